Source: an optimization exercise on an open RTL-to-GDS flow (aim: small area, a short achievable clock period and few clock cycles). Production flows keep margins and buffers that such runs may drop.
RTL that was checked went through simulation tests only; none was proved equivalent to the original.
Runs are listed by start time; runs that overlapped did not see each other's results, and the first one shown may already differ from the original design.
Some runs may be left out. An edit can pass the tests and still lose a function that they never use.
No functional check of the RTL was part of run 2.

## design.v

```verilog
package mxu_pkg;
        localparam int NUM_LANES = 4;
        localparam int SAMPLE_W         = 16;
        localparam int SAMPLES_PER_WORD = 4;
        localparam int WORD_W           = SAMPLE_W * SAMPLES_PER_WORD;
        localparam int PROD_W = 2 * SAMPLE_W;
        localparam int SUM_W  = PROD_W + $clog2(SAMPLES_PER_WORD);
        localparam int ACC_W = 40;
        localparam int BEAT_W    = 4;
        localparam int COL_W     = 6;
        localparam int COE_ADR_W = COL_W + BEAT_W;  
        localparam int LANE_W = $clog2(NUM_LANES);
        localparam int GROUP_SLOTS = 2;
        localparam int SLOT_W      = $clog2(GROUP_SLOTS + 1);
        localparam int GRP_PTR_W   = $clog2(GROUP_SLOTS);
        localparam int OUT_CREDITS = 4;
        localparam int CRED_W      = $clog2(OUT_CREDITS + 1);
        typedef enum logic [1:0] {
                ST_IDLE  = 2'd0,  
                ST_RUN   = 2'd1,  
                ST_STALL = 2'd2   
        } seq_state_t;
endpackage
`timescale 1ns/1ps
import mxu_pkg::*;
module matrix_seq (
        input  logic                 clk,
        input  logic                 rst,
        input  logic                 trg,
        input  logic [COL_W-1:0]     num_cols,   
        input  logic [BEAT_W-1:0]    num_beats,  
        input  logic                 slot_free,
        output logic [BEAT_W-1:0]    adc_adr,
        output logic [COE_ADR_W-1:0] coe_adr,
        output logic                 busy,
        output logic                 beat_valid,
        output logic                 beat_first,
        output logic                 beat_last
);
        mxu_pkg::seq_state_t state;
        logic [COL_W-1:0]    cols_hld;
        logic [BEAT_W-1:0]   beats_hld;
        logic [COL_W-1:0]    col_cnt;
        logic [BEAT_W-1:0]   beat_cnt;
        logic [SLOT_W-1:0]   slot_cnt;
        logic                slot_ok;
        logic                last_beat;
        logic                last_col;
        logic                issue;
        logic                col_start;
        assign slot_ok   = (slot_cnt != '0) || slot_free;
        assign last_beat = (beat_cnt == beats_hld);
        assign last_col  = (col_cnt == cols_hld);
        assign issue     = (state == ST_RUN);
        always_comb begin
                case (state)
                        ST_IDLE:  col_start = trg && slot_ok;
                        ST_RUN:   col_start = last_beat && !last_col && slot_ok;
                        ST_STALL: col_start = slot_ok;
                        default:  col_start = 1'b0;
                endcase
        end
        always_ff @(posedge clk) begin
                if (rst) begin
                        state     <= ST_IDLE;
                        cols_hld  <= '0;
                        beats_hld <= '0;
                        col_cnt   <= '0;
                        beat_cnt  <= '0;
                        slot_cnt  <= SLOT_W'(GROUP_SLOTS);
                end else begin
                        slot_cnt <= slot_cnt + SLOT_W'(slot_free) - SLOT_W'(col_start);
                        case (state)
                                ST_IDLE: begin
                                        if (trg) begin
                                                cols_hld  <= num_cols;
                                                beats_hld <= num_beats;
                                                col_cnt   <= '0;
                                                beat_cnt  <= '0;
                                                state     <= slot_ok ? ST_RUN : ST_STALL;
                                        end
                                end
                                ST_RUN: begin
                                        if (last_beat) begin
                                                beat_cnt <= '0;  
                                                if (last_col) begin
                                                        state <= ST_IDLE;
                                                end else begin
                                                        col_cnt <= col_cnt + 1'b1;
                                                        if (!slot_ok)
                                                                state <= ST_STALL;
                                                end
                                        end else begin
                                                beat_cnt <= beat_cnt + 1'b1;
                                        end
                                end
                                ST_STALL: begin
                                        if (slot_ok)
                                                state <= ST_RUN;
                                end
                                default: state <= ST_IDLE;
                        endcase
                end
        end
        always_ff @(posedge clk) begin
                if (rst) begin
                        beat_valid <= 1'b0;
                        beat_first <= 1'b0;
                        beat_last  <= 1'b0;
                end else begin
                        beat_valid <= issue;
                        beat_first <= issue && (beat_cnt == '0);
                        beat_last  <= issue && last_beat;
                end
        end
        assign adc_adr = beat_cnt;
        assign coe_adr = {col_cnt, beat_cnt};
        assign busy    = (state != ST_IDLE);
endmodule
`timescale 1ns/1ps
import mxu_pkg::*;
module mac_lane (
        input  logic              clk,
        input  logic              rst,
        input  logic [WORD_W-1:0] adc_word,
        input  logic [WORD_W-1:0] coe_word,
        input  logic              beat_valid,
        input  logic              beat_first,
        input  logic              beat_last,
        output logic              lane_valid,
        output logic [ACC_W-1:0]  lane_acc
);
        logic signed [PROD_W-1:0] prod [SAMPLES_PER_WORD];
        logic signed [SUM_W-1:0]  pair_sum [SAMPLES_PER_WORD/2];
        logic signed [SUM_W-1:0]  word_sum;
        logic signed [ACC_W-1:0]  acc;
        logic                     p_valid;
        logic                     p_first;
        logic                     p_last;
        always_ff @(posedge clk) begin
                for (int i = 0; i < SAMPLES_PER_WORD; i++) begin
                        prod[i] <= $signed(adc_word[i*SAMPLE_W +: SAMPLE_W]) *
                                   $signed(coe_word[i*SAMPLE_W +: SAMPLE_W]);
                end
        end
        always_ff @(posedge clk) begin
                if (rst) begin
                        p_valid <= 1'b0;
                        p_first <= 1'b0;
                        p_last  <= 1'b0;
                end else begin
                        p_valid <= beat_valid;
                        p_first <= beat_first;
                        p_last  <= beat_last;
                end
        end
        always_comb begin
                for (int j = 0; j < SAMPLES_PER_WORD/2; j++) begin
                        pair_sum[j] = prod[2*j] + prod[2*j+1];
                end
                word_sum = '0;
                for (int j = 0; j < SAMPLES_PER_WORD/2; j++) begin
                        word_sum = word_sum + pair_sum[j];
                end
        end
        always_ff @(posedge clk) begin
                if (p_valid)
                        acc <= p_first ? word_sum : acc + word_sum;
        end
        always_ff @(posedge clk) begin
                if (rst)
                        lane_valid <= 1'b0;
                else
                        lane_valid <= p_valid && p_last;
        end
        assign lane_acc = acc;  
endmodule
`timescale 1ns/1ps
import mxu_pkg::*;
module result_drain (
        input  logic                       clk,
        input  logic                       rst,
        input  logic [NUM_LANES-1:0]       lane_valid,
        input  logic [NUM_LANES*ACC_W-1:0] lane_acc,
        input  logic                       res_credit,
        output logic                       res_valid,
        output logic [LANE_W-1:0]          res_lane,
        output logic [ACC_W-1:0]           res_dat,
        output logic                       slot_free
);
        logic [NUM_LANES*ACC_W-1:0] grp_mem [GROUP_SLOTS];
        logic [GRP_PTR_W-1:0]       wr_ptr;
        logic [GRP_PTR_W-1:0]       rd_ptr;
        logic [SLOT_W-1:0]          grp_cnt;
        logic [CRED_W-1:0]          cred_cnt;
        logic [LANE_W-1:0]          lane_idx;
        logic                       grp_wr;
        logic                       send;
        logic                       grp_done;
        assign grp_wr   = &lane_valid;  
        assign send     = (grp_cnt != '0) && (cred_cnt != '0);
        assign grp_done = send && (lane_idx == LANE_W'(NUM_LANES - 1));
        always_ff @(posedge clk) begin
                if (grp_wr)
                        grp_mem[wr_ptr] <= lane_acc;
        end
        always_ff @(posedge clk) begin
                if (rst) begin
                        wr_ptr  <= '0;
                        rd_ptr  <= '0;
                        grp_cnt <= '0;
                end else begin
                        grp_cnt <= grp_cnt + SLOT_W'(grp_wr) - SLOT_W'(grp_done);
                        if (grp_wr)
                                wr_ptr <= (wr_ptr == GRP_PTR_W'(GROUP_SLOTS - 1)) ?
                                          '0 : wr_ptr + 1'b1;
                        if (grp_done)
                                rd_ptr <= (rd_ptr == GRP_PTR_W'(GROUP_SLOTS - 1)) ?
                                          '0 : rd_ptr + 1'b1;
                end
        end
        always_ff @(posedge clk) begin
                if (rst) begin
                        lane_idx  <= '0;
                        cred_cnt  <= CRED_W'(OUT_CREDITS);
                        res_valid <= 1'b0;
                        slot_free <= 1'b0;
                end else begin
                        cred_cnt  <= cred_cnt + CRED_W'(res_credit) - CRED_W'(send);
                        res_valid <= send;
                        slot_free <= grp_done;  
                        if (send)
                                lane_idx <= grp_done ? '0 : lane_idx + 1'b1;
                end
        end
        always_ff @(posedge clk) begin
                if (send) begin
                        res_lane <= lane_idx;
                        res_dat  <= grp_mem[rd_ptr][lane_idx*ACC_W +: ACC_W];
                end
        end
endmodule
`timescale 1ns/1ps
import mxu_pkg::*;
module matrix_mac_top (
        input  logic                        clk,
        input  logic                        rst,
        input  logic                        trg,
        input  logic [COL_W-1:0]            num_cols,
        input  logic [BEAT_W-1:0]           num_beats,
        input  logic [NUM_LANES*WORD_W-1:0] adc_rdat,
        input  logic [WORD_W-1:0]           coe_rdat,
        input  logic                        res_credit,
        output logic [BEAT_W-1:0]           adc_adr,
        output logic [COE_ADR_W-1:0]        coe_adr,
        output logic                        busy,
        output logic                        res_valid,
        output logic [LANE_W-1:0]           res_lane,
        output logic [ACC_W-1:0]            res_dat
);
        logic                       beat_valid;
        logic                       beat_first;
        logic                       beat_last;
        logic                       slot_free;
        logic [NUM_LANES-1:0]       lane_valid;
        logic [NUM_LANES*ACC_W-1:0] lane_acc;
        matrix_seq i_matrix_seq (
                .clk        (clk),
                .rst        (rst),
                .trg        (trg),
                .num_cols   (num_cols),
                .num_beats  (num_beats),
                .slot_free  (slot_free),
                .adc_adr    (adc_adr),
                .coe_adr    (coe_adr),
                .busy       (busy),
                .beat_valid (beat_valid),
                .beat_first (beat_first),
                .beat_last  (beat_last)
        );
        for (genvar i = 0; i < NUM_LANES; i++) begin : g_lane
                mac_lane i_mac_lane (
                        .clk        (clk),
                        .rst        (rst),
                        .adc_word   (adc_rdat[i*WORD_W +: WORD_W]),
                        .coe_word   (coe_rdat),
                        .beat_valid (beat_valid),
                        .beat_first (beat_first),
                        .beat_last  (beat_last),
                        .lane_valid (lane_valid[i]),
                        .lane_acc   (lane_acc[i*ACC_W +: ACC_W])
                );
        end
        result_drain i_result_drain (
                .clk        (clk),
                .rst        (rst),
                .lane_valid (lane_valid),
                .lane_acc   (lane_acc),
                .res_credit (res_credit),
                .res_valid  (res_valid),
                .res_lane   (res_lane),
                .res_dat    (res_dat),
                .slot_free  (slot_free)
        );
endmodule
```

## run.sh

```bash
#!/bin/bash
# synth_recipe.tcl (not shown) runs the flow's synth.tcl, then flattens the netlist and writes it again
# the make line also repeats each setting of config.mk as NAME=value (left out here)
make -C /OpenROAD-flow-scripts/flow DESIGN_CONFIG=/design/flow/config.mk WORK_HOME=/design/flow/orfs CLKGATE_MAP_FILE= SYNTH_SCRIPT=/design/flow/synth_recipe.tcl finish
```

## config.mk

```make
export PLATFORM = sky130hd
export DESIGN_NAME = matrix_mac_top
export DESIGN_NICKNAME = matrix_mac_top
export VERILOG_FILES = /design/flow/design.v
export SDC_FILE = /design/flow/constraint.sdc
export NUM_CORES = 4
export LEC_CHECK = 0
export CAP_MARGIN = 20
export CORE_MARGIN = 2
export CORE_UTILIZATION = 40
export SLEW_MARGIN = 20
```

## constraint.sdc

```tcl
create_clock -name core_clock -period 10.0 [get_ports {clk}]
set_input_delay 2.0000 -clock core_clock [delete_from_list [all_inputs] [get_ports {clk}]]
set_output_delay 2.0000 -clock core_clock [all_outputs]
set_load 0.01 [all_outputs]
```

==> impl_results.md, run 1 <==
* Startpoint type of the worst setup path: flop
* Dominant synthesized flop cell: dfxtp_1
* Clock sink total at 1077
* WS Path Type: reg -> reg
* Max-cap violations at 0
* Slowest cell on crit path: xnor2_1
* Hold Fails Final Rpt at 0
* Period utilization at 0.873
* Syn Area/Cell at 9.51 µm²
* Die W at 732 µm
* Grt ovf at 0
* Max_slew headroom at 0.151
* CP Capture Type: flop
* Largest stage delay on the critical path at 0.72 ns
* Sequential fraction of the synthesis area at 0.126
* Total Routed Length at 619000 µm
* GP Congestion at 0.930
* Placement Rows at 267
* Post-synth net total at 28700
* Fin nets at 28800
* Commonest non-fill, non-tap cell in the layout: inv_1
* Worst-margin pin slew at 1.26 ns
* Status: timing/DRC/antenna clean
* Gr usage total at 0.234
* Synth Cell Area at 212000 µm²
* Post-Syn Instances at 22300
* Placed wire-length estimate at 520000 µm
* Starting Density at 0.401
* Critical path arrival at 9.34 ns
* Synth top area share at 0.398
* Worst path required time at 10.61 ns
* Wire per inst at 20.9 µm
* Yosys reg bits at 1077
* Synth-to-Final Area Change at 8.26%
* CTS buffer count at 134
* Clk root buf: clkbuf_16
* CTS H-tree depth at 4
* DRT iter0 DRCs at 10900
* Clock latency on the worst-skew pair at 0.87 ns
* Unrepaired setup endpoints after global routing: false
* Post-CTS Setup Bufs at 0
* Cell variety after synth at 93
* YS warnings at 5
* CTS Buffer Depth at 4
* Area leader, netlist: fa_1
* DR vias at 152000
* Asr flop ratio synth at 0
* Die area at 535000 µm²
* TNS Setup at 0 ns
* Most frequent cells in the layout: 4689 x inv_1, 4209 x fa_1, 2684 x nand2_1, 1882 x ha_1, 1654 x and2_1
* Share of cells above drive strength 1 at 0.0404
* Vias in the first global route at 162000
* DRC at 0
* CTS tree: built
* Pin count of the biggest net entering global routing at 95
* Final setup viols at 0
* Max Freq at 115 MHz
* Reg clk slew, reported paths at 0.06 ns
* DRT antenna net count at 0
* Max-slew violation count at 0
* Clock Skew at 0.0929 ns
* Initial antenna violation count at 110
* Synth top area cells: fa_1 40%, ha_1 11%, inv_1 8.3%, edfxtp_1 7.4%, dfxtp_1 5.2%
* CTS hold repair buffers at 0
* Number of I/O pins at 392
* Port bufs at 391
* CTS resizes at 0
* Overall die height at 732 µm
* Min Clock Period, post-route at 8.73 ns
* Max FO, Critical Path at 6
* Post-synth EDFFs at 522
* DRT Pass-1 Iters at 8
* First-pass GRT wire length at 965000 µm
* Post-DR vias/cell at 5.14
* Core ar. at 528000 µm²
* Worst Hold Class: reg -> reg
## routing by layer
metal	vias up	routed length [µm]	GRT usage
met4	38	23600	0.0813
met3	846	46100	0.0422
li1	68900	-	-
met1	77700	261000	0.314
met5	-	249	0
met2	4583	287000	0.381
## final cells by class
class / count / area [µm²]
Antenna cell: 72 / 180
Clock buffer: 166 / 3600
Clock inverter: 75 / 932
Fill cell: 51000 / 299000
Inverter: 4693 / 17600
Multi-Input combinational cell: 15700 / 165000
Sequential cell: 1077 / 26800
Tap cell: 6994 / 8750
Timing Repair Buffer: 786 / 6890
## cell usage after synthesis (14+ instances only)
library cell	instances
inv_1	4691
fa_1	4209
nand2_1	2684
ha_1	1882
and2_1	1655
a21oi_1	798
xnor2_1	773
clkbuf_1	756
dfxtp_1	555
o21ai_0	523
edfxtp_1	522
nor2_1	482
a21o_1	437
nand2b_1	354
xor2_1	282
o21bai_1	150
nand3_1	136
o21a_1	123
nor3_1	122
nor2b_1	103
and3_1	89
mux4_2	80
a31oi_1	76
a211oi_1	72
mux2_2	65
nand4_1	56
o211ai_1	42
o31ai_1	42
or3_1	34
buf_1	27
o31a_1	26
a31o_2	25
or2_2	25
o21ai_1	22
a211o_1	21
nor4_1	21
a21boi_0	20
a2111oi_0	17
and4_1	16
o22ai_1	15
o2111ai_1	14
## worst max-delay path: cells and delay by family (launching register included)
kind	cells	cell delay (ns)
fa+ha+maj	3	1.45
compound gates	17	3.84
flops	1	0.44
simple gates	5	0.68
xor+xnor	4	1.59
buf+inv	3	0.51
## per-stage QoR
stage	utilization	instances	area [µm²]	hold slack, ns	worst slack [ns]
after global routing	0.434	29600	229000	0.461	0.924
final	0.434	29600	229000	0.428	1.27
after detailed placement	0.425	29300	225000	0.414	0.631
after CTS	0.434	29500	229000	0.434	1.47
after global placement	0.425	29300	225000	0.411	0.519
after floorplan	-	22300	212000	0.395	1.63
## logic make-up after synthesis
family / after synthesis / synth area share
flops: 1077 / 0.126
mux: 149 / 0.0122
fa+ha+maj: 6091 / 0.509
xor+xnor: 1055 / 0.0436
compound gates: 2601 / 0.0781
buf+inv: 5480 / 0.0972
simple gates: 5823 / 0.134
## state kept, by name (all words and copies together) (netlist names), 4 cells and up, named ones only
| name | count |
|---|---|
| i_matrix_seq.col_cnt | 6 |
| i_result_drain.res_dat | 40 |
| i_result_drain.grp_mem | 320 |
| g_lane.i_mac_lane.acc | 160 |
| i_matrix_seq.cols_hld | 6 |
| i_matrix_seq.beats_hld | 4 |
| g_lane.i_mac_lane.prod | 512 |
| i_matrix_seq.beat_cnt | 4 |
## worst paths after layout
check	to	cells after the start	slack, ns	start
setup / recovery	g_lane[0].i_mac_lane.acc[39]$_DFFE_PP_	32	1.27	g_lane[0].i_mac_lane.prod[1][1]$_DFF_P_
setup reg to reg	g_lane[0].i_mac_lane.acc[39]$_DFFE_PP_	32	1.27	g_lane[0].i_mac_lane.prod[1][1]$_DFF_P_
hold reg to reg	i_result_drain.grp_mem[1][120]$_DFFE_PP_	0	0.43	g_lane[3].i_mac_lane.acc[0]$_DFFE_PP_
hold / removal	i_result_drain.grp_mem[1][120]$_DFFE_PP_	0	0.43	g_lane[3].i_mac_lane.acc[0]$_DFFE_PP_
Testbench counts, summed over its fixed seeds: cycles 39,980.
Power of run 1 is left out: the tool's default activity adds up to more than one toggle a clock period on the data nets, which glitch-free logic cannot reach.
## Run 2: large edit since run 1, in outline
design.v: 305 -> 3522 lines; modules unchanged: 0
  matrix_seq: edited, 94 -> 114 lines
  mac_lane: edited, 56 -> 65 lines
  mac_ylane: new, 53 lines
  booth_enc17: new, 34 lines
  booth_enc16: new, 31 lines
  wino_lane_tree: new, 1663 lines, shown in part
  wino_y_tree: new, 1399 lines, not shown
  result_drain: edited, 63 -> 62 lines
  matrix_mac_top: edited, 61 -> 78 lines
  code outside the modules changed too, not shown
==> module matrix_seq as of run 2 <==
module matrix_seq (
        input  logic                 clk,
        input  logic                 rst,
        input  logic                 trg,
        input  logic [COL_W-1:0]     num_cols,   
        input  logic [BEAT_W-1:0]    num_beats,  
        input  logic                 flush,
        output logic [BEAT_W-1:0]    adc_adr,
        output logic [COE_ADR_W-1:0] coe_adr,
        output logic                 busy,
        output logic                 s1_pre,     
        output logic                 t3_v,
        output logic                 t3_first,
        output logic                 t3_last,
        output logic                 t3_pre
);
        logic              busy_r;
        logic              rd_r;
        logic              pre_r;
        logic [COL_W-1:0]  col_r;
        logic [BEAT_W-1:0] beat_r;
        logic [2:0]        cnt_r;
        logic [COL_W-1:0]  cols_hld;
        logic [BEAT_W-1:0] beats_hld;
        logic t0_v, t0_first, t0_last, t0_pre;
        logic t1_v, t1_first, t1_last, t1_pre;
        logic t2_v, t2_first, t2_last, t2_pre;
        logic go;
        logic last_beat;
        logic job_end;
        assign t0_v     = rd_r || (!busy_r && trg);
        assign t0_pre   = busy_r ? pre_r : 1'b1;
        assign t0_first = (beat_r == '0);
        assign t0_last  = busy_r ? (beat_r == beats_hld) : (num_beats == '0);
        assign last_beat = (beat_r == beats_hld);
        assign job_end   = !pre_r && (col_r == cols_hld);
        assign go        = (cnt_r >= 3'd3) && !flush;
        always_ff @(posedge clk) begin
                if (rst) begin
                        busy_r    <= 1'b0;
                        rd_r      <= 1'b0;
                        pre_r     <= 1'b0;
                        col_r     <= '0;
                        beat_r    <= '0;
                        cnt_r     <= '0;
                        cols_hld  <= '0;
                        beats_hld <= '0;
                end else if (!busy_r) begin
                        if (trg) begin
                                busy_r    <= 1'b1;
                                cols_hld  <= num_cols;
                                beats_hld <= num_beats;
                                pre_r     <= 1'b1;
                                col_r     <= '0;
                                cnt_r     <= 3'd1;
                                rd_r      <= (num_beats != '0);
                                beat_r    <= (num_beats != '0) ? BEAT_W'(1) : '0;
                        end
                end else if (flush) begin
                        rd_r   <= 1'b1;
                        beat_r <= '0;
                        cnt_r  <= '0;
                end else if (rd_r && !last_beat) begin
                        beat_r <= beat_r + 1'b1;
                        if (cnt_r != 3'd7)
                                cnt_r <= cnt_r + 1'b1;
                end else begin
                        beat_r <= '0;
                        if (go) begin
                                if (job_end) begin
                                        busy_r <= 1'b0;
                                        rd_r   <= 1'b0;
                                        col_r  <= '0;
                                        pre_r  <= 1'b0;
                                end else begin
                                        rd_r  <= 1'b1;
                                        cnt_r <= '0;
                                        pre_r <= 1'b0;
                                        col_r <= pre_r ? '0 : col_r + 1'b1;
                                end
                        end else begin
                                rd_r <= 1'b0;
                                if (cnt_r != 3'd7)
                                        cnt_r <= cnt_r + 1'b1;
                        end
                end
        end
        always_ff @(posedge clk) begin
                if (rst) begin
                        t1_v <= 1'b0;
                        t2_v <= 1'b0;
                        t3_v <= 1'b0;
                end else begin
                        t1_v <= t0_v && !flush;
                        t2_v <= t1_v && !flush;
                        t3_v <= t2_v && !flush;
                end
        end
        always_ff @(posedge clk) begin
                t1_first <= t0_first;
                t1_last  <= t0_last;
                t1_pre   <= t0_pre;
                t2_first <= t1_first;
                t2_last  <= t1_last;
                t2_pre   <= t1_pre;
                t3_first <= t2_first;
                t3_last  <= t2_last;
                t3_pre   <= t2_pre;
        end
        assign s1_pre  = t1_pre;
        assign adc_adr = beat_r;
        assign coe_adr = {col_r, beat_r};
        assign busy    = busy_r;
endmodule
==> module mac_lane as of run 2 <==
module mac_lane (
        input  logic              clk,
        input  logic [WORD_W-1:0] adc_word,
        input  logic [WORD_W-1:0] coe_word,   
        input  logic              acc_en,     
        input  logic              first,
        input  logic              pre,
        input  logic              x_ld,       
        output logic [ACC_W-1:0]  acc
);
        logic [16:0]        ub, ud;
        logic [8:0]         ub_one, ub_two, ub_neg, ud_one, ud_two, ud_neg;
        logic [16:0]        ua_r, uc_r;
        logic [8:0]         ub_one_r, ub_two_r, ub_neg_r, ud_one_r, ud_two_r, ud_neg_r;
        logic [ACC_W-1:0]   ts, tc;
        logic [ACC_W-1:0]   s_r, c_r;
        logic [CORR_W-1:0]  x_r;
        logic [ACC_W-1:0]   base;
        logic [ACC_W-1:0]   cs_s, cs_c;
        logic [ACC_W-1:0]   acc_nx;
        assign ub = {adc_word[31], adc_word[31:16]} + {coe_word[15], coe_word[15:0]};
        assign ud = {adc_word[63], adc_word[63:48]} + {coe_word[47], coe_word[47:32]};
        booth_enc17 i_enc_b (.b(ub), .one(ub_one), .two(ub_two), .neg(ub_neg));
        booth_enc17 i_enc_d (.b(ud), .one(ud_one), .two(ud_two), .neg(ud_neg));
        always_ff @(posedge clk) begin
                ua_r     <= {adc_word[15], adc_word[15:0]} + {coe_word[31], coe_word[31:16]};
                uc_r     <= {adc_word[47], adc_word[47:32]} + {coe_word[63], coe_word[63:48]};
                ub_one_r <= ub_one;
                ub_two_r <= ub_two;
                ub_neg_r <= ub_neg;
                ud_one_r <= ud_one;
                ud_two_r <= ud_two;
                ud_neg_r <= ud_neg;
        end
        wino_lane_tree i_tree (
                .ua     (ua_r),
                .uc     (uc_r),
                .ub_one (ub_one_r),
                .ub_two (ub_two_r),
                .ub_neg (ub_neg_r),
                .ud_one (ud_one_r),
                .ud_two (ud_two_r),
                .ud_neg (ud_neg_r),
                .s      (ts),
                .c      (tc)
        );
        always_ff @(posedge clk) begin
                s_r <= ts;
                c_r <= tc;
        end
        assign base = first ? (pre ? '0 : ~{{(ACC_W-CORR_W){x_r[CORR_W-1]}}, x_r}) : acc;
        always_comb begin
                cs_s = base ^ s_r ^ c_r;
                cs_c = {(base[ACC_W-2:0] & s_r[ACC_W-2:0]) |
                        (base[ACC_W-2:0] & c_r[ACC_W-2:0]) |
                        (s_r[ACC_W-2:0] & c_r[ACC_W-2:0]), first & !pre};
        end
        assign acc_nx = cs_s + cs_c;
        always_ff @(posedge clk) begin
                if (acc_en)
                        acc <= acc_nx;
                if (x_ld)
                        x_r <= acc_nx[CORR_W-1:0];
        end
endmodule
==> module mac_ylane as of run 2 <==
module mac_ylane (
        input  logic              clk,
        input  logic [WORD_W-1:0] coe_word,
        input  logic              acc_en,
        input  logic              first,
        output logic [CORR_W-1:0] acc
);
        logic [7:0]        yb_one, yb_two, yb_neg, yd_one, yd_two, yd_neg;
        logic [15:0]       ya_r, yc_r;
        logic [7:0]        yb_one_r, yb_two_r, yb_neg_r, yd_one_r, yd_two_r, yd_neg_r;
        logic [CORR_W-1:0] ts, tc;
        logic [CORR_W-1:0] s_r, c_r;
        logic [CORR_W-1:0] base;
        logic [CORR_W-1:0] cs_s, cs_c;
        booth_enc16 i_enc_b (.b(coe_word[15:0]),  .one(yb_one), .two(yb_two), .neg(yb_neg));
        booth_enc16 i_enc_d (.b(coe_word[47:32]), .one(yd_one), .two(yd_two), .neg(yd_neg));
        always_ff @(posedge clk) begin
                ya_r     <= coe_word[31:16];
                yc_r     <= coe_word[63:48];
                yb_one_r <= yb_one;
                yb_two_r <= yb_two;
                yb_neg_r <= yb_neg;
                yd_one_r <= yd_one;
                yd_two_r <= yd_two;
                yd_neg_r <= yd_neg;
        end
        wino_y_tree i_tree (
                .ya     (ya_r),
                .yc     (yc_r),
                .yb_one (yb_one_r),
                .yb_two (yb_two_r),
                .yb_neg (yb_neg_r),
                .yd_one (yd_one_r),
                .yd_two (yd_two_r),
                .yd_neg (yd_neg_r),
                .s      (ts),
                .c      (tc)
        );
        always_ff @(posedge clk) begin
                s_r <= ts;
                c_r <= tc;
        end
        assign base = first ? '0 : acc;
        always_comb begin
                cs_s = base ^ s_r ^ c_r;
                cs_c = {(base[CORR_W-2:0] & s_r[CORR_W-2:0]) |
                        (base[CORR_W-2:0] & c_r[CORR_W-2:0]) |
                        (s_r[CORR_W-2:0] & c_r[CORR_W-2:0]), 1'b0};
        end
        always_ff @(posedge clk)
                if (acc_en)
                        acc <= cs_s + cs_c;
endmodule
==> module booth_enc17 as of run 2 <==
module booth_enc17 (
  input  logic [16:0] b,
  output logic [8:0] one,
  output logic [8:0] two,
  output logic [8:0] neg
);
  assign one[0] = b[0] ^ 1'b0;
  assign two[0] = (b[1] & ~b[0] & ~1'b0) | (~b[1] & b[0] & 1'b0);
  assign neg[0] = b[1] & ~(b[0] & 1'b0);
  assign one[1] = b[2] ^ b[1];
  assign two[1] = (b[3] & ~b[2] & ~b[1]) | (~b[3] & b[2] & b[1]);
  assign neg[1] = b[3] & ~(b[2] & b[1]);
  assign one[2] = b[4] ^ b[3];
  assign two[2] = (b[5] & ~b[4] & ~b[3]) | (~b[5] & b[4] & b[3]);
  assign neg[2] = b[5] & ~(b[4] & b[3]);
  assign one[3] = b[6] ^ b[5];
  assign two[3] = (b[7] & ~b[6] & ~b[5]) | (~b[7] & b[6] & b[5]);
  assign neg[3] = b[7] & ~(b[6] & b[5]);
  assign one[4] = b[8] ^ b[7];
  assign two[4] = (b[9] & ~b[8] & ~b[7]) | (~b[9] & b[8] & b[7]);
  assign neg[4] = b[9] & ~(b[8] & b[7]);
  assign one[5] = b[10] ^ b[9];
  assign two[5] = (b[11] & ~b[10] & ~b[9]) | (~b[11] & b[10] & b[9]);
  assign neg[5] = b[11] & ~(b[10] & b[9]);
  assign one[6] = b[12] ^ b[11];
  assign two[6] = (b[13] & ~b[12] & ~b[11]) | (~b[13] & b[12] & b[11]);
  assign neg[6] = b[13] & ~(b[12] & b[11]);
  assign one[7] = b[14] ^ b[13];
  assign two[7] = (b[15] & ~b[14] & ~b[13]) | (~b[15] & b[14] & b[13]);
  assign neg[7] = b[15] & ~(b[14] & b[13]);
  assign one[8] = b[16] ^ b[15];
  assign two[8] = (b[16] & ~b[16] & ~b[15]) | (~b[16] & b[16] & b[15]);
  assign neg[8] = b[16] & ~(b[16] & b[15]);
endmodule
==> module booth_enc16 as of run 2 <==
module booth_enc16 (
  input  logic [15:0] b,
  output logic [7:0] one,
  output logic [7:0] two,
  output logic [7:0] neg
);
  assign one[0] = b[0] ^ 1'b0;
  assign two[0] = (b[1] & ~b[0] & ~1'b0) | (~b[1] & b[0] & 1'b0);
  assign neg[0] = b[1] & ~(b[0] & 1'b0);
  assign one[1] = b[2] ^ b[1];
  assign two[1] = (b[3] & ~b[2] & ~b[1]) | (~b[3] & b[2] & b[1]);
  assign neg[1] = b[3] & ~(b[2] & b[1]);
  assign one[2] = b[4] ^ b[3];
  assign two[2] = (b[5] & ~b[4] & ~b[3]) | (~b[5] & b[4] & b[3]);
  assign neg[2] = b[5] & ~(b[4] & b[3]);
  assign one[3] = b[6] ^ b[5];
  assign two[3] = (b[7] & ~b[6] & ~b[5]) | (~b[7] & b[6] & b[5]);
  assign neg[3] = b[7] & ~(b[6] & b[5]);
  assign one[4] = b[8] ^ b[7];
  assign two[4] = (b[9] & ~b[8] & ~b[7]) | (~b[9] & b[8] & b[7]);
  assign neg[4] = b[9] & ~(b[8] & b[7]);
  assign one[5] = b[10] ^ b[9];
  assign two[5] = (b[11] & ~b[10] & ~b[9]) | (~b[11] & b[10] & b[9]);
  assign neg[5] = b[11] & ~(b[10] & b[9]);
  assign one[6] = b[12] ^ b[11];
  assign two[6] = (b[13] & ~b[12] & ~b[11]) | (~b[13] & b[12] & b[11]);
  assign neg[6] = b[13] & ~(b[12] & b[11]);
  assign one[7] = b[14] ^ b[13];
  assign two[7] = (b[15] & ~b[14] & ~b[13]) | (~b[15] & b[14] & b[13]);
  assign neg[7] = b[15] & ~(b[14] & b[13]);
endmodule
==> module wino_lane_tree as of run 2, first 108 of 1663 lines <==
module wino_lane_tree (
  input  logic [16:0] ua,
  input  logic [16:0] uc,
  input  logic [8:0] ub_one,
  input  logic [8:0] ub_two,
  input  logic [8:0] ub_neg,
  input  logic [8:0] ud_one,
  input  logic [8:0] ud_two,
  input  logic [8:0] ud_neg,
  output logic [39:0] s,
  output logic [39:0] c
);
  logic [17:0] p0_pp0;
  logic [17:0] p0_pp1;
  logic [17:0] p0_pp2;
  logic [17:0] p0_pp3;
  logic [17:0] p0_pp4;
  logic [17:0] p0_pp5;
  logic [17:0] p0_pp6;
  logic [17:0] p0_pp7;
  logic [17:0] p0_pp8;
  logic [17:0] p1_pp0;
  logic [17:0] p1_pp1;
  logic [17:0] p1_pp2;
  logic [17:0] p1_pp3;
  logic [17:0] p1_pp4;
  logic [17:0] p1_pp5;
  logic [17:0] p1_pp6;
  logic [17:0] p1_pp7;
  logic [17:0] p1_pp8;
  logic fs0;
  logic fc0;
  logic fs1;
  logic fc1;
  logic fs2;
  logic fc2;
  logic fs3;
  logic fc3;
  logic fs4;
  logic fc4;
  logic fs5;
  logic fc5;
  logic fs6;
  logic fc6;
  logic fs7;
  logic fc7;
  logic fs8;
  logic fc8;
  logic fs9;
  logic fc9;
  logic fs10;
  logic fc10;
  logic fs11;
  logic fc11;
  logic fs12;
  logic fc12;
  logic fs13;
  logic fc13;
  logic fs14;
  logic fc14;
  logic fs15;
  logic fc15;
  logic fs16;
  logic fc16;
  logic fs17;
  logic fc17;
  logic fs18;
  logic fc18;
  logic fs19;
  logic fc19;
  logic fs20;
  logic fc20;
  logic fs21;
  logic fc21;
  logic fs22;
  logic fc22;
  logic fs23;
  logic fc23;
  logic fs24;
  logic fc24;
  logic fs25;
  logic fc25;
  logic fs26;
  logic fc26;
  logic fs27;
  logic fc27;
  logic fs28;
  logic fc28;
  logic fs29;
  logic fc29;
  logic fs30;
  logic fc30;
  logic fs31;
  logic fc31;
  logic fs32;
  logic fc32;
  logic fs33;
  logic fc33;
  logic fs34;
  logic fc34;
  logic fs35;
  logic fc35;
  logic fs36;
  logic fc36;
  logic fs37;
  logic fc37;
  logic fs38;
  logic fc38;
==> module result_drain as of run 2 <==
module result_drain (
        input  logic                       clk,
        input  logic                       rst,
        input  logic                       t3_v,
        input  logic                       t3_last,
        input  logic                       t3_pre,
        input  logic [NUM_LANES*ACC_W-1:0] lane_acc,
        input  logic [CORR_W-1:0]          y_acc,
        input  logic                       res_credit,
        output logic                       flush,
        output logic                       acc_en,
        output logic                       res_valid,
        output logic [LANE_W-1:0]          res_lane,
        output logic [ACC_W-1:0]           res_dat
);
        logic [ACC_W-1:0]  grp [NUM_LANES];
        logic [CORR_W-1:0] grp_y;
        logic              grp_v;
        logic [LANE_W-1:0] lane_idx;
        logic [CRED_W-1:0] cred_cnt;
        logic              acc_full;
        logic              send;
        logic              grp_free;
        logic              xfer;
        assign send     = grp_v && (cred_cnt != '0);
        assign grp_free = !grp_v || (send && lane_idx == LANE_W'(NUM_LANES - 1));
        assign xfer     = acc_full && grp_free;
        assign flush    = acc_full && !grp_free && t3_v;
        assign acc_en   = t3_v && !flush;
        always_ff @(posedge clk) begin
                if (rst) begin
                        acc_full  <= 1'b0;
                        grp_v     <= 1'b0;
                        lane_idx  <= '0;
                        cred_cnt  <= CRED_W'(OUT_CREDITS);
                        res_valid <= 1'b0;
                end else begin
                        acc_full  <= (acc_full && !xfer) || (acc_en && t3_last && !t3_pre);
                        cred_cnt  <= cred_cnt + CRED_W'(res_credit) - CRED_W'(send);
                        res_valid <= send;
                        if (xfer) begin
                                grp_v    <= 1'b1;
                                lane_idx <= '0;
                        end else if (send) begin
                                lane_idx <= lane_idx + 1'b1;
                                if (lane_idx == LANE_W'(NUM_LANES - 1))
                                        grp_v <= 1'b0;
                        end
                end
        end
        always_ff @(posedge clk) begin
                if (xfer) begin
                        for (int i = 0; i < NUM_LANES; i++)
                                grp[i] <= lane_acc[i*ACC_W +: ACC_W];
                        grp_y <= y_acc;
                end
        end
        always_ff @(posedge clk) begin
                res_lane <= lane_idx;
                res_dat  <= grp[lane_idx] - {{(ACC_W-CORR_W){grp_y[CORR_W-1]}}, grp_y};
        end
endmodule
==> module matrix_mac_top as of run 2 <==
module matrix_mac_top (
        input  logic                        clk,
        input  logic                        rst,
        input  logic                        trg,
        input  logic [COL_W-1:0]            num_cols,
        input  logic [BEAT_W-1:0]           num_beats,
        input  logic [NUM_LANES*WORD_W-1:0] adc_rdat,
        input  logic [WORD_W-1:0]           coe_rdat,
        input  logic                        res_credit,
        output logic [BEAT_W-1:0]           adc_adr,
        output logic [COE_ADR_W-1:0]        coe_adr,
        output logic                        busy,
        output logic                        res_valid,
        output logic [LANE_W-1:0]           res_lane,
        output logic [ACC_W-1:0]            res_dat
);
        logic                       flush;
        logic                       acc_en;
        logic                       s1_pre;
        logic                       t3_v;
        logic                       t3_first;
        logic                       t3_last;
        logic                       t3_pre;
        logic [WORD_W-1:0]          coe_m;
        logic [NUM_LANES*ACC_W-1:0] lane_acc;
        logic [CORR_W-1:0]          y_acc;
        matrix_seq i_matrix_seq (
                .clk       (clk),
                .rst       (rst),
                .trg       (trg),
                .num_cols  (num_cols),
                .num_beats (num_beats),
                .flush     (flush),
                .adc_adr   (adc_adr),
                .coe_adr   (coe_adr),
                .busy      (busy),
                .s1_pre    (s1_pre),
                .t3_v      (t3_v),
                .t3_first  (t3_first),
                .t3_last   (t3_last),
                .t3_pre    (t3_pre)
        );
        assign coe_m = s1_pre ? '0 : coe_rdat;
        for (genvar i = 0; i < NUM_LANES; i++) begin : g_lane
                mac_lane i_mac_lane (
                        .clk      (clk),
                        .adc_word (adc_rdat[i*WORD_W +: WORD_W]),
                        .coe_word (coe_m),
                        .acc_en   (acc_en),
                        .first    (t3_first),
                        .pre      (t3_pre),
                        .x_ld     (acc_en && t3_pre && t3_last),
                        .acc      (lane_acc[i*ACC_W +: ACC_W])
                );
        end
        mac_ylane i_mac_ylane (
                .clk      (clk),
                .coe_word (coe_rdat),
                .acc_en   (acc_en),
                .first    (t3_first),
                .acc      (y_acc)
        );
        result_drain i_result_drain (
                .clk        (clk),
                .rst        (rst),
                .t3_v       (t3_v),
                .t3_last    (t3_last),
                .t3_pre     (t3_pre),
                .lane_acc   (lane_acc),
                .y_acc      (y_acc),
                .res_credit (res_credit),
                .flush      (flush),
                .acc_en     (acc_en),
                .res_valid  (res_valid),
                .res_lane   (res_lane),
                .res_dat    (res_dat)
        );
endmodule
removed: run.sh
==> flow/run.sh (new file) <==
#!/bin/bash
# Layout flow: the standard ORFS flow, with the synthesis script changed so that
# Yosys's generic "synth -run fine:" step skips its quick ABC pass (-noabc). That pass
# scrambles the polarity of the carry-save adder trees, which extract_fa then maps with
# extra inverters. Registers and everything after synthesis are as in the standard flow.
# Extra ORFS variables for the layout steps are read from flow/extra_vars.txt.
set -euo pipefail
D=$(pwd)
mkdir -p "$D/mylogs"
sed -e 's/synth -top \$::env(DESIGN_NAME) -run fine: {\*}\$synth_full_args/synth -top $::env(DESIGN_NAME) -run fine: -noabc {*}$synth_full_args/' \
    "$FLOW_HOME/scripts/synth.tcl" > "$D/synth_noabc.tcl"
grep -q 'run fine: -noabc' "$D/synth_noabc.tcl"
sed -e "s#source \$::env(SCRIPTS_DIR)/synth.tcl#source $D/synth_noabc.tcl#" synth_recipe.tcl > "$D/my_synth.tcl"
grep -q "synth_noabc.tcl" "$D/my_synth.tcl"
EXTRA=""
if [[ -f flow/extra_vars.txt ]]; then EXTRA=$(grep -v '^#' flow/extra_vars.txt | tr '\n' ' '); fi
sed -e "s#SYNTH_SCRIPT=[^ ]*#SYNTH_SCRIPT=$D/my_synth.tcl $EXTRA#" standard.sh > "$D/my_standard.sh"
bash "$D/my_standard.sh" > "$D/mylogs/flow_make.log" 2>&1
==> flow/extra_vars.txt (new file) <==
SETUP_SLACK_MARGIN=6.0
==> standard.sh (new file) <==
#!/bin/bash
# synth_recipe.tcl (not shown) runs the flow's synth.tcl, then flattens the netlist and writes it again
# the make line also repeats each setting of config.mk as NAME=value (left out here)
make -C /OpenROAD-flow-scripts/flow DESIGN_CONFIG=/design/flow/config.mk WORK_HOME=/design/flow/orfs CLKGATE_MAP_FILE= SYNTH_SCRIPT=/design/flow/synth_recipe.tcl "${@:-finish}"
--- a/config.mk
+++ b/config.mk
@@ -5,7 +5,9 @@
 export SDC_FILE = /design/flow/constraint.sdc
 export NUM_CORES = 4
 export LEC_CHECK = 0
+export ABC_CLOCK_PERIOD_IN_PS = 4000
 export CAP_MARGIN = 20
 export CORE_MARGIN = 2
 export CORE_UTILIZATION = 40
+export SETUP_SLACK_MARGIN = 5
 export SLEW_MARGIN = 20
==> impl_results.md, run 2 <==
* Cell variety after synth at 94
* Flop2flop setup slack at 5.14 ns
* Fin nets at 13900
* FF-to-FF Start: i_matrix_seq.t3_first$_DFF_P_
* CTS buffer count at 167
* Worst-margin pin slew at 1.30 ns
* TNS Setup at 0 ns
* Number of I/O pins at 392
* Grt ovf at 0
* Worst Hold Class: reg -> reg
* Synth-to-Final Area Change at 11.2%
* Met1 Use GR at 0.405
* Core ar. at 308000 µm²
* Placed wire-length estimate at 355000 µm
* Max Freq at 204 MHz
* CP delay by family, top: compound AO/OA/AOI/OAI gates
* Most frequent cells in the layout: 1715 x xnor2_1, 1526 x fa_1, 1267 x a22oi_1, 833 x dfxtp_1, 740 x ha_1
* CP endpoint: g_lane[0].i_mac_lane.ub_one_r[8]$_DFF_P_
* Largest regs: g_lane.i_mac_lane.acc: 160 flops, i_result_drain.grp: 160 flops, g_lane.i_mac_lane.x_r: 148 flops
* Compound-cell area share of the yosys netlist at 0.158
* Critical path depth in cells at 14
* Post-Syn Instances at 11400
* Starting Density at 0.401
* CTS H-tree depth at 4
* DRT Pass-1 Iters at 13
* Final setup viols at 0
* CP Capture Type: flop
* Adder-cell share of the synthesized area at 0.323
* Max-slew violation count at 0
* CTS hold repair buffers at 0
* Post-synth net total at 14000
* Design Area, Final at 137000 µm²
* Syn Area/Cell at 10.8 µm²
* DR vias at 95000
* Overall die height at 560 µm
* Met2 Use GR at 0.433
* Cell Area, Placed at 131000 µm²
* Max FO, Critical Path at 7
* Commonest non-fill, non-tap cell in the layout: xnor2_1
* Busiest grt layer: met2
* Period utilization at 0.491
* Synth Cell Area at 124000 µm²
* Die W at 560 µm
* Post-DR vias/cell at 6.08
* Initial antenna violation count at 68
* Synth top area share at 0.247
* Post-synthesis simple-gate area fraction at 0.0616
* Area leader, netlist: fa_1
* DRT antenna net count at 0
* GP Congestion at 0.995
* Asr flop ratio synth at 0
* Status: timing/DRC/antenna clean
* GRT met3 Usage at 0.0946
* CP Launch Point: coe_rdat[3]
* Clk root buf: clkbuf_16
* Crit path buffers/inverters at 3
* Top-count cell post-synth: xnor2_1
* Gr usage total at 0.303
* Clock latency on the worst-skew pair at 0.87 ns
* CTS tree: built
* DRT iter0 DRCs at 11600
* WS Path Type: in -> reg
* FF-to-FF path depth at 14
* Port bufs at 391
* Largest stage delay on the critical path at 0.62 ns
* Min Clock Period, post-route at 4.91 ns
* Synth top cells by count: 1717 x xnor2_1, 1526 x fa_1, 1267 x a22oi_1, 856 x dfxtp_1, 840 x clkbuf_1
* Placement Rows at 204
* Critical path arrival at 5.71 ns
* Total Routed Length at 486000 µm
* Post-synth EDFFs at 542
* YS warnings at 5
* Largest family of logic cells by synthesized area: adder cells
* CTS Buffer Depth at 4
* Yosys reg bits at 1398
* First-pass GRT wire length at 694000 µm
* Pin count of the biggest net entering global routing at 198
* Wire per inst at 31.1 µm
* Max-cap violations at 0
* Clock sink total at 1398
* Die area at 313000 µm²
* Unrepaired setup endpoints after global routing: true
* DRC at 0
* Max_slew headroom at 0.131
* Hold Fails Final Rpt at 0
* CP Cell Sequence: clkdlybuf4s50_1 > nor2b_2 > buf_4 > ha_1 > o21a_1 > a211oi_2 > o311ai_1 > nor4_1 > nor3_1 > a211oi_2 > a22oi_1 > xnor2_1 > ha_1 > inv_1
* XOR/XNOR share of the synthesized area at 0.140
* Dominant synthesized flop cell: dfxtp_1
* Startpoint type of the worst setup path: input pin
* Sequential fraction of the synthesis area at 0.271
* Synth top area cells: fa_1 25%, dfxtp_1 14%, edfxtp_1 13%, xnor2_1 12%, a22oi_1 7.7%
* Vias in the first global route at 97000
* Reg clk slew, reported paths at 0.06 ns
* Multiplexer share of the synthesized area at 0.00465
* Worst path required time at 10.80 ns
* Clock Skew at 0.0556 ns
* Slowest cell on crit path: clkdlybuf4s50_1
* Share of cells above drive strength 1 at 0.0620
* RR Endpoint: g_lane[1].i_mac_lane.acc[37]$_DFFE_PP_
==> run 2: cell types whose count changed in the layout (fill, tap and decap cells not counted), sizes merged, moves of 301 or more <==
| cell | change |
|---|---|
| xnor2 | +944 |
| and2 | -1626 |
| inv | -4235 |
| a21oi | -413 |
| fa | -2683 |
| dfxtp | +301 |
| nand2 | -2137 |
| a22oi | +1262 |
| ha | -1139 |
| nand2b | -308 |
==> run 2: worst register-to-register path: stages (launching register included) <==
cell       delay, ns
dfxtp_4         0.39
buf_4           0.20
nand2b_2        0.37
o2bb2ai_1       0.44
fa_1            0.46
ha_1            0.39
nand3_1         0.12
o21ai_0         0.10
or3b_1          0.40
o31a_1          0.31
o21ai_4         0.26
a2111oi_4       0.14
o31ai_4         0.57
nor3_1          0.13
a211o_2         0.30
==> run 2: final cells by class <==
cell class,instances,area [µm²]
clock inverters,75,851
diodes,50,125
flip-flops and latches,1398,33400
clock buffers,233,4690
inverters,451,1710
multi-input cells,8650,85200
well taps,4120,5150
repair buffers,650,6150
fillers,28400,171000
==> run 2: metrics by stage <==
stage                     hold WS (ns)  utilization  std cells  setup WS, ns
final                            0.337        0.446      15600          5.09
after detailed placement         0.315        0.425      15200          3.70
after floorplan                  0.310            -      11400          5.05
after global placement           0.315        0.425      15200          3.75
after global routing             0.333        0.446      15600          4.94
after CTS                        0.332        0.444      15600          5.01
==> run 2: what timing repair did <==
item,in CTS,in global routing
pin swaps,0,8
resized for setup,29,44
cloned,4,0
endpoints found under the setup margin,177,95
setup buffers,9,8
==> run 2: how the worst min path moves through the flow <==
| stage | cells after the start | from | endpoint | slack [ns] |
|---|---|---|---|---|
| 2_1_floorplan | 0 | i_matrix_seq.t1_first$_DFF_P_ | i_matrix_seq.t2_first$_DFF_P_ | 0.31 |
| 3_3_place_gp | 0 | i_matrix_seq.t2_pre$_DFF_P_ | i_matrix_seq.t3_pre$_DFF_P_ | 0.31 |
| 3_5_place_dp | 0 | i_matrix_seq.t1_last$_DFF_P_ | i_matrix_seq.t2_last$_DFF_P_ | 0.32 |
| 4_1_cts | 0 | i_matrix_seq.t1_last$_DFF_P_ | i_matrix_seq.t2_last$_DFF_P_ | 0.33 |
| 5_1_grt | 0 | i_matrix_seq.t2_pre$_DFF_P_ | i_matrix_seq.t3_pre$_DFF_P_ | 0.33 |
| 6_report | 0 | i_matrix_seq.t2_pre$_DFF_P_ | i_matrix_seq.t3_pre$_DFF_P_ | 0.34 |
==> run 2: layer usage <==
layer	part of all wire	up-vias	routed length [µm]
met5	0.00051	-	249
met4	0.064	30	30900
met3	0.12	1344	60000
met2	0.41	6568	201000
met1	0.40	47500	194000
li1	-	39500	-
==> run 2: logic make-up (layout without fill, tap and decap cells) <==
logic type / after synthesis / count (layout)
compound gates: 2754 / 2754
fa+ha+maj: 2269 / 2269
xor+xnor: 1976 / 1976
simple gates: 1592 / 1594
flops: 1398 / 1398
buf+inv: 1392 / 1409
mux: 57 / 57
other cells: 0 / 50
Power of run 2 is left out for the same reason.
==> run 3: changes to the inputs <==
--- a/design.v
+++ b/design.v
@@ -29,7 +29,8 @@
         output logic                 t3_v,
         output logic                 t3_first,
         output logic                 t3_last,
-        output logic                 t3_pre
+        output logic                 t3_pre,
+        output logic                 t3_jl       
 );
         logic              busy_r;
         logic              rd_r;
@@ -39,9 +40,9 @@
         logic [2:0]        cnt_r;
         logic [COL_W-1:0]  cols_hld;
         logic [BEAT_W-1:0] beats_hld;
-        logic t0_v, t0_first, t0_last, t0_pre;
-        logic t1_v, t1_first, t1_last, t1_pre;
-        logic t2_v, t2_first, t2_last, t2_pre;
+        logic t0_v, t0_first, t0_last, t0_pre, t0_jl;
+        logic t1_v, t1_first, t1_last, t1_pre, t1_jl;
+        logic t2_v, t2_first, t2_last, t2_pre, t2_jl;
         logic go;
         logic last_beat;
         logic job_end;
@@ -49,6 +50,7 @@
         assign t0_pre   = busy_r ? pre_r : 1'b1;
         assign t0_first = (beat_r == '0);
         assign t0_last  = busy_r ? (beat_r == beats_hld) : (num_beats == '0);
+        assign t0_jl    = busy_r && job_end;
         assign last_beat = (beat_r == beats_hld);
         assign job_end   = !pre_r && (col_r == cols_hld);
         assign go        = (cnt_r >= 3'd3) && !flush;
@@ -123,6 +125,9 @@
                 t3_first <= t2_first;
                 t3_last  <= t2_last;
                 t3_pre   <= t2_pre;
+                t1_jl    <= t0_jl;
+                t2_jl    <= t1_jl;
+                t3_jl    <= t2_jl;
         end
         assign s1_pre  = t1_pre;
         assign adc_adr = beat_r;
@@ -135,10 +140,13 @@
         input  logic              clk,
         input  logic [WORD_W-1:0] adc_word,
         input  logic [WORD_W-1:0] coe_word,   
-        input  logic              acc_en,     
-        input  logic              first,
-        input  logic              pre,
-        input  logic              x_ld,       
+        input  logic              cin,        
+        input  logic              ld_nx,      
+        input  logic              ld_inv,     
+        input  logic              ld_init,    
+        input  logic              init_zero,  
+        input  logic              grp_now,    
+        output logic [ACC_W-1:0]  acc_out,    
         output logic [ACC_W-1:0]  acc
 );
         logic [16:0]        ub, ud;
@@ -148,7 +156,6 @@
         logic [ACC_W-1:0]   ts, tc;
         logic [ACC_W-1:0]   s_r, c_r;
         logic [CORR_W-1:0]  x_r;
-        logic [ACC_W-1:0]   base;
         logic [ACC_W-1:0]   cs_s, cs_c;
         logic [ACC_W-1:0]   acc_nx;
         assign ub = {adc_word[31], adc_word[31:16]} + {coe_word[15], coe_word[15:0]};
@@ -181,35 +188,41 @@
                 s_r <= ts;
                 c_r <= tc;
         end
-        assign base = first ? (pre ? '0 : ~{{(ACC_W-CORR_W){x_r[CORR_W-1]}}, x_r}) : acc;
         always_comb begin
-                cs_s = base ^ s_r ^ c_r;
-                cs_c = {(base[ACC_W-2:0] & s_r[ACC_W-2:0]) |
-                        (base[ACC_W-2:0] & c_r[ACC_W-2:0]) |
-                        (s_r[ACC_W-2:0] & c_r[ACC_W-2:0]), first & !pre};
+                cs_s = acc ^ s_r ^ c_r;
+                cs_c = {(acc[ACC_W-2:0] & s_r[ACC_W-2:0]) |
+                        (acc[ACC_W-2:0] & c_r[ACC_W-2:0]) |
+                        (s_r[ACC_W-2:0] & c_r[ACC_W-2:0]), cin};
         end
-        assign acc_nx = cs_s + cs_c;
+        assign acc_nx  = cs_s + cs_c;
+        assign acc_out = grp_now ? acc_nx : acc;
         always_ff @(posedge clk) begin
-                if (acc_en)
+                if (ld_inv)
+                        acc <= ~acc_nx;
+                else if (ld_init)
+                        acc <= init_zero ? '0 : ~{{(ACC_W-CORR_W){x_r[CORR_W-1]}}, x_r};
+                else if (ld_nx)
                         acc <= acc_nx;
-                if (x_ld)
+                if (ld_inv)
                         x_r <= acc_nx[CORR_W-1:0];
         end
 endmodule
 module mac_ylane (
         input  logic              clk,
         input  logic [WORD_W-1:0] coe_word,
-        input  logic              acc_en,
-        input  logic              first,
-        output logic [CORR_W-1:0] acc
+        input  logic              ld_nx,
+        input  logic              ld_zero,
+        input  logic              grp_now,
+        output logic [CORR_W-1:0] acc_out
 );
         logic [7:0]        yb_one, yb_two, yb_neg, yd_one, yd_two, yd_neg;
         logic [15:0]       ya_r, yc_r;
         logic [7:0]        yb_one_r, yb_two_r, yb_neg_r, yd_one_r, yd_two_r, yd_neg_r;
         logic [CORR_W-1:0] ts, tc;
         logic [CORR_W-1:0] s_r, c_r;
-        logic [CORR_W-1:0] base;
+        logic [CORR_W-1:0] acc;
         logic [CORR_W-1:0] cs_s, cs_c;
+        logic [CORR_W-1:0] acc_nx;
         booth_enc16 i_enc_b (.b(coe_word[15:0]),  .one(yb_one), .two(yb_two), .neg(yb_neg));
         booth_enc16 i_enc_d (.b(coe_word[47:32]), .one(yd_one), .two(yd_two), .neg(yd_neg));
         always_ff @(posedge clk) begin
@@ -238,16 +251,20 @@
                 s_r <= ts;
                 c_r <= tc;
         end
-        assign base = first ? '0 : acc;
         always_comb begin
-                cs_s = base ^ s_r ^ c_r;
-                cs_c = {(base[CORR_W-2:0] & s_r[CORR_W-2:0]) |
-                        (base[CORR_W-2:0] & c_r[CORR_W-2:0]) |
+                cs_s = acc ^ s_r ^ c_r;
+                cs_c = {(acc[CORR_W-2:0] & s_r[CORR_W-2:0]) |
+                        (acc[CORR_W-2:0] & c_r[CORR_W-2:0]) |
                         (s_r[CORR_W-2:0] & c_r[CORR_W-2:0]), 1'b0};
         end
-        always_ff @(posedge clk)
-                if (acc_en)
-                        acc <= cs_s + cs_c;
+        assign acc_nx  = cs_s + cs_c;
+        assign acc_out = grp_now ? acc_nx : acc;
+        always_ff @(posedge clk) begin
+                if (ld_zero)
+                        acc <= '0;
+                else if (ld_nx)
+                        acc <= acc_nx;
+        end
 endmodule
 module booth_enc17 (
   input  logic [16:0] b,
@@ -3384,11 +3401,18 @@
         input  logic                       t3_v,
         input  logic                       t3_last,
         input  logic                       t3_pre,
-        input  logic [NUM_LANES*ACC_W-1:0] lane_acc,
+        input  logic                       t3_jl,
+        input  logic [NUM_LANES*ACC_W-1:0] lane_acc,    
         input  logic [CORR_W-1:0]          y_acc,
         input  logic                       res_credit,
         output logic                       flush,
-        output logic                       acc_en,
+        output logic                       cin,
+        output logic                       ld_nx,
+        output logic                       ld_inv,
+        output logic                       ld_init,
+        output logic                       init_zero,
+        output logic                       y_zero,
+        output logic                       grp_now,
         output logic                       res_valid,
         output logic [LANE_W-1:0]          res_lane,
         output logic [ACC_W-1:0]           res_dat
@@ -3399,23 +3423,47 @@
         logic [LANE_W-1:0] lane_idx;
         logic [CRED_W-1:0] cred_cnt;
         logic              acc_full;
+        logic              pend_jl;
+        logic              acc_en;
+        logic              pre_done;
+        logic              col_done;
+        logic              xfer_late;
+        logic              xfer;
         logic              send;
         logic              grp_free;
-        logic              xfer;
-        assign send     = grp_v && (cred_cnt != '0);
-        assign grp_free = !grp_v || (send && lane_idx == LANE_W'(NUM_LANES - 1));
-        assign xfer     = acc_full && grp_free;
-        assign flush    = acc_full && !grp_free && t3_v;
-        assign acc_en   = t3_v && !flush;
+        assign send      = grp_v && (cred_cnt != '0);
+        assign grp_free  = !grp_v || (send && lane_idx == LANE_W'(NUM_LANES - 1));
+        assign flush     = t3_v && acc_full;
+        assign acc_en    = t3_v && !acc_full && !rst;
+        assign pre_done  = acc_en && t3_last && t3_pre;
+        assign col_done  = acc_en && t3_last && !t3_pre;
+        assign grp_now   = col_done && grp_free;
+        assign xfer_late = acc_full && grp_free;
+        assign xfer      = grp_now || xfer_late;
+        assign ld_inv    = pre_done;
+        assign ld_init   = xfer || rst;
+        assign init_zero = rst || (grp_now ? t3_jl : pend_jl);
+        assign ld_nx     = acc_en && !pre_done && !grp_now;
+        assign y_zero    = rst || pre_done || xfer;
         always_ff @(posedge clk) begin
                 if (rst) begin
                         acc_full  <= 1'b0;
+                        pend_jl   <= 1'b0;
+                        cin       <= 1'b0;
                         grp_v     <= 1'b0;
                         lane_idx  <= '0;
                         cred_cnt  <= CRED_W'(OUT_CREDITS);
                         res_valid <= 1'b0;
                 end else begin
-                        acc_full  <= (acc_full && !xfer) || (acc_en && t3_last && !t3_pre);
+                        acc_full  <= (acc_full || col_done) && !grp_free;
+                        if (col_done)
+                                pend_jl <= t3_jl;
+                        if (ld_inv)
+                                cin <= 1'b1;
+                        else if (ld_init)
+                                cin <= !init_zero;
+                        else if (ld_nx)
+                                cin <= 1'b0;
                         cred_cnt  <= cred_cnt + CRED_W'(res_credit) - CRED_W'(send);
                         res_valid <= send;
                         if (xfer) begin
@@ -3459,12 +3507,19 @@
         output logic [ACC_W-1:0]            res_dat
 );
         logic                       flush;
-        logic                       acc_en;
         logic                       s1_pre;
         logic                       t3_v;
         logic                       t3_first;
         logic                       t3_last;
         logic                       t3_pre;
+        logic                       t3_jl;
+        logic                       cin;
+        logic                       ld_nx;
+        logic                       ld_inv;
+        logic                       ld_init;
+        logic                       init_zero;
+        logic                       y_zero;
+        logic                       grp_now;
         logic [WORD_W-1:0]          coe_m;
         logic [NUM_LANES*ACC_W-1:0] lane_acc;
         logic [CORR_W-1:0]          y_acc;
@@ -3482,27 +3537,32 @@
                 .t3_v      (t3_v),
                 .t3_first  (t3_first),
                 .t3_last   (t3_last),
-                .t3_pre    (t3_pre)
+                .t3_pre    (t3_pre),
+                .t3_jl     (t3_jl)
         );
         assign coe_m = s1_pre ? '0 : coe_rdat;
         for (genvar i = 0; i < NUM_LANES; i++) begin : g_lane
                 mac_lane i_mac_lane (
-                        .clk      (clk),
-                        .adc_word (adc_rdat[i*WORD_W +: WORD_W]),
-                        .coe_word (coe_m),
-                        .acc_en   (acc_en),
-                        .first    (t3_first),
-                        .pre      (t3_pre),
-                        .x_ld     (acc_en && t3_pre && t3_last),
-                        .acc      (lane_acc[i*ACC_W +: ACC_W])
+                        .clk       (clk),
+                        .adc_word  (adc_rdat[i*WORD_W +: WORD_W]),
+                        .coe_word  (coe_m),
+                        .cin       (cin),
+                        .ld_nx     (ld_nx),
+                        .ld_inv    (ld_inv),
+                        .ld_init   (ld_init),
+                        .init_zero (init_zero),
+                        .grp_now   (grp_now),
+                        .acc_out   (lane_acc[i*ACC_W +: ACC_W]),
+                        .acc       ()
                 );
         end
         mac_ylane i_mac_ylane (
                 .clk      (clk),
                 .coe_word (coe_rdat),
-                .acc_en   (acc_en),
-                .first    (t3_first),
-                .acc      (y_acc)
+                .ld_nx    (ld_nx),
+                .ld_zero  (y_zero),
+                .grp_now  (grp_now),
+                .acc_out  (y_acc)
         );
         result_drain i_result_drain (
                 .clk        (clk),
@@ -3510,11 +3570,18 @@
                 .t3_v       (t3_v),
                 .t3_last    (t3_last),
                 .t3_pre     (t3_pre),
+                .t3_jl      (t3_jl),
                 .lane_acc   (lane_acc),
                 .y_acc      (y_acc),
                 .res_credit (res_credit),
                 .flush      (flush),
-                .acc_en     (acc_en),
+                .cin        (cin),
+                .ld_nx      (ld_nx),
+                .ld_inv     (ld_inv),
+                .ld_init    (ld_init),
+                .init_zero  (init_zero),
+                .y_zero     (y_zero),
+                .grp_now    (grp_now),
                 .res_valid  (res_valid),
                 .res_lane   (res_lane),
                 .res_dat    (res_dat)
--- a/flow/run.sh
+++ b/flow/run.sh
@@ -14,5 +14,7 @@
 grep -q "synth_noabc.tcl" "$D/my_synth.tcl"
 EXTRA=""
 if [[ -f flow/extra_vars.txt ]]; then EXTRA=$(grep -v '^#' flow/extra_vars.txt | tr '\n' ' '); fi
-sed -e "s#SYNTH_SCRIPT=[^ ]*#SYNTH_SCRIPT=$D/my_synth.tcl $EXTRA#" standard.sh > "$D/my_standard.sh"
+sed -e "s#SYNTH_SCRIPT=[^ ]*#SYNTH_SCRIPT=$D/my_synth.tcl#" \
+    -e "s#\"\${@:-finish}\"#$EXTRA \"\${@:-finish}\"#" standard.sh > "$D/my_standard.sh"
+grep -q "my_synth.tcl" "$D/my_standard.sh"
 bash "$D/my_standard.sh" > "$D/mylogs/flow_make.log" 2>&1
==> flow/extra_vars.txt (replaced) <==
SETUP_SLACK_MARGIN=5.5
==> impl_results.md, run 3 <==
* Largest stage delay on the critical path at 0.80 ns
* Synth top cells by count: 1704 x xnor2_1, 1526 x fa_1, 1267 x a22oi_1, 1105 x nand2_1, 895 x dfxtp_1
* Status: timing/DRC/antenna clean
* Most frequent cells in the layout: 1698 x xnor2_1, 1520 x fa_1, 1267 x a22oi_1, 1102 x nand2_1, 732 x ha_1
* Yosys reg bits at 1400
* Synth-to-Final Area Change at 12.8%
* DRC at 0
* Post-place setup slack at 3.13 ns
* DRT Pass-1 Iters at 9
* First-pass GRT wire length at 671000 µm
* Worst path required time at 10.74 ns
* Max_slew headroom at 0.227
* Synth top area share at 0.241
* GP Congestion at 0.952
* Reg area at 33300 µm²
* DRT iter0 DRCs at 12500
* Asr flop ratio synth at 0
* Placed wire-length estimate at 339000 µm
* Clk root buf: clkbuf_16
* Number of I/O pins at 392
* Commonest non-fill, non-tap cell in the layout: xnor2_1
* Hold Fails Final Rpt at 0
* CTS buffer count at 166
* Post-synth net total at 14800
* Clock Skew at 0.0568 ns
* CTS Buffer Depth at 4
* Clock sink total at 1400
* TNS Setup at 0 ns
* Max Freq at 214 MHz
* Post-Syn Instances at 12200
* Port bufs at 391
* Min-delay src: i_matrix_seq.t1_last$_DFF_P_
* Placement Rows at 206
* Fin nets at 14800
* Max-slew violation count at 0
* Unrepaired setup endpoints after global routing: true
* Clock latency on the worst-skew pair at 0.87 ns
* CP Launch Point: i_result_drain.lane_idx[0]$_SDFFE_PP0P_
* Period utilization at 0.466
* Die area at 321000 µm²
* Footprint of the multi-input gates at 89100 µm²
* Post-DR vias/cell at 5.87
* Pin count of the biggest net entering global routing at 77
* Sequential fraction of the synthesis area at 0.261
* Initial antenna violation count at 58
* Area leader, netlist: fa_1
* Vias in the first global route at 94500
* Reg clk slew, reported paths at 0.06 ns
* Synth Cell Area at 127000 µm²
* Total Routed Length at 466000 µm
* Syn Area/Cell at 10.3 µm²
* Overall die height at 566 µm
* Critical path arrival at 5.40 ns
* DR vias at 96800
* Final setup viols at 0
* Synth top area cells: fa_1 24%, dfxtp_1 14%, edfxtp_1 12%, xnor2_1 12%, a22oi_1 7.5%
* CTS H-tree depth at 4
* Starting Density at 0.402
* Top-count cell post-synth: xnor2_1
* FF-to-FF Start: i_result_drain.lane_idx[0]$_SDFFE_PP0P_
* Min Clock Period, post-route at 4.66 ns
* CTS tree: built
* Dominant synthesized flop cell: dfxtp_1
* Setup slack after layout at 5.34 ns
* Slowest cell on crit path: a222oi_1
* CP Cell Sequence: inv_4 > ha_4 > buf_12 > a222oi_1 > mux2i_2 > ha_1 > nor2b_4 > o31a_1 > a21oi_2 > a21oi_2 > o211ai_1 > o21a_2 > a21oi_4 > nor4_2 > o211ai_1 > xor2_2
* Grt ovf at 0
* Share of cells above drive strength 1 at 0.0894
* Crit path buffers/inverters at 2
* WS Path Type: reg -> reg
* Max FO, Critical Path at 10
* DRT antenna net count at 0
* Wire per inst at 28.2 µm
* Post-synth EDFFs at 505
* CP delay by family, top: compound AO/OA/AOI/OAI gates
* Die W at 566 µm
* Worst-margin pin slew at 1.16 ns
* Worst Hold Class: reg -> reg
* Max-cap violations at 0
* Startpoint type of the worst setup path: flop
* Fill cells at 29500
* YS warnings at 5
* CTS hold repair buffers at 0
* Largest regs: g_lane.i_mac_lane.acc: 160 flops, i_result_drain.grp: 160 flops, g_lane.i_mac_lane.x_r: 148 flops
* Core ar. at 315000 µm²
* CP Capture Type: flop
* Gr usage total at 0.283
* Cell variety after synth at 110
run 3: cell count changes in the layout (fill, tap and decap cells not counted), sizes merged, moves of 39 or more:
cell,change
dfxtp,+39
o2bb2ai,-140
buf,+90
nand2,+561
nor2b,-39
o21ai,+70
o221ai,+127
run 3: cell type report:
cell class                 instances  area share
multi-input combinational       9351       0.624
sequential                      1400       0.233
timing repair buffer             748      0.0521
tap                             4160      0.0365
clock buffer                     219      0.0330
inverter                         485      0.0128
clock inverter                    82     0.00713
antenna                           45    0.000789
run 3: repair_timing:
action                                  4_1_cts  5_1_grt
endpoints found under the setup margin      774      407
hold endpoints to repair                      0        0
pin swaps                                    42       66
gates resized for setup                     176      228
gates cloned                                  8        8
setup buffers                                79       36
run 3: logic make-up after synthesis:
group	count (synthesis)	synth area share
buffers and inverters	1481	0.0441
and+or+nand+nor	2136	0.0755
DFF	1400	0.261
AOI/OAI and AO/OA	2855	0.158
xor gates and xnor gates	1986	0.138
muxes	101	0.00829
adders and majority gates	2268	0.315
run 3: final timing paths:
kind / slack, ns / endpoint / cells after the start
worst max-delay path: 5.34 / i_result_drain.res_dat[38]$_DFF_P_ / 16
worst min-delay path: 0.31 / i_matrix_seq.t2_last$_DFF_P_ / 0
worst max register to register: 5.34 / i_result_drain.res_dat[38]$_DFF_P_ / 16
worst min register to register: 0.31 / i_matrix_seq.t2_last$_DFF_P_ / 0
run 3: metal layers:
metal	up-vias	routed length (µm)	GRT usage
met5	-	227	0.000595
met4	32	32500	0.164
met3	1093	49900	0.0677
met2	5569	193000	0.407
met1	48000	190000	0.388
li1	42100	-	-
run 3: metrics by stage:
step                      hold WS [ns]  instances  cell area (µm²)  utilization
after floorplan                  0.310      12200           127000            -
after global placement           0.313      16000           134000        0.426
after detailed placement         0.312      16000           134000        0.426
after CTS                        0.294      16400           142000        0.449
after global routing             0.311      16500           143000        0.453
final                            0.310      16500           143000        0.453
Testbench counts for the RTL of run 3, summed over its fixed seeds: cycles 38,803.
Power of run 3 is left out for the same reason.
==> run 4: changes to the inputs <==
==> flow/extra_vars.txt (replaced) <==
SETUP_SLACK_MARGIN=6.0
==> impl_results.md, run 4 <==
* Post-Syn Instances at 12200
* Hold Fails Final Rpt at 0
* Commonest non-fill, non-tap cell in the layout: xnor2_1
* Clock sink total at 1400
* CTS tree: built
* WS Path Type: reg -> reg
* Max FO, Critical Path at 7
* DRT Pass-1 Iters at 10
* Max-slew violation count at 0
* Clock Skew at 0.0598 ns
* Initial antenna violation count at 61
* CTS H-tree depth at 4
* Starting Density at 0.402
* Worst path required time at 10.73 ns
* Post-synth net total at 14800
* Hold-critical path depth at 0
* Core ar. at 315000 µm²
* Slowest cell on crit path: a222oi_1
* Vias in the first global route at 96400
* Synth top area cells: fa_1 24%, dfxtp_1 14%, edfxtp_1 12%, xnor2_1 12%, a22oi_1 7.5%
* DRT iter0 DRCs at 12900
* Cell variety after synth at 110
* Die W at 566 µm
* CTS Buffer Depth at 4
* Startpoint type of the worst setup path: flop
* CTS buffer count at 166
* Asr flop ratio synth at 0
* Largest regs: g_lane.i_mac_lane.acc: 160 flops, i_result_drain.grp: 160 flops, g_lane.i_mac_lane.x_r: 148 flops
* Max_slew headroom at 0.218
* Critical path arrival at 5.30 ns
* Pin count of the biggest net entering global routing at 77
* Critical path depth in cells at 18
* Total Routed Length at 482000 µm
* Area leader, netlist: fa_1
* Max Freq at 219 MHz
* Placed wire-length estimate at 339000 µm
* Unrepaired setup endpoints after global routing: true
* FF-to-FF path depth at 18
* Synth top area share at 0.241
* Grt ovf at 0
* Post-DR vias/cell at 5.88
* Top-count cell post-synth: xnor2_1
* CP delay by family, top: compound AO/OA/AOI/OAI gates
* Synth Cell Area at 127000 µm²
* CP Cell Sequence: buf_6 > ha_4 > buf_12 > buf_4 > a222oi_1 > mux2i_1 > ha_2 > buf_4 > a21o_1 > o22a_1 > nand2_1 > a21oi_2 > o211ai_1 > o21a_2 > a21oi_4 > nor4_2 > o211ai_1 > xor2_2
* CP Capture Type: flop
* Status: timing/DRC/antenna clean
* Worst Hold Class: reg -> reg
* Synth-to-Final Area Change at 20.5%
* Min Clock Period, post-route at 4.57 ns
* Synth top cells by count: 1704 x xnor2_1, 1526 x fa_1, 1267 x a22oi_1, 1105 x nand2_1, 895 x dfxtp_1
* YS warnings at 5
* Die area at 321000 µm²
* Number of I/O pins at 392
* Yosys reg bits at 1400
* Port bufs at 391
* Share of cells above drive strength 1 at 0.173
* Clock latency on the worst-skew pair at 0.87 ns
* Most frequent cells in the layout: 1666 x xnor2_1, 1428 x fa_1, 1227 x a22oi_1, 1095 x nand2_1, 680 x ha_1
* Syn Area/Cell at 10.3 µm²
* Dominant synthesized flop cell: dfxtp_1
* Sequential fraction of the synthesis area at 0.261
* Gr usage total at 0.288
* Period utilization at 0.457
* Fin nets at 15400
* Placement Rows at 206
* TNS Setup at 0 ns
* Wire per inst at 28.2 µm
* Max-cap violations at 0
* Post-synth EDFFs at 505
* DR vias at 101000
* Largest stage delay on the critical path at 0.71 ns
* Worst-margin pin slew at 1.17 ns
* DRC at 0
* First-pass GRT wire length at 682000 µm
* Overall die height at 566 µm
* Final setup viols at 0
* Clk root buf: clkbuf_16
* DRT antenna net count at 0
* Crit path buffers/inverters at 4
* GP Congestion at 0.952
* Reg clk slew, reported paths at 0.06 ns
-- run 4: stage by stage --
step            util  cell area [µm²]  setup slack, ns  instances  hold WS, ns
2_1_floorplan      -           127000             2.15      12200        0.310
5_1_grt        0.484           152000             5.42      17100        0.315
6_report       0.484           153000             5.43      17100        0.316
3_5_place_dp   0.426           134000             3.13      16000        0.312
4_1_cts        0.463           146000             5.58      16600        0.294
3_3_place_gp   0.426           134000             3.21      16000        0.313
-- run 4: final timing paths --
check                                                           to                                    start  slack (ns)
worst max register to register  i_result_drain.res_dat[38]$_DFF_P_  i_result_drain.lane_idx[0]$_SDFFE_PP0P_        5.43
worst min register to register        i_matrix_seq.t2_last$_DFF_P_             i_matrix_seq.t1_last$_DFF_P_        0.32
worst max-delay path            i_result_drain.res_dat[38]$_DFF_P_  i_result_drain.lane_idx[0]$_SDFFE_PP0P_        5.43
worst min-delay path                  i_matrix_seq.t2_last$_DFF_P_             i_matrix_seq.t1_last$_DFF_P_        0.32
-- run 4: cells by family after synthesis --
family / share of synthesized area
DFF: 0.261
AOI/OAI and AO/OA: 0.158
buffers and inverters: 0.0441
muxes: 0.00829
and+or+nand+nor: 0.0755
xor gates and xnor gates: 0.138
adders and majority gates: 0.315
-- run 4: layout make-up --
| cell class | count | area (µm²) |
|---|---|---|
| repair buffers | 1365 | 14000 |
| fillers | 28600 | 162000 |
| clock inverters | 82 | 1020 |
| well taps | 4160 | 5200 |
| clock buffers | 219 | 4710 |
| multi-input cells | 9352 | 91700 |
| inverters | 485 | 1830 |
| diodes | 44 | 110 |
| flip-flops and latches | 1400 | 33900 |
-- run 4: per-layer routing --
layer  part of all wire  GRT usage
met2               0.41      0.413
met5            0.00040   0.000595
met4              0.072      0.173
met1               0.40      0.391
met3               0.11     0.0726
-- run 4: timing repair --
action / in CTS / in global routing
pin swaps: 204 / 349
setup endpoints to repair: 1090 / 524
gates resized for setup: 976 / 654
setup buffers: 243 / 477
gates cloned: 18 / 12
hold buffers: 0 / 0
Power of run 4 is left out for the same reason.
==> run 5: changes to the inputs <==
--- a/design.v
+++ b/design.v
@@ -149,7 +149,6 @@
         output logic [ACC_W-1:0]  acc_out,    
         output logic [ACC_W-1:0]  acc
 );
-        logic [16:0]        ub, ud;
         logic [8:0]         ub_one, ub_two, ub_neg, ud_one, ud_two, ud_neg;
         logic [16:0]        ua_r, uc_r;
         logic [8:0]         ub_one_r, ub_two_r, ub_neg_r, ud_one_r, ud_two_r, ud_neg_r;
@@ -158,10 +157,10 @@
         logic [CORR_W-1:0]  x_r;
         logic [ACC_W-1:0]   cs_s, cs_c;
         logic [ACC_W-1:0]   acc_nx;
-        assign ub = {adc_word[31], adc_word[31:16]} + {coe_word[15], coe_word[15:0]};
-        assign ud = {adc_word[63], adc_word[63:48]} + {coe_word[47], coe_word[47:32]};
-        booth_enc17 i_enc_b (.b(ub), .one(ub_one), .two(ub_two), .neg(ub_neg));
-        booth_enc17 i_enc_d (.b(ud), .one(ud_one), .two(ud_two), .neg(ud_neg));
+        smb_enc17 i_enc_b (.a(adc_word[31:16]), .b(coe_word[15:0]),
+                           .one(ub_one), .two(ub_two), .neg(ub_neg));
+        smb_enc17 i_enc_d (.a(adc_word[63:48]), .b(coe_word[47:32]),
+                           .one(ud_one), .two(ud_two), .neg(ud_neg));
         always_ff @(posedge clk) begin
                 ua_r     <= {adc_word[15], adc_word[15:0]} + {coe_word[31], coe_word[31:16]};
                 uc_r     <= {adc_word[47], adc_word[47:32]} + {coe_word[63], coe_word[63:48]};
@@ -266,39 +265,103 @@
                         acc <= acc_nx;
         end
 endmodule
-module booth_enc17 (
-  input  logic [16:0] b,
-  output logic [8:0] one,
-  output logic [8:0] two,
-  output logic [8:0] neg
+module smb_enc17 (
+  input  logic [15:0] a,
+  input  logic [15:0] b,
+  output logic [8:0]  one,
+  output logic [8:0]  two,
+  output logic [8:0]  neg
 );
-  assign one[0] = b[0] ^ 1'b0;
-  assign two[0] = (b[1] & ~b[0] & ~1'b0) | (~b[1] & b[0] & 1'b0);
-  assign neg[0] = b[1] & ~(b[0] & 1'b0);
-  assign one[1] = b[2] ^ b[1];
-  assign two[1] = (b[3] & ~b[2] & ~b[1]) | (~b[3] & b[2] & b[1]);
-  assign neg[1] = b[3] & ~(b[2] & b[1]);
-  assign one[2] = b[4] ^ b[3];
-  assign two[2] = (b[5] & ~b[4] & ~b[3]) | (~b[5] & b[4] & b[3]);
-  assign neg[2] = b[5] & ~(b[4] & b[3]);
-  assign one[3] = b[6] ^ b[5];
-  assign two[3] = (b[7] & ~b[6] & ~b[5]) | (~b[7] & b[6] & b[5]);
-  assign neg[3] = b[7] & ~(b[6] & b[5]);
-  assign one[4] = b[8] ^ b[7];
-  assign two[4] = (b[9] & ~b[8] & ~b[7]) | (~b[9] & b[8] & b[7]);
-  assign neg[4] = b[9] & ~(b[8] & b[7]);
-  assign one[5] = b[10] ^ b[9];
-  assign two[5] = (b[11] & ~b[10] & ~b[9]) | (~b[11] & b[10] & b[9]);
-  assign neg[5] = b[11] & ~(b[10] & b[9]);
-  assign one[6] = b[12] ^ b[11];
-  assign two[6] = (b[13] & ~b[12] & ~b[11]) | (~b[13] & b[12] & b[11]);
-  assign neg[6] = b[13] & ~(b[12] & b[11]);
-  assign one[7] = b[14] ^ b[13];
-  assign two[7] = (b[15] & ~b[14] & ~b[13]) | (~b[15] & b[14] & b[13]);
-  assign neg[7] = b[15] & ~(b[14] & b[13]);
-  assign one[8] = b[16] ^ b[15];
-  assign two[8] = (b[16] & ~b[16] & ~b[15]) | (~b[16] & b[16] & b[15]);
-  assign neg[8] = b[16] & ~(b[16] & b[15]);
+  logic [15:0] ap, bp;
+  logic [15:0] s;
+  logic [16:0] c;
+  logic [7:0]  e;
+  assign ap = {~a[15], a[14:0]};
+  assign bp = {~b[15], b[14:0]};
+  assign c[0] = 1'b0;
+  logic h0;
+  assign s[0] = ap[0] ^ bp[0];
+  assign h0 = ap[0] & bp[0];
+  assign s[1] = ap[1] ^ bp[1] ^ h0;
+  assign c[2] = (ap[1] & bp[1]) | (ap[1] & h0) | (bp[1] & h0);
+  assign c[1] = 1'b0;
+  logic h1;
+  assign s[2] = ap[2] ^ bp[2];
+  assign h1 = ap[2] & bp[2];
+  assign s[3] = ap[3] ^ bp[3] ^ h1;
+  assign c[4] = (ap[3] & bp[3]) | (ap[3] & h1) | (bp[3] & h1);
+  assign c[3] = 1'b0;
+  logic h2;
+  assign s[4] = ap[4] ^ bp[4];
+  assign h2 = ap[4] & bp[4];
+  assign s[5] = ap[5] ^ bp[5] ^ h2;
+  assign c[6] = (ap[5] & bp[5]) | (ap[5] & h2) | (bp[5] & h2);
+  assign c[5] = 1'b0;
+  logic h3;
+  assign s[6] = ap[6] ^ bp[6];
+  assign h3 = ap[6] & bp[6];
+  assign s[7] = ap[7] ^ bp[7] ^ h3;
+  assign c[8] = (ap[7] & bp[7]) | (ap[7] & h3) | (bp[7] & h3);
+  assign c[7] = 1'b0;
+  logic h4;
+  assign s[8] = ap[8] ^ bp[8];
+  assign h4 = ap[8] & bp[8];
+  assign s[9] = ap[9] ^ bp[9] ^ h4;
+  assign c[10] = (ap[9] & bp[9]) | (ap[9] & h4) | (bp[9] & h4);
+  assign c[9] = 1'b0;
+  logic h5;
+  assign s[10] = ap[10] ^ bp[10];
+  assign h5 = ap[10] & bp[10];
+  assign s[11] = ap[11] ^ bp[11] ^ h5;
+  assign c[12] = (ap[11] & bp[11]) | (ap[11] & h5) | (bp[11] & h5);
+  assign c[11] = 1'b0;
+  logic h6;
+  assign s[12] = ap[12] ^ bp[12];
+  assign h6 = ap[12] & bp[12];
+  assign s[13] = ap[13] ^ bp[13] ^ h6;
+  assign c[14] = (ap[13] & bp[13]) | (ap[13] & h6) | (bp[13] & h6);
+  assign c[13] = 1'b0;
+  logic h7;
+  assign s[14] = ap[14] ^ bp[14];
+  assign h7 = ap[14] & bp[14];
+  assign s[15] = ap[15] ^ bp[15] ^ h7;
+  assign c[16] = (ap[15] & bp[15]) | (ap[15] & h7) | (bp[15] & h7);
+  assign c[15] = 1'b0;
+  assign e[0] = s[1] | (c[0] & s[0]);
+  assign e[1] = s[3] | (c[2] & s[2]);
+  assign e[2] = s[5] | (c[4] & s[4]);
+  assign e[3] = s[7] | (c[6] & s[6]);
+  assign e[4] = s[9] | (c[8] & s[8]);
+  assign e[5] = s[11] | (c[10] & s[10]);
+  assign e[6] = s[13] | (c[12] & s[12]);
+  assign e[7] = s[15] | (c[14] & s[14]);
+  assign one[0] = (~c[0] & s[0] & ~s[1] & ~1'b0) | (~c[0] & s[0] & s[1] & ~1'b0) | (c[0] & ~s[0] & ~s[1] & ~1'b0) | (c[0] & ~s[0] & s[1] & ~1'b0);
+  assign two[0] = (~c[0] & ~s[0] & s[1] & ~1'b0) | (c[0] & s[0] & ~s[1] & ~1'b0);
+  assign neg[0] = (~c[0] & ~s[0] & s[1] & ~1'b0) | (~c[0] & s[0] & s[1] & ~1'b0) | (c[0] & ~s[0] & s[1] & ~1'b0) | (c[0] & s[0] & ~s[1] & ~1'b0);
+  assign one[1] = (~c[2] & ~s[2] & ~s[3] & e[0]) | (~c[2] & ~s[2] & s[3] & e[0]) | (~c[2] & s[2] & ~s[3] & ~e[0]) | (~c[2] & s[2] & s[3] & ~e[0]) | (c[2] & ~s[2] & ~s[3] & ~e[0]) | (c[2] & ~s[2] & s[3] & ~e[0]) | (c[2] & s[2] & ~s[3] & e[0]) | (c[2] & s[2] & s[3] & e[0]);
+  assign two[1] = (~c[2] & ~s[2] & s[3] & ~e[0]) | (~c[2] & s[2] & ~s[3] & e[0]) | (c[2] & ~s[2] & ~s[3] & e[0]) | (c[2] & s[2] & ~s[3] & ~e[0]);
+  assign neg[1] = (~c[2] & ~s[2] & s[3] & ~e[0]) | (~c[2] & ~s[2] & s[3] & e[0]) | (~c[2] & s[2] & s[3] & ~e[0]) | (c[2] & ~s[2] & s[3] & ~e[0]) | (c[2] & s[2] & ~s[3] & ~e[0]) | (c[2] & s[2] & ~s[3] & e[0]);
+  assign one[2] = (~c[4] & ~s[4] & ~s[5] & e[1]) | (~c[4] & ~s[4] & s[5] & e[1]) | (~c[4] & s[4] & ~s[5] & ~e[1]) | (~c[4] & s[4] & s[5] & ~e[1]) | (c[4] & ~s[4] & ~s[5] & ~e[1]) | (c[4] & ~s[4] & s[5] & ~e[1]) | (c[4] & s[4] & ~s[5] & e[1]) | (c[4] & s[4] & s[5] & e[1]);
+  assign two[2] = (~c[4] & ~s[4] & s[5] & ~e[1]) | (~c[4] & s[4] & ~s[5] & e[1]) | (c[4] & ~s[4] & ~s[5] & e[1]) | (c[4] & s[4] & ~s[5] & ~e[1]);
+  assign neg[2] = (~c[4] & ~s[4] & s[5] & ~e[1]) | (~c[4] & ~s[4] & s[5] & e[1]) | (~c[4] & s[4] & s[5] & ~e[1]) | (c[4] & ~s[4] & s[5] & ~e[1]) | (c[4] & s[4] & ~s[5] & ~e[1]) | (c[4] & s[4] & ~s[5] & e[1]);
+  assign one[3] = (~c[6] & ~s[6] & ~s[7] & e[2]) | (~c[6] & ~s[6] & s[7] & e[2]) | (~c[6] & s[6] & ~s[7] & ~e[2]) | (~c[6] & s[6] & s[7] & ~e[2]) | (c[6] & ~s[6] & ~s[7] & ~e[2]) | (c[6] & ~s[6] & s[7] & ~e[2]) | (c[6] & s[6] & ~s[7] & e[2]) | (c[6] & s[6] & s[7] & e[2]);
+  assign two[3] = (~c[6] & ~s[6] & s[7] & ~e[2]) | (~c[6] & s[6] & ~s[7] & e[2]) | (c[6] & ~s[6] & ~s[7] & e[2]) | (c[6] & s[6] & ~s[7] & ~e[2]);
+  assign neg[3] = (~c[6] & ~s[6] & s[7] & ~e[2]) | (~c[6] & ~s[6] & s[7] & e[2]) | (~c[6] & s[6] & s[7] & ~e[2]) | (c[6] & ~s[6] & s[7] & ~e[2]) | (c[6] & s[6] & ~s[7] & ~e[2]) | (c[6] & s[6] & ~s[7] & e[2]);
+  assign one[4] = (~c[8] & ~s[8] & ~s[9] & e[3]) | (~c[8] & ~s[8] & s[9] & e[3]) | (~c[8] & s[8] & ~s[9] & ~e[3]) | (~c[8] & s[8] & s[9] & ~e[3]) | (c[8] & ~s[8] & ~s[9] & ~e[3]) | (c[8] & ~s[8] & s[9] & ~e[3]) | (c[8] & s[8] & ~s[9] & e[3]) | (c[8] & s[8] & s[9] & e[3]);
+  assign two[4] = (~c[8] & ~s[8] & s[9] & ~e[3]) | (~c[8] & s[8] & ~s[9] & e[3]) | (c[8] & ~s[8] & ~s[9] & e[3]) | (c[8] & s[8] & ~s[9] & ~e[3]);
+  assign neg[4] = (~c[8] & ~s[8] & s[9] & ~e[3]) | (~c[8] & ~s[8] & s[9] & e[3]) | (~c[8] & s[8] & s[9] & ~e[3]) | (c[8] & ~s[8] & s[9] & ~e[3]) | (c[8] & s[8] & ~s[9] & ~e[3]) | (c[8] & s[8] & ~s[9] & e[3]);
+  assign one[5] = (~c[10] & ~s[10] & ~s[11] & e[4]) | (~c[10] & ~s[10] & s[11] & e[4]) | (~c[10] & s[10] & ~s[11] & ~e[4]) | (~c[10] & s[10] & s[11] & ~e[4]) | (c[10] & ~s[10] & ~s[11] & ~e[4]) | (c[10] & ~s[10] & s[11] & ~e[4]) | (c[10] & s[10] & ~s[11] & e[4]) | (c[10] & s[10] & s[11] & e[4]);
+  assign two[5] = (~c[10] & ~s[10] & s[11] & ~e[4]) | (~c[10] & s[10] & ~s[11] & e[4]) | (c[10] & ~s[10] & ~s[11] & e[4]) | (c[10] & s[10] & ~s[11] & ~e[4]);
+  assign neg[5] = (~c[10] & ~s[10] & s[11] & ~e[4]) | (~c[10] & ~s[10] & s[11] & e[4]) | (~c[10] & s[10] & s[11] & ~e[4]) | (c[10] & ~s[10] & s[11] & ~e[4]) | (c[10] & s[10] & ~s[11] & ~e[4]) | (c[10] & s[10] & ~s[11] & e[4]);
+  assign one[6] = (~c[12] & ~s[12] & ~s[13] & e[5]) | (~c[12] & ~s[12] & s[13] & e[5]) | (~c[12] & s[12] & ~s[13] & ~e[5]) | (~c[12] & s[12] & s[13] & ~e[5]) | (c[12] & ~s[12] & ~s[13] & ~e[5]) | (c[12] & ~s[12] & s[13] & ~e[5]) | (c[12] & s[12] & ~s[13] & e[5]) | (c[12] & s[12] & s[13] & e[5]);
+  assign two[6] = (~c[12] & ~s[12] & s[13] & ~e[5]) | (~c[12] & s[12] & ~s[13] & e[5]) | (c[12] & ~s[12] & ~s[13] & e[5]) | (c[12] & s[12] & ~s[13] & ~e[5]);
+  assign neg[6] = (~c[12] & ~s[12] & s[13] & ~e[5]) | (~c[12] & ~s[12] & s[13] & e[5]) | (~c[12] & s[12] & s[13] & ~e[5]) | (c[12] & ~s[12] & s[13] & ~e[5]) | (c[12] & s[12] & ~s[13] & ~e[5]) | (c[12] & s[12] & ~s[13] & e[5]);
+  assign one[7] = (~c[14] & ~s[14] & ~s[15] & e[6]) | (~c[14] & ~s[14] & s[15] & e[6]) | (~c[14] & s[14] & ~s[15] & ~e[6]) | (~c[14] & s[14] & s[15] & ~e[6]) | (c[14] & ~s[14] & ~s[15] & ~e[6]) | (c[14] & ~s[14] & s[15] & ~e[6]) | (c[14] & s[14] & ~s[15] & e[6]) | (c[14] & s[14] & s[15] & e[6]);
+  assign two[7] = (~c[14] & ~s[14] & s[15] & ~e[6]) | (~c[14] & s[14] & ~s[15] & e[6]) | (c[14] & ~s[14] & ~s[15] & e[6]) | (c[14] & s[14] & ~s[15] & ~e[6]);
+  assign neg[7] = (~c[14] & ~s[14] & s[15] & ~e[6]) | (~c[14] & ~s[14] & s[15] & e[6]) | (~c[14] & s[14] & s[15] & ~e[6]) | (c[14] & ~s[14] & s[15] & ~e[6]) | (c[14] & s[14] & ~s[15] & ~e[6]) | (c[14] & s[14] & ~s[15] & e[6]);
+  assign one[8] = ~(c[16] ^ e[7]);
+  assign two[8] = 1'b0;
+  assign neg[8] = ~c[16] & ~e[7];
 endmodule
 module booth_enc16 (
   input  logic [15:0] b,
@@ -331,6 +394,274 @@
   assign two[7] = (b[15] & ~b[14] & ~b[13]) | (~b[15] & b[14] & b[13]);
   assign neg[7] = b[15] & ~(b[14] & b[13]);
 endmodule
+module bk_add40 (
+  input  logic [39:0] a,
+  input  logic [39:0] b,
+  input  logic        ci,
+  output logic [39:0] y
+);
+  logic [39:0] p, g;
+  assign p = a ^ b;
+  assign g = a & b;
+  logic G0c;
+  assign G0c = g[0] | (p[0] & ci);
+  logic G0, P0;
+  assign G0 = g[1] | (p[1] & G0c);
+  assign P0 = p[1] & 1'b0;
+  logic G1, P1;
+  assign G1 = g[3] | (p[3] & g[2]);
+  assign P1 = p[3] & p[2];
+  logic G2, P2;
+  assign G2 = g[5] | (p[5] & g[4]);
+  assign P2 = p[5] & p[4];
+  logic G3, P3;
+  assign G3 = g[7] | (p[7] & g[6]);
+  assign P3 = p[7] & p[6];
+  logic G4, P4;
+  assign G4 = g[9] | (p[9] & g[8]);
+  assign P4 = p[9] & p[8];
+  logic G5, P5;
+  assign G5 = g[11] | (p[11] & g[10]);
+  assign P5 = p[11] & p[10];
+  logic G6, P6;
+  assign G6 = g[13] | (p[13] & g[12]);
+  assign P6 = p[13] & p[12];
+  logic G7, P7;
+  assign G7 = g[15] | (p[15] & g[14]);
+  assign P7 = p[15] & p[14];
+  logic G8, P8;
+  assign G8 = g[17] | (p[17] & g[16]);
+  assign P8 = p[17] & p[16];
+  logic G9, P9;
+  assign G9 = g[19] | (p[19] & g[18]);
+  assign P9 = p[19] & p[18];
+  logic G10, P10;
+  assign G10 = g[21] | (p[21] & g[20]);
+  assign P10 = p[21] & p[20];
+  logic G11, P11;
+  assign G11 = g[23] | (p[23] & g[22]);
+  assign P11 = p[23] & p[22];
+  logic G12, P12;
+  assign G12 = g[25] | (p[25] & g[24]);
+  assign P12 = p[25] & p[24];
+  logic G13, P13;
+  assign G13 = g[27] | (p[27] & g[26]);
+  assign P13 = p[27] & p[26];
+  logic G14, P14;
+  assign G14 = g[29] | (p[29] & g[28]);
+  assign P14 = p[29] & p[28];
+  logic G15, P15;
+  assign G15 = g[31] | (p[31] & g[30]);
+  assign P15 = p[31] & p[30];
+  logic G16, P16;
+  assign G16 = g[33] | (p[33] & g[32]);
+  assign P16 = p[33] & p[32];
+  logic G17, P17;
+  assign G17 = g[35] | (p[35] & g[34]);
+  assign P17 = p[35] & p[34];
+  logic G18, P18;
+  assign G18 = g[37] | (p[37] & g[36]);
+  assign P18 = p[37] & p[36];
+  logic G19, P19;
+  assign G19 = g[39] | (p[39] & g[38]);
+  assign P19 = p[39] & p[38];
+  logic G20, P20;
+  assign G20 = G1 | (P1 & G0);
+  assign P20 = P1 & P0;
+  logic G21, P21;
+  assign G21 = G3 | (P3 & G2);
+  assign P21 = P3 & P2;
+  logic G22, P22;
+  assign G22 = G5 | (P5 & G4);
+  assign P22 = P5 & P4;
+  logic G23, P23;
+  assign G23 = G7 | (P7 & G6);
+  assign P23 = P7 & P6;
+  logic G24, P24;
+  assign G24 = G9 | (P9 & G8);
+  assign P24 = P9 & P8;
+  logic G25, P25;
+  assign G25 = G11 | (P11 & G10);
+  assign P25 = P11 & P10;
+  logic G26, P26;
+  assign G26 = G13 | (P13 & G12);
+  assign P26 = P13 & P12;
+  logic G27, P27;
+  assign G27 = G15 | (P15 & G14);
+  assign P27 = P15 & P14;
+  logic G28, P28;
+  assign G28 = G17 | (P17 & G16);
+  assign P28 = P17 & P16;
+  logic G29, P29;
+  assign G29 = G19 | (P19 & G18);
+  assign P29 = P19 & P18;
+  logic G30, P30;
+  assign G30 = G21 | (P21 & G20);
+  assign P30 = P21 & P20;
+  logic G31, P31;
+  assign G31 = G23 | (P23 & G22);
+  assign P31 = P23 & P22;
+  logic G32, P32;
+  assign G32 = G25 | (P25 & G24);
+  assign P32 = P25 & P24;
+  logic G33, P33;
+  assign G33 = G27 | (P27 & G26);
+  assign P33 = P27 & P26;
+  logic G34, P34;
+  assign G34 = G29 | (P29 & G28);
+  assign P34 = P29 & P28;
+  logic G35, P35;
+  assign G35 = G31 | (P31 & G30);
+  assign P35 = P31 & P30;
+  logic G36, P36;
+  assign G36 = G33 | (P33 & G32);
+  assign P36 = P33 & P32;
+  logic G37, P37;
+  assign G37 = G36 | (P36 & G35);
+  assign P37 = P36 & P35;
+  logic G38, P38;
+  assign G38 = G32 | (P32 & G35);
+  assign P38 = P32 & P35;
+  logic G39, P39;
+  assign G39 = G34 | (P34 & G37);
+  assign P39 = P34 & P37;
+  logic G40, P40;
+  assign G40 = G22 | (P22 & G30);
+  assign P40 = P22 & P30;
+  logic G41, P41;
+  assign G41 = G24 | (P24 & G35);
+  assign P41 = P24 & P35;
+  logic G42, P42;
+  assign G42 = G26 | (P26 & G38);
+  assign P42 = P26 & P38;
+  logic G43, P43;
+  assign G43 = G28 | (P28 & G37);
+  assign P43 = P28 & P37;
+  logic G44, P44;
+  assign G44 = G2 | (P2 & G20);
+  assign P44 = P2 & P20;
+  logic G45, P45;
+  assign G45 = G4 | (P4 & G30);
+  assign P45 = P4 & P30;
+  logic G46, P46;
+  assign G46 = G6 | (P6 & G40);
+  assign P46 = P6 & P40;
+  logic G47, P47;
+  assign G47 = G8 | (P8 & G35);
+  assign P47 = P8 & P35;
+  logic G48, P48;
+  assign G48 = G10 | (P10 & G41);
+  assign P48 = P10 & P41;
+  logic G49, P49;
+  assign G49 = G12 | (P12 & G38);
+  assign P49 = P12 & P38;
+  logic G50, P50;
+  assign G50 = G14 | (P14 & G42);
+  assign P50 = P14 & P42;
+  logic G51, P51;
+  assign G51 = G16 | (P16 & G37);
+  assign P51 = P16 & P37;
+  logic G52, P52;
+  assign G52 = G18 | (P18 & G43);
+  assign P52 = P18 & P43;
+  logic G53, P53;
+  assign G53 = g[2] | (p[2] & G0);
+  assign P53 = p[2] & P0;
+  logic G54, P54;
+  assign G54 = g[4] | (p[4] & G20);
+  assign P54 = p[4] & P20;
+  logic G55, P55;
+  assign G55 = g[6] | (p[6] & G44);
+  assign P55 = p[6] & P44;
+  logic G56, P56;
+  assign G56 = g[8] | (p[8] & G30);
+  assign P56 = p[8] & P30;
+  logic G57, P57;
+  assign G57 = g[10] | (p[10] & G45);
+  assign P57 = p[10] & P45;
+  logic G58, P58;
+  assign G58 = g[12] | (p[12] & G40);
+  assign P58 = p[12] & P40;
+  logic G59, P59;
+  assign G59 = g[14] | (p[14] & G46);
+  assign P59 = p[14] & P46;
+  logic G60, P60;
+  assign G60 = g[16] | (p[16] & G35);
+  assign P60 = p[16] & P35;
+  logic G61, P61;
+  assign G61 = g[18] | (p[18] & G47);
+  assign P61 = p[18] & P47;
+  logic G62, P62;
+  assign G62 = g[20] | (p[20] & G41);
+  assign P62 = p[20] & P41;
+  logic G63, P63;
+  assign G63 = g[22] | (p[22] & G48);
+  assign P63 = p[22] & P48;
+  logic G64, P64;
+  assign G64 = g[24] | (p[24] & G38);
+  assign P64 = p[24] & P38;
+  logic G65, P65;
+  assign G65 = g[26] | (p[26] & G49);
+  assign P65 = p[26] & P49;
+  logic G66, P66;
+  assign G66 = g[28] | (p[28] & G42);
+  assign P66 = p[28] & P42;
+  logic G67, P67;
+  assign G67 = g[30] | (p[30] & G50);
+  assign P67 = p[30] & P50;
+  logic G68, P68;
+  assign G68 = g[32] | (p[32] & G37);
+  assign P68 = p[32] & P37;
+  logic G69, P69;
+  assign G69 = g[34] | (p[34] & G51);
+  assign P69 = p[34] & P51;
+  logic G70, P70;
+  assign G70 = g[36] | (p[36] & G43);
+  assign P70 = p[36] & P43;
+  logic G71, P71;
+  assign G71 = g[38] | (p[38] & G52);
+  assign P71 = p[38] & P52;
+  assign y[0] = p[0] ^ ci;
+  assign y[1] = p[1] ^ G0c;
+  assign y[2] = p[2] ^ G0;
+  assign y[3] = p[3] ^ G53;
+  assign y[4] = p[4] ^ G20;
+  assign y[5] = p[5] ^ G54;
+  assign y[6] = p[6] ^ G44;
+  assign y[7] = p[7] ^ G55;
+  assign y[8] = p[8] ^ G30;
+  assign y[9] = p[9] ^ G56;
+  assign y[10] = p[10] ^ G45;
+  assign y[11] = p[11] ^ G57;
+  assign y[12] = p[12] ^ G40;
+  assign y[13] = p[13] ^ G58;
+  assign y[14] = p[14] ^ G46;
+  assign y[15] = p[15] ^ G59;
+  assign y[16] = p[16] ^ G35;
+  assign y[17] = p[17] ^ G60;
+  assign y[18] = p[18] ^ G47;
+  assign y[19] = p[19] ^ G61;
+  assign y[20] = p[20] ^ G41;
+  assign y[21] = p[21] ^ G62;
+  assign y[22] = p[22] ^ G48;
+  assign y[23] = p[23] ^ G63;
+  assign y[24] = p[24] ^ G38;
+  assign y[25] = p[25] ^ G64;
+  assign y[26] = p[26] ^ G49;
+  assign y[27] = p[27] ^ G65;
+  assign y[28] = p[28] ^ G42;
+  assign y[29] = p[29] ^ G66;
+  assign y[30] = p[30] ^ G50;
+  assign y[31] = p[31] ^ G67;
+  assign y[32] = p[32] ^ G37;
+  assign y[33] = p[33] ^ G68;
+  assign y[34] = p[34] ^ G51;
+  assign y[35] = p[35] ^ G69;
+  assign y[36] = p[36] ^ G43;
+  assign y[37] = p[37] ^ G70;
+  assign y[38] = p[38] ^ G52;
+  assign y[39] = p[39] ^ G71;
+endmodule
 module wino_lane_tree (
   input  logic [16:0] ua,
   input  logic [16:0] uc,
@@ -3421,6 +3752,9 @@
         logic [CORR_W-1:0] grp_y;
         logic              grp_v;
         logic [LANE_W-1:0] lane_idx;
+        logic [NUM_LANES-1:0] lane_sel;   
+        logic [ACC_W-1:0]  grp_sel;
+        logic              rst_dp;     
         logic [CRED_W-1:0] cred_cnt;
         logic              acc_full;
         logic              pend_jl;
@@ -3441,10 +3775,10 @@
         assign xfer_late = acc_full && grp_free;
         assign xfer      = grp_now || xfer_late;
         assign ld_inv    = pre_done;
-        assign ld_init   = xfer || rst;
-        assign init_zero = rst || (grp_now ? t3_jl : pend_jl);
+        assign ld_init   = xfer || rst_dp;
+        assign init_zero = rst_dp || (grp_now ? t3_jl : pend_jl);
         assign ld_nx     = acc_en && !pre_done && !grp_now;
-        assign y_zero    = rst || pre_done || xfer;
+        assign y_zero    = rst_dp || pre_done || xfer;
         always_ff @(posedge clk) begin
                 if (rst) begin
                         acc_full  <= 1'b0;
@@ -3452,6 +3786,7 @@
                         cin       <= 1'b0;
                         grp_v     <= 1'b0;
                         lane_idx  <= '0;
+                        lane_sel  <= NUM_LANES'(1);
                         cred_cnt  <= CRED_W'(OUT_CREDITS);
                         res_valid <= 1'b0;
                 end else begin
@@ -3469,13 +3804,17 @@
                         if (xfer) begin
                                 grp_v    <= 1'b1;
                                 lane_idx <= '0;
+                                lane_sel <= NUM_LANES'(1);
                         end else if (send) begin
                                 lane_idx <= lane_idx + 1'b1;
+                                lane_sel <= {lane_sel[NUM_LANES-2:0], lane_sel[NUM_LANES-1]};
                                 if (lane_idx == LANE_W'(NUM_LANES - 1))
                                         grp_v <= 1'b0;
                         end
                 end
         end
+        always_ff @(posedge clk)
+                rst_dp <= rst;
         always_ff @(posedge clk) begin
                 if (xfer) begin
                         for (int i = 0; i < NUM_LANES; i++)
@@ -3483,9 +3822,17 @@
                         grp_y <= y_acc;
                 end
         end
+        always_comb begin
+                grp_sel = '0;
+                for (int i = 0; i < NUM_LANES; i++)
+                        grp_sel = grp_sel | (grp[i] & {ACC_W{lane_sel[i]}});
+        end
+        logic [ACC_W-1:0] res_nx;
+        bk_add40 i_sub (.a(grp_sel), .b(~{{(ACC_W-CORR_W){grp_y[CORR_W-1]}}, grp_y}),
+                        .ci(1'b1), .y(res_nx));
         always_ff @(posedge clk) begin
                 res_lane <= lane_idx;
-                res_dat  <= grp[lane_idx] - {{(ACC_W-CORR_W){grp_y[CORR_W-1]}}, grp_y};
+                res_dat  <= res_nx;
         end
 endmodule
 `timescale 1ns/1ps
--- a/flow/run.sh
+++ b/flow/run.sh
@@ -3,7 +3,8 @@
 # Yosys's generic "synth -run fine:" step skips its quick ABC pass (-noabc). That pass
 # scrambles the polarity of the carry-save adder trees, which extract_fa then maps with
 # extra inverters. Registers and everything after synthesis are as in the standard flow.
-# Extra ORFS variables for the layout steps are read from flow/extra_vars.txt.
+# Extra ORFS variables for the layout steps (e.g. a tighter setup slack margin for the
+# repair steps) are read from flow/extra_vars.txt.
 set -euo pipefail
 D=$(pwd)
 mkdir -p "$D/mylogs"
==> flow/extra_vars.txt (replaced) <==
SETUP_SLACK_MARGIN=5.7
==> impl_results.md, run 5 <==
* Fin nets at 14300
* Syn Area/Cell at 10.5 µm²
* Reg clk slew, reported paths at 0.06 ns
* Dominant synthesized flop cell: dfxtp_1
* Met2 Use GR at 0.428
* Min Clock Period, post-route at 4.29 ns
* Initial antenna violation count at 37
* Fill cells at 28600
* GP Congestion at 0.983
* Post-synth net total at 14400
* Commonest non-fill, non-tap cell in the layout: xnor2_1
* CTS tree: built
* FF-to-FF path depth at 8
* Number of I/O pins at 392
* Worst path required time at 10.70 ns
* Worst-margin pin slew at 1.20 ns
* DRT iter0 DRCs at 11100
* Wire per inst at 29.3 µm
* Clock latency on the worst-skew pair at 0.87 ns
* Clock Skew at 0.0665 ns
* CTS Buffer Depth at 4
* Status: timing/DRC/antenna clean
* Post-Syn Instances at 11900
* Max-slew violation count at 0
* First-pass GRT wire length at 674000 µm
* Port bufs at 391
* Grt ovf at 0
* Max Freq at 233 MHz
* Placed wire-length estimate at 340000 µm
* Synth-to-Final Area Change at 12.5%
* Hold Fails Final Rpt at 0
* Critical path arrival at 4.99 ns
* Largest regs: g_lane.i_mac_lane.acc: 160 flops, i_result_drain.grp: 160 flops, g_lane.i_mac_lane.x_r: 148 flops
* Asr flop ratio synth at 0
* Vias in the first global route at 96700
* Pin count of the biggest net entering global routing at 85
* Die W at 562 µm
* YS warnings at 5
* Startpoint type of the worst setup path: flop
* Max_slew headroom at 0.201
* Overall die height at 562 µm
* CTS buffer count at 165
* Hold-critical path depth at 0
* Core ar. at 309000 µm²
* DRT Pass-1 Iters at 9
* CTS hold repair buffers at 0
* Share of cells above drive strength 1 at 0.0937
* Synth top area cells: fa_1 26%, dfxtp_1 14%, edfxtp_1 12%, xnor2_1 12%, a22oi_1 8.1%
* Clk root buf: clkbuf_16
* Gr usage total at 0.291
* Clock sink total at 1405
* Max FO, Critical Path at 17
* DR vias at 96100
* Area leader, netlist: fa_1
* Met1 Use GR at 0.363
* Die area at 316000 µm²
* GRT met3 Usage at 0.0814
* DRT antenna net count at 0
* Post-synth EDFFs at 505
* Sequential fraction of the synthesis area at 0.266
* Synth top area share at 0.257
* Max-cap violations at 0
* Cell variety after synth at 88
* DRC at 0
* CTS H-tree depth at 4
* Placement Rows at 204
* Top-count cell post-synth: xnor2_1
* Final setup viols at 0
* Unrepaired setup endpoints after global routing: true
* WS Path Type: reg -> reg
* CP Capture Type: flop
* Worst Hold Class: reg -> reg
* TNS Setup at 0 ns
* Post-DR vias/cell at 5.99
* Busiest grt layer: met2
* Synth Cell Area at 125000 µm²
* Most frequent cells in the layout: 1695 x xnor2_1, 1591 x fa_1, 1333 x a22oi_1, 1111 x nand2_1, 649 x dfxtp_1
* Flop2flop setup slack at 5.71 ns
* Yosys reg bits at 1405
* Synth top cells by count: 1698 x xnor2_1, 1601 x fa_1, 1337 x a22oi_1, 1116 x nand2_1, 926 x clkbuf_1
* Period utilization at 0.429
* Starting Density at 0.403
* Total Routed Length at 469000 µm
## run 5: layer usage
layer,routed length [µm],part of all wire
met1,177000,0.38
met2,204000,0.43
met3,49500,0.11
met4,38900,0.083
met5,131,0.00028
## run 5: layout make-up
type | count | area, µm² | area share
inverters | 443 | 1680 | 0.0120
diodes | 34 | 85.1 | 0.000607
clock buffers | 209 | 4600 | 0.0328
repair buffers | 706 | 7090 | 0.0506
repair inverters | 1 | 8.76 | 0.0000624
flip-flops and latches | 1405 | 33500 | 0.239
clock inverters | 92 | 978 | 0.00698
well taps | 4120 | 5150 | 0.0368
multi-input cells | 9028 | 87100 | 0.621
## run 5: cells by family (layout without fill, tap and decap cells)
family	count (synthesis)	count (layout)	share of synthesized area
AOI/OAI and AO/OA	2840	2840	0.158
adders and majority gates	2223	2223	0.319
and+or+nand+nor	1904	1911	0.0670
muxes	69	69	0.00585
xor gates and xnor gates	1985	1985	0.140
other	0	34	0
DFF	1405	1405	0.266
buffers and inverters	1467	1451	0.0443
## run 5: worst paths after layout
kind | endpoint | start
min reg2reg | i_matrix_seq.t2_jl$_DFF_P_ | i_matrix_seq.t1_jl$_DFF_P_
max | g_lane[1].i_mac_lane.c_r[22]$_DFF_P_ | g_lane[1].i_mac_lane.ua_r[14]$_DFF_P_
max reg2reg | g_lane[1].i_mac_lane.c_r[22]$_DFF_P_ | g_lane[1].i_mac_lane.ua_r[14]$_DFF_P_
min | i_matrix_seq.t2_jl$_DFF_P_ | i_matrix_seq.t1_jl$_DFF_P_
## run 5: critical path, stage by stage, from the launching register on
cell and delay (ns):
dfxtp_2 0.75, a22oi_1 0.22, xnor2_1 0.24, fa_1 0.49, fa_1 0.51, fa_1 0.41
fa_1 0.47, fa_1 0.55, fa_1 0.51
## run 5: through the flow
step	cells	area [µm²]	hold WS (ns)	util	setup slack [ns]
final	16000	140000	0.333	0.453	5.71
after global routing	16000	140000	0.344	0.453	5.61
after CTS	16000	139000	0.337	0.450	5.67
after detailed placement	15600	132000	0.313	0.426	2.84
after global placement	15600	132000	0.312	0.426	2.90
after floorplan	11900	125000	0.310	-	2.40
## run 5: timing repair
item	in CTS	in global routing
gates cloned	17	5
endpoints found under the setup margin	845	483
gates resized for setup	340	157
pin swaps	40	50
setup buffers	68	37
Testbench counts for the RTL of run 5, summed over its fixed seeds: cycles 38,803.
Power of run 5 is left out for the same reason.
--- run 6: outline of the changes from run 5 ---
design.v: 3936 -> 3904 lines; modules unchanged: 8
  mac_lane: edited, 70 -> 70 lines
  wino_lane_tree: edited, 1663 -> 1631 lines, shown in part
==> module mac_lane, changes in run 6 <==
@@ -16,7 +16,7 @@
         logic [8:0]         ub_one_r, ub_two_r, ub_neg_r, ud_one_r, ud_two_r, ud_neg_r;
         logic [ACC_W-1:0]   ts, tc;
         logic [ACC_W-1:0]   s_r, c_r;
-        logic [CORR_W-1:0]  x_r;
+        logic [ACC_W-1:0]   x_r;        
         logic [ACC_W-1:0]   cs_s, cs_c;
         logic [ACC_W-1:0]   acc_nx;
         smb_enc17 i_enc_b (.a(adc_word[31:16]), .b(coe_word[15:0]),
@@ -61,10 +61,10 @@
                 if (ld_inv)
                         acc <= ~acc_nx;
                 else if (ld_init)
-                        acc <= init_zero ? '0 : ~{{(ACC_W-CORR_W){x_r[CORR_W-1]}}, x_r};
+                        acc <= init_zero ? '0 : ~x_r;
                 else if (ld_nx)
                         acc <= acc_nx;
                 if (ld_inv)
-                        x_r <= acc_nx[CORR_W-1:0];
+                        x_r <= acc_nx;
         end
 endmodule
==> module wino_lane_tree as of run 6, first 108 of 1631 lines <==
module wino_lane_tree (
  input  logic [16:0] ua,
  input  logic [16:0] uc,
  input  logic [8:0] ub_one,
  input  logic [8:0] ub_two,
  input  logic [8:0] ub_neg,
  input  logic [8:0] ud_one,
  input  logic [8:0] ud_two,
  input  logic [8:0] ud_neg,
  output logic [39:0] s,
  output logic [39:0] c
);
  logic [17:0] p0_pp0;
  logic [17:0] p0_pp1;
  logic [17:0] p0_pp2;
  logic [17:0] p0_pp3;
  logic [17:0] p0_pp4;
  logic [17:0] p0_pp5;
  logic [17:0] p0_pp6;
  logic [17:0] p0_pp7;
  logic [17:0] p0_pp8;
  logic [17:0] p1_pp0;
  logic [17:0] p1_pp1;
  logic [17:0] p1_pp2;
  logic [17:0] p1_pp3;
  logic [17:0] p1_pp4;
  logic [17:0] p1_pp5;
  logic [17:0] p1_pp6;
  logic [17:0] p1_pp7;
  logic [17:0] p1_pp8;
  logic fs0;
  logic fc0;
  logic fs1;
  logic fc1;
  logic fs2;
  logic fc2;
  logic fs3;
  logic fc3;
  logic fs4;
  logic fc4;
  logic fs5;
  logic fc5;
  logic fs6;
  logic fc6;
  logic fs7;
  logic fc7;
  logic fs8;
  logic fc8;
  logic fs9;
  logic fc9;
  logic fs10;
  logic fc10;
  logic fs11;
  logic fc11;
  logic fs12;
  logic fc12;
  logic fs13;
  logic fc13;
  logic fs14;
  logic fc14;
  logic fs15;
  logic fc15;
  logic fs16;
  logic fc16;
  logic fs17;
  logic fc17;
  logic fs18;
  logic fc18;
  logic fs19;
  logic fc19;
  logic fs20;
  logic fc20;
  logic fs21;
  logic fc21;
  logic fs22;
  logic fc22;
  logic fs23;
  logic fc23;
  logic fs24;
  logic fc24;
  logic fs25;
  logic fc25;
  logic fs26;
  logic fc26;
  logic fs27;
  logic fc27;
  logic fs28;
  logic fc28;
  logic fs29;
  logic fc29;
  logic fs30;
  logic fc30;
  logic fs31;
  logic fc31;
  logic fs32;
  logic fc32;
  logic fs33;
  logic fc33;
  logic fs34;
  logic fc34;
  logic fs35;
  logic fc35;
  logic fs36;
  logic fc36;
  logic fs37;
  logic fc37;
  logic fs38;
  logic fc38;
==> flow/extra_vars.txt (replaced) <==
SETUP_SLACK_MARGIN=5.9
==> impl_results.md, run 6 <==
* Inst Count DP at 15500
* Sequential fraction of the synthesis area at 0.270
* Number of I/O pins at 392
* TNS Setup at 0 ns
* Synth top cells by count: 1698 x xnor2_1, 1585 x fa_1, 1341 x a22oi_1, 1166 x nand2_1, 946 x clkbuf_1
* Initial antenna violation count at 37
* Crit path buffers/inverters at 1
* Slowest cell on crit path: nor2b_4
* Dominant synthesized flop cell: dfxtp_1
* Final cell count without fillers at 16200
* Synth top area share at 0.256
* Yosys reg bits at 1413
* Clock Skew at 0.0667 ns
* Placement Rows at 204
* Clock sink total at 1413
* CP Cell Sequence: clkdlybuf4s50_1 > nor2b_4 > fa_1 > a21oi_1 > o21ai_0 > o21ai_0
* CP Launch Point: coe_rdat[13]
* Worst Hold Class: reg -> reg
* Overall die height at 560 µm
* Clock latency on the worst-skew pair at 0.90 ns
* FF-to-FF Start: i_result_drain.lane_sel[0]$_SDFFE_PP1P_
* DRC at 0
* Final setup viols at 0
* Cell variety after synth at 105
* Core ar. at 308000 µm²
* Worst-margin pin slew at 1.05 ns
* Max-slew violation count at 0
* GP Congestion at 0.981
* First-pass GRT wire length at 688000 µm
* YS warnings at 5
* Most frequent cells in the layout: 1686 x xnor2_1, 1540 x fa_1, 1323 x a22oi_1, 1161 x nand2_1, 607 x dfxtp_1
* Synth-to-Final Area Change at 15.7%
* Unrepaired setup endpoints after global routing: true
* CP delay by family, top: simple AND/OR/NAND/NOR gates
* Max FO, Critical Path at 7
* Post-synth EDFFs at 517
* Hold_ws at 0.331 ns
* Hold Fails Final Rpt at 0
* Highest routing layer actually used: met5
* CP Capture Type: flop
* Die area at 314000 µm²
* Grt ovf at 0
* Met2 Wirelength at 198000 µm
* Status: timing/DRC/antenna clean
* Port bufs at 391
* CTS tree: built
* Post-Syn Instances at 11800
* CTS H-tree depth at 4
* Met3 wire length at 54700 µm
* Min Clock Period, post-route at 4.13 ns
* Startpoint type of the worst setup path: input pin
* Vias in the first global route at 96700
* Largest stage delay on the critical path at 0.83 ns
* M1 WL at 198000 µm
* Fin nets at 14400
* Syn Area/Cell at 10.5 µm²
* Synth Cell Area at 124000 µm²
* Starting Density at 0.402
* DRT Pass-1 Iters at 9
* Max Freq at 242 MHz
* Post-synth net total at 14300
* Max_slew headroom at 0.296
* Period utilization at 0.413
* CTS Buffer Depth at 4
* Synth top area cells: fa_1 26%, dfxtp_1 14%, edfxtp_1 13%, xnor2_1 12%, a22oi_1 8.1%
* DRT antenna net count at 0
* Critical path arrival at 4.90 ns
* Commonest non-fill, non-tap cell in the layout: xnor2_1
* Share of cells above drive strength 1 at 0.127
* Pin count of the biggest net entering global routing at 162
* Wire per inst at 29.7 µm
* Area leader, netlist: fa_1
* Asr flop ratio synth at 0
* Hold-critical path depth at 0
* Top-count cell post-synth: xnor2_1
* DR vias at 96700
* Die W at 560 µm
* FF-to-FF path depth at 18
* Reg clk slew, reported paths at 0.06 ns
* WS Path Type: in -> reg
* Max-cap violations at 0
* Placed wire-length estimate at 356000 µm
* Clk root buf: clkbuf_16
* Critical path depth in cells at 6
* Cell repeated most along the worst path: o21ai_0
* DRT iter0 DRCs at 11700
* CTS hold repair buffers at 0
* Worst path required time at 10.77 ns
* CTS buffer count at 167
* Min-delay src: i_matrix_seq.t1_jl$_DFF_P_
* Largest regs: g_lane.i_mac_lane.acc: 160 flops, g_lane.i_mac_lane.x_r: 160 flops, i_result_drain.grp: 160 flops
* Post-layout util at 0.465
* Total Routed Length at 481000 µm
* Post-DR vias/cell at 5.97
* Gr usage total at 0.298
==> run 6: metal layers <==
metal	track usage	up-vias
met5	0	-
met4	0.162	10
met3	0.0795	1068
met2	0.420	5957
met1	0.413	48800
li1	-	40900
==> run 6: path summary, 6_finish.rpt <==
kind                                                                  to  slack [ns]
worst min-delay path                          i_matrix_seq.t2_jl$_DFF_P_        0.33
worst min register to register                i_matrix_seq.t2_jl$_DFF_P_        0.33
worst max-delay path            g_lane[1].i_mac_lane.ub_two_r[7]$_DFF_P_        5.87
worst max register to register        i_result_drain.res_dat[39]$_DFF_P_        5.93
==> run 6: area by class of cell <==
cell class | count | area (µm²)
diodes | 21 | 52.6
multi-input cells | 8944 | 86400
clock buffers | 220 | 4780
flip-flops and latches | 1413 | 34400
repair buffers | 1019 | 10100
clock inverters | 83 | 980
inverters | 387 | 1470
fillers | 28400 | 165000
well taps | 4120 | 5150
==> run 6: cell families after synthesis <==
kind of cell             share of synthesized area
AND/OR/NAND/NOR                             0.0661
XOR/XNOR                                     0.142
AO/OA/AOI/OAI                                0.158
buffers and inverters                       0.0433
multiplexers                               0.00480
adder cells (fa/ha/maj)                      0.315
flip-flops                                   0.270
==> run 6: worst reg2reg max path, delay by kind of cell (launching register included) <==
family | cells | cell delay (ns)
AO/OA/AOI/OAI | 8 | 1.25
adder cells (fa/ha/maj) | 2 | 0.77
buffers and inverters | 4 | 0.67
AND/OR/NAND/NOR | 2 | 0.61
flip-flops | 1 | 0.35
XOR/XNOR | 2 | 0.31
==> run 6: what timing repair did <==
| action | in CTS | in global routing |
|---|---|---|
| endpoints found under the setup margin | 977 | 610 |
| cloned | 20 | 3 |
| pin swaps | 51 | 102 |
| resized for setup | 550 | 353 |
| setup buffers | 128 | 274 |
==> run 6: through the flow <==
step           cell area [µm²]  setup WS, ns
2_1_floorplan           124000          2.25
3_3_place_gp            131000          3.30
3_5_place_dp            131000          3.23
4_1_cts                 140000          5.78
5_1_grt                 143000          5.77
6_report                143000          5.87
Testbench counts for the RTL of run 6, summed over its fixed seeds: cycles 38,803.
Power of run 6 is left out for the same reason.
==> run 7: changes to the inputs <==
--- a/design.v
+++ b/design.v
@@ -394,274 +394,6 @@
   assign two[7] = (b[15] & ~b[14] & ~b[13]) | (~b[15] & b[14] & b[13]);
   assign neg[7] = b[15] & ~(b[14] & b[13]);
 endmodule
-module bk_add40 (
-  input  logic [39:0] a,
-  input  logic [39:0] b,
-  input  logic        ci,
-  output logic [39:0] y
-);
-  logic [39:0] p, g;
-  assign p = a ^ b;
-  assign g = a & b;
-  logic G0c;
-  assign G0c = g[0] | (p[0] & ci);
-  logic G0, P0;
-  assign G0 = g[1] | (p[1] & G0c);
-  assign P0 = p[1] & 1'b0;
-  logic G1, P1;
-  assign G1 = g[3] | (p[3] & g[2]);
-  assign P1 = p[3] & p[2];
-  logic G2, P2;
-  assign G2 = g[5] | (p[5] & g[4]);
-  assign P2 = p[5] & p[4];
-  logic G3, P3;
-  assign G3 = g[7] | (p[7] & g[6]);
-  assign P3 = p[7] & p[6];
-  logic G4, P4;
-  assign G4 = g[9] | (p[9] & g[8]);
-  assign P4 = p[9] & p[8];
-  logic G5, P5;
-  assign G5 = g[11] | (p[11] & g[10]);
-  assign P5 = p[11] & p[10];
-  logic G6, P6;
-  assign G6 = g[13] | (p[13] & g[12]);
-  assign P6 = p[13] & p[12];
-  logic G7, P7;
-  assign G7 = g[15] | (p[15] & g[14]);
-  assign P7 = p[15] & p[14];
-  logic G8, P8;
-  assign G8 = g[17] | (p[17] & g[16]);
-  assign P8 = p[17] & p[16];
-  logic G9, P9;
-  assign G9 = g[19] | (p[19] & g[18]);
-  assign P9 = p[19] & p[18];
-  logic G10, P10;
-  assign G10 = g[21] | (p[21] & g[20]);
-  assign P10 = p[21] & p[20];
-  logic G11, P11;
-  assign G11 = g[23] | (p[23] & g[22]);
-  assign P11 = p[23] & p[22];
-  logic G12, P12;
-  assign G12 = g[25] | (p[25] & g[24]);
-  assign P12 = p[25] & p[24];
-  logic G13, P13;
-  assign G13 = g[27] | (p[27] & g[26]);
-  assign P13 = p[27] & p[26];
-  logic G14, P14;
-  assign G14 = g[29] | (p[29] & g[28]);
-  assign P14 = p[29] & p[28];
-  logic G15, P15;
-  assign G15 = g[31] | (p[31] & g[30]);
-  assign P15 = p[31] & p[30];
-  logic G16, P16;
-  assign G16 = g[33] | (p[33] & g[32]);
-  assign P16 = p[33] & p[32];
-  logic G17, P17;
-  assign G17 = g[35] | (p[35] & g[34]);
-  assign P17 = p[35] & p[34];
-  logic G18, P18;
-  assign G18 = g[37] | (p[37] & g[36]);
-  assign P18 = p[37] & p[36];
-  logic G19, P19;
-  assign G19 = g[39] | (p[39] & g[38]);
-  assign P19 = p[39] & p[38];
-  logic G20, P20;
-  assign G20 = G1 | (P1 & G0);
-  assign P20 = P1 & P0;
-  logic G21, P21;
-  assign G21 = G3 | (P3 & G2);
-  assign P21 = P3 & P2;
-  logic G22, P22;
-  assign G22 = G5 | (P5 & G4);
-  assign P22 = P5 & P4;
-  logic G23, P23;
-  assign G23 = G7 | (P7 & G6);
-  assign P23 = P7 & P6;
-  logic G24, P24;
-  assign G24 = G9 | (P9 & G8);
-  assign P24 = P9 & P8;
-  logic G25, P25;
-  assign G25 = G11 | (P11 & G10);
-  assign P25 = P11 & P10;
-  logic G26, P26;
-  assign G26 = G13 | (P13 & G12);
-  assign P26 = P13 & P12;
-  logic G27, P27;
-  assign G27 = G15 | (P15 & G14);
-  assign P27 = P15 & P14;
-  logic G28, P28;
-  assign G28 = G17 | (P17 & G16);
-  assign P28 = P17 & P16;
-  logic G29, P29;
-  assign G29 = G19 | (P19 & G18);
-  assign P29 = P19 & P18;
-  logic G30, P30;
-  assign G30 = G21 | (P21 & G20);
-  assign P30 = P21 & P20;
-  logic G31, P31;
-  assign G31 = G23 | (P23 & G22);
-  assign P31 = P23 & P22;
-  logic G32, P32;
-  assign G32 = G25 | (P25 & G24);
-  assign P32 = P25 & P24;
-  logic G33, P33;
-  assign G33 = G27 | (P27 & G26);
-  assign P33 = P27 & P26;
-  logic G34, P34;
-  assign G34 = G29 | (P29 & G28);
-  assign P34 = P29 & P28;
-  logic G35, P35;
-  assign G35 = G31 | (P31 & G30);
-  assign P35 = P31 & P30;
-  logic G36, P36;
-  assign G36 = G33 | (P33 & G32);
-  assign P36 = P33 & P32;
-  logic G37, P37;
-  assign G37 = G36 | (P36 & G35);
-  assign P37 = P36 & P35;
-  logic G38, P38;
-  assign G38 = G32 | (P32 & G35);
-  assign P38 = P32 & P35;
-  logic G39, P39;
-  assign G39 = G34 | (P34 & G37);
-  assign P39 = P34 & P37;
-  logic G40, P40;
-  assign G40 = G22 | (P22 & G30);
-  assign P40 = P22 & P30;
-  logic G41, P41;
-  assign G41 = G24 | (P24 & G35);
-  assign P41 = P24 & P35;
-  logic G42, P42;
-  assign G42 = G26 | (P26 & G38);
-  assign P42 = P26 & P38;
-  logic G43, P43;
-  assign G43 = G28 | (P28 & G37);
-  assign P43 = P28 & P37;
-  logic G44, P44;
-  assign G44 = G2 | (P2 & G20);
-  assign P44 = P2 & P20;
-  logic G45, P45;
-  assign G45 = G4 | (P4 & G30);
-  assign P45 = P4 & P30;
-  logic G46, P46;
-  assign G46 = G6 | (P6 & G40);
-  assign P46 = P6 & P40;
-  logic G47, P47;
-  assign G47 = G8 | (P8 & G35);
-  assign P47 = P8 & P35;
-  logic G48, P48;
-  assign G48 = G10 | (P10 & G41);
-  assign P48 = P10 & P41;
-  logic G49, P49;
-  assign G49 = G12 | (P12 & G38);
-  assign P49 = P12 & P38;
-  logic G50, P50;
-  assign G50 = G14 | (P14 & G42);
-  assign P50 = P14 & P42;
-  logic G51, P51;
-  assign G51 = G16 | (P16 & G37);
-  assign P51 = P16 & P37;
-  logic G52, P52;
-  assign G52 = G18 | (P18 & G43);
-  assign P52 = P18 & P43;
-  logic G53, P53;
-  assign G53 = g[2] | (p[2] & G0);
-  assign P53 = p[2] & P0;
-  logic G54, P54;
-  assign G54 = g[4] | (p[4] & G20);
-  assign P54 = p[4] & P20;
-  logic G55, P55;
-  assign G55 = g[6] | (p[6] & G44);
-  assign P55 = p[6] & P44;
-  logic G56, P56;
-  assign G56 = g[8] | (p[8] & G30);
-  assign P56 = p[8] & P30;
-  logic G57, P57;
-  assign G57 = g[10] | (p[10] & G45);
-  assign P57 = p[10] & P45;
-  logic G58, P58;
-  assign G58 = g[12] | (p[12] & G40);
-  assign P58 = p[12] & P40;
-  logic G59, P59;
-  assign G59 = g[14] | (p[14] & G46);
-  assign P59 = p[14] & P46;
-  logic G60, P60;
-  assign G60 = g[16] | (p[16] & G35);
-  assign P60 = p[16] & P35;
-  logic G61, P61;
-  assign G61 = g[18] | (p[18] & G47);
-  assign P61 = p[18] & P47;
-  logic G62, P62;
-  assign G62 = g[20] | (p[20] & G41);
-  assign P62 = p[20] & P41;
-  logic G63, P63;
-  assign G63 = g[22] | (p[22] & G48);
-  assign P63 = p[22] & P48;
-  logic G64, P64;
-  assign G64 = g[24] | (p[24] & G38);
-  assign P64 = p[24] & P38;
-  logic G65, P65;
-  assign G65 = g[26] | (p[26] & G49);
-  assign P65 = p[26] & P49;
-  logic G66, P66;
-  assign G66 = g[28] | (p[28] & G42);
-  assign P66 = p[28] & P42;
-  logic G67, P67;
-  assign G67 = g[30] | (p[30] & G50);
-  assign P67 = p[30] & P50;
-  logic G68, P68;
-  assign G68 = g[32] | (p[32] & G37);
-  assign P68 = p[32] & P37;
-  logic G69, P69;
-  assign G69 = g[34] | (p[34] & G51);
-  assign P69 = p[34] & P51;
-  logic G70, P70;
-  assign G70 = g[36] | (p[36] & G43);
-  assign P70 = p[36] & P43;
-  logic G71, P71;
-  assign G71 = g[38] | (p[38] & G52);
-  assign P71 = p[38] & P52;
-  assign y[0] = p[0] ^ ci;
-  assign y[1] = p[1] ^ G0c;
-  assign y[2] = p[2] ^ G0;
-  assign y[3] = p[3] ^ G53;
-  assign y[4] = p[4] ^ G20;
-  assign y[5] = p[5] ^ G54;
-  assign y[6] = p[6] ^ G44;
-  assign y[7] = p[7] ^ G55;
-  assign y[8] = p[8] ^ G30;
-  assign y[9] = p[9] ^ G56;
-  assign y[10] = p[10] ^ G45;
-  assign y[11] = p[11] ^ G57;
-  assign y[12] = p[12] ^ G40;
-  assign y[13] = p[13] ^ G58;
-  assign y[14] = p[14] ^ G46;
-  assign y[15] = p[15] ^ G59;
-  assign y[16] = p[16] ^ G35;
-  assign y[17] = p[17] ^ G60;
-  assign y[18] = p[18] ^ G47;
-  assign y[19] = p[19] ^ G61;
-  assign y[20] = p[20] ^ G41;
-  assign y[21] = p[21] ^ G62;
-  assign y[22] = p[22] ^ G48;
-  assign y[23] = p[23] ^ G63;
-  assign y[24] = p[24] ^ G38;
-  assign y[25] = p[25] ^ G64;
-  assign y[26] = p[26] ^ G49;
-  assign y[27] = p[27] ^ G65;
-  assign y[28] = p[28] ^ G42;
-  assign y[29] = p[29] ^ G66;
-  assign y[30] = p[30] ^ G50;
-  assign y[31] = p[31] ^ G67;
-  assign y[32] = p[32] ^ G37;
-  assign y[33] = p[33] ^ G68;
-  assign y[34] = p[34] ^ G51;
-  assign y[35] = p[35] ^ G69;
-  assign y[36] = p[36] ^ G43;
-  assign y[37] = p[37] ^ G70;
-  assign y[38] = p[38] ^ G52;
-  assign y[39] = p[39] ^ G71;
-endmodule
 module wino_lane_tree (
   input  logic [16:0] ua,
   input  logic [16:0] uc,
@@ -3795,12 +3527,9 @@
                 for (int i = 0; i < NUM_LANES; i++)
                         grp_sel = grp_sel | (grp[i] & {ACC_W{lane_sel[i]}});
         end
-        logic [ACC_W-1:0] res_nx;
-        bk_add40 i_sub (.a(grp_sel), .b(~{{(ACC_W-CORR_W){grp_y[CORR_W-1]}}, grp_y}),
-                        .ci(1'b1), .y(res_nx));
         always_ff @(posedge clk) begin
                 res_lane <= lane_idx;
-                res_dat  <= res_nx;
+                res_dat  <= grp_sel - {{(ACC_W-CORR_W){grp_y[CORR_W-1]}}, grp_y};
         end
 endmodule
 `timescale 1ns/1ps
==> flow/extra_vars.txt (replaced) <==
SETUP_SLACK_MARGIN=6.0
--- a/config.mk
+++ b/config.mk
@@ -9,5 +9,7 @@
 export CAP_MARGIN = 20
 export CORE_MARGIN = 2
 export CORE_UTILIZATION = 40
+export CTS_CLUSTER_DIAMETER = 100
+export CTS_CLUSTER_SIZE = 20
 export SETUP_SLACK_MARGIN = 5
 export SLEW_MARGIN = 20
==> impl_results.md, run 7 <==
* DRT iter0 DRCs at 11300
* CTS hold repair buffers at 0
* Gr usage total at 0.295
* Synth-to-Final Area Change at 17.0%
* Busiest grt layer: met2
* RR Endpoint: g_lane[2].i_mac_lane.acc[34]$_DFFE_PP_
* Post-layout util at 0.470
* Die W at 560 µm
* Starting Density at 0.401
* Area leader, netlist: fa_1
* CP Cell Sequence: buf_6 > nor2b_4 > ha_4 > fa_2 > a21o_1 > a21oi_4 > o21bai_2 > a21oi_2 > buf_6 > o21bai_4 > a21oi_2 > o21ai_2 > or4_4 > o2111ai_4 > a21oi_2 > a31oi_1
* Yosys reg bits at 1413
* DR vias at 96900
* Worst Hold Class: reg -> reg
* Footprint of the multi-input gates at 88200 µm²
* Initial antenna violation count at 44
* Unrepaired setup endpoints after global routing: true
* Placement Rows at 204
* CTS buffer count at 99
* Post-synth net total at 14300
* Max-slew violation count at 0
* Startpoint type of the worst setup path: input pin
* Min Clock Period, post-route at 4.13 ns
* Met1 Use GR at 0.385
* Hold-critical path depth at 0
* Cell variety after synth at 91
* Post-DR vias/cell at 5.93
* Max Freq at 242 MHz
* Most frequent cells in the layout: 1666 x xnor2_1, 1463 x fa_1, 1275 x a22oi_1, 1105 x nand2_1, 656 x buf_4
* Clock Skew at 0.0850 ns
* Number of I/O pins at 392
* Worst-margin pin slew at 1.11 ns
* Post-synth EDFFs at 517
* GRT met3 Usage at 0.0738
* CTS H-tree depth at 3
* Final setup viols at 0
* Clk root buf: clkbuf_16
* Min-delay src: i_matrix_seq.t1_last$_DFF_P_
* Vias in the first global route at 96600
* TNS Setup at 0 ns
* DRT antenna net count at 0
* Clock sink total at 1413
* Die area at 314000 µm²
* CP delay by family, top: compound AO/OA/AOI/OAI gates
* Top-count cell post-synth: xnor2_1
* Asr flop ratio synth at 0
* Overall die height at 560 µm
* Sequential fraction of the synthesis area at 0.271
* Crit path buffers/inverters at 2
* Commonest non-fill, non-tap cell in the layout: xnor2_1
* Setup slack after layout at 5.87 ns
* FF-to-FF Start: g_lane[2].i_mac_lane.acc[14]$_DFFE_PP_
* Syn Area/Cell at 10.5 µm²
* Pin count of the biggest net entering global routing at 93
* Status: timing/DRC/antenna clean
* Hold EP: i_matrix_seq.t2_last$_DFF_P_
* Period utilization at 0.413
* Largest regs: g_lane.i_mac_lane.acc: 160 flops, g_lane.i_mac_lane.x_r: 160 flops, i_result_drain.grp: 160 flops
* Post-Syn Instances at 11800
* DRT Pass-1 Iters at 9
* Synth top cells by count: 1704 x xnor2_1, 1566 x fa_1, 1340 x a22oi_1, 1116 x nand2_1, 932 x clkbuf_1
* Port bufs at 391
* Core ar. at 308000 µm²
* Slowest cell on crit path: or4_4
* CP Capture Type: flop
* Critical path arrival at 4.92 ns
* Reg clk slew, reported paths at 0.08 ns
* Reg area at 34400 µm²
* Share of cells above drive strength 1 at 0.155
* FF-to-FF path depth at 14
* Clock latency on the worst-skew pair at 0.92 ns
* YS warnings at 5
* Dominant synthesized flop cell: dfxtp_1
* DRC at 0
* GP Congestion at 0.974
* Synth Cell Area at 124000 µm²
* Largest stage delay on the critical path at 0.54 ns
* CTS Buffer Depth at 4
* Flop2flop setup slack at 5.89 ns
* Total Routed Length at 480000 µm
* WS Path Type: in -> reg
* Grt ovf at 0
* Fin nets at 14600
* First-pass GRT wire length at 681000 µm
* CTS tree: built
* Met2 Use GR at 0.440
* Synth top area cells: fa_1 25%, dfxtp_1 15%, edfxtp_1 13%, xnor2_1 12%, a22oi_1 8.1%
* Post-place setup slack at 3.32 ns
* Synth top area share at 0.254
* Max_slew headroom at 0.261
* Hold Fails Final Rpt at 0
* Placed wire-length estimate at 346000 µm
* Wire per inst at 29.4 µm
* Worst path required time at 10.79 ns
* Cell repeated most along the worst path: a21oi_2
* Max-cap violations at 0
* Fill cells at 28000
* Hold_ws at 0.334 ns
* Max FO, Critical Path at 4
==> run 7: kinds of logic after synthesis <==
logic type / share of synthesized area
AO/OA/AOI/OAI: 0.158
adder cells (fa/ha/maj): 0.313
XOR/XNOR: 0.142
AND/OR/NAND/NOR: 0.0677
flip-flops: 0.271
buffers and inverters: 0.0433
multiplexers: 0.00510
==> run 7: final cells by class <==
class / instances / area share
timing repair buffer: 1255 / 0.0854
clock inverter: 31 / 0.00278
timing repair inverter: 1 / 0.0000605
tap: 4120 / 0.0356
sequential: 1413 / 0.238
antenna: 33 / 0.000571
clock buffer: 138 / 0.0185
inverter: 380 / 0.00997
multi-input combinational: 8967 / 0.610
==> run 7: per-layer routing <==
layer  part of all wire  vias up
met3               0.11     1119
met5            0.00081        -
met2               0.43     5704
li1                   -    41200
met4              0.068       24
met1               0.39    48800
==> run 7: how the worst max path moves through the flow <==
stage	end	slack, ns	from	depth (start not counted)
floorplan	g_lane[0].i_mac_lane.acc[0]$_DFFE_PP_	2.45	rst	9
global placement	g_lane[1].i_mac_lane.acc[29]$_DFFE_PP_	3.27	rst	11
detailed placement	g_lane[3].i_mac_lane.acc[16]$_DFFE_PP_	3.32	rst	9
CTS	g_lane[2].i_mac_lane.acc[24]$_DFFE_PP_	5.93	g_lane[2].i_mac_lane.acc[0]$_DFFE_PP_	16
global route	g_lane[1].i_mac_lane.acc[34]$_DFFE_PP_	5.75	g_lane[1].i_mac_lane.acc[0]$_DFFE_PP_	14
finish	g_lane[1].i_mac_lane.uc_r[14]$_DFF_P_	5.87	coe_rdat[48]	16
==> run 7: through the flow <==
step,cell area [µm²],cells
finish,145000,16300
CTS,139000,15900
floorplan,124000,11800
global route,145000,16300
global placement,131000,15500
detailed placement,131000,15500
==> run 7: repair_timing <==
item                                    in CTS  in global routing
cloned                                      18                  7
pin swaps                                  122                249
gates resized for setup                    874                581
setup buffers                              197                413
endpoints found under the hold margin        0                  0
endpoints found under the setup margin    1105                630
Testbench counts for the RTL of run 7, summed over its fixed seeds: cycles 38,803.
Power of run 7 is left out for the same reason.
==> run 8: changes to the inputs <==
==> flow/extra_vars.txt (replaced) <==
SETUP_SLACK_MARGIN=5.7
==> impl_results.md, run 8 <==
* CP Cell Sequence: a22oi_1 > xnor2_1 > ha_1 > fa_1 > fa_1 > fa_1 > fa_1 > fa_1
* CP delay by family, top: adder cells
* Asr flop ratio synth at 0
* FF-to-FF Start: g_lane[0].i_mac_lane.uc_r[4]$_DFF_P_
* Reg clk slew, reported paths at 0.08 ns
* CTS hold repair buffers at 0
* First-pass GRT wire length at 673000 µm
* Startpoint type of the worst setup path: flop
* Grt ovf at 0
* Min-delay src: i_matrix_seq.t1_last$_DFF_P_
* Die W at 560 µm
* Fin nets at 14100
* Flop2flop setup slack at 5.72 ns
* Syn Area/Cell at 10.5 µm²
* Dominant synthesized flop cell: dfxtp_1
* Cell repeated most along the worst path: fa_1
* DRT iter0 DRCs at 10700
* YS warnings at 5
* Max Freq at 234 MHz
* Starting Density at 0.401
* Hold-critical path depth at 0
* Post-DR vias/cell at 6.00
* DRC at 0
* Cell variety after synth at 91
* DRT Pass-1 Iters at 6
* Worst-margin pin slew at 1.13 ns
* Most frequent cells in the layout: 1694 x xnor2_1, 1558 x fa_1, 1334 x a22oi_1, 1110 x nand2_1, 673 x dfxtp_1
* Largest regs: g_lane.i_mac_lane.acc: 160 flops, g_lane.i_mac_lane.x_r: 160 flops, i_result_drain.grp: 160 flops
* Clk root buf: clkbuf_16
* Post-synth net total at 14300
* CTS Buffer Depth at 4
* CP Capture Type: flop
* Area leader, netlist: fa_1
* Yosys reg bits at 1413
* Status: timing/DRC/antenna clean
* Clock sink total at 1413
* Pin count of the biggest net entering global routing at 93
* CTS tree: built
* Post-Syn Instances at 11800
* DR vias at 94700
* Sequential fraction of the synthesis area at 0.271
* Top-count cell post-synth: xnor2_1
* Critical path arrival at 5.02 ns
* GP Congestion at 0.974
* Wire per inst at 29.7 µm
* FF-to-FF path depth at 8
* Port bufs at 391
* Slowest cell on crit path: dfxtp_1
* Reg area at 33900 µm²
* Initial antenna violation count at 43
* Clock latency on the worst-skew pair at 0.92 ns
* Hold Fails Final Rpt at 0
* TNS Setup at 0 ns
* WS Path Type: reg -> reg
* Total Routed Length at 468000 µm
* Synth-to-Final Area Change at 10.7%
* Max_slew headroom at 0.245
* Overall die height at 560 µm
* Placed wire-length estimate at 346000 µm
* Post-synth EDFFs at 517
* Largest stage delay on the critical path at 1.06 ns
* Synth Cell Area at 124000 µm²
* CTS H-tree depth at 3
* Synth top cells by count: 1704 x xnor2_1, 1566 x fa_1, 1340 x a22oi_1, 1116 x nand2_1, 932 x clkbuf_1
* Synth top area share at 0.254
* Unrepaired setup endpoints after global routing: true
* Placement Rows at 204
* Number of I/O pins at 392
* Die area at 314000 µm²
* Final setup viols at 0
* Hold EP: i_matrix_seq.t2_last$_DFF_P_
* Core ar. at 308000 µm²
* Max-cap violations at 0
* DRT antenna net count at 0
* Crit path buffers/inverters at 0
* Synth top area cells: fa_1 25%, dfxtp_1 15%, edfxtp_1 13%, xnor2_1 12%, a22oi_1 8.1%
* RR Endpoint: g_lane[0].i_mac_lane.c_r[19]$_DFF_P_
* Gr usage total at 0.291
* CTS buffer count at 99
* Footprint of the multi-input gates at 86300 µm²
* Commonest non-fill, non-tap cell in the layout: xnor2_1
* Fill cells at 28600
* Worst path required time at 10.74 ns
* Max FO, Critical Path at 17
* Min Clock Period, post-route at 4.28 ns
* Worst Hold Class: reg -> reg
* Share of cells above drive strength 1 at 0.0841
* Max-slew violation count at 0
* Vias in the first global route at 95500
* Period utilization at 0.428
* Clock Skew at 0.0835 ns
-- run 8: cell counts after synthesis --
No cell type changed its count.
-- run 8: what timing repair did --
action | CTS | global route
pin swaps | 48 | 72
gates cloned | 10 | 7
setup endpoints to repair | 945 | 486
setup buffers | 39 | 39
gates resized for setup | 383 | 196
-- run 8: worst register-to-register path, delay by kind of cell (launching register included) --
kind,cells,cell delay (ns)
AOI/OAI and AO/OA,1,0.21
adders and majority gates,6,2.70
DFF,1,1.06
xor gates and xnor gates,1,0.18
-- run 8: kinds of logic after synthesis --
kind of cell | Yosys count | share of synthesized area
buffers and inverters | 1402 | 0.0433
multiplexers | 63 | 0.00510
flip-flops | 1413 | 0.271
AO/OA/AOI/OAI | 2817 | 0.158
XOR/XNOR | 2010 | 0.142
adder cells (fa/ha/maj) | 2154 | 0.313
AND/OR/NAND/NOR | 1913 | 0.0677
-- run 8: worst max-delay path by stage --
stage / startpoint / cells past startpoint / slack (ns) / endpoint
CTS: coe_rdat[17] / 16 / 5.66 / g_lane[3].i_mac_lane.ua_r[14]$_DFF_P_
floorplan: rst / 9 / 2.45 / g_lane[0].i_mac_lane.acc[0]$_DFFE_PP_
global route: g_lane[1].i_mac_lane.acc[6]$_DFFE_PP_ / 12 / 5.63 / g_lane[1].i_mac_lane.acc[29]$_DFFE_PP_
detailed placement: rst / 9 / 3.32 / g_lane[3].i_mac_lane.acc[16]$_DFFE_PP_
finish: g_lane[0].i_mac_lane.uc_r[4]$_DFF_P_ / 8 / 5.72 / g_lane[0].i_mac_lane.c_r[19]$_DFF_P_
global placement: rst / 11 / 3.27 / g_lane[1].i_mac_lane.acc[29]$_DFFE_PP_
-- run 8: cell type report --
cell class | instances | area share
diodes | 29 | 0.000530
multi-input cells | 8965 | 0.631
clock inverters | 31 | 0.00294
inverters | 380 | 0.0105
flip-flops and latches | 1413 | 0.248
repair buffers | 717 | 0.0503
clock buffers | 138 | 0.0196
repair inverters | 1 | 0.0000640
well taps | 4120 | 0.0377
-- run 8: layer usage --
metal,part of all wire,global-route usage,vias to the layer above
met5,0.0012,0,-
met4,0.066,0.174,32
met3,0.10,0.0728,1091
met2,0.43,0.433,5682
met1,0.40,0.381,47800
li1,-,-,40100
-- run 8: metrics by stage --
step / hold slack (ns) / cells / worst slack [ns] / util / instance area [µm²]
floorplan: 0.310 / 11800 / 2.45 / - / 124000
global placement: 0.318 / 15500 / 3.27 / 0.425 / 131000
detailed placement: 0.313 / 15500 / 3.32 / 0.425 / 131000
CTS: 0.337 / 15700 / 5.66 / 0.440 / 136000
global route: 0.349 / 15800 / 5.63 / 0.444 / 137000
finish: 0.334 / 15800 / 5.72 / 0.444 / 137000
Power of run 8 is left out for the same reason.
==> run 9: changes to the inputs <==
==> flow/extra_vars.txt (replaced) <==
SETUP_SLACK_MARGIN=5.85
==> impl_results.md, run 9 <==
* Status: timing/DRC/antenna clean
* Post-place setup slack at 3.32 ns
* DRT Pass-1 Iters at 9
* Dominant synthesized flop cell: dfxtp_1
* Synth top area cells: fa_1 25%, dfxtp_1 15%, edfxtp_1 13%, xnor2_1 12%, a22oi_1 8.1%
* DRT iter0 DRCs at 11100
* CTS tree: built
* Number of I/O pins at 392
* Sequential fraction of the synthesis area at 0.271
* Pin count of the biggest net entering global routing at 93
* Clk root buf: clkbuf_16
* Initial antenna violation count at 46
* Core ar. at 308000 µm²
* Worst path required time at 10.75 ns
* WS Path Type: reg -> reg
* Cell variety after synth at 91
* Placement Rows at 204
* Max_slew headroom at 0.231
* Synth top cells by count: 1704 x xnor2_1, 1566 x fa_1, 1340 x a22oi_1, 1116 x nand2_1, 932 x clkbuf_1
* Synth-to-Final Area Change at 12.3%
* Asr flop ratio synth at 0
* Final setup viols at 0
* Max-cap violations at 0
* Worst Hold Class: reg -> reg
* Vias in the first global route at 95700
* Period utilization at 0.415
* Wire per inst at 29.7 µm
* Fin nets at 14200
* Unrepaired setup endpoints after global routing: true
* Post-synth EDFFs at 517
* Die W at 560 µm
* CTS hold repair buffers at 0
* Port bufs at 391
* Placed wire-length estimate at 346000 µm
* Max FO, Critical Path at 17
* Most frequent cells in the layout: 1688 x xnor2_1, 1547 x fa_1, 1330 x a22oi_1, 1108 x nand2_1, 648 x dfxtp_1
* Critical path arrival at 4.90 ns
* Post-Syn Instances at 11800
* Reg clk slew, reported paths at 0.09 ns
* Post-DR vias/cell at 5.99
* Inst Count DP at 15500
* Worst-margin pin slew at 1.15 ns
* Clock sink total at 1413
* Starting Density at 0.401
* Clock latency on the worst-skew pair at 0.89 ns
* Syn Area/Cell at 10.5 µm²
* Synth Cell Area at 124000 µm²
* Synth top area share at 0.254
* Yosys reg bits at 1413
* Max Freq at 241 MHz
* DR vias at 95200
* Post-layout util at 0.451
* Commonest non-fill, non-tap cell in the layout: xnor2_1
* Final cell count without fillers at 15900
* Overall die height at 560 µm
* Grt ovf at 0
* First-pass GRT wire length at 676000 µm
* Die area at 314000 µm²
* Clock Skew at 0.0846 ns
* Total Routed Length at 471000 µm
* Top-count cell post-synth: xnor2_1
* Setup slack after layout at 5.85 ns
* Area leader, netlist: fa_1
* GP Congestion at 0.974
* Max-slew violation count at 0
* CTS H-tree depth at 3
* FF-to-FF path depth at 7
* Hold-critical path depth at 0
* Min Clock Period, post-route at 4.15 ns
* Hold Fails Final Rpt at 0
* CP Capture Type: flop
* TNS Setup at 0 ns
* Largest regs: g_lane.i_mac_lane.acc: 160 flops, g_lane.i_mac_lane.x_r: 160 flops, i_result_drain.grp: 160 flops
* DRT antenna net count at 0
* Startpoint type of the worst setup path: flop
* CTS buffer count at 99
* Gr usage total at 0.293
* DRC at 0
* Share of cells above drive strength 1 at 0.0999
* CTS Buffer Depth at 4
* Post-synth net total at 14300
* YS warnings at 5
==> run 9: area by class of cell <==
class | count | area (µm²)
sequential | 1413 | 34300
multi-input combinational | 8966 | 86900
clock buffer | 138 | 2680
antenna | 34 | 85.1
clock inverter | 31 | 402
tap | 4120 | 5150
fill | 28500 | 169000
timing repair buffer | 808 | 8010
timing repair inverter | 1 | 8.76
inverter | 380 | 1440
==> run 9: final timing paths <==
| check | start | end | slack [ns] |
|---|---|---|---|
| hold reg to reg | i_matrix_seq.t1_last$_DFF_P_ | i_matrix_seq.t2_last$_DFF_P_ | 0.33 |
| hold / removal | i_matrix_seq.t1_last$_DFF_P_ | i_matrix_seq.t2_last$_DFF_P_ | 0.33 |
| setup reg to reg | g_lane[2].i_mac_lane.uc_r[1]$_DFF_P_ | g_lane[2].i_mac_lane.c_r[16]$_DFF_P_ | 5.85 |
| setup / recovery | g_lane[2].i_mac_lane.uc_r[1]$_DFF_P_ | g_lane[2].i_mac_lane.c_r[16]$_DFF_P_ | 5.85 |
==> run 9: per-stage QoR <==
| step | area (µm²) | hold slack [ns] |
|---|---|---|
| final | 139000 | 0.333 |
| after global routing | 139000 | 0.349 |
| after CTS | 137000 | 0.337 |
| after detailed placement | 131000 | 0.313 |
| after global placement | 131000 | 0.318 |
| after floorplan | 124000 | 0.310 |
==> run 9: critical path, stage by stage (launching register included) <==
cell     delay [ns]
dfxtp_1        1.02
a22oi_1        0.29
xnor2_1        0.28
fa_1           0.49
fa_1           0.53
fa_1           0.46
fa_1           0.54
fa_1           0.40
==> run 9: what timing repair did <==
action / CTS / global route
setup buffers: 69 / 95
pin swaps: 80 / 102
endpoints found under the setup margin: 1011 / 541
gates cloned: 16 / 7
endpoints found under the hold margin: 0 / 0
gates resized for setup: 543 / 371
==> run 9: kinds of logic after synthesis <==
group / Yosys count / synth area share
AO/OA/AOI/OAI: 2817 / 0.158
adder cells (fa/ha/maj): 2154 / 0.313
XOR/XNOR: 2010 / 0.142
AND/OR/NAND/NOR: 1913 / 0.0677
flip-flops: 1413 / 0.271
buffers and inverters: 1402 / 0.0433
multiplexers: 63 / 0.00510
==> run 9: layer usage <==
| metal | up-vias | part of all wire | GRT usage |
|---|---|---|---|
| met1 | 48000 | 0.39 | 0.384 |
| met2 | 5707 | 0.43 | 0.436 |
| met4 | 32 | 0.067 | 0.173 |
| li1 | 40300 | - | - |
| met5 | - | 0.00072 | 0 |
| met3 | 1093 | 0.11 | 0.0733 |
Power of run 9 is left out for the same reason.

==> what the ideal ports hide <==
The flow's constraints put no driver on any port. The routed layouts listed below were extracted and timed again, unchanged, in two steps.
Step 1 (the two cells are an assumption about what drives the block):
set clk [get_ports {clk}]
set_driving_cell -lib_cell sky130_fd_sc_hd__clkbuf_16 $clk
set_driving_cell -lib_cell sky130_fd_sc_hd__buf_2 [delete_from_list [all_inputs] $clk]
Step 2 moves the port delays by t, midway between the first and last clock arrival at a register: inputs arrive t later, outputs are due t later. That takes back most of the time a late clock gives input paths.
Three values: ideal ports, drivers, drivers and shift; two values: the first two.
run	t, ns	setup WS [ns]	hold WS [ns]	worst setup path at the end	slew at the worst register clock pin (ns)
run 1	0.951	1.273 / 1.273 / 0.377	0.428 / 0.428 / 0.428	input to register	0.07 / 0.07
run 2	0.938	5.090 / 5.138 / 4.221	0.337 / 0.337 / 0.337	input to register	0.08 / 0.08
run 3	0.941	5.335 / 5.335 / 4.620	0.310 / 0.310 / 0.310	input to register	0.07 / 0.07
run 4	0.938	5.432 / 5.432 / 4.629	0.316 / 0.316 / 0.316	input to register	0.07 / 0.07
run 5	0.950	5.711 / 5.711 / 4.853	0.333 / 0.333 / 0.333	input to register	0.09 / 0.09
run 6	0.962	5.869 / 5.928 / 4.966	0.331 / 0.331 / 0.331	input to register	0.07 / 0.07
run 7	0.967	5.868 / 5.886 / 4.957	0.334 / 0.334 / 0.334	input to register	0.10 / 0.10
run 8	0.972	5.724 / 5.724 / 4.789	0.334 / 0.334 / 0.334	input to register	0.09 / 0.09
run 9	0.968	5.853 / 5.853 / 4.940	0.333 / 0.333 / 0.333	input to register	0.09 / 0.09
After both steps every run listed still meets setup and hold. The setup slack of run 8, which loses most, moves by 0.000 ns with the drivers and by -0.935 ns with both steps.
